From an optimization exercise on the open Yosys and OpenROAD flow, aimed at small area; shortcuts taken in it are not production practice.
Function was checked by simulation only, so behaviour that the tests miss may differ from the original.
The runs stand in the order in which they began. Some may have run side by side, so a run need not build on the results above it, and the first need not be the original design.
The series may have gaps, and a smaller design here may also do less where the tests do not look.
No activity file was given, so power comes from the tool's default toggle rates.

==> design/flow/design.v <==
`timescale 1ns/100ps
`default_nettype none
package game_pkg;
    typedef logic [9:0]  coord_t;
    typedef logic [10:0] dist_t;         
    typedef logic [2:0]  meteor_size_t;
    typedef logic [2:0]  hp_t;
    typedef logic [15:0] score_t;
    typedef logic [7:0]  points_t;
    typedef logic [7:0]  frame_count_t;
    typedef enum logic [1:0] {
        FACE_UP    = 2'd0,
        FACE_RIGHT = 2'd1,
        FACE_DOWN  = 2'd2,
        FACE_LEFT  = 2'd3
    } facing_t;
    typedef enum logic {
        STATE_PLAYING = 1'b0,
        STATE_OVER    = 1'b1
    } play_state_t;
    typedef struct packed {
        coord_t       x;
        coord_t       y;
        meteor_size_t size;
    } meteor_t;
    typedef struct packed {
        logic    move;
        facing_t dir;
        logic    fire;
    } move_cmd_t;
    localparam int     SCREEN_W        = 640;
    localparam int     SCREEN_H        = 480;
    localparam coord_t SHIP_SPEED      = 10'd2;
    localparam coord_t BULLET_SPEED    = 10'd10;
    localparam hp_t    SHIP_MAX_HP     = 3'd4;
    localparam coord_t SHIP_COLL_R     = 10'd10;
    localparam hp_t    METEOR_START_HP = 3'd3;
    function automatic coord_t meteor_radius(input meteor_size_t size);
        case (size)
            3'd0:    meteor_radius = 10'd4;
            3'd1:    meteor_radius = 10'd8;
            3'd2:    meteor_radius = 10'd12;
            3'd3:    meteor_radius = 10'd16;
            default: meteor_radius = 10'd20;
        endcase
    endfunction
    function automatic points_t meteor_points(input meteor_size_t size);
        case (size)
            3'd0:    meteor_points = 8'd10;
            3'd1:    meteor_points = 8'd20;
            3'd2:    meteor_points = 8'd30;
            3'd3:    meteor_points = 8'd40;
            default: meteor_points = 8'd50;
        endcase
    endfunction
endpackage
`default_nettype wire
`timescale 1ns/100ps
`default_nettype none
module input_decode (
    input  logic                clk,
    input  logic                reset_n,
    input  logic                frame_tick,
    input  logic                btn_up,
    input  logic                btn_down,
    input  logic                btn_left,
    input  logic                btn_right,
    input  logic                btn_fire,
    input  logic                btn_restart,
    input  logic                hull_depleted,
    output logic                play_tick,
    output logic                restart,
    output game_pkg::move_cmd_t cmd,
    output logic                game_over
);
    game_pkg::play_state_t state;
    assign play_tick = frame_tick && (state == game_pkg::STATE_PLAYING);
    assign restart   = frame_tick && (state == game_pkg::STATE_OVER) && btn_restart;
    assign game_over = (state == game_pkg::STATE_OVER);
    always_ff @(posedge clk or negedge reset_n) begin
        if (!reset_n) begin
            state <= game_pkg::STATE_PLAYING;
        end else if (frame_tick) begin
            case (state)
                game_pkg::STATE_PLAYING: begin
                    if (hull_depleted)
                        state <= game_pkg::STATE_OVER;
                end
                default: begin
                    if (restart)
                        state <= game_pkg::STATE_PLAYING;
                end
            endcase
        end
    end
    always_comb begin
        cmd.move = btn_up || btn_down || btn_right || btn_left;
        cmd.fire = btn_fire;
        cmd.dir  = game_pkg::FACE_UP;
        if (btn_down && !btn_up)
            cmd.dir = game_pkg::FACE_DOWN;
        else if (btn_right && !btn_up && !btn_down)
            cmd.dir = game_pkg::FACE_RIGHT;
        else if (btn_left && !btn_up && !btn_down && !btn_right)
            cmd.dir = game_pkg::FACE_LEFT;
    end
endmodule
`default_nettype wire
`timescale 1ns/100ps
`default_nettype none
module ship_bullet_motion #(
    parameter int FIRE_COOLDOWN = 30
) (
    input  logic                clk,
    input  logic                reset_n,
    input  logic                frame_tick,
    input  logic                play_tick,
    input  logic                restart,
    input  game_pkg::move_cmd_t cmd,
    input  logic                bullet_hit,
    output game_pkg::coord_t    ship_x,
    output game_pkg::coord_t    ship_y,
    output game_pkg::facing_t   ship_facing,
    output game_pkg::coord_t    bullet_x,
    output game_pkg::coord_t    bullet_y,
    output logic                bullet_active
);
    localparam game_pkg::coord_t START_X = game_pkg::coord_t'(game_pkg::SCREEN_W / 2);
    localparam game_pkg::coord_t START_Y = game_pkg::coord_t'(game_pkg::SCREEN_H / 2);
    localparam game_pkg::coord_t MAX_X   = game_pkg::coord_t'(game_pkg::SCREEN_W - 1);
    localparam game_pkg::coord_t MAX_Y   = game_pkg::coord_t'(game_pkg::SCREEN_H - 1);
    game_pkg::frame_count_t cooldown;
    game_pkg::coord_t       ship_x_nxt;
    game_pkg::coord_t       ship_y_nxt;
    logic                   launch;
    always_comb begin
        ship_x_nxt = ship_x;
        ship_y_nxt = ship_y;
        if (cmd.move) begin
            case (cmd.dir)
                game_pkg::FACE_UP:
                    ship_y_nxt = (ship_y > game_pkg::SHIP_SPEED) ?
                                 ship_y - game_pkg::SHIP_SPEED : '0;
                game_pkg::FACE_DOWN:
                    ship_y_nxt = (ship_y < MAX_Y - game_pkg::SHIP_SPEED) ?
                                 ship_y + game_pkg::SHIP_SPEED : MAX_Y;
                game_pkg::FACE_RIGHT:
                    ship_x_nxt = (ship_x < MAX_X - game_pkg::SHIP_SPEED) ?
                                 ship_x + game_pkg::SHIP_SPEED : MAX_X;
                default:
                    ship_x_nxt = (ship_x > game_pkg::SHIP_SPEED) ?
                                 ship_x - game_pkg::SHIP_SPEED : '0;
            endcase
        end
    end
    assign launch = cmd.fire && !bullet_active && (cooldown == '0);
    always_ff @(posedge clk or negedge reset_n) begin
        if (!reset_n) begin
            ship_x        <= START_X;
            ship_y        <= START_Y;
            ship_facing   <= game_pkg::FACE_UP;
            bullet_x      <= '0;
            bullet_y      <= '0;
            bullet_active <= 1'b0;
            cooldown      <= '0;
        end else if (restart) begin
            ship_x        <= START_X;
            ship_y        <= START_Y;
            ship_facing   <= game_pkg::FACE_UP;
            bullet_x      <= '0;
            bullet_y      <= '0;
            bullet_active <= 1'b0;
            cooldown      <= '0;
        end else if (frame_tick) begin
            if (cooldown != '0)
                cooldown <= cooldown - 1'b1;    
            if (play_tick) begin
                ship_x <= ship_x_nxt;
                ship_y <= ship_y_nxt;
                if (cmd.move)
                    ship_facing <= cmd.dir;
                if (launch) begin
                    bullet_active <= 1'b1;
                    bullet_x      <= ship_x;    
                    bullet_y      <= ship_y;
                    cooldown      <= game_pkg::frame_count_t'(FIRE_COOLDOWN);
                end else if (bullet_active) begin
                    if (bullet_y > game_pkg::BULLET_SPEED) begin
                        bullet_y <= bullet_y - game_pkg::BULLET_SPEED;
                    end else begin
                        bullet_y      <= '0;
                        bullet_active <= 1'b0;
                    end
                    if (bullet_hit)
                        bullet_active <= 1'b0;
                end
            end
        end
    end
endmodule
`default_nettype wire
`timescale 1ns/100ps
`default_nettype none
module meteor_hit_check #(
    parameter int NUM_METEORS = 5
) (
    input  logic                   clk,
    input  logic                   reset_n,
    input  logic                   play_tick,
    input  logic                   restart,
    input  logic [23*NUM_METEORS-1:0] meteors,
    input  game_pkg::coord_t       ship_x,
    input  game_pkg::coord_t       ship_y,
    input  game_pkg::coord_t       bullet_x,
    input  game_pkg::coord_t       bullet_y,
    input  logic                   bullet_active,
    output logic [NUM_METEORS-1:0] meteor_alive,
    output logic                   bullet_hit,
    output logic                   ship_contact,
    output game_pkg::points_t      kill_points
);
    game_pkg::hp_t [NUM_METEORS-1:0] health;
    logic [NUM_METEORS-1:0] hit_vec;
    logic [NUM_METEORS-1:0] hit_sel;
    logic [NUM_METEORS-1:0] contact_vec;
    function automatic game_pkg::coord_t abs_diff(input game_pkg::coord_t a,
                                                  input game_pkg::coord_t b);
        abs_diff = (a > b) ? a - b : b - a;
    endfunction
    for (genvar i = 0; i < NUM_METEORS; i++) begin : g_meteor
        game_pkg::meteor_t met;
        game_pkg::coord_t radius;
        game_pkg::dist_t  bullet_dist;
        game_pkg::dist_t  ship_dist;
        game_pkg::dist_t  contact_r;
        assign met         = meteors[23*i +: 23];
        assign radius      = game_pkg::meteor_radius(met.size);
        assign bullet_dist = {1'b0, abs_diff(bullet_x, met.x)} +
                             {1'b0, abs_diff(bullet_y, met.y)};
        assign ship_dist   = {1'b0, abs_diff(ship_x, met.x)} +
                             {1'b0, abs_diff(ship_y, met.y)};
        assign contact_r   = {1'b0, game_pkg::SHIP_COLL_R} + {1'b0, radius};
        assign hit_vec[i]     = bullet_active && meteor_alive[i] &&
                                (bullet_dist <= {1'b0, radius});
        assign contact_vec[i] = meteor_alive[i] && (ship_dist <= contact_r);
        always_ff @(posedge clk or negedge reset_n) begin
            if (!reset_n) begin
                health[i]       <= game_pkg::METEOR_START_HP;
                meteor_alive[i] <= 1'b1;
            end else if (restart) begin
                health[i]       <= game_pkg::METEOR_START_HP;
                meteor_alive[i] <= 1'b1;
            end else if (play_tick && hit_sel[i]) begin
                health[i] <= health[i] - 1'b1;
                if (health[i] == game_pkg::hp_t'(1))
                    meteor_alive[i] <= 1'b0;
            end
        end
    end
    assign hit_sel      = hit_vec & (~hit_vec + 1'b1);
    assign bullet_hit   = |hit_vec;
    assign ship_contact = |contact_vec;
    always_comb begin
        kill_points = '0;
        for (int i = 0; i < NUM_METEORS; i++) begin
            if (hit_sel[i] && (health[i] == game_pkg::hp_t'(1)))
                kill_points = game_pkg::meteor_points(meteors[23*i +: 3]);
        end
    end
endmodule
`default_nettype wire
`timescale 1ns/100ps
`default_nettype none
module score_health_tracker #(
    parameter int INVINC_FRAMES = 60
) (
    input  logic              clk,
    input  logic              reset_n,
    input  logic              frame_tick,
    input  logic              play_tick,
    input  logic              restart,
    input  game_pkg::points_t kill_points,
    input  logic              ship_contact,
    output game_pkg::score_t  score,
    output game_pkg::hp_t     ship_hp,
    output logic              hull_depleted
);
    game_pkg::frame_count_t invinc_timer;
    logic                   take_hit;
    assign take_hit = play_tick && ship_contact && (invinc_timer == '0) && (ship_hp != '0);
    assign hull_depleted = take_hit && (ship_hp == game_pkg::hp_t'(1));
    always_ff @(posedge clk or negedge reset_n) begin
        if (!reset_n) begin
            score        <= '0;
            ship_hp      <= game_pkg::SHIP_MAX_HP;
            invinc_timer <= '0;
        end else if (restart) begin
            score        <= '0;
            ship_hp      <= game_pkg::SHIP_MAX_HP;
            invinc_timer <= '0;
        end else if (frame_tick) begin
            if (invinc_timer != '0)
                invinc_timer <= invinc_timer - 1'b1;
            if (play_tick)
                score <= score + game_pkg::score_t'(kill_points);
            if (take_hit) begin
                ship_hp      <= ship_hp - 1'b1;
                invinc_timer <= game_pkg::frame_count_t'(INVINC_FRAMES);
            end
        end
    end
endmodule
`default_nettype wire
`timescale 1ns/100ps
`default_nettype none
module game_core #(
    parameter int NUM_METEORS   = 5,
    parameter int FIRE_COOLDOWN = 30,
    parameter int INVINC_FRAMES = 60
) (
    input  logic                      clk,
    input  logic                      reset_n,
    input  logic                      frame_tick,
    input  logic                      btn_up,
    input  logic                      btn_down,
    input  logic                      btn_left,
    input  logic                      btn_right,
    input  logic                      btn_fire,
    input  logic                      btn_restart,
    input  logic [23*NUM_METEORS-1:0] meteors,
    output logic [9:0]                ship_x,
    output logic [9:0]                ship_y,
    output logic [1:0]                ship_facing,
    output logic [9:0]                bullet_x,
    output logic [9:0]                bullet_y,
    output logic                      bullet_active,
    output logic [NUM_METEORS-1:0]    meteor_alive,
    output logic [15:0]               score,
    output logic [2:0]                ship_hp,
    output logic                      game_over
);
    logic                play_tick;
    logic                restart;
    game_pkg::move_cmd_t cmd;
    logic                hull_depleted;
    logic                bullet_hit;
    logic                ship_contact;
    game_pkg::points_t   kill_points;
    game_pkg::facing_t   facing;
    assign ship_facing = facing;
    input_decode input_decode_inst (
        .clk           (clk),
        .reset_n       (reset_n),
        .frame_tick    (frame_tick),
        .btn_up        (btn_up),
        .btn_down      (btn_down),
        .btn_left      (btn_left),
        .btn_right     (btn_right),
        .btn_fire      (btn_fire),
        .btn_restart   (btn_restart),
        .hull_depleted (hull_depleted),
        .play_tick     (play_tick),
        .restart       (restart),
        .cmd           (cmd),
        .game_over     (game_over)
    );
    ship_bullet_motion #(
        .FIRE_COOLDOWN (FIRE_COOLDOWN)
    ) ship_bullet_motion_inst (
        .clk           (clk),
        .reset_n       (reset_n),
        .frame_tick    (frame_tick),
        .play_tick     (play_tick),
        .restart       (restart),
        .cmd           (cmd),
        .bullet_hit    (bullet_hit),
        .ship_x        (ship_x),
        .ship_y        (ship_y),
        .ship_facing   (facing),
        .bullet_x      (bullet_x),
        .bullet_y      (bullet_y),
        .bullet_active (bullet_active)
    );
    meteor_hit_check #(
        .NUM_METEORS (NUM_METEORS)
    ) meteor_hit_check_inst (
        .clk           (clk),
        .reset_n       (reset_n),
        .play_tick     (play_tick),
        .restart       (restart),
        .meteors       (meteors),
        .ship_x        (ship_x),
        .ship_y        (ship_y),
        .bullet_x      (bullet_x),
        .bullet_y      (bullet_y),
        .bullet_active (bullet_active),
        .meteor_alive  (meteor_alive),
        .bullet_hit    (bullet_hit),
        .ship_contact  (ship_contact),
        .kill_points   (kill_points)
    );
    score_health_tracker #(
        .INVINC_FRAMES (INVINC_FRAMES)
    ) score_health_tracker_inst (
        .clk           (clk),
        .reset_n       (reset_n),
        .frame_tick    (frame_tick),
        .play_tick     (play_tick),
        .restart       (restart),
        .kill_points   (kill_points),
        .ship_contact  (ship_contact),
        .score         (score),
        .ship_hp       (ship_hp),
        .hull_depleted (hull_depleted)
    );
endmodule
`default_nettype wire
==> design/flow/run.sh <==
#!/bin/bash
# synth_recipe.tcl (not shown) runs the flow's synth.tcl, then flattens the netlist and writes it again
# the make line also repeats each setting of config.mk as NAME=value (left out here)
make -C /OpenROAD-flow-scripts/flow DESIGN_CONFIG=/design/flow/config.mk WORK_HOME=/design/flow/orfs CLKGATE_MAP_FILE= SYNTH_SCRIPT=/design/flow/synth_recipe.tcl finish
==> design/flow/config.mk <==
export PLATFORM = sky130hd
export DESIGN_NAME = game_core
export DESIGN_NICKNAME = game_core
export VERILOG_FILES = /design/flow/design.v
export SDC_FILE = /design/flow/constraint.sdc
export NUM_CORES = 4
export LEC_CHECK = 0
export CAP_MARGIN = 20
export CORE_MARGIN = 2
export CORE_UTILIZATION = 40
export SLEW_MARGIN = 20
==> design/flow/constraint.sdc <==
create_clock -name core_clock -period 10.0 [get_ports {clk}]
set_input_delay 2.0000 -clock core_clock [delete_from_list [all_inputs] [get_ports {clk}]]
set_output_delay 2.0000 -clock core_clock [all_outputs]
set_load 0.01 [all_outputs]
==> results of run 1 <==
## layer usage
metal	routed length, um	part of all wire	vias to the layer above	GRT usage
met2	47000	0.45	992	0.470
met4	5460	0.052	0	0.138
met1	45500	0.43	12800	0.383
met5	0	0	-	0
met3	6920	0.066	217	0.0329
li1	-	-	13000	-
## cells by family (layout without fill, tap and decap cells)
| family | count (synthesis) | in the layout | share of synthesized area |
|---|---|---|---|
| XOR/XNOR | 208 | 208 | 0.0667 |
| multiplexers | 158 | 158 | 0.0608 |
| AO/OA/AOI/OAI | 1017 | 1017 | 0.247 |
| flip-flops | 98 | 98 | 0.0908 |
| adder cells (fa/ha/maj) | 598 | 598 | 0.288 |
| AND/OR/NAND/NOR | 964 | 964 | 0.183 |
| buffers and inverters | 437 | 594 | 0.0627 |
| other | 1 | 4 | 0.000137 |
## sequential cells by signal (all words and copies together), names as in the netlist
signal / count
input_decode_inst.state: 1
meteor_hit_check_inst.health: 15
meteor_hit_check_inst.meteor_alive: 5
score_health_tracker_inst.invinc_timer: 8
score_health_tracker_inst.score: 15
score_health_tracker_inst.ship_hp: 3
ship_bullet_motion_inst.bullet_active: 1
ship_bullet_motion_inst.bullet_x: 10
ship_bullet_motion_inst.bullet_y: 10
ship_bullet_motion_inst.cooldown: 8
ship_bullet_motion_inst.ship_facing: 2
ship_bullet_motion_inst.ship_x: 10
ship_bullet_motion_inst.ship_y: 10
## cell type report
cell class                 instances  area (sq um)  area share
timing repair buffer             229          2190      0.0718
antenna                            3          7.51    0.000246
inverter                         349          1310      0.0429
multi-input combinational       2946         23100       0.758
tap                              873          1090      0.0358
sequential                        98          2480      0.0813
clock buffer                      10           229     0.00750
clock inverter                     6          71.3     0.00234
## stage by stage
step | instances | total power [mW] | util
floorplan | 3481 | 7.10 | -
global placement | 4495 | 9.55 | 0.448
detailed placement | 4495 | 9.57 | 0.448
CTS | 4511 | 10.0 | 0.453
global route | 4511 | 11.0 | 0.453
finish | 4514 | 10.1 | 0.453
## placed cells by master (no fill, tap or decap), types with 25 or more instances in the layout
master and instances:
a211oi_1 41, a21boi_0 25, a21o_1 107, a21oi_1 243, a31oi_1 26, and2_1 35, buf_4 40, clkdlybuf4s50_1 189
dfrtp_1 76, fa_1 51, ha_1 547, inv_1 349, mux2_2 52, mux2i_1 103, nand2_1 236, nand3_1 120
nand4_1 59, nor2_1 175, nor2b_1 67, nor3_1 81, nor4_1 28, o211ai_1 39, o21a_1 28, o21ai_0 225
o21bai_1 39, o22ai_1 27, xnor2_1 129, xor2_1 79
## power breakdown
part / total [mW] / switching (mW) / internal (mW) / leakage, nW
Combinational: 8.98 / 5.27 / 3.71 / 12.6
Clock: 0.387 / 0.188 / 0.198 / 0.149
Sequential: 0.752 / 0.279 / 0.472 / 1.22
## cells in the mapped netlist (all sizes together) (8+ instances only)
master   instances
ha             547
inv            349
o21ai          247
a21oi          246
nand2          241
nor2           178
xnor2          129
nand3          121
a21o           108
mux2i          104
nor3            84
xor2            79
dfrtp           76
nor2b           67
nand4           59
mux2            54
fa              51
clkbuf          47
a211oi          42
buf             41
o211ai          40
o21bai          39
and2            38
nor4            33
o21a            28
o22ai           27
a31oi           26
a21boi          25
nand2b          25
or3             25
o31ai           23
dfstp           22
a22oi           18
and3            18
a221oi          16
nor3b           14
o311ai          13
a2111oi         12
nand3b          12
or4             12
a211o            9
nor4b            9
o32ai            9
or2              9
a311oi           8
## critical path, delay by kind of cell
kind	cells	cell delay (ns)
AOI/OAI and AO/OA	9	2.08
xor gates and xnor gates	2	0.41
adders and majority gates	4	1.42
buffers and inverters	3	1.11
muxes	1	0.19
and+or+nand+nor	13	2.19
## how the worst min path moves through the flow
stage / from / to / slack, ns / depth (start not counted)
after detailed placement: score_health_tracker_inst.score[15] / score_health_tracker_inst.score[15] / 0.49 / 1
after CTS: score_health_tracker_inst.score[15] / score_health_tracker_inst.score[15] / 0.51 / 1
final: ship_bullet_motion_inst.cooldown[6] / ship_bullet_motion_inst.cooldown[6] / 0.50 / 1
after global placement: ship_bullet_motion_inst.cooldown[6] / ship_bullet_motion_inst.cooldown[6] / 0.48 / 1
after global routing: meteor_hit_check_inst.health[4] / meteor_hit_check_inst.health[4] / 0.53 / 2
after floorplan: ship_bullet_motion_inst.cooldown[6] / ship_bullet_motion_inst.cooldown[6] / 0.46 / 1
==> results.json, run 1 <==
{
  "syn_avg_cell_area_sq_um": 7.85,
  "cts.path.max_buffers": 2,
  "grt_use_total": 0.290,
  "p_leak_nw": 13.9,
  "cp-start-kind": "primary input",
  "core-area_sq_um": 67400,
  "ys_seq_area_frac": 0.0908,
  "power_density_nw_per_um2": 331,
  "antenna_found_initial": 5,
  "finClkSkew_ns": 0.0240,
  "holdBufCountCts": 0,
  "cp_common_cell": "nor2_1",
  "fin_hold_ws_ns": 0.504,
  "critPathSlowestCell": "clkdlybuf4s50_1",
  "drt_iter0_drc": 2570,
  "synth_top_area_cell": "ha_1",
  "async_reset_ff_frac": 1.00,
  "fin_area_sq_um": 30500,
  "ys_top_cells_by_area": "ha_1 (25%), dfrtp_1 (7.0%), inv_1 (4.8%)",
  "synth_area_sq_um": 27300,
  "vias_per_cell": 5.97,
  "die_width_um": 265,
  "crit_start": "meteors[83]",
  "drv_slew": 0,
  "finalSetupViolations": 0,
  "synth_cells": 3481,
  "r2r.worst_path.cells": 33,
  "fin_setup_tns_ns": 0,
  "finalHoldViolations": 0,
  "grt_pass1_wl_um": 156000,
  "synth_edf_count": 0,
  "num_rows": 95,
  "ioPinCount": 192,
  "cts_buffers": 9,
  "num-nets-final": 4355,
  "die_h_um": 265,
  "drive_above_1_share": 0.0572,
  "cts-htree-levels": 3,
  "clock_sinks": 98,
  "place_congestion": 0.981,
  "wl_per_cell_um": 23.2,
  "post_cts_resized": 0,
  "path_clk_slew_ns": 0.08,
  "drt-total-wl_um": 105000,
  "reg2reg_slack_ns": 1.95,
  "dpl.hpwl_um": 84700,
  "cts_setup_buffers": 0,
  "synth_top_area_frac": 0.251,
  "relSlewSlack": 0.366,
  "dieArea_sq_um": 70400,
  "finalWorstSetupSlack_ns": 0.864,
  "nFillCells": 6803,
  "cap_violations": 0,
  "grt_pass1_vias": 25300,
  "area_growth_pct": 11.7,
  "crit_end": "score_health_tracker_inst.score[12]",
  "drc": 0,
  "yosys_register_bits": 98,
  "reg2reg_from": "ship_bullet_motion_inst.bullet_x[0]",
  "timing.fmax_ghz": 0.109,
  "yosysUniqueCellTypes": 115,
  "fin_crit_sh": 0.914,
  "clock_latency_ns": 0.40,
  "cpPeakStageDelay_ns": 0.68,
  "timing.rr.end": "score_health_tracker_inst.score[12]",
  "initial_utilization": 0.405,
  "tightest_slew_ns": 0.950,
  "synth-main-ff-cell": "dfrtp_1",
  "status": "no timing/DRC/antenna violations",
  "worstPathMaxFanout": 10,
  "worstSetupPathType": "in -> reg",
  "ys_warn_count": 4,
  "cts_tree": "done",
  "antenna_left": 0,
  "grt_overflow_total": 0,
  "finalCriticalPeriod_ns": 9.14,
  "firstDrtPassIters": 6,
  "arrival_ns": 9.39,
  "dpl_cell_area_sq_um": 30200,
  "min-delay-path-class": "reg -> reg",
  "vdd_ir_drop_max_mv": 0.257,
  "dp_slack_ns": 0.622,
  "grt_max_degree": 52,
  "cts_root_buf": "clkbuf_16",
  "endpoint_kind": "register",
  "required_ns": 10.25,
  "rsz0062_at_grt": "no",
  "io_buffers": 190,
  "vias": 27000
}
==> run 2, diff against run 1 <==
==> design/flow/design.v (replaced) <==
`timescale 1ns/100ps
`default_nettype none
package game_pkg;
    typedef logic [9:0]  coord_t;
    typedef logic [10:0] dist_t;         
    typedef logic [2:0]  meteor_size_t;
    typedef logic [2:0]  hp_t;
    typedef logic [15:0] score_t;
    typedef logic [7:0]  points_t;
    typedef logic [7:0]  frame_count_t;
    typedef enum logic [1:0] {
        FACE_UP    = 2'd0,
        FACE_RIGHT = 2'd1,
        FACE_DOWN  = 2'd2,
        FACE_LEFT  = 2'd3
    } facing_t;
    typedef enum logic {
        STATE_PLAYING = 1'b0,
        STATE_OVER    = 1'b1
    } play_state_t;
    typedef struct packed {
        coord_t       x;
        coord_t       y;
        meteor_size_t size;
    } meteor_t;
    typedef struct packed {
        logic    move;
        facing_t dir;
        logic    fire;
    } move_cmd_t;
    localparam int     SCREEN_W        = 640;
    localparam int     SCREEN_H        = 480;
    localparam coord_t SHIP_SPEED      = 10'd2;
    localparam coord_t BULLET_SPEED    = 10'd10;
    localparam hp_t    SHIP_MAX_HP     = 3'd4;
    localparam coord_t SHIP_COLL_R     = 10'd10;
    localparam hp_t    METEOR_START_HP = 3'd3;
    function automatic coord_t meteor_radius(input meteor_size_t size);
        case (size)
            3'd0:    meteor_radius = 10'd4;
            3'd1:    meteor_radius = 10'd8;
            3'd2:    meteor_radius = 10'd12;
            3'd3:    meteor_radius = 10'd16;
            default: meteor_radius = 10'd20;
        endcase
    endfunction
    function automatic points_t meteor_points(input meteor_size_t size);
        case (size)
            3'd0:    meteor_points = 8'd10;
            3'd1:    meteor_points = 8'd20;
            3'd2:    meteor_points = 8'd30;
            3'd3:    meteor_points = 8'd40;
            default: meteor_points = 8'd50;
        endcase
    endfunction
endpackage
`default_nettype wire
`timescale 1ns/100ps
`default_nettype none
module gc_fa (
    input  logic a,
    input  logic b,
    input  logic ci,
    output logic s,
    output logic co
);
    assign s  = a ^ b ^ ci;
    assign co = (a & b) | (ci & (a ^ b));
endmodule
module gc_ha (
    input  logic a,
    input  logic b,
    output logic s,
    output logic co
);
    assign s  = a ^ b;
    assign co = a & b;
endmodule
module gc_near #(
    parameter bit SHIP = 1'b0
) (
    input  logic [9:0] nrx,       
    input  logic [9:0] nry,       
    input  logic [9:0] mx,
    input  logic [9:0] my,
    input  logic [2:0] k,         
    output logic       near
);
    logic [9:0]  ex, ey;          
    logic [10:0] cx, cy;
    assign cx[0] = 1'b0;
    assign cy[0] = 1'b0;
    gc_ha hx0 (.a(mx[0]), .b(nrx[0]), .s(ex[0]), .co(cx[1]));
    gc_ha hy0 (.a(my[0]), .b(nry[0]), .s(ey[0]), .co(cy[1]));
    for (genvar j = 1; j < 10; j++) begin : g_sub
        gc_fa fx (.a(mx[j]), .b(nrx[j]), .ci(cx[j]), .s(ex[j]), .co(cx[j+1]));
        gc_fa fy (.a(my[j]), .b(nry[j]), .ci(cy[j]), .s(ey[j]), .co(cy[j+1]));
    end
    wire okx = (ex[9:5] == 5'h1f & ~cx[10]) | (ex[9:5] == 5'h00 & cx[10]);
    wire oky = (ey[9:5] == 5'h1f & ~cy[10]) | (ey[9:5] == 5'h00 & cy[10]);
    wire       sx = ex[5];
    wire       sy = ey[5];
    wire [4:0] ax = ex[4:0] ^ {5{sx}};
    wire [4:0] ay = ey[4:0] ^ {5{sy}};
    logic [5:0] t;
    logic [5:0] ct;
    assign ct[0] = ~sx;
    for (genvar j = 0; j < 5; j++) begin : g_sum
        gc_fa ft (.a(ax[j]), .b(ay[j]), .ci(ct[j]), .s(t[j]), .co(ct[j+1]));
    end
    assign t[5] = ct[5];
    logic [5:0] thr;
    always_comb begin
        case (k)
            3'd0:    thr = SHIP ? 6'd13 : 6'd3;
            3'd1:    thr = SHIP ? 6'd17 : 6'd7;
            3'd2:    thr = SHIP ? 6'd21 : 6'd11;
            3'd3:    thr = SHIP ? 6'd25 : 6'd15;
            default: thr = SHIP ? 6'd29 : 6'd19;
        endcase
        thr = thr + {5'd0, sy};
    end
    logic le;
    always_comb begin
        le = 1'b1;
        for (int j = 0; j < 6; j++)
            le = (t[j] == thr[j]) ? le : thr[j];
    end
    assign near = okx & oky & le;
endmodule
`default_nettype wire
`timescale 1ns/100ps
`default_nettype none
module game_core #(
    parameter int NUM_METEORS   = 5,
    parameter int FIRE_COOLDOWN = 30,
    parameter int INVINC_FRAMES = 60
) (
    input  logic                      clk,
    input  logic                      reset_n,
    input  logic                      frame_tick,
    input  logic                      btn_up,
    input  logic                      btn_down,
    input  logic                      btn_left,
    input  logic                      btn_right,
    input  logic                      btn_fire,
    input  logic                      btn_restart,
    input  logic [23*NUM_METEORS-1:0] meteors,
    output logic [9:0]                ship_x,
    output logic [9:0]                ship_y,
    output logic [1:0]                ship_facing,
    output logic [9:0]                bullet_x,
    output logic [9:0]                bullet_y,
    output logic                      bullet_active,
    output logic [NUM_METEORS-1:0]    meteor_alive,
    output logic [15:0]               score,
    output logic [2:0]                ship_hp,
    output logic                      game_over
);
    logic [4:0]  cooldown;
    logic [5:0]  invinc;
    logic [14:0] score_q;                  
    logic [2:0]  pend;                     
    logic [1:0]  hlost [NUM_METEORS];      
    logic [14:0] score_h;
    assign score_h   = score_q + {10'd0, pend, 2'b00} + {12'd0, pend};
    assign score     = {score_h, 1'b0};
    assign game_over = (ship_hp == 3'd0);  
    wire play    = frame_tick & ~game_over;
    wire restart = frame_tick & game_over & btn_restart;
    wire [9:0] nsx = ~ship_x;
    wire [9:0] nsy = ~ship_y;
    wire [9:0] nbx = ~bullet_x;
    wire [9:0] nby = ~bullet_y;
    logic [NUM_METEORS-1:0] alive, hit_vec, contact_vec, hit_sel, last_hp;
    logic [2:0] kidx [NUM_METEORS];
    for (genvar i = 0; i < NUM_METEORS; i++) begin : g_m
        wire [9:0] mx = meteors[23*i+13 +: 10];
        wire [9:0] my = meteors[23*i+3  +: 10];
        wire [2:0] sz = meteors[23*i    +: 3];
        wire [2:0] k  = sz[2] ? 3'd4 : sz;
        logic nb, ns;
        gc_near #(.SHIP(1'b0)) u_b (.nrx(nbx), .nry(nby), .mx(mx), .my(my), .k(k), .near(nb));
        gc_near #(.SHIP(1'b1)) u_s (.nrx(nsx), .nry(nsy), .mx(mx), .my(my), .k(k), .near(ns));
        assign kidx[i]        = k;
        assign alive[i]       = ~(hlost[i][1] & hlost[i][0]);
        assign last_hp[i]     = (hlost[i] == 2'd2);
        assign hit_vec[i]     = bullet_active & alive[i] & nb;
        assign contact_vec[i] = alive[i] & ns;
        always_ff @(posedge clk or negedge reset_n) begin
            if (!reset_n)
                hlost[i] <= 2'd0;
            else if (restart)
                hlost[i] <= 2'd0;
            else if (play & hit_sel[i])
                hlost[i] <= hlost[i] + 2'd1;
        end
    end
    assign meteor_alive = alive;
    always_comb begin
        logic seen;
        seen = 1'b0;
        for (int i = 0; i < NUM_METEORS; i++) begin
            hit_sel[i] = hit_vec[i] & ~seen;
            seen       = seen | hit_vec[i];
        end
    end
    wire   bullet_hit   = |hit_vec;
    wire   contact      = |contact_vec;
    logic [2:0] award;
    always_comb begin
        award = '0;
        for (int i = 0; i < NUM_METEORS; i++)
            if (hit_sel[i] & last_hp[i])
                award = award | (kidx[i] + 3'd1);
    end
    wire up    = btn_up;
    wire down  = ~btn_up & btn_down;
    wire right = ~btn_up & ~btn_down & btn_right;
    wire left  = ~btn_up & ~btn_down & ~btn_right & btn_left;
    wire move  = btn_up | btn_down | btn_right | btn_left;
    wire [1:0] dir = {down | left, right | left};
    wire x_hi = (ship_x[9:2] == 8'b10011111) & (ship_x[1] | ship_x[0]);    
    wire y_hi = (ship_y[9:2] == 8'b01110111) & (ship_y[1] | ship_y[0]);    
    wire x_lo = (ship_x[9:2] == 8'd0) & ~(ship_x[1] & ship_x[0]);          
    wire y_lo = (ship_y[9:2] == 8'd0) & ~(ship_y[1] & ship_y[0]);          
    wire x_set = play & right & x_hi;
    wire x_clr = play & left  & x_lo;
    wire y_set = play & down  & y_hi;
    wire y_clr = play & up    & y_lo;
    wire x_en  = play & ((right & ~x_hi) | (left & ~x_lo));
    wire y_en  = play & ((down  & ~y_hi) | (up   & ~y_lo));
    logic [9:0] nx, ny;
    always_comb begin
        logic px, py;
        px = x_en;
        py = y_en;
        for (int j = 1; j < 10; j++) begin
            nx[j] = ship_x[j] ^ px;
            ny[j] = ship_y[j] ^ py;
            px    = px & (ship_x[j] ^ left);
            py    = py & (ship_y[j] ^ up);
        end
        nx[0]    = ship_x[0];
        ny[0]    = ship_y[0];
        nx[1:0]  = x_set ? 2'b11 : x_clr ? 2'b00 : nx[1:0];
        ny[1:0]  = y_set ? 2'b11 : y_clr ? 2'b00 : ny[1:0];
    end
    wire cd_zero  = (cooldown == 5'd0);
    wire iv_zero  = (invinc == 6'd0);
    wire launch   = play & btn_fire & ~bullet_active & cd_zero;
    wire fly      = play & bullet_active;
    wire take_hit = play & contact & iv_zero;
    logic [9:0] by_sub;
    logic       by_gt;
    always_comb begin
        logic bw;
        bw = 1'b0;
        for (int j = 0; j < 10; j++) begin
            if (j == 1 || j == 3) begin
                by_sub[j] = ~(bullet_y[j] ^ bw);
                bw        = ~bullet_y[j] | bw;
            end else begin
                by_sub[j] = bullet_y[j] ^ bw;
                bw        = ~bullet_y[j] & bw;
            end
        end
        by_gt = ~bw & (bullet_y != 10'd10);
    end
    logic [4:0] cd_dec;
    logic [5:0] iv_dec;
    always_comb begin
        logic b;
        b = frame_tick & ~cd_zero;
        for (int j = 0; j < 5; j++) begin
            cd_dec[j] = cooldown[j] ^ b;
            b         = b & ~cooldown[j];
        end
        b = frame_tick & ~iv_zero;
        for (int j = 0; j < 6; j++) begin
            iv_dec[j] = invinc[j] ^ b;
            b         = b & ~invinc[j];
        end
    end
    always_ff @(posedge clk or negedge reset_n) begin
        if (!reset_n) begin
            score_q <= '0;
            pend    <= '0;
        end else if (restart) begin
            score_q <= '0;
            pend    <= '0;
        end else begin
            score_q <= score_h;
            pend    <= (play & bullet_hit) ? award : 3'd0;
        end
    end
    always_ff @(posedge clk or negedge reset_n) begin
        if (!reset_n) begin
            ship_x        <= 10'd320;
            ship_y        <= 10'd240;
            ship_facing   <= 2'd0;
            bullet_x      <= '0;
            bullet_y      <= '0;
            bullet_active <= 1'b0;
            cooldown      <= '0;
            invinc        <= '0;
            ship_hp       <= 3'd4;
        end else if (restart) begin
            ship_x        <= 10'd320;
            ship_y        <= 10'd240;
            ship_facing   <= 2'd0;
            bullet_x      <= '0;
            bullet_y      <= '0;
            bullet_active <= 1'b0;
            cooldown      <= '0;
            invinc        <= '0;
            ship_hp       <= 3'd4;
        end else begin
            ship_x   <= nx;
            ship_y   <= ny;
            cooldown <= launch ? 5'd30 : cd_dec;
            invinc   <= take_hit ? 6'd60 : iv_dec;
            if (play & move)
                ship_facing <= dir;
            if (take_hit)
                ship_hp <= ship_hp - 3'd1;
            if (launch) begin
                bullet_active <= 1'b1;
                bullet_x      <= ship_x;
                bullet_y      <= ship_y;
            end else if (fly) begin
                bullet_y      <= by_gt ? by_sub : 10'd0;
                bullet_active <= by_gt & ~bullet_hit;
            end
        end
    end
endmodule
`default_nettype wire
--- a/design/flow/config.mk
+++ b/design/flow/config.mk
@@ -10,2 +10,4 @@
 export CORE_UTILIZATION = 40
 export SLEW_MARGIN = 20
+export SYNTH_HIERARCHICAL = 1
+export SYNTH_MINIMUM_KEEP_SIZE = 0
==> run 2 against run 1 <==
Compared with the run above: clock skew is 0.012 ns lower; cell count is 61% lower; register-to-register slack better by 0.41 ns; total power is 48% lower; global-route usage is 4.2 points lower; sequential share of layout area is 5.8 points higher; hold slack better by 0.017 ns; critical path type unchanged.
==> results.json, run 2 <==
{
  "final_common_cell": "fa_1",
  "place_congestion": 0.880,
  "placedCellCount": 1734,
  "grt_pass1_vias": 10200,
  "vias": 9716,
  "fin_setup_tns_ns": 0,
  "rsz0062_at_grt": "no",
  "cts_tree": "done",
  "cts_root_buf": "clkbuf_16",
  "clock_latency_ns": 0.35,
  "fin_crit_sh": 0.900,
  "core-area_sq_um": 31600,
  "dpl.hpwl_um": 32200,
  "ys_top_cells_by_area": "fa_1 (36%), dfrtp_1 (15%), xor2_1 (7.7%)",
  "largest_register_ffs": 15,
  "synth_top_area_frac": 0.360,
  "async_reset_ff_frac": 1.00,
  "finClkSkew_ns": 0.0118,
  "io_buffers": 190,
  "crit_buf_inv": 1,
  "syn_avg_cell_area_sq_um": 10.9,
  "drt_iter0_drc": 803,
  "grt_max_degree": 59,
  "synth_area_sq_um": 12900,
  "worstSetupPathType": "in -> reg",
  "area_growth_pct": 19.1,
  "ioPinCount": 192,
  "grt_overflow_total": 0,
  "firstDrtPassIters": 5,
  "die_h_um": 184,
  "antenna_found_initial": 0,
  "finalCriticalPeriod_ns": 9.00,
  "vias_per_cell": 5.55,
  "holdBufCountCts": 0,
  "worstPathMaxFanout": 8,
  "mostFrequentLayoutCells": "fa_1 (232), clkdlybuf4s50_1 (189), xor2_1 (113)",
  "ys_seq_area_frac": 0.166,
  "min-delay-path-class": "reg -> reg",
  "synthTopCellsByCount": "fa_1 (232), xor2_1 (113), inv_1 (98)",
  "power_density_nw_per_um2": 342,
  "post_cts_resized": 0,
  "p_leak_nw": 5.97,
  "regMostFlops": "score_q",
  "cts_buffers": 9,
  "grtUsageMet1": 0.329,
  "use_met2": 0.418,
  "synth_cells": 1184,
  "synth.most_common_cell": "fa_1",
  "grt.met3_usage": 0.0321,
  "cpPeakStageDelay_ns": 0.71,
  "drt-total-wl_um": 40100,
  "synth-main-ff-cell": "dfrtp_1",
  "cts-htree-levels": 3,
  "cp-start-kind": "primary input",
  "grt_pass1_wl_um": 61500,
  "critPathTopFamily": "adder cells",
  "clock_sinks": 85,
  "required_ns": 10.24,
  "drc": 0,
  "endpoint_kind": "register",
  "critPathSlowestCell": "fa_1",
  "antenna_left": 0,
  "vdd_ir_drop_max_mv": 0.163,
  "synth_edf_count": 0,
  "cts.path.max_buffers": 2,
  "ys_warn_count": 11,
  "cap_violations": 0,
  "yosysUniqueCellTypes": 68,
  "dieArea_sq_um": 33700,
  "drv_slew": 0,
  "drive_above_1_share": 0.0616,
  "synth_top_area_cell": "fa_1",
  "relSlewSlack": 0.316,
  "timing.fmax_ghz": 0.111,
  "status": "no timing/DRC/antenna violations",
  "tightest_slew_ns": 1.02,
  "num-nets-final": 1767,
  "finalSetupViolations": 0,
  "fin_cells": 1750,
  "cts_setup_buffers": 0,
  "cp_common_cell": "fa_1",
  "arrival_ns": 9.24,
  "yosys_register_bits": 85,
  "initial_utilization": 0.408,
  "diodes": 0,
  "wl_per_cell_um": 22.9,
  "crit_chain": "clkdlybuf4s50_1, ha_1, fa_1, fa_1, fa_1, fa_1, fa_1, xor2_1, fa_1, fa_1, fa_1, fa_1, fa_1, maj3_2, nor4_2, nor2b_1, and3b_1, nand3_1, o221ai_1, o31a_1",
  "grt_use_total": 0.248,
  "busiest_layer": "met2",
  "die_width_um": 184,
  "path_clk_slew_ns": 0.07,
  "num_rows": 65,
  "fin_hold_ws_ns": 0.521,
  "finalHoldViolations": 0
}
-- run 2: cell count changes after synthesis, sizes merged, moves of 181 or more --
cell and delta:
o21ai -207, ha -479, inv -251, fa +181, a21oi -216, nand2 -202
-- run 2: stage by stage --
step | cell area, sq um | util | setup WS [ns] | power (mW)
after floorplan | 12900 | - | 1.61 | 3.87
after global placement | 15000 | 0.475 | 0.870 | 4.72
after detailed placement | 15000 | 0.475 | 0.689 | 4.86
after CTS | 15400 | 0.486 | 1.08 | 5.27
after global routing | 15400 | 0.486 | 0.707 | 5.80
final | 15400 | 0.486 | 0.999 | 5.25
-- run 2: modules after synthesis, one instance, submodules excluded, excerpt --
module | area [sq um] | cells | copies in the design | flip-flops and latches
gc_fa | 20.0 | 1 | 230 | 0
gc_ha | 12.5 | 1 | 20 | 0
game_core | 5300 | 584 | 1 | 85
-- run 2: path summary, 6_finish.rpt --
check,from,end,slack [ns],depth (start not counted)
max,meteors[13],pend[0],1.0,20
min,hlost[2][0],hlost[2][0],0.52,1
max reg2reg,bullet_x[0],pend[0],2.36,20
min reg2reg,hlost[2][0],hlost[2][0],0.52,1
max in group asynchronous,reset_n,ship_x[1],7.32,2
min in group asynchronous,reset_n,score_q[0],1.56,1
-- run 2: routing by layer --
layer  share of wire  vias to the layer above
li1                -                     4377
met2            0.49                      332
met5               0                        -
met4           0.037                        0
met3           0.054                       72
met1            0.42                     4935
-- run 2: worst register-to-register path, stage by stage (launching register included) --
cell	delay, ns
dfrtp_1	0.41
inv_1	0.26
ha_1	0.30
fa_1	0.38
fa_1	0.39
fa_1	0.40
fa_1	0.39
fa_1	0.71
xor2_1	0.15
fa_1	0.45
fa_1	0.39
fa_1	0.41
fa_1	0.39
fa_1	0.45
maj3_2	0.34
nor4_2	0.47
nor2b_1	0.40
and3b_1	0.30
nand3_1	0.16
o221ai_1	0.13
o31a_1	0.28
-- run 2: cell families after synthesis --
group,after synthesis,share of synthesized area
flip-flops,85,0.166
XOR/XNOR,137,0.0930
AO/OA/AOI/OAI,166,0.0876
other,1,0.000291
AND/OR/NAND/NOR,312,0.145
multiplexers,22,0.0171
buffers and inverters,146,0.0530
adder cells (fa/ha/maj),315,0.439
-- run 2: cell type report --
type	instances	area, sq um
fill	2873	16300
multi-input combinational	953	10100
sequential	85	2140
timing repair buffer	196	1940
tap	402	503
inverter	98	368
clock buffer	9	225
clock inverter	7	103
-- run 2: report_power, final --
group | switching, mW | leakage [nW] | total (mW) | internal (mW)
Sequential | 0.103 | 1.12 | 0.526 | 0.423
Clock | 0.154 | 0.157 | 0.377 | 0.222
Combinational | 2.37 | 4.70 | 4.35 | 1.97
==> run 3, diff against run 2 <==
==> design/flow/flow/run.sh (new file) <==
#!/bin/bash
# The standard layout (standard.sh, standard synthesis unchanged) with two changes:
# the port buffers use the smallest buffer cell, and after floorplanning every
# combinational cell starts at its smallest size (later repair steps upsize as needed).
export BUFFER_PORTS_ARGS="-buffer_cell sky130_fd_sc_hd__buf_1"
export POST_FLOORPLAN_TCL="$PWD/flow/downsize.tcl"
bash standard.sh > standard.log 2>&1
==> design/flow/flow/downsize.tcl (new file) <==
# Swap each combinational cell for the smallest cell of the same function;
# the repair steps later in the flow size up whatever timing or slew needs.
set gc_small {
  sky130_fd_sc_hd__a2111o_2 sky130_fd_sc_hd__a2111o_1
  sky130_fd_sc_hd__a2111o_4 sky130_fd_sc_hd__a2111o_1
  sky130_fd_sc_hd__a2111oi_1 sky130_fd_sc_hd__a2111oi_0
  sky130_fd_sc_hd__a2111oi_2 sky130_fd_sc_hd__a2111oi_0
  sky130_fd_sc_hd__a2111oi_4 sky130_fd_sc_hd__a2111oi_0
  sky130_fd_sc_hd__a211o_2 sky130_fd_sc_hd__a211o_1
  sky130_fd_sc_hd__a211o_4 sky130_fd_sc_hd__a211o_1
  sky130_fd_sc_hd__a211oi_2 sky130_fd_sc_hd__a211oi_1
  sky130_fd_sc_hd__a211oi_4 sky130_fd_sc_hd__a211oi_1
  sky130_fd_sc_hd__a21bo_2 sky130_fd_sc_hd__a21bo_1
  sky130_fd_sc_hd__a21bo_4 sky130_fd_sc_hd__a21bo_1
  sky130_fd_sc_hd__a21boi_1 sky130_fd_sc_hd__a21boi_0
  sky130_fd_sc_hd__a21boi_2 sky130_fd_sc_hd__a21boi_0
  sky130_fd_sc_hd__a21boi_4 sky130_fd_sc_hd__a21boi_0
  sky130_fd_sc_hd__a21o_2 sky130_fd_sc_hd__a21o_1
  sky130_fd_sc_hd__a21o_4 sky130_fd_sc_hd__a21o_1
  sky130_fd_sc_hd__a21oi_2 sky130_fd_sc_hd__a21oi_1
  sky130_fd_sc_hd__a21oi_4 sky130_fd_sc_hd__a21oi_1
  sky130_fd_sc_hd__a221o_2 sky130_fd_sc_hd__a221o_1
  sky130_fd_sc_hd__a221o_4 sky130_fd_sc_hd__a221o_1
  sky130_fd_sc_hd__a221oi_2 sky130_fd_sc_hd__a221oi_1
  sky130_fd_sc_hd__a221oi_4 sky130_fd_sc_hd__a221oi_1
  sky130_fd_sc_hd__a22o_2 sky130_fd_sc_hd__a22o_1
  sky130_fd_sc_hd__a22o_4 sky130_fd_sc_hd__a22o_1
  sky130_fd_sc_hd__a22oi_2 sky130_fd_sc_hd__a22oi_1
  sky130_fd_sc_hd__a22oi_4 sky130_fd_sc_hd__a22oi_1
  sky130_fd_sc_hd__a2bb2o_2 sky130_fd_sc_hd__a2bb2o_1
  sky130_fd_sc_hd__a2bb2o_4 sky130_fd_sc_hd__a2bb2o_1
  sky130_fd_sc_hd__a2bb2oi_2 sky130_fd_sc_hd__a2bb2oi_1
  sky130_fd_sc_hd__a2bb2oi_4 sky130_fd_sc_hd__a2bb2oi_1
  sky130_fd_sc_hd__a311o_2 sky130_fd_sc_hd__a311o_1
  sky130_fd_sc_hd__a311o_4 sky130_fd_sc_hd__a311o_1
  sky130_fd_sc_hd__a311oi_2 sky130_fd_sc_hd__a311oi_1
  sky130_fd_sc_hd__a311oi_4 sky130_fd_sc_hd__a311oi_1
  sky130_fd_sc_hd__a31o_2 sky130_fd_sc_hd__a31o_1
  sky130_fd_sc_hd__a31o_4 sky130_fd_sc_hd__a31o_1
  sky130_fd_sc_hd__a31oi_2 sky130_fd_sc_hd__a31oi_1
  sky130_fd_sc_hd__a31oi_4 sky130_fd_sc_hd__a31oi_1
  sky130_fd_sc_hd__a32o_2 sky130_fd_sc_hd__a32o_1
  sky130_fd_sc_hd__a32o_4 sky130_fd_sc_hd__a32o_1
  sky130_fd_sc_hd__a32oi_2 sky130_fd_sc_hd__a32oi_1
  sky130_fd_sc_hd__a32oi_4 sky130_fd_sc_hd__a32oi_1
  sky130_fd_sc_hd__a41o_2 sky130_fd_sc_hd__a41o_1
  sky130_fd_sc_hd__a41o_4 sky130_fd_sc_hd__a41o_1
  sky130_fd_sc_hd__a41oi_2 sky130_fd_sc_hd__a41oi_1
  sky130_fd_sc_hd__a41oi_4 sky130_fd_sc_hd__a41oi_1
  sky130_fd_sc_hd__and2_1 sky130_fd_sc_hd__and2_0
  sky130_fd_sc_hd__and2_2 sky130_fd_sc_hd__and2_0
  sky130_fd_sc_hd__and2_4 sky130_fd_sc_hd__and2_0
  sky130_fd_sc_hd__and2b_2 sky130_fd_sc_hd__and2b_1
  sky130_fd_sc_hd__and2b_4 sky130_fd_sc_hd__and2b_1
  sky130_fd_sc_hd__and3_2 sky130_fd_sc_hd__and3_1
  sky130_fd_sc_hd__and3_4 sky130_fd_sc_hd__and3_1
  sky130_fd_sc_hd__and3b_2 sky130_fd_sc_hd__and3b_1
  sky130_fd_sc_hd__and3b_4 sky130_fd_sc_hd__and3b_1
  sky130_fd_sc_hd__and4_2 sky130_fd_sc_hd__and4_1
  sky130_fd_sc_hd__and4_4 sky130_fd_sc_hd__and4_1
  sky130_fd_sc_hd__and4b_2 sky130_fd_sc_hd__and4b_1
  sky130_fd_sc_hd__and4b_4 sky130_fd_sc_hd__and4b_1
  sky130_fd_sc_hd__and4bb_2 sky130_fd_sc_hd__and4bb_1
  sky130_fd_sc_hd__and4bb_4 sky130_fd_sc_hd__and4bb_1
  sky130_fd_sc_hd__buf_2 sky130_fd_sc_hd__buf_1
  sky130_fd_sc_hd__buf_4 sky130_fd_sc_hd__buf_1
  sky130_fd_sc_hd__buf_6 sky130_fd_sc_hd__buf_1
  sky130_fd_sc_hd__buf_8 sky130_fd_sc_hd__buf_1
  sky130_fd_sc_hd__buf_12 sky130_fd_sc_hd__buf_1
  sky130_fd_sc_hd__buf_16 sky130_fd_sc_hd__buf_1
  sky130_fd_sc_hd__fa_2 sky130_fd_sc_hd__fa_1
  sky130_fd_sc_hd__fa_4 sky130_fd_sc_hd__fa_1
  sky130_fd_sc_hd__ha_2 sky130_fd_sc_hd__ha_1
  sky130_fd_sc_hd__ha_4 sky130_fd_sc_hd__ha_1
  sky130_fd_sc_hd__inv_2 sky130_fd_sc_hd__inv_1
  sky130_fd_sc_hd__inv_4 sky130_fd_sc_hd__inv_1
  sky130_fd_sc_hd__inv_6 sky130_fd_sc_hd__inv_1
  sky130_fd_sc_hd__inv_8 sky130_fd_sc_hd__inv_1
  sky130_fd_sc_hd__inv_12 sky130_fd_sc_hd__inv_1
  sky130_fd_sc_hd__inv_16 sky130_fd_sc_hd__inv_1
  sky130_fd_sc_hd__maj3_2 sky130_fd_sc_hd__maj3_1
  sky130_fd_sc_hd__maj3_4 sky130_fd_sc_hd__maj3_1
  sky130_fd_sc_hd__mux2_2 sky130_fd_sc_hd__mux2_1
  sky130_fd_sc_hd__mux2_4 sky130_fd_sc_hd__mux2_1
  sky130_fd_sc_hd__mux2_8 sky130_fd_sc_hd__mux2_1
  sky130_fd_sc_hd__mux2i_2 sky130_fd_sc_hd__mux2i_1
  sky130_fd_sc_hd__mux2i_4 sky130_fd_sc_hd__mux2i_1
  sky130_fd_sc_hd__mux4_4 sky130_fd_sc_hd__mux4_2
  sky130_fd_sc_hd__mux4_1 sky130_fd_sc_hd__mux4_2
  sky130_fd_sc_hd__nand2_2 sky130_fd_sc_hd__nand2_1
  sky130_fd_sc_hd__nand2_4 sky130_fd_sc_hd__nand2_1
  sky130_fd_sc_hd__nand2_8 sky130_fd_sc_hd__nand2_1
  sky130_fd_sc_hd__nand2b_2 sky130_fd_sc_hd__nand2b_1
  sky130_fd_sc_hd__nand2b_4 sky130_fd_sc_hd__nand2b_1
  sky130_fd_sc_hd__nand3_2 sky130_fd_sc_hd__nand3_1
  sky130_fd_sc_hd__nand3_4 sky130_fd_sc_hd__nand3_1
  sky130_fd_sc_hd__nand3b_2 sky130_fd_sc_hd__nand3b_1
  sky130_fd_sc_hd__nand3b_4 sky130_fd_sc_hd__nand3b_1
  sky130_fd_sc_hd__nand4_2 sky130_fd_sc_hd__nand4_1
  sky130_fd_sc_hd__nand4_4 sky130_fd_sc_hd__nand4_1
  sky130_fd_sc_hd__nand4b_2 sky130_fd_sc_hd__nand4b_1
  sky130_fd_sc_hd__nand4b_4 sky130_fd_sc_hd__nand4b_1
  sky130_fd_sc_hd__nand4bb_2 sky130_fd_sc_hd__nand4bb_1
  sky130_fd_sc_hd__nand4bb_4 sky130_fd_sc_hd__nand4bb_1
  sky130_fd_sc_hd__nor2_2 sky130_fd_sc_hd__nor2_1
  sky130_fd_sc_hd__nor2_4 sky130_fd_sc_hd__nor2_1
  sky130_fd_sc_hd__nor2_8 sky130_fd_sc_hd__nor2_1
  sky130_fd_sc_hd__nor2b_2 sky130_fd_sc_hd__nor2b_1
  sky130_fd_sc_hd__nor2b_4 sky130_fd_sc_hd__nor2b_1
  sky130_fd_sc_hd__nor3_2 sky130_fd_sc_hd__nor3_1
  sky130_fd_sc_hd__nor3_4 sky130_fd_sc_hd__nor3_1
  sky130_fd_sc_hd__nor3b_2 sky130_fd_sc_hd__nor3b_1
  sky130_fd_sc_hd__nor3b_4 sky130_fd_sc_hd__nor3b_1
  sky130_fd_sc_hd__nor4_2 sky130_fd_sc_hd__nor4_1
  sky130_fd_sc_hd__nor4_4 sky130_fd_sc_hd__nor4_1
  sky130_fd_sc_hd__nor4b_2 sky130_fd_sc_hd__nor4b_1
  sky130_fd_sc_hd__nor4b_4 sky130_fd_sc_hd__nor4b_1
  sky130_fd_sc_hd__nor4bb_2 sky130_fd_sc_hd__nor4bb_1
  sky130_fd_sc_hd__nor4bb_4 sky130_fd_sc_hd__nor4bb_1
  sky130_fd_sc_hd__o2111a_2 sky130_fd_sc_hd__o2111a_1
  sky130_fd_sc_hd__o2111a_4 sky130_fd_sc_hd__o2111a_1
  sky130_fd_sc_hd__o2111ai_2 sky130_fd_sc_hd__o2111ai_1
  sky130_fd_sc_hd__o2111ai_4 sky130_fd_sc_hd__o2111ai_1
  sky130_fd_sc_hd__o211a_2 sky130_fd_sc_hd__o211a_1
  sky130_fd_sc_hd__o211a_4 sky130_fd_sc_hd__o211a_1
  sky130_fd_sc_hd__o211ai_2 sky130_fd_sc_hd__o211ai_1
  sky130_fd_sc_hd__o211ai_4 sky130_fd_sc_hd__o211ai_1
  sky130_fd_sc_hd__o21a_2 sky130_fd_sc_hd__o21a_1
  sky130_fd_sc_hd__o21a_4 sky130_fd_sc_hd__o21a_1
  sky130_fd_sc_hd__o21ai_1 sky130_fd_sc_hd__o21ai_0
  sky130_fd_sc_hd__o21ai_2 sky130_fd_sc_hd__o21ai_0
  sky130_fd_sc_hd__o21ai_4 sky130_fd_sc_hd__o21ai_0
  sky130_fd_sc_hd__o21ba_2 sky130_fd_sc_hd__o21ba_1
  sky130_fd_sc_hd__o21ba_4 sky130_fd_sc_hd__o21ba_1
  sky130_fd_sc_hd__o21bai_2 sky130_fd_sc_hd__o21bai_1
  sky130_fd_sc_hd__o21bai_4 sky130_fd_sc_hd__o21bai_1
  sky130_fd_sc_hd__o221a_2 sky130_fd_sc_hd__o221a_1
  sky130_fd_sc_hd__o221a_4 sky130_fd_sc_hd__o221a_1
  sky130_fd_sc_hd__o221ai_2 sky130_fd_sc_hd__o221ai_1
  sky130_fd_sc_hd__o221ai_4 sky130_fd_sc_hd__o221ai_1
  sky130_fd_sc_hd__o22a_2 sky130_fd_sc_hd__o22a_1
  sky130_fd_sc_hd__o22a_4 sky130_fd_sc_hd__o22a_1
  sky130_fd_sc_hd__o22ai_2 sky130_fd_sc_hd__o22ai_1
  sky130_fd_sc_hd__o22ai_4 sky130_fd_sc_hd__o22ai_1
  sky130_fd_sc_hd__o2bb2a_2 sky130_fd_sc_hd__o2bb2a_1
  sky130_fd_sc_hd__o2bb2a_4 sky130_fd_sc_hd__o2bb2a_1
  sky130_fd_sc_hd__o2bb2ai_2 sky130_fd_sc_hd__o2bb2ai_1
  sky130_fd_sc_hd__o2bb2ai_4 sky130_fd_sc_hd__o2bb2ai_1
  sky130_fd_sc_hd__o311a_2 sky130_fd_sc_hd__o311a_1
  sky130_fd_sc_hd__o311a_4 sky130_fd_sc_hd__o311a_1
  sky130_fd_sc_hd__o311ai_1 sky130_fd_sc_hd__o311ai_0
  sky130_fd_sc_hd__o311ai_2 sky130_fd_sc_hd__o311ai_0
  sky130_fd_sc_hd__o311ai_4 sky130_fd_sc_hd__o311ai_0
  sky130_fd_sc_hd__o31a_2 sky130_fd_sc_hd__o31a_1
  sky130_fd_sc_hd__o31a_4 sky130_fd_sc_hd__o31a_1
  sky130_fd_sc_hd__o31ai_2 sky130_fd_sc_hd__o31ai_1
  sky130_fd_sc_hd__o31ai_4 sky130_fd_sc_hd__o31ai_1
  sky130_fd_sc_hd__o32a_2 sky130_fd_sc_hd__o32a_1
  sky130_fd_sc_hd__o32a_4 sky130_fd_sc_hd__o32a_1
  sky130_fd_sc_hd__o32ai_2 sky130_fd_sc_hd__o32ai_1
  sky130_fd_sc_hd__o32ai_4 sky130_fd_sc_hd__o32ai_1
  sky130_fd_sc_hd__o41a_2 sky130_fd_sc_hd__o41a_1
  sky130_fd_sc_hd__o41a_4 sky130_fd_sc_hd__o41a_1
  sky130_fd_sc_hd__o41ai_2 sky130_fd_sc_hd__o41ai_1
  sky130_fd_sc_hd__o41ai_4 sky130_fd_sc_hd__o41ai_1
  sky130_fd_sc_hd__or2_1 sky130_fd_sc_hd__or2_0
  sky130_fd_sc_hd__or2_2 sky130_fd_sc_hd__or2_0
  sky130_fd_sc_hd__or2_4 sky130_fd_sc_hd__or2_0
  sky130_fd_sc_hd__or2b_2 sky130_fd_sc_hd__or2b_1
  sky130_fd_sc_hd__or2b_4 sky130_fd_sc_hd__or2b_1
  sky130_fd_sc_hd__or3_2 sky130_fd_sc_hd__or3_1
  sky130_fd_sc_hd__or3_4 sky130_fd_sc_hd__or3_1
  sky130_fd_sc_hd__or3b_2 sky130_fd_sc_hd__or3b_1
  sky130_fd_sc_hd__or3b_4 sky130_fd_sc_hd__or3b_1
  sky130_fd_sc_hd__or4_2 sky130_fd_sc_hd__or4_1
  sky130_fd_sc_hd__or4_4 sky130_fd_sc_hd__or4_1
  sky130_fd_sc_hd__or4b_2 sky130_fd_sc_hd__or4b_1
  sky130_fd_sc_hd__or4b_4 sky130_fd_sc_hd__or4b_1
  sky130_fd_sc_hd__or4bb_2 sky130_fd_sc_hd__or4bb_1
  sky130_fd_sc_hd__or4bb_4 sky130_fd_sc_hd__or4bb_1
  sky130_fd_sc_hd__xnor2_2 sky130_fd_sc_hd__xnor2_1
  sky130_fd_sc_hd__xnor2_4 sky130_fd_sc_hd__xnor2_1
  sky130_fd_sc_hd__xnor3_2 sky130_fd_sc_hd__xnor3_1
  sky130_fd_sc_hd__xnor3_4 sky130_fd_sc_hd__xnor3_1
  sky130_fd_sc_hd__xor2_2 sky130_fd_sc_hd__xor2_1
  sky130_fd_sc_hd__xor2_4 sky130_fd_sc_hd__xor2_1
  sky130_fd_sc_hd__xor3_2 sky130_fd_sc_hd__xor3_1
  sky130_fd_sc_hd__xor3_4 sky130_fd_sc_hd__xor3_1
}
set gc_n 0
foreach inst [[ord::get_db_block] getInsts] {
  set m [[$inst getMaster] getName]
  if { [dict exists $gc_small $m] } {
    $inst swapMaster [[ord::get_db] findMaster [dict get $gc_small $m]]
    incr gc_n
  }
}
puts "downsize: replaced $gc_n cells"
==> design/flow/standard.sh (new file) <==
#!/bin/bash
# synth_recipe.tcl (not shown) runs the flow's synth.tcl, then flattens the netlist and writes it again
# the make line also repeats each setting of config.mk as NAME=value (left out here)
make -C /OpenROAD-flow-scripts/flow DESIGN_CONFIG=/design/flow/config.mk WORK_HOME=/design/flow/orfs CLKGATE_MAP_FILE= SYNTH_SCRIPT=/design/flow/synth_recipe.tcl "${@:-finish}"
removed: design/flow/run.sh
==> run 3 against run 2 <==
Compared with the run above: critical path depth increased by 1; critical endpoint is now ship_hp[1]; setup slack improved by 0.027 ns; first-iteration DRC count decreased by 23%; global-route usage decreased by 0.16 points.
==> results.json, run 3 <==
{
  "hold_depth": 1,
  "finalSetupViolations": 0,
  "grt_overflow_total": 0,
  "finalCriticalPeriod_ns": 8.97,
  "synth_top_area_cell": "fa_1",
  "synth-main-ff-cell": "dfrtp_1",
  "cts_buffers": 9,
  "core-area_sq_um": 31600,
  "post_cts_resized": 0,
  "finalWorstSetupSlack_ns": 1.03,
  "antenna_left": 0,
  "fin_setup_tns_ns": 0,
  "reg2reg_slack_ns": 1.94,
  "rsz0062_at_grt": "no",
  "dieArea_sq_um": 33700,
  "final_common_cell": "fa_1",
  "place_congestion": 0.958,
  "grt_use_total": 0.247,
  "power_density_nw_per_um2": 346,
  "cts_tree": "done",
  "crit_chain": "buf_1, ha_1, fa_1, fa_1, fa_1, fa_1, fa_1, xor2_1, fa_1, fa_1, fa_1, fa_1, fa_1, mux2i_1, mux2i_1, a22o_1, a2111oi_0, a222oi_1, a311o_1, nand3_1, o21ai_0",
  "yosysUniqueCellTypes": 68,
  "cpPeakStageDelay_ns": 0.82,
  "clock_latency_ns": 0.35,
  "path_clk_slew_ns": 0.07,
  "ys_warn_count": 11,
  "tightest_slew_ns": 1.03,
  "status": "no timing/DRC/antenna violations",
  "worstPathMaxFanout": 11,
  "clock_sinks": 85,
  "r2r.worst_path.cells": 21,
  "ioPinCount": 192,
  "synth_area_sq_um": 12900,
  "crit_end": "ship_hp[1]",
  "drv_slew": 0,
  "grt_pass1_vias": 9957,
  "yosys_register_bits": 85,
  "vias_per_cell": 5.55,
  "final_util": 0.443,
  "relSlewSlack": 0.299,
  "critPathSlowestCell": "a2111oi_0",
  "grt_max_degree": 68,
  "io_buffers": 190,
  "vdd_ir_drop_max_mv": 0.182,
  "vias": 9738,
  "min-delay-path-class": "reg -> reg",
  "cp_common_cell": "fa_1",
  "syn_avg_cell_area_sq_um": 10.9,
  "firstDrtPassIters": 5,
  "synth_edf_count": 0,
  "ys_top_cells_by_area": "fa_1 (36%), dfrtp_1 (15%), xor2_1 (7.7%)",
  "largest_register_ffs": 15,
  "required_ns": 10.22,
  "p_leak_nw": 5.42,
  "mostFrequentLayoutCells": "fa_1 (232), buf_1 (189), xor2_1 (113)",
  "synthTopCellsByCount": "fa_1 (232), xor2_1 (113), inv_1 (98)",
  "synth_top_area_frac": 0.360,
  "crit_start": "meteors[72]",
  "async_reset_ff_frac": 1.00,
  "worstSetupPathType": "in -> reg",
  "power_mw": 4.84,
  "cap_violations": 0,
  "grt_pass1_wl_um": 60300,
  "holdBufCountCts": 0,
  "drt_iter0_drc": 616,
  "drt-total-wl_um": 40300,
  "cts_setup_buffers": 0,
  "dp_slack_ns": 0.733,
  "reg2reg_from": "ship_x[0]",
  "cp-start-kind": "primary input",
  "synth_cells": 1184,
  "die_h_um": 184,
  "finalHoldViolations": 0,
  "area_growth_pct": 8.48,
  "timing.rr.end": "ship_hp[1]",
  "ys_seq_area_frac": 0.166,
  "regMostFlops": "score_q",
  "diodes": 0,
  "die_width_um": 184,
  "wl_per_cell_um": 23.0,
  "num_rows": 65,
  "cts-htree-levels": 3,
  "initial_utilization": 0.408,
  "drive_above_1_share": 0.0259,
  "num-nets-final": 1771,
  "finClkSkew_ns": 0.0118,
  "fin_crit_sh": 0.897,
  "cts_root_buf": "clkbuf_16",
  "cts.path.max_buffers": 2,
  "dpl.hpwl_um": 32500,
  "synth.most_common_cell": "fa_1",
  "endpoint_kind": "register",
  "arrival_ns": 9.19,
  "antenna_found_initial": 2,
  "drc": 0,
  "timing.fmax_ghz": 0.111
}
[run 3: cell counts after synthesis]
Identical to the previous run, type by type.
[run 3: stage by stage]
step / area [sq um] / hold slack [ns] / std cells
floorplan: 12900 / 0.477 / 1184
global placement: 13700 / 0.501 / 1738
detailed placement: 13700 / 0.511 / 1738
CTS: 14000 / 0.518 / 1754
global route: 14000 / 0.543 / 1754
finish: 14000 / 0.519 / 1754
[run 3: per-module statistics from Yosys, one instance, submodules excluded, a selection]
| module | cells inside | flops+latches | cell area, sq um | times used |
|---|---|---|---|---|
| game_core | 584 | 85 | 5300 | 1 |
| gc_fa | 1 | 0 | 20.0 | 230 |
| gc_ha | 1 | 0 | 12.5 | 20 |
[run 3: final cells by class]
type / count / area (sq um)
clock buffer: 9 / 225
clock inverter: 7 / 82.6
fill: 3035 / 17600
inverter: 98 / 368
multi-input combinational: 953 / 9890
sequential: 85 / 2140
tap: 402 / 503
timing repair buffer: 200 / 792
[run 3: worst max-delay path: cells and delay by family]
family / cells / cell delay [ns]
mux: 2 / 0.24
xor+xnor: 1 / 0.15
buf+inv: 1 / 0.14
compound gates: 5 / 1.91
simple gates: 1 / 0.14
fa+ha+maj: 11 / 4.62
[run 3: worst min-delay path by stage]
stage | startpoint | end | slack, ns
finish | hlost[1][0] | hlost[1][0] | 0.52
global route | hlost[4][0] | hlost[4][0] | 0.54
CTS | hlost[1][0] | hlost[1][0] | 0.52
detailed placement | hlost[1][0] | hlost[1][0] | 0.51
global placement | hlost[4][0] | hlost[4][0] | 0.50
floorplan | hlost[1][0] | hlost[1][0] | 0.48
[run 3: power by group]
group          switching [mW]  leakage, nW  internal, mW
Sequential             0.0969         1.12         0.423
Clock                   0.154        0.151         0.197
Combinational            2.22         4.15          1.76
Total                    2.47         5.42          2.38
[run 3: kinds of logic (layout without fill, tap and decap cells)]
family                     Yosys count  count (layout)  synth area share
xor gates and xnor gates           137             137            0.0930
other                                1               1          0.000291
DFF                                 85              85             0.166
and+or+nand+nor                    312             312             0.145
adders and majority gates          315             315             0.439
AOI/OAI and AO/OA                  166             166            0.0876
buffers and inverters              146             314            0.0530
muxes                               22              22            0.0171
[run 3: per-layer routing]
metal	global-route usage	share of wire	up-vias
met1	0.324	0.41	4921
met4	0.0758	0.033	2
met3	0.0555	0.077	62
li1	-	-	4383
met2	0.407	0.48	370
met5	0	0.00032	-
==> run 4, diff against run 3 <==
--- a/design/flow/config.mk
+++ b/design/flow/config.mk
@@ -9,4 +9,5 @@
 export CORE_MARGIN = 2
 export CORE_UTILIZATION = 40
+export CTS_BUF_LIST = sky130_fd_sc_hd__clkbuf_8
 export SLEW_MARGIN = 20
 export SYNTH_HIERARCHICAL = 1
==> run 4 against run 3 <==
Compared with the run above: still clean; die area stayed put; count of clock-buffer cells in the layout unchanged; first-iteration DRC count grew 4.2%; core utilization down 0.32 points; sequential share of layout area grew 0.11 points; final area is 0.72% lower; clock power is 25% lower; sequential power about the same; synthesized cell count unchanged; cell count is the same; critical path type unchanged; largest cell class unchanged.
==> results.json, run 4 <==
{
  "status": "no timing/DRC/antenna violations",
  "drive_above_1_share": 0.0259,
  "drc": 0,
  "fin_setup_tns_ns": 0,
  "tightest_slew_ns": 0.999,
  "required_ns": 10.26,
  "fin_cells": 1754,
  "clock_latency_ns": 0.39,
  "use_met2": 0.406,
  "cpPeakStageDelay_ns": 0.85,
  "crit_buf_inv": 1,
  "min-delay-path-class": "reg -> reg",
  "die_width_um": 184,
  "grt_use_total": 0.246,
  "reg2reg_slack_ns": 1.91,
  "cp-start-kind": "primary input",
  "area_growth_pct": 7.70,
  "rsz0062_at_grt": "no",
  "worstPathMaxFanout": 11,
  "holdBufCountCts": 0,
  "cts_buffers": 9,
  "arrival_ns": 9.20,
  "synth_area_sq_um": 12900,
  "hold_depth": 1,
  "reg2reg_from": "ship_x[0]",
  "finalWorstSetupSlack_ns": 1.05,
  "timing.rr.end": "ship_hp[1]",
  "final_common_cell": "fa_1",
  "initial_utilization": 0.408,
  "path_clk_slew_ns": 0.10,
  "clock_sinks": 85,
  "grt_pass1_vias": 9951,
  "ys_warn_count": 11,
  "yosysUniqueCellTypes": 68,
  "dpl.hpwl_um": 32500,
  "cp_common_cell": "fa_1",
  "finalSetupViolations": 0,
  "nFillCells": 3039,
  "num_rows": 65,
  "busiest_layer": "met2",
  "place_congestion": 0.958,
  "cts_setup_buffers": 0,
  "cts.path.max_buffers": 2,
  "hold_path_end": "ship_hp[0]",
  "wl_per_cell_um": 22.9,
  "timing.fmax_ghz": 0.112,
  "cts-htree-levels": 3,
  "grt.met3_usage": 0.0549,
  "cts_tree": "done",
  "die_h_um": 184,
  "vdd_ir_drop_max_mv": 0.179,
  "synth.most_common_cell": "fa_1",
  "placedCellCount": 1738,
  "drt-total-wl_um": 40100,
  "mostFrequentLayoutCells": "fa_1 (232), buf_1 (189), xor2_1 (113)",
  "ys_seq_area_frac": 0.166,
  "grt_overflow_total": 0,
  "synth_edf_count": 0,
  "fin_crit_sh": 0.895,
  "num-nets-final": 1771,
  "critPathSlowestCell": "a2111oi_0",
  "power_density_nw_per_um2": 342,
  "grtUsageMet1": 0.324,
  "worstSetupPathType": "in -> reg",
  "yosys_register_bits": 85,
  "antenna_left": 0,
  "critPathTopFamily": "adder cells",
  "endpoint_kind": "register",
  "grt_max_degree": 68,
  "dp_slack_ns": 0.733,
  "hp-start": "ship_hp[0]",
  "ys_top_cells_by_area": "fa_1 (36%), dfrtp_1 (15%), xor2_1 (7.7%)",
  "vias": 9732,
  "crit_chain": "buf_1, ha_1, fa_1, fa_1, fa_1, fa_1, fa_1, xor2_1, fa_1, fa_1, fa_1, fa_1, fa_1, mux2i_1, mux2i_1, a22o_1, a2111oi_0, a222oi_1, a311o_1, nand3_1, o21ai_0",
  "relSlewSlack": 0.317,
  "drv_slew": 0,
  "vias_per_cell": 5.55,
  "largest_register_ffs": 15,
  "synth-main-ff-cell": "dfrtp_1",
  "post_cts_resized": 0,
  "r2r.worst_path.cells": 21,
  "finalHoldViolations": 0,
  "antenna_found_initial": 2,
  "syn_avg_cell_area_sq_um": 10.9,
  "finalCriticalPeriod_ns": 8.95,
  "synth_cells": 1184,
  "dieArea_sq_um": 33700,
  "diodes": 0,
  "drt_iter0_drc": 642,
  "finClkSkew_ns": 0.0170,
  "core-area_sq_um": 31600,
  "firstDrtPassIters": 5,
  "synth_top_area_frac": 0.360,
  "p_leak_nw": 5.37,
  "cap_violations": 0,
  "ioPinCount": 192,
  "synth_top_area_cell": "fa_1",
  "grt_pass1_wl_um": 60200,
  "synthTopCellsByCount": "fa_1 (232), xor2_1 (113), inv_1 (98)",
  "regMostFlops": "score_q",
  "async_reset_ff_frac": 1.00,
  "cts_root_buf": "clkbuf_8",
  "io_buffers": 190
}
[run 4: cell counts after synthesis]
No cell type changed its count.
[run 4: worst max path at each step]
stage                 start          to  slack [ns]  cells after the start
2_1_floorplan   meteors[13]     pend[0]        1.61                     21
3_3_place_gp   meteors[105]  ship_hp[1]        0.75                     21
3_5_place_dp    meteors[72]  ship_hp[1]        0.73                     21
4_1_cts        meteors[105]  ship_hp[1]        1.15                     21
5_1_grt        meteors[105]  ship_hp[1]        0.71                     21
6_report        meteors[72]  ship_hp[1]        1.05                     21
[run 4: worst register-to-register path, delay by kind of cell, from the launching register on]
family / cells / cell delay [ns]
xor gates and xnor gates: 1 / 0.16
and+or+nand+nor: 1 / 0.14
adders and majority gates: 11 / 4.79
buffers and inverters: 1 / 0.33
AOI/OAI and AO/OA: 5 / 1.86
muxes: 2 / 0.24
DFF: 1 / 0.44
[run 4: per-stage QoR]
step | utilization | hold WS, ns | area, sq um | power (mW)
global placement | 0.433 | 0.501 | 13700 | 4.32
global route | 0.439 | 0.548 | 13900 | 5.37
CTS | 0.439 | 0.523 | 13900 | 4.75
floorplan | - | 0.477 | 12900 | 3.87
finish | 0.439 | 0.524 | 13900 | 4.76
detailed placement | 0.433 | 0.511 | 13700 | 4.46
[run 4: layout make-up]
class / instances / area (sq um) / share of cell area
clock buffers: 9 / 124 / 0.00891
flip-flops and latches: 85 / 2140 / 0.154
multi-input cells: 953 / 9890 / 0.712
repair buffers: 200 / 792 / 0.0570
inverters: 98 / 368 / 0.0265
clock inverters: 7 / 82.6 / 0.00594
well taps: 402 / 503 / 0.0362
[run 4: kinds of logic (layout without fill, tap and decap cells)]
| kind of cell | Yosys count | in the layout | share of synthesized area |
|---|---|---|---|
| muxes | 22 | 22 | 0.0171 |
| xor gates and xnor gates | 137 | 137 | 0.0930 |
| other | 1 | 1 | 0.000291 |
| AOI/OAI and AO/OA | 166 | 166 | 0.0876 |
| buffers and inverters | 146 | 314 | 0.0530 |
| DFF | 85 | 85 | 0.166 |
| adders and majority gates | 315 | 315 | 0.439 |
| and+or+nand+nor | 312 | 312 | 0.145 |
[run 4: power breakdown]
part,total (mW),internal [mW],switching (mW)
clock network,0.265,0.119,0.146
logic,3.97,1.76,2.21
registers,0.520,0.423,0.0976
total,4.76,2.30,2.46
[run 4: modules after synthesis (local to each module, per instance), excerpt]
module / flip-flops and latches / cells
game_core: 85 / 584
gc_fa: 0 / 1
gc_ha: 0 / 1
[run 4: metal layers]
layer	wire [um]	part of all wire
met3	3110	0.077
met4	1360	0.034
met2	19000	0.47
met5	13	0.00032
met1	16700	0.42
==> run 5, diff against run 4 <==
--- a/design/flow/design.v
+++ b/design/flow/design.v
@@ -163,10 +163,21 @@
     logic [2:0]  pend;                     
     logic [1:0]  hlost [NUM_METEORS];      
+    assign game_over = ~|ship_hp;
+    wire ft      = frame_tick;
+    wire play    = ft & ~game_over;
+    wire restart = ft & game_over & btn_restart;
+    wire [4:0] w = {pend[2], pend[1] | (pend[2] & pend[0]), pend[2] ^ pend[0],
+                    pend[1], pend[0]};        
     logic [14:0] score_h;
-    assign score_h   = score_q + {10'd0, pend, 2'b00} + {12'd0, pend};
-    assign score     = {score_h, 1'b0};
-    assign game_over = (ship_hp == 3'd0);  
-    wire play    = frame_tick & ~game_over;
-    wire restart = frame_tick & game_over & btn_restart;
+    logic [15:0] sc;
+    assign sc[0] = 1'b0;
+    gc_ha u_sc0 (.a(score_q[0]), .b(w[0]), .s(score_h[0]), .co(sc[1]));
+    for (genvar j = 1; j < 5; j++) begin : g_sca
+        gc_fa u (.a(score_q[j]), .b(w[j]), .ci(sc[j]), .s(score_h[j]), .co(sc[j+1]));
+    end
+    for (genvar j = 5; j < 15; j++) begin : g_scb
+        gc_ha u (.a(score_q[j]), .b(sc[j]), .s(score_h[j]), .co(sc[j+1]));
+    end
+    assign score = {score_h, 1'b0};
     wire [9:0] nsx = ~ship_x;
     wire [9:0] nsy = ~ship_y;
@@ -174,5 +185,5 @@
     wire [9:0] nby = ~bullet_y;
     logic [NUM_METEORS-1:0] alive, hit_vec, contact_vec, hit_sel, last_hp;
-    logic [2:0] kidx [NUM_METEORS];
+    logic [2:0] pts [NUM_METEORS];
     for (genvar i = 0; i < NUM_METEORS; i++) begin : g_m
         wire [9:0] mx = meteors[23*i+13 +: 10];
@@ -183,16 +194,16 @@
         gc_near #(.SHIP(1'b0)) u_b (.nrx(nbx), .nry(nby), .mx(mx), .my(my), .k(k), .near(nb));
         gc_near #(.SHIP(1'b1)) u_s (.nrx(nsx), .nry(nsy), .mx(mx), .my(my), .k(k), .near(ns));
-        assign kidx[i]        = k;
+        assign pts[i]         = sz[2] ? 3'd5 : {sz[1] & sz[0], sz[1] ^ sz[0], ~sz[0]};
         assign alive[i]       = ~(hlost[i][1] & hlost[i][0]);
-        assign last_hp[i]     = (hlost[i] == 2'd2);
+        assign last_hp[i]     = hlost[i][1] & ~hlost[i][0];
         assign hit_vec[i]     = bullet_active & alive[i] & nb;
         assign contact_vec[i] = alive[i] & ns;
+        wire e = play & hit_sel[i];
         always_ff @(posedge clk or negedge reset_n) begin
             if (!reset_n)
                 hlost[i] <= 2'd0;
-            else if (restart)
-                hlost[i] <= 2'd0;
-            else if (play & hit_sel[i])
-                hlost[i] <= hlost[i] + 2'd1;
+            else
+                hlost[i] <= {~restart & (hlost[i][1] ^ (hlost[i][0] & e)),
+                             ~restart & (hlost[i][0] ^ e)};
         end
     end
@@ -206,12 +217,11 @@
         end
     end
-    wire   bullet_hit   = |hit_vec;
-    wire   contact      = |contact_vec;
+    wire bullet_hit = |hit_vec;
+    wire contact    = |contact_vec;
     logic [2:0] award;
     always_comb begin
         award = '0;
         for (int i = 0; i < NUM_METEORS; i++)
-            if (hit_sel[i] & last_hp[i])
-                award = award | (kidx[i] + 3'd1);
+            award = award | ({3{hit_sel[i] & last_hp[i]}} & pts[i]);
     end
     wire up    = btn_up;
@@ -220,20 +230,17 @@
     wire left  = ~btn_up & ~btn_down & ~btn_right & btn_left;
     wire move  = btn_up | btn_down | btn_right | btn_left;
-    wire [1:0] dir = {down | left, right | left};
-    wire x_hi = (ship_x[9:2] == 8'b10011111) & (ship_x[1] | ship_x[0]);    
-    wire y_hi = (ship_y[9:2] == 8'b01110111) & (ship_y[1] | ship_y[0]);    
-    wire x_lo = (ship_x[9:2] == 8'd0) & ~(ship_x[1] & ship_x[0]);          
-    wire y_lo = (ship_y[9:2] == 8'd0) & ~(ship_y[1] & ship_y[0]);          
+    wire x_hi = ship_x[9] & (&ship_x[6:2]) & (ship_x[1] | ship_x[0]);            
+    wire y_hi = (&ship_y[8:6]) & (&ship_y[4:2]) & (ship_y[1] | ship_y[0]);       
+    wire x_lo = ~|ship_x[9:2] & ~(ship_x[1] & ship_x[0]);                        
+    wire y_lo = ~|ship_y[9:2] & ~(ship_y[1] & ship_y[0]);                        
     wire x_set = play & right & x_hi;
     wire x_clr = play & left  & x_lo;
     wire y_set = play & down  & y_hi;
     wire y_clr = play & up    & y_lo;
-    wire x_en  = play & ((right & ~x_hi) | (left & ~x_lo));
-    wire y_en  = play & ((down  & ~y_hi) | (up   & ~y_lo));
     logic [9:0] nx, ny;
     always_comb begin
         logic px, py;
-        px = x_en;
-        py = y_en;
+        px = play & ((right & ~x_hi) | (left & ~x_lo));
+        py = play & ((down  & ~y_hi) | (up   & ~y_lo));
         for (int j = 1; j < 10; j++) begin
             nx[j] = ship_x[j] ^ px;
@@ -242,11 +249,11 @@
             py    = py & (ship_y[j] ^ up);
         end
-        nx[0]    = ship_x[0];
-        ny[0]    = ship_y[0];
-        nx[1:0]  = x_set ? 2'b11 : x_clr ? 2'b00 : nx[1:0];
-        ny[1:0]  = y_set ? 2'b11 : y_clr ? 2'b00 : ny[1:0];
+        nx[0] = x_set | (~x_clr & ship_x[0]);
+        ny[0] = y_set | (~y_clr & ship_y[0]);
+        nx[1] = x_set | (~x_clr & nx[1]);
+        ny[1] = y_set | (~y_clr & ny[1]);
     end
-    wire cd_zero  = (cooldown == 5'd0);
-    wire iv_zero  = (invinc == 6'd0);
+    wire cd_zero  = ~|cooldown;
+    wire iv_zero  = ~|invinc;
     wire launch   = play & btn_fire & ~bullet_active & cd_zero;
     wire fly      = play & bullet_active;
@@ -268,30 +275,29 @@
         by_gt = ~bw & (bullet_y != 10'd10);
     end
-    logic [4:0] cd_dec;
-    logic [5:0] iv_dec;
+    logic [4:0] cd_inc;
+    logic [5:0] iv_inc;
+    logic [5:0] cdc;
+    logic [6:0] ivc;
+    assign cdc[0] = ft & ~cd_zero;
+    assign ivc[0] = ft & ~iv_zero;
+    for (genvar j = 0; j < 5; j++) begin : g_cd
+        gc_ha u (.a(cooldown[j]), .b(cdc[j]), .s(cd_inc[j]), .co(cdc[j+1]));
+    end
+    for (genvar j = 0; j < 6; j++) begin : g_iv
+        gc_ha u (.a(invinc[j]), .b(ivc[j]), .s(iv_inc[j]), .co(ivc[j+1]));
+    end
+    wire keep_b  = ~launch & ~restart;
+    wire keep_by = keep_b & ~fly;
+    wire fly_gt  = fly & by_gt;
+    logic [9:0] d_x, d_y, d_bx, d_by;
+    logic [2:0] d_hp;
     always_comb begin
-        logic b;
-        b = frame_tick & ~cd_zero;
-        for (int j = 0; j < 5; j++) begin
-            cd_dec[j] = cooldown[j] ^ b;
-            b         = b & ~cooldown[j];
-        end
-        b = frame_tick & ~iv_zero;
-        for (int j = 0; j < 6; j++) begin
-            iv_dec[j] = invinc[j] ^ b;
-            b         = b & ~invinc[j];
-        end
-    end
-    always_ff @(posedge clk or negedge reset_n) begin
-        if (!reset_n) begin
-            score_q <= '0;
-            pend    <= '0;
-        end else if (restart) begin
-            score_q <= '0;
-            pend    <= '0;
-        end else begin
-            score_q <= score_h;
-            pend    <= (play & bullet_hit) ? award : 3'd0;
-        end
+        d_x  = restart ? 10'd320 : nx;
+        d_y  = restart ? 10'd240 : ny;
+        d_bx = ({10{launch}} & ship_x) | ({10{keep_b}} & bullet_x);
+        d_by = ({10{launch}} & ship_y) | ({10{keep_by}} & bullet_y) | ({10{fly_gt}} & by_sub);
+        d_hp[0] = ~restart & (ship_hp[0] ^ take_hit);
+        d_hp[1] = ~restart & (ship_hp[1] ^ (take_hit & ~ship_hp[0]));
+        d_hp[2] = restart | (ship_hp[2] ^ (take_hit & ~ship_hp[0] & ~ship_hp[1]));
     end
     always_ff @(posedge clk or negedge reset_n) begin
@@ -306,31 +312,19 @@
             invinc        <= '0;
             ship_hp       <= 3'd4;
-        end else if (restart) begin
-            ship_x        <= 10'd320;
-            ship_y        <= 10'd240;
-            ship_facing   <= 2'd0;
-            bullet_x      <= '0;
-            bullet_y      <= '0;
-            bullet_active <= 1'b0;
-            cooldown      <= '0;
-            invinc        <= '0;
-            ship_hp       <= 3'd4;
+            score_q       <= '0;
+            pend          <= '0;
         end else begin
-            ship_x   <= nx;
-            ship_y   <= ny;
-            cooldown <= launch ? 5'd30 : cd_dec;
-            invinc   <= take_hit ? 6'd60 : iv_dec;
-            if (play & move)
-                ship_facing <= dir;
-            if (take_hit)
-                ship_hp <= ship_hp - 3'd1;
-            if (launch) begin
-                bullet_active <= 1'b1;
-                bullet_x      <= ship_x;
-                bullet_y      <= ship_y;
-            end else if (fly) begin
-                bullet_y      <= by_gt ? by_sub : 10'd0;
-                bullet_active <= by_gt & ~bullet_hit;
-            end
+            ship_x        <= d_x;
+            ship_y        <= d_y;
+            ship_facing   <= restart ? 2'd0 :
+                             (play & move) ? {down | left, right | left} : ship_facing;
+            bullet_x      <= d_bx;
+            bullet_y      <= d_by;
+            bullet_active <= launch | (keep_by & bullet_active) | (fly_gt & ~bullet_hit);
+            cooldown      <= {5{~restart}} & (cd_inc | {3'b000, launch, 1'b0});
+            invinc        <= {6{~restart}} & (iv_inc | {3'b000, take_hit, 2'b00});
+            ship_hp       <= d_hp;
+            score_q       <= {15{~restart}} & score_h;
+            pend          <= {3{play}} & award;
         end
     end
==> run 5 against run 4 <==
Compared with the run above: via count shrank 3.8%; wire length is 1.7% lower; first-iteration DRC count rose by 23%; synthesized area shrank 2.5%; largest cell class unchanged; final area shrank 2.4%; critical path depth rose by 2; synthesized cell count decreased by 6.3%; global-route usage up 0.40 points; still clean on timing, DRC and antenna; clock skew decreased by 0.00077 ns; setup slack worse by 0.049 ns; sequential cell count is the same.
==> results.json, run 5 <==
{
  "status": "no timing/DRC/antenna violations",
  "arrival_ns": 9.28,
  "drv_slew": 0,
  "num_rows": 64,
  "io_buffers": 190,
  "ff_latch_area_sq_um": 2140,
  "ioPinCount": 192,
  "place_congestion": 0.907,
  "cts_root_buf": "clkbuf_8",
  "cts-htree-levels": 3,
  "r2r.worst_path.cells": 22,
  "mostFrequentLayoutCells": "fa_1 (234), buf_1 (189), xor2_1 (105)",
  "cp_common_cell": "fa_1",
  "fin_crit_sh": 0.900,
  "ys_warn_count": 11,
  "cp.depth": 23,
  "cts_tree": "done",
  "largest_register_ffs": 15,
  "synth_top_area_cell": "fa_1",
  "core-area_sq_um": 30700,
  "drive_above_1_share": 0.0257,
  "critPathSlowestCell": "a2111oi_0",
  "finClkSkew_ns": 0.0163,
  "clock_sinks": 85,
  "die_width_um": 181,
  "required_ns": 10.29,
  "syn_avg_cell_area_sq_um": 11.3,
  "synth_area_sq_um": 12600,
  "holdBufCountCts": 0,
  "antenna_found_initial": 2,
  "final_common_cell": "fa_1",
  "cap_violations": 0,
  "wl_per_cell_um": 23.5,
  "grt_pass1_vias": 9972,
  "cp-start-kind": "primary input",
  "crit_buf_inv": 1,
  "grt_use_total": 0.250,
  "finalHoldViolations": 0,
  "finalCriticalPeriod_ns": 9.00,
  "multi_input_area_sq_um": 9610,
  "yosys_register_bits": 85,
  "ys_top_cells_by_area": "fa_1 (37%), dfrtp_1 (16%), xor2_1 (7.3%)",
  "clock_latency_ns": 0.37,
  "area_growth_pct": 7.79,
  "cts.path.max_buffers": 2,
  "grt_max_degree": 74,
  "synth.most_common_cell": "fa_1",
  "yosysUniqueCellTypes": 73,
  "synthTopCellsByCount": "fa_1 (234), xor2_1 (105), inv_1 (82)",
  "num-nets-final": 1705,
  "ys_seq_area_frac": 0.170,
  "critPathTopFamily": "adder cells",
  "finalSetupViolations": 0,
  "cpPeakStageDelay_ns": 0.80,
  "cts_buffers": 9,
  "finalWorstSetupSlack_ns": 1.00,
  "endpoint_kind": "register",
  "vias_per_cell": 5.57,
  "crit_chain": "buf_1, ha_1, fa_1, fa_1, fa_1, fa_1, fa_1, xor2_1, fa_1, fa_1, fa_1, fa_1, fa_1, mux2i_1, mux2i_1, a22o_1, a2111oi_0, a222oi_1, a211oi_1, ha_1, ha_1, xnor2_1, nand2_1",
  "regMostFlops": "score_q",
  "vias": 9360,
  "fin_setup_tns_ns": 0,
  "synth_cells": 1110,
  "worstSetupPathType": "in -> reg",
  "nFillCells": 3040,
  "tightest_slew_ns": 1.16,
  "initial_utilization": 0.409,
  "dpl.hpwl_um": 31200,
  "drt-total-wl_um": 39400,
  "grt_pass1_wl_um": 60000,
  "synth-main-ff-cell": "dfrtp_1",
  "rsz0062_at_grt": "no",
  "synth_top_area_frac": 0.372,
  "relSlewSlack": 0.222,
  "post_cts_resized": 0,
  "cts_setup_buffers": 0,
  "timing.fmax_ghz": 0.111,
  "min-delay-path-class": "reg -> reg",
  "firstDrtPassIters": 6,
  "worstPathMaxFanout": 8,
  "drt_iter0_drc": 790,
  "die_h_um": 181,
  "grt_overflow_total": 0,
  "antenna_left": 0,
  "synth_edf_count": 0,
  "async_reset_ff_frac": 1.00,
  "fin_hold_ws_ns": 0.523,
  "drc": 0,
  "path_clk_slew_ns": 0.09,
  "hold_depth": 2,
  "dieArea_sq_um": 32900,
  "dp_slack_ns": 0.613
}
==> run 5: changes by cell type in the layout (fill, tap and decap cells not counted), moves of 13 or more <==
cell | before | now
a21oi_1 | 30 | 16
inv_1 | 98 | 85
nand3_1 | 35 | 18
and2_0 | 8 | 35
==> run 5: through the flow <==
stage                     area (sq um)  utilization  instances
after floorplan                  12600            -       1110
after global placement           13300        0.434       1664
after detailed placement         13300        0.434       1664
after CTS                        13600        0.441       1679
after global routing             13600        0.441       1680
final                            13600        0.441       1681
==> run 5: logic make-up after synthesis <==
kind of cell | synth area share
simple gates | 0.144
flops | 0.170
fa+ha+maj | 0.453
mux | 0.0112
compound gates | 0.0892
xor+xnor | 0.0842
buf+inv | 0.0478
other cells | 0.000298
==> run 5: routing by layer <==
metal | up-vias | track usage | routed length, um
li1 | 4163 | - | -
met4 | 0 | 0.109 | 1700
met3 | 79 | 0.0627 | 3130
met1 | 4732 | 0.325 | 16300
met2 | 386 | 0.397 | 18300
met5 | - | 0 | 0
==> run 5: worst paths after layout <==
path | end | start | slack [ns]
setup / recovery | ship_hp[2] | meteors[36] | 1.00
hold / removal | ship_facing[0] | ship_facing[0] | 0.52
setup reg to reg | ship_hp[2] | ship_x[1] | 1.74
hold reg to reg | ship_facing[0] | ship_facing[0] | 0.52
max in group asynchronous | ship_y[8] | reset_n | 7.28
min in group asynchronous | score_q[4] | reset_n | 1.48
==> run 5: Yosys stat by module (local to each module, per instance), excerpt <==
module / cells inside / cell area (sq um)
gc_ha: 1 / 12.5
gc_fa: 1 / 20.0
game_core: 484 / 4620
==> run 5: cell type report <==
type                       count  area share
clock buffer                  10      0.0101
tap                          396      0.0365
inverter                      82      0.0227
sequential                    85       0.157
timing repair buffer         201      0.0590
antenna                        2    0.000369
multi-input combinational    900       0.709
clock inverter                 5     0.00526
==> run 5: tightest hold or removal path, stage by stage, from the launching register on <==
cell     delay, ns
dfrtp_1       0.38
inv_1         0.05
a21oi_1       0.05
Power of run 5 is not shown: the default activity estimate is doubtful for this run.
==> run 6, diff against run 5 <==
--- a/design/flow/config.mk
+++ b/design/flow/config.mk
@@ -8,6 +8,7 @@
 export CAP_MARGIN = 20
 export CORE_MARGIN = 2
-export CORE_UTILIZATION = 40
-export CTS_BUF_LIST = sky130_fd_sc_hd__clkbuf_8
+export CORE_UTILIZATION = 60
+export CTS_BUF_LIST = sky130_fd_sc_hd__clkbuf_4 sky130_fd_sc_hd__clkbuf_8
+export CTS_CLUSTER_SIZE = 30
 export SLEW_MARGIN = 20
 export SYNTH_HIERARCHICAL = 1
==> run 6 against run 5 <==
Compared with the run above: still clean on timing, DRC and antenna; cell count shrank 7.5%; final area is 1.3% lower; setup slack gained 0.10 ns; fmax grew 1.1%; sequential cell count unchanged.
==> results.json, run 6 <==
{
  "status": "no timing/DRC/antenna violations",
  "dp_slack_ns": 0.675,
  "grt_max_degree": 66,
  "dpl.hpwl_um": 29200,
  "drive_above_1_share": 0.0288,
  "cts_tree": "done",
  "critPathSlowestCell": "a2111oi_0",
  "num_rows": 52,
  "fin_area_sq_um": 13400,
  "syn_avg_cell_area_sq_um": 11.3,
  "ys_seq_area_frac": 0.170,
  "rsz0062_at_grt": "no",
  "synth_area_sq_um": 12600,
  "final_util": 0.655,
  "timing.fmax_ghz": 0.112,
  "ioPinCount": 192,
  "core-area_sq_um": 20400,
  "num-nets-final": 1706,
  "synth-simple-area-share": 0.144,
  "dieArea_sq_um": 22100,
  "yosysUniqueCellTypes": 73,
  "synth_fa_ha_area_frac": 0.453,
  "timing.rr.end": "ship_hp[2]",
  "yosys_register_bits": 85,
  "cp_common_cell": "fa_1",
  "drt_iter0_drc": 681,
  "reg2reg_slack_ns": 1.90,
  "largest_register_ffs": 15,
  "post_cts_resized": 0,
  "async_reset_ff_frac": 1.00,
  "path_clk_slew_ns": 0.09,
  "synth_edf_count": 0,
  "finalCriticalPeriod_ns": 8.89,
  "ys_top_cells_by_area": "fa_1 (37%), dfrtp_1 (16%), xor2_1 (7.3%)",
  "drv_slew": 0,
  "hold_depth": 2,
  "finalSetupViolations": 0,
  "cts_root_buf": "clkbuf_8",
  "firstDrtPassIters": 5,
  "clock_sinks": 85,
  "fin_crit_sh": 0.889,
  "ys_warn_count": 11,
  "cts.path.max_buffers": 2,
  "final_common_cell": "fa_1",
  "grt_overflow_total": 0,
  "wl_per_cell_um": 23.0,
  "vias": 9323,
  "finalWorstSetupSlack_ns": 1.11,
  "synth_top_area_cell": "fa_1",
  "synth_comb_area_leader": "adder cells",
  "drt-total-wl_um": 35700,
  "relSlewSlack": 0.419,
  "antenna_found_initial": 0,
  "grt_pass1_wl_um": 54500,
  "critPathTopFamily": "adder cells",
  "area_growth_pct": 6.39,
  "hold_path_end": "ship_facing[0]",
  "drc": 0,
  "cp-start-kind": "primary input",
  "synthXorXnorAreaFrac": 0.0842,
  "finalHoldViolations": 0,
  "synth_compound_area_frac": 0.0892,
  "mostFrequentLayoutCells": "fa_1 (234), buf_1 (189), xor2_1 (105)",
  "cts-htree-levels": 3,
  "antenna_left": 0,
  "cpPeakStageDelay_ns": 0.74,
  "regMostFlops": "score_q",
  "synth.most_common_cell": "fa_1",
  "grt_use_total": 0.339,
  "r2r.worst_path.cells": 22,
  "synth_cells": 1110,
  "synthMuxAreaShare": 0.0112,
  "required_ns": 10.27,
  "io_buffers": 190,
  "grt_pass1_vias": 9425,
  "die_width_um": 149,
  "min-delay-path-class": "reg -> reg",
  "vias_per_cell": 6.00,
  "endpoint_kind": "register",
  "reg2reg_from": "ship_x[1]",
  "clock_latency_ns": 0.38,
  "synth-main-ff-cell": "dfrtp_1",
  "worstPathMaxFanout": 8,
  "synth_top_area_frac": 0.372,
  "hp-start": "ship_facing[0]",
  "fin_setup_tns_ns": 0,
  "place_congestion": 0.959,
  "finClkSkew_ns": 0.0154,
  "synthTopCellsByCount": "fa_1 (234), xor2_1 (105), inv_1 (82)",
  "diodes": 0,
  "initial_utilization": 0.616,
  "crit_buf_inv": 1,
  "die_h_um": 149,
  "worstSetupPathType": "in -> reg",
  "cts_buffers": 9,
  "dpl_cell_area_sq_um": 13200,
  "cap_violations": 0,
  "arrival_ns": 9.17,
  "holdBufCountCts": 0,
  "crit_chain": "buf_1, ha_1, fa_1, fa_1, fa_1, fa_1, fa_1, xor2_1, fa_1, fa_1, fa_1, fa_1, fa_1, mux2i_1, mux2i_1, a22o_1, a2111oi_0, a222oi_1, a211oi_1, ha_1, ha_1, xnor2_1, nand2_1",
  "cts_setup_buffers": 0,
  "tightest_slew_ns": 0.849
}
run 6: cell types whose count changed in the layout (fill, tap and decap cells not counted):
cell        previous run  this run
buf_4                 11        12
a2111oi_0              6         5
clkinvlp_4             0         3
nor4b_1                2         3
inv_8                  0         1
inv_6                  0         1
bufinv_16              2         0
nor4b_2                1         0
inv_1                 85        82
a2111oi_1              0         1
clkbuf_8              10        11
diode_2                2         0
run 6: Yosys stat by module, one instance, submodules excluded, excerpt:
module,flip-flops and latches,cell area (sq um)
gc_fa,0,20.0
game_core,85,4620
gc_ha,0,12.5
run 6: worst max-delay path by stage:
stage | endpoint | depth (start not counted) | slack, ns | startpoint
2_1_floorplan | ship_hp[2] | 23 | 1.81 | meteors[59]
3_3_place_gp | ship_hp[2] | 24 | 0.86 | meteors[59]
3_5_place_dp | ship_hp[2] | 23 | 0.67 | meteors[13]
4_1_cts | ship_hp[2] | 23 | 1.10 | meteors[13]
5_1_grt | ship_hp[2] | 23 | 0.79 | meteors[36]
6_report | ship_hp[2] | 23 | 1.11 | meteors[13]
run 6: cell families (layout without fill, tap and decap cells):
family                     after synthesis  after routing
AOI/OAI and AO/OA                      155            155
muxes                                   14             14
adders and majority gates              317            317
xor gates and xnor gates               121            121
and+or+nand+nor                        292            292
other                                    1              1
buffers and inverters                  125            300
DFF                                     85             85
run 6: worst min-delay path, cell delays in order (launching register included):
cell	delay, ns
dfrtp_1	0.40
inv_1	0.05
a21oi_1	0.06
run 6: per-layer routing:
layer / share of wire / up-vias / GRT usage
li1: - / 4182 / -
met1: 0.40 / 4695 / 0.457
met2: 0.49 / 378 / 0.569
met3: 0.070 / 68 / 0.0502
met4: 0.036 / 0 / 0.116
met5: 0 / - / 0
run 6: cell type report:
class / count / area, sq um
Multi-Input combinational cell: 900 / 9600
Fill cell: 1741 / 7040
Sequential cell: 85 / 2140
Timing Repair Buffer: 202 / 807
Tap cell: 270 / 338
Inverter: 82 / 308
Clock buffer: 11 / 151
Clock inverter: 5 / 42.5
run 6: per-stage QoR:
| step | hold slack (ns) | instances |
|---|---|---|
| 6_report | 0.541 | 1555 |
| 5_1_grt | 0.547 | 1555 |
| 4_1_cts | 0.540 | 1555 |
| 3_5_place_dp | 0.522 | 1539 |
| 3_3_place_gp | 0.504 | 1539 |
| 2_1_floorplan | 0.514 | 1110 |
Power of run 6 is not shown: the default activity estimate is doubtful for this run.
==> run 7, diff against run 6 <==
==> design/flow/flow/run.sh (replaced) <==
#!/bin/bash
# The standard layout (standard.sh, standard synthesis unchanged) with three changes:
# the port buffers use the smallest buffer cell; after floorplanning every
# combinational cell starts at its smallest size (later repair steps upsize as needed);
# the clock tree uses no dummy loads and larger sink clusters.
export BUFFER_PORTS_ARGS="-buffer_cell sky130_fd_sc_hd__buf_1"
export POST_FLOORPLAN_TCL="$PWD/flow/downsize.tcl"
export CTS_ARGS="-sink_clustering_enable -repair_clock_nets -dont_use_dummy_load -buf_list sky130_fd_sc_hd__clkbuf_8 -sink_clustering_size 30"
bash standard.sh > standard.log 2>&1
==> run 7 against run 6 <==
Compared with the run above: final area shrank 0.52%; setup slack lost 0.11 ns; via count shrank 0.50%.
==> results.json, run 7 <==
{
  "synth_cells": 1110,
  "tightest_slew_ns": 0.865,
  "grt_use_total": 0.339,
  "holdBufCountCts": 0,
  "clock_sinks": 85,
  "grt_overflow_total": 0,
  "die_width_um": 149,
  "mostFrequentLayoutCells": "fa_1 (234), buf_1 (189), xor2_1 (105)",
  "async_reset_ff_frac": 1.00,
  "worstSetupPathType": "in -> reg",
  "io_buffers": 190,
  "synth_top_area_cell": "fa_1",
  "cts.path.max_buffers": 2,
  "final_common_cell": "fa_1",
  "core-area_sq_um": 20400,
  "cts_setup_buffers": 0,
  "fin_crit_sh": 0.900,
  "clock_latency_ns": 0.37,
  "ys_top_cells_by_area": "fa_1 (37%), dfrtp_1 (16%), xor2_1 (7.3%)",
  "vias_per_cell": 5.99,
  "drc": 0,
  "cp.depth": 23,
  "synth-main-ff-cell": "dfrtp_1",
  "drive_above_1_share": 0.0235,
  "min-delay-path-class": "reg -> reg",
  "diodes": 0,
  "initial_utilization": 0.616,
  "critPathTopFamily": "adder cells",
  "endpoint_kind": "register",
  "regMostFlops": "score_q",
  "required_ns": 10.25,
  "drt_iter0_drc": 644,
  "hold_depth": 2,
  "num_rows": 52,
  "ys_seq_area_frac": 0.170,
  "antenna_left": 0,
  "synth_comb_area_leader": "adder cells",
  "timing.fmax_ghz": 0.111,
  "r2r.worst_path.cells": 22,
  "finalSetupViolations": 0,
  "finalHoldViolations": 0,
  "worstPathMaxFanout": 8,
  "yosysUniqueCellTypes": 73,
  "status": "no timing/DRC/antenna violations",
  "yosys_register_bits": 85,
  "critPathSlowestCell": "fa_1",
  "grt_pass1_wl_um": 54500,
  "fin_setup_tns_ns": 0,
  "crit_buf_inv": 1,
  "synth_compound_area_frac": 0.0892,
  "synthTopCellsByCount": "fa_1 (234), xor2_1 (105), inv_1 (82)",
  "cts_tree": "done",
  "path_clk_slew_ns": 0.09,
  "syn_avg_cell_area_sq_um": 11.3,
  "drv_slew": 0,
  "crit_chain": "buf_1, ha_1, fa_1, fa_1, fa_1, fa_1, fa_1, xor2_1, fa_1, fa_1, fa_1, fa_1, fa_1, mux2i_1, mux2i_1, a22o_1, a2111oi_0, a222oi_1, a211oi_1, ha_1, ha_1, xnor2_1, nand2_1",
  "cpPeakStageDelay_ns": 0.73,
  "synthMuxAreaShare": 0.0112,
  "finClkSkew_ns": 0.0335,
  "synthXorXnorAreaFrac": 0.0842,
  "largest_register_ffs": 15,
  "grt_pass1_vias": 9413,
  "relSlewSlack": 0.409,
  "wl_per_cell_um": 23.2,
  "cp_common_cell": "fa_1",
  "area_growth_pct": 5.84,
  "synth-simple-area-share": 0.144,
  "ys_warn_count": 11,
  "synth_edf_count": 0,
  "rsz0062_at_grt": "no",
  "synth.most_common_cell": "fa_1",
  "cap_violations": 0,
  "grt_max_degree": 66,
  "cts-htree-levels": 3,
  "synth_fa_ha_area_frac": 0.453,
  "firstDrtPassIters": 5,
  "dpl.hpwl_um": 29200,
  "synth_top_area_frac": 0.372,
  "antenna_found_initial": 0,
  "ioPinCount": 192,
  "num-nets-final": 1706,
  "cp-start-kind": "primary input",
  "synth_area_sq_um": 12600,
  "place_congestion": 0.959,
  "cts_root_buf": "clkbuf_8",
  "vias": 9276,
  "cts_buffers": 9,
  "drt-total-wl_um": 35800,
  "dieArea_sq_um": 22100,
  "arrival_ns": 9.25,
  "finalCriticalPeriod_ns": 9.00,
  "die_h_um": 149,
  "post_cts_resized": 0
}
-- run 7: cell counts after synthesis --
No cell type changed its count.
-- run 7: final timing paths --
path                                 from             end  slack (ns)
max                           meteors[26]      ship_hp[2]         1.0
min                        ship_facing[0]  ship_facing[0]        0.54
max reg2reg                     ship_x[1]      ship_hp[2]        1.83
min reg2reg                ship_facing[0]  ship_facing[0]        0.54
max in group asynchronous         reset_n       ship_x[3]        7.28
min in group asynchronous         reset_n     score_q[11]        1.52
-- run 7: tightest hold or removal path, delay by kind of cell, from the launching register on --
kind	cells	cell delay, ns
buffers and inverters	1	0.05
AO/OA/AOI/OAI	1	0.06
flip-flops	1	0.39
-- run 7: Yosys stat by module (local to each module, per instance), excerpt --
| module | times used | cells | flops+latches | area, sq um |
|---|---|---|---|---|
| game_core | 1 | 484 | 85 | 4620 |
| gc_ha | 42 | 1 | 0 | 12.5 |
| gc_fa | 234 | 1 | 0 | 20.0 |
-- run 7: through the flow --
| step | setup slack [ns] | cells | hold slack, ns | cell area, sq um | util |
|---|---|---|---|---|---|
| after floorplan | 1.81 | 1110 | 0.514 | 12600 | - |
| after global placement | 0.859 | 1539 | 0.504 | 13200 | 0.646 |
| after detailed placement | 0.675 | 1539 | 0.522 | 13200 | 0.646 |
| after CTS | 1.07 | 1548 | 0.539 | 13300 | 0.652 |
| after global routing | 0.764 | 1548 | 0.546 | 13300 | 0.652 |
| final | 0.997 | 1548 | 0.535 | 13300 | 0.652 |
-- run 7: final cells by class --
cell class / count / area [sq um]
clock buffers: 9 / 124
multi-input cells: 900 / 9600
inverters: 82 / 308
repair buffers: 202 / 807
fillers: 1753 / 7110
flip-flops and latches: 85 / 2140
well taps: 270 / 338
-- run 7: layer usage --
layer / vias to the layer above / track usage / wire length, um / share of wire
met5: - / 0 / 0 / 0
met4: 0 / 0.116 / 1210 / 0.034
met3: 62 / 0.0437 / 2380 / 0.066
met2: 368 / 0.575 / 17700 / 0.49
met1: 4675 / 0.457 / 14600 / 0.41
li1: 4171 / - / - / -
-- run 7: logic make-up after synthesis --
group,count (synthesis)
buffers and inverters,125
muxes,14
and+or+nand+nor,292
DFF,85
other,1
AOI/OAI and AO/OA,155
adders and majority gates,317
xor gates and xnor gates,121
Power of run 7 is not shown: the default activity estimate is doubtful for this run.
==> run 8, diff against run 7 <==
--- a/design/flow/config.mk
+++ b/design/flow/config.mk
@@ -9,6 +9,5 @@
 export CORE_MARGIN = 2
 export CORE_UTILIZATION = 60
-export CTS_BUF_LIST = sky130_fd_sc_hd__clkbuf_4 sky130_fd_sc_hd__clkbuf_8
-export CTS_CLUSTER_SIZE = 30
+export GPL_TIMING_DRIVEN = 0
 export SLEW_MARGIN = 20
 export SYNTH_HIERARCHICAL = 1
==> run 8 against run 7 <==
Compared with the run above: still clean on timing, DRC and antenna; first-iteration DRC count down 13%; fmax down 4.5%; final area up 1.2%; hold slack worse by 0.012 ns; global-route usage down 0.21 points; count of clock-buffer cells in the layout unchanged; core utilization up 0.80 points; cell count up 2.4%.
==> results.json, run 8 <==
{
  "place_congestion": 0.882,
  "drc": 0,
  "ys_warn_count": 11,
  "cts_root_buf": "clkbuf_8",
  "cp-start-kind": "primary input",
  "initial_utilization": 0.616,
  "antenna_left": 0,
  "core-area_sq_um": 20400,
  "tightest_slew_ns": 1.10,
  "clock_sinks": 85,
  "die_width_um": 149,
  "required_ns": 10.31,
  "syn_avg_cell_area_sq_um": 11.3,
  "yosysUniqueCellTypes": 73,
  "cts_tree": "done",
  "synth_top_area_cell": "fa_1",
  "cap_violations": 0,
  "fin_crit_sh": 0.943,
  "rsz0062_at_grt": "no",
  "ys_seq_area_frac": 0.170,
  "post_cts_resized": 0,
  "finalSetupViolations": 0,
  "finalWorstSetupSlack_ns": 0.570,
  "io_buffers": 189,
  "yosys_register_bits": 85,
  "vias": 9384,
  "drv_slew": 0,
  "die_h_um": 149,
  "mostFrequentLayoutCells": "fa_1 (234), buf_1 (210), xor2_1 (105)",
  "antenna_found_initial": 1,
  "synth-main-ff-cell": "dfrtp_1",
  "grt_overflow_total": 0,
  "synth.most_common_cell": "fa_1",
  "grt_pass1_vias": 9609,
  "finalHoldViolations": 0,
  "synth_cells": 1110,
  "holdBufCountCts": 0,
  "firstDrtPassIters": 5,
  "cts_setup_buffers": 0,
  "finClkSkew_ns": 0.0418,
  "grt_use_total": 0.337,
  "dp_slack_ns": 0.245,
  "worstPathMaxFanout": 8,
  "fin_area_sq_um": 13500,
  "min-delay-path-class": "reg -> reg",
  "largest_register_ffs": 15,
  "cts-htree-levels": 3,
  "relSlewSlack": 0.260,
  "cts.path.max_buffers": 2,
  "dpl.hpwl_um": 29800,
  "timing.fmax_ghz": 0.106,
  "endpoint_kind": "register",
  "cts_buffers": 9,
  "regMostFlops": "score_q",
  "async_reset_ff_frac": 1.00,
  "grt_max_degree": 26,
  "dpl_cell_area_sq_um": 13400,
  "ioPinCount": 192,
  "vias_per_cell": 5.92,
  "drt_iter0_drc": 561,
  "drt-total-wl_um": 35600,
  "wl_per_cell_um": 22.4,
  "status": "no timing/DRC/antenna violations",
  "synth_area_sq_um": 12600,
  "grt_pass1_wl_um": 54300,
  "clock_latency_ns": 0.39,
  "num_rows": 52,
  "synthTopCellsByCount": "fa_1 (234), xor2_1 (105), inv_1 (82)",
  "worstSetupPathType": "in -> reg",
  "num-nets-final": 1742,
  "arrival_ns": 9.74,
  "finalCriticalPeriod_ns": 9.43,
  "drive_above_1_share": 0.0198,
  "dieArea_sq_um": 22100,
  "area_growth_pct": 7.14,
  "path_clk_slew_ns": 0.11,
  "ys_top_cells_by_area": "fa_1 (37%), dfrtp_1 (16%), xor2_1 (7.3%)",
  "synth_top_area_frac": 0.372,
  "final_common_cell": "fa_1",
  "synth_edf_count": 0
}
## run 8: cell counts after synthesis
No cell type changed its count.
## run 8: worst max-delay path, cell delays in order
cell and delay (ns):
buf_1 0.09, ha_1 0.21, fa_1 0.39, fa_1 0.39, fa_1 0.39, fa_1 0.38, fa_1 0.48, buf_1 0.38
xor2_1 0.16, fa_1 0.47, fa_1 0.39, fa_1 0.39, fa_1 0.40, fa_1 0.49, mux2i_1 0.16, mux2i_1 0.09
a22o_1 0.20, a2111oi_0 0.86, a222oi_1 0.37, a211oi_1 0.45, ha_1 0.24, ha_1 0.16, xnor2_1 0.12, nand2_1 0.07
## run 8: final timing paths
kind / startpoint / endpoint / slack, ns / cells after the start
max in group asynchronous: reset_n / ship_x[6] / 7.75 / 2
min in group asynchronous: reset_n / score_q[7] / 1.60 / 1
setup / recovery: meteors[13] / ship_hp[2] / 0.57 / 24
hold / removal: ship_facing[0] / ship_facing[0] / 0.52 / 2
setup reg to reg: ship_y[1] / ship_hp[2] / 1.25 / 24
hold reg to reg: ship_facing[0] / ship_facing[0] / 0.52 / 2
## run 8: Yosys stat by module (local to each module, per instance), excerpt
module | cells inside | flip-flops and latches
gc_ha | 1 | 0
game_core | 484 | 85
gc_fa | 1 | 0
## run 8: cells by family (layout without fill, tap and decap cells)
family / count (synthesis) / count (layout) / synth area share
mux: 14 / 14 / 0.0112
compound gates: 155 / 155 / 0.0892
fa+ha+maj: 317 / 317 / 0.453
flops: 85 / 85 / 0.170
xor+xnor: 121 / 121 / 0.0842
other cells: 1 / 2 / 0.000298
simple gates: 292 / 292 / 0.144
buf+inv: 125 / 329 / 0.0478
## run 8: stage by stage
| stage | instances | hold WS [ns] | util | TNS, ns |
|---|---|---|---|---|
| after detailed placement | 1575 | 0.509 | 0.654 | 0 |
| after global placement | 1569 | 0.512 | 0.649 | -0.158 |
| final | 1585 | 0.523 | 0.660 | 0 |
| after global routing | 1584 | 0.542 | 0.660 | 0 |
| after floorplan | 1110 | 0.514 | - | 0 |
| after CTS | 1584 | 0.525 | 0.660 | 0 |
## run 8: cell type report
cell class              instances  area, sq um
multi-input cells             900         9610
fillers                      1698         6950
flip-flops and latches         85         2140
repair buffers                195          801
well taps                     270          338
inverters                      82          308
plain buffers                  43          163
clock buffers                   9          124
diodes                          1         2.50
## run 8: metal layers
metal | GRT usage | vias to the layer above | share of wire
li1 | - | 4229 | -
met1 | 0.455 | 4686 | 0.40
met2 | 0.561 | 401 | 0.48
met3 | 0.0615 | 68 | 0.082
met4 | 0.107 | 0 | 0.034
met5 | 0 | - | 0
Power of run 8 is not shown: the default activity estimate is doubtful for this run.
==> run 9, diff against run 8 <==
--- a/design/flow/flow/run.sh
+++ b/design/flow/flow/run.sh
@@ -6,4 +6,4 @@
 export BUFFER_PORTS_ARGS="-buffer_cell sky130_fd_sc_hd__buf_1"
 export POST_FLOORPLAN_TCL="$PWD/flow/downsize.tcl"
-export CTS_ARGS="-sink_clustering_enable -repair_clock_nets -dont_use_dummy_load -buf_list sky130_fd_sc_hd__clkbuf_8 -sink_clustering_size 30"
+export CTS_ARGS="-sink_clustering_enable -repair_clock_nets -dont_use_dummy_load -buf_list sky130_fd_sc_hd__clkbuf_8 -root_buf sky130_fd_sc_hd__clkbuf_8 -sink_clustering_size 40 -sink_clustering_max_diameter 300 -sink_clustering_levels 1"
 bash standard.sh > standard.log 2>&1
--- a/design/flow/config.mk
+++ b/design/flow/config.mk
@@ -9,5 +9,6 @@
 export CORE_MARGIN = 2
 export CORE_UTILIZATION = 60
-export GPL_TIMING_DRIVEN = 0
+export CTS_BUF_LIST = sky130_fd_sc_hd__clkbuf_4 sky130_fd_sc_hd__clkbuf_8
+export CTS_CLUSTER_SIZE = 30
 export SLEW_MARGIN = 20
 export SYNTH_HIERARCHICAL = 1
==> run 9 against run 8 <==
Compared with the run above: core utilization decreased by 0.80 points; register-to-register slack improved by 0.58 ns; hold slack improved by 0.012 ns; synthesized area unchanged; global-route usage increased by 0.21 points; cell count decreased by 2.3%; critical path type unchanged; setup slack improved by 0.43 ns.
==> results.json, run 9 <==
{
  "status": "no timing/DRC/antenna violations",
  "synthTopCellsByCount": "fa_1 (234), xor2_1 (105), inv_1 (82)",
  "clock_latency_ns": 0.37,
  "tightest_slew_ns": 0.865,
  "diodes": 0,
  "cp_common_cell": "fa_1",
  "final_common_cell": "fa_1",
  "grt_pass1_wl_um": 54500,
  "antenna_left": 0,
  "crit_chain": "buf_1, ha_1, fa_1, fa_1, fa_1, fa_1, fa_1, xor2_1, fa_1, fa_1, fa_1, fa_1, fa_1, mux2i_1, mux2i_1, a22o_1, a2111oi_0, a222oi_1, a211oi_1, ha_1, ha_1, xnor2_1, nand2_1",
  "dpl_cell_area_sq_um": 13200,
  "cap_violations": 0,
  "num-nets-final": 1706,
  "ys_warn_count": 11,
  "initial_utilization": 0.616,
  "synth_area_sq_um": 12600,
  "yosys_register_bits": 85,
  "firstDrtPassIters": 5,
  "dieArea_sq_um": 22100,
  "clock_sinks": 85,
  "timing.fmax_ghz": 0.111,
  "cts_buffers": 9,
  "die_h_um": 149,
  "finalHoldViolations": 0,
  "required_ns": 10.25,
  "worstSetupPathType": "in -> reg",
  "finalCriticalPeriod_ns": 9.00,
  "drt_iter0_drc": 644,
  "drt-total-wl_um": 35800,
  "synth.most_common_cell": "fa_1",
  "holdBufCountCts": 0,
  "place_congestion": 0.959,
  "endpoint_kind": "register",
  "relSlewSlack": 0.409,
  "mostFrequentLayoutCells": "fa_1 (234), buf_1 (189), xor2_1 (105)",
  "path_clk_slew_ns": 0.09,
  "syn_avg_cell_area_sq_um": 11.3,
  "grt_pass1_vias": 9413,
  "fin_setup_tns_ns": 0,
  "post_cts_resized": 0,
  "dpl.hpwl_um": 29200,
  "ys_seq_area_frac": 0.170,
  "area_growth_pct": 5.84,
  "finClkSkew_ns": 0.0335,
  "fin_crit_sh": 0.900,
  "io_buffers": 190,
  "core-area_sq_um": 20400,
  "cts-htree-levels": 3,
  "largest_register_ffs": 15,
  "wl_per_cell_um": 23.2,
  "grt_max_degree": 66,
  "grt_overflow_total": 0,
  "antenna_found_initial": 0,
  "grt_use_total": 0.339,
  "cts_root_buf": "clkbuf_8",
  "vias_per_cell": 5.99,
  "synth_top_area_cell": "fa_1",
  "drive_above_1_share": 0.0235,
  "cts_setup_buffers": 0,
  "ioPinCount": 192,
  "finalSetupViolations": 0,
  "die_width_um": 149,
  "fin_area_sq_um": 13300,
  "yosysUniqueCellTypes": 73,
  "rsz0062_at_grt": "no",
  "cpPeakStageDelay_ns": 0.73,
  "drv_slew": 0,
  "synth-main-ff-cell": "dfrtp_1",
  "cp-start-kind": "primary input",
  "async_reset_ff_frac": 1.00,
  "ys_top_cells_by_area": "fa_1 (37%), dfrtp_1 (16%), xor2_1 (7.3%)",
  "arrival_ns": 9.25,
  "vias": 9276,
  "cts_tree": "done",
  "min-delay-path-class": "reg -> reg",
  "num_rows": 52,
  "synth_edf_count": 0,
  "synth_cells": 1110,
  "worstPathMaxFanout": 8,
  "synth_top_area_frac": 0.372,
  "cts.path.max_buffers": 2,
  "drc": 0,
  "regMostFlops": "score_q",
  "critPathSlowestCell": "fa_1"
}
run 9: cell counts after synthesis:
Identical to the previous run, type by type.
run 9: kinds of logic after synthesis:
family          after synthesis  share of synthesized area
other cells                   1                   0.000298
flops                        85                      0.170
mux                          14                     0.0112
buf+inv                     125                     0.0478
simple gates                292                      0.144
fa+ha+maj                   317                      0.453
xor+xnor                    121                     0.0842
compound gates              155                     0.0892
run 9: worst max-delay path: cells and delay by family:
| family | cells | cell delay [ns] |
|---|---|---|
| AOI/OAI and AO/OA | 4 | 1.50 |
| xor gates and xnor gates | 2 | 0.27 |
| adders and majority gates | 13 | 5.03 |
| buffers and inverters | 1 | 0.09 |
| muxes | 2 | 0.26 |
| and+or+nand+nor | 1 | 0.07 |
run 9: path summary, 6_finish.rpt:
check                                from             end  slack (ns)  cells past startpoint
max                           meteors[26]      ship_hp[2]         1.0                     23
min                        ship_facing[0]  ship_facing[0]        0.54                      2
max reg2reg                     ship_x[1]      ship_hp[2]        1.83                     22
min reg2reg                ship_facing[0]  ship_facing[0]        0.54                      2
max in group asynchronous         reset_n       ship_x[3]        7.28                      2
min in group asynchronous         reset_n     score_q[11]        1.52                      1
run 9: per-stage QoR:
| stage | hold WS, ns | std cells | worst slack (ns) | utilization |
|---|---|---|---|---|
| floorplan | 0.514 | 1110 | 1.81 | - |
| global placement | 0.504 | 1539 | 0.859 | 0.646 |
| detailed placement | 0.522 | 1539 | 0.675 | 0.646 |
| CTS | 0.539 | 1548 | 1.07 | 0.652 |
| global route | 0.546 | 1548 | 0.764 | 0.652 |
| finish | 0.535 | 1548 | 0.997 | 0.652 |
run 9: layout make-up:
class                   count  area, sq um
inverters                  82          308
clock buffers               9          124
well taps                 270          338
repair buffers            202          807
fillers                  1753         7110
flip-flops and latches     85         2140
multi-input cells         900         9600
run 9: Yosys stat by module (local to each module, per instance), excerpt:
module     cells inside  copies in the design
gc_fa                 1                   234
gc_ha                 1                    42
game_core           484                     1
run 9: per-layer routing:
metal / routed length, um / global-route usage / vias to the layer above / share of wire
met5: 0 / 0 / - / 0
met4: 1210 / 0.116 / 0 / 0.034
met3: 2380 / 0.0437 / 62 / 0.066
met2: 17700 / 0.575 / 368 / 0.49
met1: 14600 / 0.457 / 4675 / 0.41
li1: - / - / 4171 / -
Power of run 9 is not shown: the default activity estimate is doubtful for this run.
==> run 10, diff against run 9 <==
--- a/design/flow/design.v
+++ b/design/flow/design.v
@@ -77,4 +77,12 @@
     assign co = a & b;
 endmodule
+module gc_maj (
+    input  logic a,
+    input  logic b,
+    input  logic c,
+    output logic y
+);
+    assign y = (a & b) | (c & (a | b));
+endmodule
 module gc_near #(
     parameter bit SHIP = 1'b0
@@ -84,5 +92,5 @@
     input  logic [9:0] mx,
     input  logic [9:0] my,
-    input  logic [2:0] k,         
+    input  logic [2:0] kr,
     output logic       near
 );
@@ -101,31 +109,20 @@
     wire       sx = ex[5];
     wire       sy = ey[5];
-    wire [4:0] ax = ex[4:0] ^ {5{sx}};
-    wire [4:0] ay = ey[4:0] ^ {5{sy}};
-    logic [5:0] t;
+    wire [4:0] nax = ~(ex[4:0] ^ {5{sx}});
+    wire [4:0] nay = ~(ey[4:0] ^ {5{sy}});
+    logic [5:0] nt;
     logic [5:0] ct;
-    assign ct[0] = ~sx;
+    assign ct[0] = sx;
     for (genvar j = 0; j < 5; j++) begin : g_sum
-        gc_fa ft (.a(ax[j]), .b(ay[j]), .ci(ct[j]), .s(t[j]), .co(ct[j+1]));
-    end
-    assign t[5] = ct[5];
-    logic [5:0] thr;
-    always_comb begin
-        case (k)
-            3'd0:    thr = SHIP ? 6'd13 : 6'd3;
-            3'd1:    thr = SHIP ? 6'd17 : 6'd7;
-            3'd2:    thr = SHIP ? 6'd21 : 6'd11;
-            3'd3:    thr = SHIP ? 6'd25 : 6'd15;
-            default: thr = SHIP ? 6'd29 : 6'd19;
-        endcase
-        thr = thr + {5'd0, sy};
+        gc_fa ft (.a(nax[j]), .b(nay[j]), .ci(ct[j]), .s(nt[j]), .co(ct[j+1]));
     end
-    logic le;
-    always_comb begin
-        le = 1'b1;
-        for (int j = 0; j < 6; j++)
-            le = (t[j] == thr[j]) ? le : thr[j];
+    assign nt[5] = ct[5];
+    logic [5:0] cc;
+    assign cc[1] = nt[0] & sy;
+    assign cc[2] = SHIP ? (nt[1] | cc[1]) : (nt[1] & cc[1]);
+    for (genvar j = 2; j < 5; j++) begin : g_cmp
+        gc_maj mj (.a(kr[j-2]), .b(nt[j]), .c(cc[j]), .y(cc[j+1]));
     end
-    assign near = okx & oky & le;
+    assign near = okx & oky & nt[5] & cc[5];
 endmodule
 `default_nettype wire
@@ -190,9 +187,10 @@
         wire [9:0] my = meteors[23*i+3  +: 10];
         wire [2:0] sz = meteors[23*i    +: 3];
-        wire [2:0] k  = sz[2] ? 3'd4 : sz;
+        wire [2:0] kb = {sz[2] | (sz[1] & sz[0]), ~sz[2] & (sz[1] ^ sz[0]), sz[2] | ~sz[0]};
+        wire [2:0] ks = {|sz, sz[2] | ~(sz[1] ^ sz[0]), sz[2] | ~sz[0]};
         logic nb, ns;
-        gc_near #(.SHIP(1'b0)) u_b (.nrx(nbx), .nry(nby), .mx(mx), .my(my), .k(k), .near(nb));
-        gc_near #(.SHIP(1'b1)) u_s (.nrx(nsx), .nry(nsy), .mx(mx), .my(my), .k(k), .near(ns));
-        assign pts[i]         = sz[2] ? 3'd5 : {sz[1] & sz[0], sz[1] ^ sz[0], ~sz[0]};
+        gc_near #(.SHIP(1'b0)) u_b (.nrx(nbx), .nry(nby), .mx(mx), .my(my), .kr(kb), .near(nb));
+        gc_near #(.SHIP(1'b1)) u_s (.nrx(nsx), .nry(nsy), .mx(mx), .my(my), .kr(ks), .near(ns));
+        assign pts[i]         = kb;
         assign alive[i]       = ~(hlost[i][1] & hlost[i][0]);
         assign last_hp[i]     = hlost[i][1] & ~hlost[i][0];
--- a/design/flow/flow/run.sh
+++ b/design/flow/flow/run.sh
@@ -6,4 +6,4 @@
 export BUFFER_PORTS_ARGS="-buffer_cell sky130_fd_sc_hd__buf_1"
 export POST_FLOORPLAN_TCL="$PWD/flow/downsize.tcl"
-export CTS_ARGS="-sink_clustering_enable -repair_clock_nets -dont_use_dummy_load -buf_list sky130_fd_sc_hd__clkbuf_8 -root_buf sky130_fd_sc_hd__clkbuf_8 -sink_clustering_size 40 -sink_clustering_max_diameter 300 -sink_clustering_levels 1"
+export CTS_ARGS="-sink_clustering_enable -repair_clock_nets -dont_use_dummy_load -buf_list sky130_fd_sc_hd__clkbuf_8 -sink_clustering_size 30"
 bash standard.sh > standard.log 2>&1
==> run 10 against run 9 <==
Compared with the run above: still clean on timing, DRC and antenna; wire length down 7.3%; sequential share of layout area up 0.47 points; core utilization down 1.0 points; register-to-register slack better by 0.37 ns; non-clock buffer count down 6; sequential cell count unchanged; count of clock-buffer cells in the layout unchanged; synthesized cell count down 5.6%; clock skew down 0.0037 ns; highest routed layer is now met5.
==> results.json, run 10 <==
{
  "grt_max_degree": 71,
  "ff_latch_area_sq_um": 2140,
  "vias": 8612,
  "ys_warn_count": 9,
  "antenna_found_initial": 4,
  "die_width_um": 147,
  "drv_slew": 0,
  "async_reset_ff_frac": 1.00,
  "yosysUniqueCellTypes": 73,
  "drt_iter0_drc": 453,
  "finalCriticalPeriod_ns": 8.66,
  "synth_area_sq_um": 12300,
  "post_cts_resized": 0,
  "initial_utilization": 0.608,
  "dieArea_sq_um": 21600,
  "yosys_register_bits": 85,
  "vias_per_cell": 5.81,
  "nFillCells": 1728,
  "cts_setup_buffers": 0,
  "cts_tree": "done",
  "synth-main-ff-cell": "dfrtp_1",
  "reg2reg_from": "ship_x[1]",
  "drive_above_1_share": 0.0207,
  "synthTopCellsByCount": "fa_1 (234), xnor2_1 (110), dfrtp_1 (78)",
  "final_util": 0.641,
  "ys_top_cells_by_area": "fa_1 (38%), dfrtp_1 (16%), xnor2_1 (7.9%)",
  "grt_pass1_vias": 9144,
  "place_congestion": 0.895,
  "cts_buffers": 9,
  "grt_pass1_wl_um": 52200,
  "fin_setup_tns_ns": 0,
  "multi_input_area_sq_um": 9290,
  "antenna_left": 0,
  "holdBufCountCts": 0,
  "cts.path.max_buffers": 2,
  "clock_sinks": 85,
  "clock_latency_ns": 0.39,
  "endpoint_kind": "register",
  "crit_start": "meteors[36]",
  "finClkSkew_ns": 0.0299,
  "die_h_um": 147,
  "timing.rr.end": "ship_hp[2]",
  "relSlewSlack": 0.371,
  "regMostFlops": "score_q",
  "synth_edf_count": 0,
  "cap_violations": 0,
  "largest_register_ffs": 15,
  "hold_depth": 2,
  "timing.fmax_ghz": 0.115,
  "synth_top_area_cell": "fa_1",
  "io_buffers": 190,
  "grt_use_total": 0.329,
  "status": "no timing/DRC/antenna violations",
  "finalHoldViolations": 0,
  "num_rows": 52,
  "wl_per_cell_um": 22.4,
  "synth.most_common_cell": "fa_1",
  "synth_top_area_frac": 0.382,
  "ys_seq_area_frac": 0.174,
  "cts-htree-levels": 3,
  "finalWorstSetupSlack_ns": 1.34,
  "ioPinCount": 192,
  "min-delay-path-class": "reg -> reg",
  "finalSetupViolations": 0,
  "tightest_slew_ns": 0.944,
  "final_common_cell": "fa_1",
  "worstSetupPathType": "in -> reg",
  "r2r.worst_path.cells": 21,
  "drc": 0,
  "mostFrequentLayoutCells": "fa_1 (234), buf_1 (189), xnor2_1 (110)",
  "core-area_sq_um": 20200,
  "rsz0062_at_grt": "no",
  "cts_root_buf": "clkbuf_8",
  "fin_crit_sh": 0.866,
  "firstDrtPassIters": 6,
  "drt-total-wl_um": 33200,
  "dpl.hpwl_um": 27500,
  "dp_slack_ns": 0.986,
  "syn_avg_cell_area_sq_um": 11.7,
  "area_growth_pct": 5.49,
  "reg2reg_slack_ns": 2.20,
  "grt_overflow_total": 0,
  "cp-start-kind": "primary input",
  "num-nets-final": 1636,
  "worstPathMaxFanout": 8,
  "arrival_ns": 8.87,
  "crit_end": "pend[0]",
  "path_clk_slew_ns": 0.10,
  "required_ns": 10.21,
  "synth_cells": 1048
}
## run 10: metal layers
layer	global-route usage	vias to the layer above	wire length (um)
met1	0.451	4359	13800
met5	0	-	13
li1	-	3909	-
met2	0.531	299	15800
met3	0.0898	43	2870
met4	0.0803	2	791
## run 10: area by class of cell
| cell class | instances | share of cell area |
|---|---|---|
| flip-flops and latches | 85 | 0.165 |
| clock buffers | 9 | 0.00957 |
| well taps | 270 | 0.0261 |
| repair buffers | 196 | 0.0589 |
| diodes | 3 | 0.000580 |
| inverters | 74 | 0.0215 |
| multi-input cells | 844 | 0.718 |
## run 10: worst min-delay path by stage
| stage | to | slack [ns] | start |
|---|---|---|---|
| detailed placement | ship_facing[0] | 0.51 | ship_facing[0] |
| CTS | ship_facing[0] | 0.53 | ship_facing[0] |
| floorplan | bullet_y[0] | 0.51 | bullet_y[0] |
| global placement | ship_facing[0] | 0.51 | ship_facing[0] |
| finish | ship_facing[0] | 0.52 | ship_facing[0] |
| global route | ship_facing[0] | 0.57 | ship_facing[0] |
## run 10: critical path, cell delays in order
cell and delay [ns]:
buf_1 0.09, ha_1 0.20, fa_1 0.40, fa_1 0.40
fa_1 0.40, fa_1 0.39, fa_1 0.77, xnor2_1 0.18
fa_1 0.46, fa_1 0.39, fa_1 0.39, fa_1 0.40
fa_1 0.50, maj3_1 0.16, nand2_1 0.08, a221oi_1 0.40
and2_0 0.23, a221o_1 0.25, a21oi_1 0.11, o21ai_0 0.47
o221ai_1 0.21
## run 10: cells by family after synthesis
kind of cell | Yosys count | synth area share
muxes | 6 | 0.00500
buffers and inverters | 119 | 0.0493
AOI/OAI and AO/OA | 117 | 0.0756
xor gates and xnor gates | 110 | 0.0786
DFF | 85 | 0.174
adders and majority gates | 332 | 0.479
other | 1 | 0.000306
and+or+nand+nor | 278 | 0.138
## run 10: Yosys stat by module (local to each module, per instance), a selection
module | cells inside | cell area, sq um | times used | flip-flops and latches
gc_maj | 1 | 11.3 | 30 | 0
gc_ha | 1 | 12.5 | 42 | 0
gc_fa | 1 | 20.0 | 234 | 0
game_core | 512 | 4740 | 1 | 85
## run 10: stage by stage
stage | std cells | area, sq um | hold slack (ns)
2_1_floorplan | 1048 | 12300 | 0.511
3_3_place_gp | 1469 | 12800 | 0.508
3_5_place_dp | 1469 | 12800 | 0.511
4_1_cts | 1478 | 12900 | 0.527
5_1_grt | 1478 | 12900 | 0.571
6_report | 1481 | 12900 | 0.521
Power of run 10 is not shown: the default activity estimate is doubtful for this run.
==> run 11, diff against run 10 <==
--- a/design/flow/design.v
+++ b/design/flow/design.v
@@ -103,8 +103,12 @@
     for (genvar j = 1; j < 10; j++) begin : g_sub
         gc_fa fx (.a(mx[j]), .b(nrx[j]), .ci(cx[j]), .s(ex[j]), .co(cx[j+1]));
+    end
+    for (genvar j = 1; j < 9; j++) begin : g_suby
         gc_fa fy (.a(my[j]), .b(nry[j]), .ci(cy[j]), .s(ey[j]), .co(cy[j+1]));
     end
+    assign ey[9]  = 1'b0;       
+    assign cy[10] = 1'b0;       
     wire okx = (ex[9:5] == 5'h1f & ~cx[10]) | (ex[9:5] == 5'h00 & cx[10]);
-    wire oky = (ey[9:5] == 5'h1f & ~cy[10]) | (ey[9:5] == 5'h00 & cy[10]);
+    wire oky = ((ey[8:5] == 4'h0) & (my[9] ^ cy[9])) | ((ey[8:5] == 4'hf) & ~(my[9] | cy[9]));
     wire       sx = ex[5];
     wire       sy = ey[5];
@@ -160,4 +164,7 @@
     logic [2:0]  pend;                     
     logic [1:0]  hlost [NUM_METEORS];      
+    logic [8:0]  ship_y_q, bullet_y_q;
+    assign ship_y   = {1'b0, ship_y_q};
+    assign bullet_y = {1'b0, bullet_y_q};
     assign game_over = ~|ship_hp;
     wire ft      = frame_tick;
@@ -302,8 +309,8 @@
         if (!reset_n) begin
             ship_x        <= 10'd320;
-            ship_y        <= 10'd240;
+            ship_y_q      <= 9'd240;
             ship_facing   <= 2'd0;
             bullet_x      <= '0;
-            bullet_y      <= '0;
+            bullet_y_q    <= '0;
             bullet_active <= 1'b0;
             cooldown      <= '0;
@@ -314,9 +321,9 @@
         end else begin
             ship_x        <= d_x;
-            ship_y        <= d_y;
+            ship_y_q      <= d_y[8:0];
             ship_facing   <= restart ? 2'd0 :
                              (play & move) ? {down | left, right | left} : ship_facing;
             bullet_x      <= d_bx;
-            bullet_y      <= d_by;
+            bullet_y_q    <= d_by[8:0];
             bullet_active <= launch | (keep_by & bullet_active) | (fly_gt & ~bullet_hit);
             cooldown      <= {5{~restart}} & (cd_inc | {3'b000, launch, 1'b0});
==> run 11 against run 10 <==
Compared with the run above: global-route usage barely moved; synthesized area decreased by 2.2%; critical endpoint is now hlost[4][0]; final area down 0.89%; wire length is 1.1% higher.
==> results.json, run 11 <==
{
  "post_cts_resized": 0,
  "holdBufCountCts": 0,
  "mostFrequentLayoutCells": "fa_1 (224), buf_1 (187), xnor2_1 (113)",
  "grt_pass1_vias": 9082,
  "drt_iter0_drc": 599,
  "finalHoldViolations": 0,
  "finalSetupViolations": 0,
  "num_rows": 51,
  "cts-htree-levels": 3,
  "cp-start-kind": "primary input",
  "multi_input_area_sq_um": 9180,
  "firstDrtPassIters": 6,
  "endpoint_kind": "register",
  "path_clk_slew_ns": 0.07,
  "syn_avg_cell_area_sq_um": 11.3,
  "cts_setup_buffers": 0,
  "fin_setup_tns_ns": 0,
  "reg2reg_from": "ship_x[1]",
  "grt_use_total": 0.329,
  "cts_buffers": 9,
  "initial_utilization": 0.614,
  "grt_pass1_wl_um": 51400,
  "finalCriticalPeriod_ns": 8.66,
  "vias": 8776,
  "status": "no timing/DRC/antenna violations",
  "finClkSkew_ns": 0.0319,
  "fin_crit_sh": 0.866,
  "grt_max_degree": 65,
  "rsz0062_at_grt": "no",
  "required_ns": 10.23,
  "drt-total-wl_um": 33600,
  "crit_end": "hlost[4][0]",
  "cts_root_buf": "clkbuf_8",
  "drv_slew": 0,
  "timing.fmax_ghz": 0.115,
  "r2r.worst_path.cells": 22,
  "wl_per_cell_um": 22.7,
  "clock_sinks": 83,
  "ioPinCount": 192,
  "die_h_um": 145,
  "regMostFlops": "score_q",
  "clock_latency_ns": 0.36,
  "crit_start": "meteors[13]",
  "largest_register_ffs": 15,
  "diodes": 0,
  "synth_area_sq_um": 12000,
  "min-delay-path-class": "reg -> reg",
  "antenna_left": 0,
  "synth_cells": 1062,
  "die_width_um": 145,
  "arrival_ns": 8.89,
  "ys_warn_count": 9,
  "dpl.hpwl_um": 26700,
  "worstPathMaxFanout": 8,
  "area_growth_pct": 6.91,
  "drc": 0,
  "core-area_sq_um": 19500,
  "vias_per_cell": 5.92,
  "nFillCells": 1661,
  "place_congestion": 0.878,
  "timing.rr.end": "ship_hp[2]",
  "cts_tree": "done",
  "ff_latch_area_sq_um": 2090,
  "cts.path.max_buffers": 2,
  "antenna_found_initial": 0,
  "tightest_slew_ns": 0.904,
  "grt_overflow_total": 0,
  "relSlewSlack": 0.392,
  "num-nets-final": 1645,
  "io_buffers": 188,
  "cap_violations": 0,
  "worstSetupPathType": "in -> reg",
  "reg2reg_slack_ns": 2.31,
  "dieArea_sq_um": 21100,
  "fin_hold_ws_ns": 0.520,
  "drive_above_1_share": 0.0205,
  "final_common_cell": "fa_1"
}
==> run 11: cell type report <==
cell class,instances,share of cell area
clock buffers,9,0.00966
inverters,92,0.0269
multi-input cells,840,0.716
flip-flops and latches,83,0.163
well taps,265,0.0259
repair buffers,194,0.0588
==> run 11: routing by layer <==
metal	part of all wire	track usage	up-vias
met5	0	0	-
met2	0.49	0.556	388
met3	0.069	0.0436	71
met4	0.038	0.110	0
met1	0.40	0.446	4408
li1	-	-	3909
==> run 11: worst min-delay path by stage <==
| stage | from | endpoint | slack, ns | depth (start not counted) |
|---|---|---|---|---|
| 2_1_floorplan | bullet_y_q[0] | bullet_y_q[0] | 0.51 | 1 |
| 3_3_place_gp | ship_facing[0] | ship_facing[0] | 0.50 | 2 |
| 3_5_place_dp | ship_facing[0] | ship_facing[0] | 0.50 | 2 |
| 4_1_cts | ship_facing[0] | ship_facing[0] | 0.52 | 2 |
| 5_1_grt | ship_facing[0] | ship_facing[0] | 0.56 | 2 |
| 6_report | ship_facing[0] | ship_facing[0] | 0.52 | 2 |
==> run 11: per-stage QoR <==
stage / worst slack [ns] / utilization / cells / area (sq um)
after floorplan: 1.65 / - / 1064 / 12000
after global placement: 1.15 / 0.650 / 1474 / 12700
after detailed placement: 0.971 / 0.650 / 1474 / 12700
after CTS: 1.36 / 0.656 / 1483 / 12800
after global routing: 1.01 / 0.657 / 1483 / 12800
final: 1.34 / 0.657 / 1483 / 12800
==> run 11: critical path, cell delays in order <==
cell and delay, ns:
buf_1 0.09, ha_1 0.21, fa_1 0.38, fa_1 0.39, fa_1 0.40, fa_1 0.40
fa_1 0.77, xnor2_1 0.19, fa_1 0.47, fa_1 0.39, fa_1 0.41, fa_1 0.40
fa_1 0.44, maj3_1 0.39, nand4b_1 0.12, nor4_1 0.06, o22a_1 0.20, nand2_1 0.12
o221ai_1 0.19, nor4bb_1 0.44, ha_1 0.30, and2_0 0.14
Power of run 11 is not shown: the default activity estimate is doubtful for this run.
==> run 12, diff against run 11 <==
--- a/design/flow/design.v
+++ b/design/flow/design.v
@@ -58,4 +58,49 @@
 `timescale 1ns/100ps
 `default_nettype none
+module gc_axis #(
+    parameter int         W     = 10,
+    parameter logic [7:0] HI    = 8'd0,
+    parameter logic [9:0] START = 10'd0
+) (
+    input  logic [W-1:0] c,
+    input  logic         inc,
+    input  logic         dec,
+    input  logic         restart,
+    output logic [W-1:0] d
+);
+    logic [9:0] cc;
+    assign cc = 10'(c);
+    wire hi  = ((cc[9:2] & HI) == HI) & (c[1] | c[0]);
+    wire lo  = ~|cc[9:2] & ~(c[1] & c[0]);
+    wire set = inc & hi;
+    wire clr = dec & lo;
+    logic [W:1] p;
+    assign p[1] = (inc & ~hi) | (dec & ~lo);
+    assign p[2] = p[1] & (c[1] ^ dec);
+    for (genvar j = 2; j < W; j++) begin : g_bit
+        gc_axis_bit #(.S(START[j])) u (.c(c[j]), .p(p[j]), .dec(dec), .restart(restart),
+                                       .d(d[j]), .pn(p[j+1]));
+    end
+    wire n1 = set | (~clr & (c[1] ^ p[1]));
+    wire n0 = set | (~clr & c[0]);
+    assign d[1] = restart ? START[1] : n1;
+    assign d[0] = restart ? START[0] : n0;
+endmodule
+module gc_axis_bit #(
+    parameter bit S = 1'b0
+) (
+    input  logic c,
+    input  logic p,
+    input  logic dec,
+    input  logic restart,
+    output logic d,
+    output logic pn
+);
+    assign d  = restart ? S : (c ^ p);
+    assign pn = p & (c ^ dec);
+endmodule
+`default_nettype wire
+`timescale 1ns/100ps
+`default_nettype none
 module gc_fa (
     input  logic a,
@@ -235,28 +280,10 @@
     wire left  = ~btn_up & ~btn_down & ~btn_right & btn_left;
     wire move  = btn_up | btn_down | btn_right | btn_left;
-    wire x_hi = ship_x[9] & (&ship_x[6:2]) & (ship_x[1] | ship_x[0]);            
-    wire y_hi = (&ship_y[8:6]) & (&ship_y[4:2]) & (ship_y[1] | ship_y[0]);       
-    wire x_lo = ~|ship_x[9:2] & ~(ship_x[1] & ship_x[0]);                        
-    wire y_lo = ~|ship_y[9:2] & ~(ship_y[1] & ship_y[0]);                        
-    wire x_set = play & right & x_hi;
-    wire x_clr = play & left  & x_lo;
-    wire y_set = play & down  & y_hi;
-    wire y_clr = play & up    & y_lo;
-    logic [9:0] nx, ny;
-    always_comb begin
-        logic px, py;
-        px = play & ((right & ~x_hi) | (left & ~x_lo));
-        py = play & ((down  & ~y_hi) | (up   & ~y_lo));
-        for (int j = 1; j < 10; j++) begin
-            nx[j] = ship_x[j] ^ px;
-            ny[j] = ship_y[j] ^ py;
-            px    = px & (ship_x[j] ^ left);
-            py    = py & (ship_y[j] ^ up);
-        end
-        nx[0] = x_set | (~x_clr & ship_x[0]);
-        ny[0] = y_set | (~y_clr & ship_y[0]);
-        nx[1] = x_set | (~x_clr & nx[1]);
-        ny[1] = y_set | (~y_clr & ny[1]);
-    end
+    logic [9:0] nx;
+    logic [8:0] ny;
+    gc_axis #(.W(10), .HI(8'b10011111), .START(10'd320)) u_ax (
+        .c(ship_x), .inc(play & right), .dec(play & left), .restart(restart), .d(nx));
+    gc_axis #(.W(9), .HI(8'b01110111), .START(10'd240)) u_ay (
+        .c(ship_y[8:0]), .inc(play & down), .dec(play & up), .restart(restart), .d(ny));
     wire cd_zero  = ~|cooldown;
     wire iv_zero  = ~|invinc;
@@ -298,6 +325,6 @@
     logic [2:0] d_hp;
     always_comb begin
-        d_x  = restart ? 10'd320 : nx;
-        d_y  = restart ? 10'd240 : ny;
+        d_x  = nx;
+        d_y  = {1'b0, ny};
         d_bx = ({10{launch}} & ship_x) | ({10{keep_b}} & bullet_x);
         d_by = ({10{launch}} & ship_y) | ({10{keep_by}} & bullet_y) | ({10{fly_gt}} & by_sub);
--- a/design/flow/flow/run.sh
+++ b/design/flow/flow/run.sh
@@ -6,4 +6,4 @@
 export BUFFER_PORTS_ARGS="-buffer_cell sky130_fd_sc_hd__buf_1"
 export POST_FLOORPLAN_TCL="$PWD/flow/downsize.tcl"
-export CTS_ARGS="-sink_clustering_enable -repair_clock_nets -dont_use_dummy_load -buf_list sky130_fd_sc_hd__clkbuf_8 -sink_clustering_size 30"
+export CTS_ARGS="-sink_clustering_enable -repair_clock_nets -dont_use_dummy_load -buf_list sky130_fd_sc_hd__clkbuf_8 -sink_clustering_size 50 -sink_clustering_max_diameter 500"
 bash standard.sh > standard.log 2>&1
==> run 12 against run 11 <==
Compared with the run above: non-clock buffer count is 2 lower; via count is 5.2% lower; setup slack worse by 0.081 ns; synthesized cell count is 3.1% lower; register-to-register slack better by 0.02 ns; core utilization is 0.14 points lower; clock skew is 0.017 ns higher; global-route usage is 0.41 points lower.
==> results.json, run 12 <==
{
  "cts_buffers": 9,
  "cts-htree-levels": 3,
  "cpPeakStageDelay_ns": 0.74,
  "path_clk_slew_ns": 0.07,
  "grt_overflow_total": 0,
  "area_growth_pct": 7.50,
  "critPathTopFamily": "adder cells",
  "vias_per_cell": 5.69,
  "drv_slew": 0,
  "core-area_sq_um": 19500,
  "grt_pass1_wl_um": 48200,
  "crit_buf_inv": 1,
  "ioPinCount": 192,
  "grt_max_degree": 75,
  "num_rows": 51,
  "largest_register_ffs": 15,
  "wl_per_cell_um": 21.7,
  "reg2reg_from": "bullet_x[0]",
  "holdBufCountCts": 0,
  "cts_tree": "done",
  "cap_violations": 0,
  "vias": 8317,
  "finalSetupViolations": 0,
  "syn_avg_cell_area_sq_um": 11.5,
  "drive_above_1_share": 0.0184,
  "critPathSlowestCell": "fa_1",
  "worstPathMaxFanout": 8,
  "ys_warn_count": 9,
  "dpl_cell_area_sq_um": 12600,
  "antenna_left": 0,
  "worstSetupPathType": "in -> reg",
  "final_common_cell": "fa_1",
  "firstDrtPassIters": 5,
  "required_ns": 10.25,
  "die_width_um": 145,
  "clock_sinks": 83,
  "nFillCells": 1647,
  "die_h_um": 145,
  "tightest_slew_ns": 0.990,
  "synth_area_sq_um": 11900,
  "grt_pass1_vias": 8456,
  "ff_latch_area_sq_um": 2090,
  "multi_input_area_sq_um": 9140,
  "cts_root_buf": "clkbuf_8",
  "finalCriticalPeriod_ns": 8.74,
  "place_congestion": 0.926,
  "drt-total-wl_um": 31800,
  "arrival_ns": 9.00,
  "drc": 0,
  "relSlewSlack": 0.340,
  "initial_utilization": 0.610,
  "rsz0062_at_grt": "no",
  "io_buffers": 188,
  "regMostFlops": "score_q",
  "cts.path.max_buffers": 2,
  "status": "no timing/DRC/antenna violations",
  "cp_common_cell": "fa_1",
  "finalHoldViolations": 0,
  "diodes": 0,
  "dieArea_sq_um": 20900,
  "grt_use_total": 0.325,
  "post_cts_resized": 0,
  "drt_iter0_drc": 484,
  "fin_setup_tns_ns": 0,
  "crit_chain": "buf_1, ha_1, fa_1, fa_1, fa_1, fa_1, fa_1, xnor2_1, fa_1, fa_1, fa_1, fa_1, fa_1, maj3_1, nand4b_1, nor4_1, o22a_1, and2_0, a32o_1, or2_0, nor3_1, ha_1, and2_0",
  "antenna_found_initial": 1,
  "fin_area_sq_um": 12800,
  "synth_cells": 1029,
  "finClkSkew_ns": 0.0485,
  "num-nets-final": 1624,
  "cts_setup_buffers": 0,
  "endpoint_kind": "register",
  "crit_start": "meteors[13]",
  "clock_latency_ns": 0.40,
  "cp-start-kind": "primary input",
  "min-delay-path-class": "reg -> reg",
  "hp-start": "ship_facing[0]",
  "mostFrequentLayoutCells": "fa_1 (224), buf_1 (187), xnor2_1 (121)",
  "timing.fmax_ghz": 0.114,
  "fin_crit_sh": 0.874,
  "dpl.hpwl_um": 26000
}
==> run 12: layout make-up <==
class,instances,share of cell area
Clock buffer,9,0.00971
Inverter,88,0.0259
Multi-Input combinational cell,825,0.717
Sequential cell,83,0.164
Tap cell,265,0.0260
Timing Repair Buffer,192,0.0580
==> run 12: final timing paths <==
check                      cells past startpoint              to  slack, ns
min                                            2  ship_facing[0]       0.53
max in group asynchronous                      2     hlost[3][1]       7.31
max reg2reg                                   23     hlost[4][0]       2.33
min in group asynchronous                      1       ship_x[3]       1.45
min reg2reg                                    2  ship_facing[0]       0.53
max                                           23     hlost[4][0]       1.26
==> run 12: stage by stage <==
| stage | hold WS [ns] | instances | setup slack [ns] | utilization |
|---|---|---|---|---|
| 2_1_floorplan | 0.523 | 1031 | 1.43 | - |
| 3_3_place_gp | 0.519 | 1453 | 1.04 | 0.649 |
| 3_5_place_dp | 0.516 | 1453 | 0.859 | 0.649 |
| 4_1_cts | 0.531 | 1462 | 1.26 | 0.655 |
| 5_1_grt | 0.561 | 1462 | 0.939 | 0.655 |
| 6_report | 0.528 | 1462 | 1.26 | 0.655 |
==> run 12: layer usage <==
metal	part of all wire	routed length (um)	global-route usage
met1	0.43	13600	0.462
met2	0.48	15100	0.512
met3	0.068	2150	0.0629
met4	0.028	900	0.101
met5	0.00044	14	0
==> run 12: worst min-delay path, delay by kind of cell, from the launching register on <==
family	cells	cell delay, ns
compound gates	1	0.05
simple gates	1	0.06
flops	1	0.38
Power of run 12 is not shown: the default activity estimate is doubtful for this run.
==> run 13, diff against run 12 <==
--- a/design/flow/flow/run.sh
+++ b/design/flow/flow/run.sh
@@ -6,4 +6,4 @@
 export BUFFER_PORTS_ARGS="-buffer_cell sky130_fd_sc_hd__buf_1"
 export POST_FLOORPLAN_TCL="$PWD/flow/downsize.tcl"
-export CTS_ARGS="-sink_clustering_enable -repair_clock_nets -dont_use_dummy_load -buf_list sky130_fd_sc_hd__clkbuf_8 -sink_clustering_size 50 -sink_clustering_max_diameter 500"
+export CTS_ARGS="-sink_clustering_enable -repair_clock_nets -dont_use_dummy_load -root_buf sky130_fd_sc_hd__clkbuf_8 -buf_list sky130_fd_sc_hd__clkbuf_4"
 bash standard.sh > standard.log 2>&1
==> run 13 against run 12 <==
Compared with the run above: still clean; global-route usage unchanged; critical path depth unchanged; register-to-register slack about the same; hold slack unchanged; core utilization unchanged; die area unchanged; first-iteration DRC count unchanged; wire length unchanged; synthesized cell count unchanged; sequential share of layout area unchanged; critical path type unchanged; critical endpoint unchanged; highest routed layer unchanged.
==> results.json, run 13 <==
{
  "post_cts_resized": 0,
  "vias_per_cell": 5.69,
  "grt_pass1_vias": 8456,
  "firstDrtPassIters": 5,
  "timing.rr.end": "hlost[4][0]",
  "die_width_um": 145,
  "finalCriticalPeriod_ns": 8.74,
  "cts.path.max_buffers": 2,
  "path_clk_slew_ns": 0.07,
  "antenna_found_initial": 1,
  "holdBufCountCts": 0,
  "cp_common_cell": "fa_1",
  "drv_slew": 0,
  "dpl.hpwl_um": 26000,
  "nFillCells": 1647,
  "cts_buffers": 9,
  "crit_end": "hlost[4][0]",
  "finClkSkew_ns": 0.0485,
  "wl_per_cell_um": 21.7,
  "synth_cells": 1029,
  "antenna_left": 0,
  "grt_use_total": 0.325,
  "ys_warn_count": 9,
  "clock_latency_ns": 0.40,
  "num-nets-final": 1624,
  "worstSetupPathType": "in -> reg",
  "fin_setup_tns_ns": 0,
  "relSlewSlack": 0.340,
  "core-area_sq_um": 19500,
  "required_ns": 10.25,
  "initial_utilization": 0.610,
  "clock_sinks": 83,
  "drive_above_1_share": 0.0184,
  "finalHoldViolations": 0,
  "vias": 8317,
  "largest_register_ffs": 15,
  "crit_start": "meteors[13]",
  "cap_violations": 0,
  "arrival_ns": 9.00,
  "r2r.worst_path.cells": 23,
  "area_growth_pct": 7.50,
  "dieArea_sq_um": 20900,
  "io_buffers": 188,
  "cts_root_buf": "clkbuf_8",
  "drt_iter0_drc": 484,
  "reg2reg_from": "bullet_x[0]",
  "status": "no timing/DRC/antenna violations",
  "finalSetupViolations": 0,
  "endpoint_kind": "register",
  "cts_tree": "done",
  "grt_max_degree": 75,
  "worstPathMaxFanout": 8,
  "cts_setup_buffers": 0,
  "drt-total-wl_um": 31800,
  "final_util": 0.655,
  "ff_latch_area_sq_um": 2090,
  "ioPinCount": 192,
  "synth_area_sq_um": 11900,
  "syn_avg_cell_area_sq_um": 11.5,
  "final_common_cell": "fa_1",
  "cts-htree-levels": 3,
  "rsz0062_at_grt": "no",
  "place_congestion": 0.926,
  "tightest_slew_ns": 0.990,
  "reg2reg_slack_ns": 2.33,
  "num_rows": 51,
  "grt_pass1_wl_um": 48200,
  "multi_input_area_sq_um": 9140,
  "fin_crit_sh": 0.874,
  "drc": 0,
  "timing.fmax_ghz": 0.114,
  "min-delay-path-class": "reg -> reg",
  "diodes": 0,
  "cpPeakStageDelay_ns": 0.74,
  "regMostFlops": "score_q",
  "grt_overflow_total": 0,
  "critPathSlowestCell": "fa_1",
  "cp-start-kind": "primary input",
  "die_h_um": 145,
  "mostFrequentLayoutCells": "fa_1 (224), buf_1 (187), xnor2_1 (121)",
  "crit_chain": "buf_1, ha_1, fa_1, fa_1, fa_1, fa_1, fa_1, xnor2_1, fa_1, fa_1, fa_1, fa_1, fa_1, maj3_1, nand4b_1, nor4_1, o22a_1, and2_0, a32o_1, or2_0, nor3_1, ha_1, and2_0"
}
-- run 13: final cells by class --
cell class,instances,share of cell area
sequential,83,0.164
clock buffer,9,0.00971
timing repair buffer,192,0.0580
inverter,88,0.0259
multi-input combinational,825,0.717
tap,265,0.0260
-- run 13: worst min path at each step --
stage                        start              to  depth (start not counted)
finish              ship_facing[0]  ship_facing[0]                          2
global route        ship_facing[0]  ship_facing[0]                          2
CTS                 ship_facing[0]  ship_facing[0]                          2
detailed placement  ship_facing[0]  ship_facing[0]                          2
global placement    ship_facing[0]  ship_facing[0]                          2
floorplan              hlost[3][1]     hlost[3][1]                          2
-- run 13: metal layers --
| metal | global-route usage | vias to the layer above | wire length (um) |
|---|---|---|---|
| met3 | 0.0629 | 52 | 2150 |
| met4 | 0.101 | 2 | 900 |
| met5 | 0 | - | 14 |
| li1 | - | 3754 | - |
| met2 | 0.512 | 291 | 15100 |
| met1 | 0.462 | 4218 | 13600 |
-- run 13: critical path, delay by kind of cell --
family / cells / cell delay (ns)
adder cells (fa/ha/maj): 13 / 5.20
AND/OR/NAND/NOR: 6 / 1.04
AO/OA/AOI/OAI: 2 / 0.52
XOR/XNOR: 1 / 0.16
buffers and inverters: 1 / 0.09
-- run 13: metrics by stage --
step                      instances  cell area, sq um  hold WS [ns]  setup WS [ns]
after floorplan                1031             11900         0.523           1.43
after detailed placement       1453             12600         0.516          0.859
after global routing           1462             12800         0.561          0.939
final                          1462             12800         0.528           1.26
after global placement         1453             12600         0.519           1.04
after CTS                      1462             12800         0.531           1.26
Power of run 13 is not shown: the default activity estimate is doubtful for this run.
==> run 14, diff against run 13 <==
--- a/design/flow/flow/run.sh
+++ b/design/flow/flow/run.sh
@@ -6,4 +6,4 @@
 export BUFFER_PORTS_ARGS="-buffer_cell sky130_fd_sc_hd__buf_1"
 export POST_FLOORPLAN_TCL="$PWD/flow/downsize.tcl"
-export CTS_ARGS="-sink_clustering_enable -repair_clock_nets -dont_use_dummy_load -root_buf sky130_fd_sc_hd__clkbuf_8 -buf_list sky130_fd_sc_hd__clkbuf_4"
+export CTS_ARGS="-sink_clustering_enable -repair_clock_nets -dont_use_dummy_load -buf_list sky130_fd_sc_hd__clkbuf_8 -sink_clustering_size 30"
 bash standard.sh > standard.log 2>&1
==> run 14 against run 13 <==
Compared with the run above: critical endpoint unchanged; highest routed layer unchanged; largest cell class unchanged; first-iteration DRC count is the same; register-to-register slack is essentially flat; synthesized area is the same; wire length is the same; sequential cell count is the same; hold slack is the same; still clean on timing, DRC and antenna; cell count is the same.
==> results.json, run 14 <==
{
  "status": "no timing/DRC/antenna violations",
  "clock_sinks": 83,
  "cts_tree": "done",
  "grt_use_total": 0.325,
  "vias_per_cell": 5.69,
  "grt_pass1_vias": 8456,
  "synth_area_sq_um": 11900,
  "finalCriticalPeriod_ns": 8.74,
  "core-area_sq_um": 19500,
  "fin_crit_sh": 0.874,
  "cpPeakStageDelay_ns": 0.74,
  "cts_root_buf": "clkbuf_8",
  "crit_chain": "buf_1, ha_1, fa_1, fa_1, fa_1, fa_1, fa_1, xnor2_1, fa_1, fa_1, fa_1, fa_1, fa_1, maj3_1, nand4b_1, nor4_1, o22a_1, and2_0, a32o_1, or2_0, nor3_1, ha_1, and2_0",
  "dpl.hpwl_um": 26000,
  "antenna_found_initial": 1,
  "finalHoldViolations": 0,
  "place_congestion": 0.926,
  "rsz0062_at_grt": "no",
  "dieArea_sq_um": 20900,
  "crit_buf_inv": 1,
  "fin_area_sq_um": 12800,
  "die_width_um": 145,
  "ioPinCount": 192,
  "wl_per_cell_um": 21.7,
  "timing.rr.end": "hlost[4][0]",
  "final_common_cell": "fa_1",
  "firstDrtPassIters": 5,
  "cp_common_cell": "fa_1",
  "cp-start-kind": "primary input",
  "arrival_ns": 9.00,
  "finalSetupViolations": 0,
  "endpoint_kind": "register",
  "ys_warn_count": 9,
  "drive_above_1_share": 0.0184,
  "num-nets-final": 1624,
  "fin_hold_ws_ns": 0.528,
  "worstPathMaxFanout": 8,
  "post_cts_resized": 0,
  "path_clk_slew_ns": 0.07,
  "holdBufCountCts": 0,
  "cts-htree-levels": 3,
  "dpl_cell_area_sq_um": 12600,
  "drc": 0,
  "area_growth_pct": 7.50,
  "synth_cells": 1029,
  "diodes": 0,
  "grt_pass1_wl_um": 48200,
  "initial_utilization": 0.610,
  "io_buffers": 188,
  "tightest_slew_ns": 0.990,
  "drv_slew": 0,
  "cap_violations": 0,
  "die_h_um": 145,
  "r2r.worst_path.cells": 23,
  "largest_register_ffs": 15,
  "regMostFlops": "score_q",
  "finalWorstSetupSlack_ns": 1.26,
  "nFillCells": 1647,
  "hold_depth": 2,
  "drt_iter0_drc": 484,
  "reg2reg_slack_ns": 2.33,
  "cts.path.max_buffers": 2,
  "drt-total-wl_um": 31800,
  "cts_buffers": 9,
  "reg2reg_from": "bullet_x[0]",
  "mostFrequentLayoutCells": "fa_1 (224), buf_1 (187), xnor2_1 (121)",
  "syn_avg_cell_area_sq_um": 11.5,
  "hp-start": "ship_facing[0]",
  "clock_latency_ns": 0.40,
  "critPathTopFamily": "adder cells",
  "cts_setup_buffers": 0,
  "min-delay-path-class": "reg -> reg",
  "dp_slack_ns": 0.859,
  "worstSetupPathType": "in -> reg",
  "fin_setup_tns_ns": 0,
  "required_ns": 10.25,
  "vias": 8317,
  "hold_path_end": "ship_facing[0]",
  "grt_max_degree": 75,
  "timing.fmax_ghz": 0.114,
  "finClkSkew_ns": 0.0485,
  "num_rows": 51,
  "grt_overflow_total": 0,
  "critPathSlowestCell": "fa_1",
  "relSlewSlack": 0.340,
  "antenna_left": 0
}
## run 14: per-layer routing
layer  track usage  up-vias  routed length, um
met5             0        -                 14
met4         0.101        2                900
met3        0.0629       52               2150
met2         0.512      291              15100
met1         0.462     4218              13600
li1              -     3754                  -
## run 14: area by class of cell
type / instances / area (sq um) / area share
tap: 265 / 332 / 0.0260
clock buffer: 9 / 124 / 0.00971
timing repair buffer: 192 / 739 / 0.0580
inverter: 88 / 330 / 0.0259
multi-input combinational: 825 / 9140 / 0.717
sequential: 83 / 2090 / 0.164
## run 14: worst min-delay path, delay by kind of cell, from the launching register on
kind,cells,cell delay [ns]
compound gates,1,0.05
flops,1,0.38
simple gates,1,0.06
## run 14: worst max path at each step
stage | start | end | slack, ns | cells after the start
2_1_floorplan | meteors[3] | hlost[4][0] | 1.43 | 23
3_3_place_gp | meteors[13] | hlost[4][0] | 1.04 | 23
3_5_place_dp | meteors[13] | hlost[4][0] | 0.86 | 23
4_1_cts | meteors[13] | hlost[4][0] | 1.26 | 23
5_1_grt | meteors[13] | hlost[4][1] | 0.94 | 24
6_report | meteors[13] | hlost[4][0] | 1.26 | 23
## run 14: stage by stage
step | utilization | cells
2_1_floorplan | - | 1031
3_3_place_gp | 0.649 | 1453
3_5_place_dp | 0.649 | 1453
4_1_cts | 0.655 | 1462
5_1_grt | 0.655 | 1462
6_report | 0.655 | 1462
Power of run 14 is not shown: the default activity estimate is doubtful for this run.
==> run 15, diff against run 14 <==
--- a/design/flow/design.v
+++ b/design/flow/design.v
@@ -122,4 +122,22 @@
     assign co = a & b;
 endmodule
+module gc_kdec (
+    input  logic [2:0] sz,
+    output logic [2:0] kb,
+    output logic [2:0] ks
+);
+    wire x = sz[1] ^ sz[0];
+    assign kb = {sz[2] | (sz[1] & sz[0]), ~sz[2] & x, sz[2] | ~sz[0]};
+    assign ks = {sz[2] | sz[1] | sz[0], sz[2] | ~x, sz[2] | ~sz[0]};
+endmodule
+module gc_ao22 (
+    input  logic a1,
+    input  logic a2,
+    input  logic b1,
+    input  logic b2,
+    output logic x
+);
+    assign x = (a1 & a2) | (b1 & b2);
+endmodule
 module gc_maj (
     input  logic a,
@@ -206,5 +224,5 @@
     logic [4:0]  cooldown;
     logic [5:0]  invinc;
-    logic [14:0] score_q;                  
+    logic [4:0]  kills_q;                  
     logic [2:0]  pend;                     
     logic [1:0]  hlost [NUM_METEORS];      
@@ -216,17 +234,22 @@
     wire play    = ft & ~game_over;
     wire restart = ft & game_over & btn_restart;
-    wire [4:0] w = {pend[2], pend[1] | (pend[2] & pend[0]), pend[2] ^ pend[0],
-                    pend[1], pend[0]};        
-    logic [14:0] score_h;
-    logic [15:0] sc;
-    assign sc[0] = 1'b0;
-    gc_ha u_sc0 (.a(score_q[0]), .b(w[0]), .s(score_h[0]), .co(sc[1]));
-    for (genvar j = 1; j < 5; j++) begin : g_sca
-        gc_fa u (.a(score_q[j]), .b(w[j]), .ci(sc[j]), .s(score_h[j]), .co(sc[j+1]));
-    end
-    for (genvar j = 5; j < 15; j++) begin : g_scb
-        gc_ha u (.a(score_q[j]), .b(sc[j]), .s(score_h[j]), .co(sc[j+1]));
-    end
-    assign score = {score_h, 1'b0};
+    logic [4:0] nh;                           
+    logic [5:1] nc;
+    gc_ha u_n0 (.a(kills_q[0]), .b(pend[0]), .s(nh[0]), .co(nc[1]));
+    gc_fa u_n1 (.a(kills_q[1]), .b(pend[1]), .ci(nc[1]), .s(nh[1]), .co(nc[2]));
+    gc_fa u_n2 (.a(kills_q[2]), .b(pend[2]), .ci(nc[2]), .s(nh[2]), .co(nc[3]));
+    gc_ha u_n3 (.a(kills_q[3]), .b(nc[3]), .s(nh[3]), .co(nc[4]));
+    gc_ha u_n4 (.a(kills_q[4]), .b(nc[4]), .s(nh[4]), .co(nc[5]));
+    logic [7:0] s10;
+    logic [7:4] s10c;
+    assign s10[0] = 1'b0;
+    assign s10[1] = nh[0];
+    assign s10[2] = nh[1];
+    gc_ha u_s3 (.a(nh[2]), .b(nh[0]), .s(s10[3]), .co(s10c[4]));
+    gc_fa u_s4 (.a(nh[3]), .b(nh[1]), .ci(s10c[4]), .s(s10[4]), .co(s10c[5]));
+    gc_fa u_s5 (.a(nh[4]), .b(nh[2]), .ci(s10c[5]), .s(s10[5]), .co(s10c[6]));
+    gc_ha u_s6 (.a(nh[3]), .b(s10c[6]), .s(s10[6]), .co(s10c[7]));
+    assign s10[7] = nh[4] ^ s10c[7];
+    assign score = {8'd0, s10};
     wire [9:0] nsx = ~ship_x;
     wire [9:0] nsy = ~ship_y;
@@ -239,6 +262,6 @@
         wire [9:0] my = meteors[23*i+3  +: 10];
         wire [2:0] sz = meteors[23*i    +: 3];
-        wire [2:0] kb = {sz[2] | (sz[1] & sz[0]), ~sz[2] & (sz[1] ^ sz[0]), sz[2] | ~sz[0]};
-        wire [2:0] ks = {|sz, sz[2] | ~(sz[1] ^ sz[0]), sz[2] | ~sz[0]};
+        logic [2:0] kb, ks;
+        gc_kdec u_k (.sz(sz), .kb(kb), .ks(ks));
         logic nb, ns;
         gc_near #(.SHIP(1'b0)) u_b (.nrx(nbx), .nry(nby), .mx(mx), .my(my), .kr(kb), .near(nb));
@@ -323,9 +346,11 @@
     wire fly_gt  = fly & by_gt;
     logic [9:0] d_x, d_y, d_bx, d_by;
+    for (genvar j = 0; j < 10; j++) begin : g_bx
+        gc_ao22 u (.a1(launch), .a2(ship_x[j]), .b1(keep_b), .b2(bullet_x[j]), .x(d_bx[j]));
+    end
     logic [2:0] d_hp;
     always_comb begin
         d_x  = nx;
         d_y  = {1'b0, ny};
-        d_bx = ({10{launch}} & ship_x) | ({10{keep_b}} & bullet_x);
         d_by = ({10{launch}} & ship_y) | ({10{keep_by}} & bullet_y) | ({10{fly_gt}} & by_sub);
         d_hp[0] = ~restart & (ship_hp[0] ^ take_hit);
@@ -344,5 +369,5 @@
             invinc        <= '0;
             ship_hp       <= 3'd4;
-            score_q       <= '0;
+            kills_q       <= '0;
             pend          <= '0;
         end else begin
@@ -357,5 +382,5 @@
             invinc        <= {6{~restart}} & (iv_inc | {3'b000, take_hit, 2'b00});
             ship_hp       <= d_hp;
-            score_q       <= {15{~restart}} & score_h;
+            kills_q       <= {5{~restart}} & nh;
             pend          <= {3{play}} & award;
         end
==> run 15 against run 14 <==
Compared with the run above: first-iteration DRC count down 0.41%; final area decreased by 4.5%; cell count down 6.2%; critical endpoint is now pend[1]; still clean; non-clock buffer count decreased by 9.
==> results.json, run 15 <==
{
  "placedCellCount": 1363,
  "arrival_ns": 8.97,
  "grt_use_total": 0.328,
  "final_common_cell": "fa_1",
  "io_buffers": 180,
  "grt_overflow_total": 0,
  "drt-total-wl_um": 31600,
  "pwr-share-comb": 0.844,
  "synth_cells": 982,
  "clock_latency_ns": 0.35,
  "p_leak_nw": 4.66,
  "status": "no timing/DRC/antenna violations",
  "drc": 0,
  "endpoint_kind": "register",
  "syn_avg_cell_area_sq_um": 11.7,
  "worstPathMaxFanout": 8,
  "initial_utilization": 0.613,
  "antenna_found_initial": 0,
  "rsz0062_at_grt": "no",
  "finalCriticalPeriod_ns": 8.71,
  "top_regs": "bullet_x: 10 flops, hlost: 10 flops, ship_x: 10 flops",
  "core-area_sq_um": 18700,
  "tightest_slew_ns": 0.952,
  "grt_max_degree": 74,
  "cpPeakStageDelay_ns": 0.79,
  "cts_root_buf": "clkbuf_8",
  "mostFrequentLayoutCells": "fa_1 (224), buf_1 (179), xnor2_1 (121)",
  "critPathSlowestCell": "fa_1",
  "cts_buffers": 9,
  "fin_setup_tns_ns": 0,
  "nFillCells": 1562,
  "drt_iter0_drc": 482,
  "drv_slew": 0,
  "dieArea_sq_um": 20200,
  "cap_violations": 0,
  "crit_buf_inv": 1,
  "antenna_left": 0,
  "drive_above_1_share": 0.0185,
  "p_switching_mw": 2.00,
  "fin_crit_sh": 0.871,
  "holdBufCountCts": 0,
  "cp-start-kind": "primary input",
  "vdd_ir_drop_max_mv": 0.146,
  "swShare": 0.494,
  "grt_pass1_wl_um": 47800,
  "die_h_um": 142,
  "ff_latch_area_sq_um": 1840,
  "timing.fmax_ghz": 0.115,
  "wl_per_cell_um": 23.0,
  "num_rows": 50,
  "finClkSkew_ns": 0.0189,
  "p_int_mw": 2.06,
  "relSlewSlack": 0.365,
  "crit_chain": "buf_1, ha_1, fa_1, fa_1, fa_1, fa_1, fa_1, xnor2_1, fa_1, fa_1, fa_1, fa_1, fa_1, maj3_1, nand4_1, nor2_1, o22a_1, nand3_1, nand3_1, nor4_1, a221o_1",
  "dpl.hpwl_um": 25400,
  "num-nets-final": 1553,
  "diodes": 0,
  "cts_setup_buffers": 0,
  "cts.path.max_buffers": 2,
  "vias": 8056,
  "finalSetupViolations": 0,
  "clkPwrFrac": 0.045,
  "clock_sinks": 73,
  "post_cts_resized": 0,
  "ys_warn_count": 9,
  "vias_per_cell": 5.87,
  "area_growth_pct": 6.30,
  "place_congestion": 0.873,
  "cts-htree-levels": 3,
  "path_clk_slew_ns": 0.08,
  "multi_input_area_sq_um": 8970,
  "finalHoldViolations": 0,
  "ioPinCount": 192,
  "cts_tree": "done",
  "min-delay-path-class": "reg -> reg",
  "firstDrtPassIters": 5,
  "fin_cells": 1372,
  "cp_common_cell": "fa_1",
  "worstSetupPathType": "in -> reg",
  "synth_area_sq_um": 11500,
  "required_ns": 10.26,
  "critPathTopFamily": "adder cells",
  "p_seq_frac": 0.111,
  "grt_pass1_vias": 8463,
  "die_width_um": 142,
  "power_density_nw_per_um2": 333
}
[run 15: power by group through the flow]
stage | logic, mW | registers [mW] | clock network, mW
global route | 3.91 | 0.464 | 0.197
detailed placement | 3.42 | 0.457 | 0
floorplan | 2.91 | 0.451 | 0
CTS | 3.44 | 0.452 | 0.188
global placement | 3.29 | 0.456 | 0
finish | 3.43 | 0.452 | 0.183
[run 15: worst paths after layout]
| check | slack [ns] | start | depth (start not counted) | endpoint |
|---|---|---|---|---|
| worst max-delay path | 1.29 | meteors[13] | 21 | pend[1] |
| worst min-delay path | 0.53 | bullet_x[1] | 1 | bullet_x[1] |
| worst max register to register | 2.32 | ship_x[0] | 23 | ship_hp[2] |
| worst min register to register | 0.53 | bullet_x[1] | 1 | bullet_x[1] |
| max in group asynchronous | 7.47 | reset_n | 2 | ship_y_q[8] |
| min in group asynchronous | 1.90 | reset_n | 2 | bullet_x[8] |
[run 15: cell type report]
cell class                      instances  area share
Clock buffer                            9      0.0102
Inverter                               67      0.0206
Multi-Input combinational cell        806       0.737
Sequential cell                        73       0.151
Tap cell                              234      0.0240
Timing Repair Buffer                  183      0.0576
[run 15: metal layers]
| metal | share of wire | wire length [um] | GRT usage |
|---|---|---|---|
| met5 | 0 | 0 | 0 |
| met4 | 0.033 | 1040 | 0.111 |
| met3 | 0.080 | 2540 | 0.0744 |
| met2 | 0.50 | 15700 | 0.559 |
| met1 | 0.39 | 12300 | 0.418 |
[run 15: per-stage QoR]
step / hold WS, ns / worst slack (ns) / power (mW) / cell area, sq um / util
finish: 0.525 / 1.29 / 4.06 / 12200 / 0.651
global route: 0.559 / 1.00 / 4.57 / 12200 / 0.651
CTS: 0.528 / 1.36 / 4.08 / 12200 / 0.651
detailed placement: 0.509 / 1.00 / 3.87 / 12100 / 0.644
global placement: 0.501 / 1.17 / 3.75 / 12100 / 0.644
floorplan: 0.517 / 1.70 / 3.36 / 11500 / -
[run 15: worst register-to-register path: cells and delay by family, from the launching register on]
kind            cells  cell delay, ns
fa+ha+maj          14            5.41
compound gates      3            0.81
flops               1            0.51
xor+xnor            2            0.31
buf+inv             1            0.31
simple gates        3            0.22
==> run 16, diff against run 15 <==
--- a/design/flow/config.mk
+++ b/design/flow/config.mk
@@ -8,5 +8,5 @@
 export CAP_MARGIN = 20
 export CORE_MARGIN = 2
-export CORE_UTILIZATION = 60
+export CORE_UTILIZATION = 75
 export CTS_BUF_LIST = sky130_fd_sc_hd__clkbuf_4 sky130_fd_sc_hd__clkbuf_8
 export CTS_CLUSTER_SIZE = 30
==> run 16 against run 15 <==
Compared with the run above: critical path depth rose by 1; final area fell by 0.43%; first-iteration DRC count rose by 53%; critical endpoint is now pend[2].
==> results.json, run 16 <==
{
  "status": "no timing/DRC/antenna violations",
  "required_ns": 10.23,
  "finalSetupViolations": 0,
  "drv_slew": 0,
  "dpl.hpwl_um": 24700,
  "p_leak_nw": 4.66,
  "finalHoldViolations": 0,
  "drive_above_1_share": 0.0193,
  "ioPinCount": 192,
  "p_switching_mw": 2.05,
  "cts_tree": "done",
  "cp-start-kind": "primary input",
  "path_clk_slew_ns": 0.07,
  "syn_avg_cell_area_sq_um": 11.7,
  "ys_warn_count": 9,
  "area_growth_pct": 5.84,
  "cts.path.max_buffers": 2,
  "swShare": 0.498,
  "use_met2": 0.647,
  "cts_root_buf": "clkbuf_8",
  "vdd_ir_drop_max_mv": 0.212,
  "grt_use_total": 0.402,
  "cts-htree-levels": 3,
  "grt_overflow_total": 0,
  "critPathSlowestCell": "fa_1",
  "pwr-share-comb": 0.847,
  "fin_cells": 1327,
  "fin_hold_ws_ns": 0.531,
  "synth_area_sq_um": 11500,
  "grt.met3_usage": 0.0737,
  "worstSetupPathType": "in -> reg",
  "worstPathMaxFanout": 8,
  "clock_sinks": 73,
  "clock_latency_ns": 0.36,
  "post_cts_resized": 0,
  "top_regs": "bullet_x: 10 flops, hlost: 10 flops, ship_x: 10 flops",
  "num-nets-final": 1554,
  "crit_chain": "buf_1, ha_1, fa_1, fa_1, fa_1, fa_1, fa_1, xnor2_1, fa_1, fa_1, fa_1, fa_1, fa_1, maj3_1, nand4b_1, nor4_1, o22a_1, nand2_1, o21ai_0, nor3b_1, a221o_1, a221o_1",
  "grtUsageMet1": 0.515,
  "wl_per_cell_um": 23.4,
  "grt_max_degree": 74,
  "die_h_um": 128,
  "vias": 8454,
  "antenna_found_initial": 0,
  "core-area_sq_um": 15100,
  "final_common_cell": "fa_1",
  "busiest_layer": "met2",
  "fin_crit_sh": 0.871,
  "initial_utilization": 0.759,
  "rsz0062_at_grt": "no",
  "grt_pass1_vias": 8685,
  "place_congestion": 0.985,
  "endpoint_kind": "register",
  "reg2reg_slack_ns": 2.20,
  "drt_iter0_drc": 739,
  "holdBufCountCts": 0,
  "arrival_ns": 8.94,
  "finalCriticalPeriod_ns": 8.71,
  "io_buffers": 180,
  "grt_pass1_wl_um": 47400,
  "cpPeakStageDelay_ns": 0.76,
  "min-delay-path-class": "reg -> reg",
  "drt-total-wl_um": 31000,
  "cts_setup_buffers": 0,
  "finClkSkew_ns": 0.0279,
  "diodes": 0,
  "cap_violations": 0,
  "cts_buffers": 9,
  "firstDrtPassIters": 7,
  "relSlewSlack": 0.372,
  "vias_per_cell": 6.37,
  "placedCellCount": 1318,
  "drc": 0,
  "crit_buf_inv": 1,
  "die_width_um": 128,
  "power_density_nw_per_um2": 340,
  "dieArea_sq_um": 16300,
  "num_rows": 45,
  "tightest_slew_ns": 0.941,
  "p_seq_frac": 0.110,
  "p_int_mw": 2.07,
  "clkPwrFrac": 0.043,
  "critPathTopFamily": "adder cells",
  "final_util": 0.804,
  "cp_common_cell": "fa_1",
  "timing.fmax_ghz": 0.115,
  "synth_cells": 982,
  "antenna_left": 0,
  "fin_setup_tns_ns": 0,
  "mostFrequentLayoutCells": "fa_1 (224), buf_1 (179), xnor2_1 (121)"
}
## run 16: worst paths after layout
check | start | end | depth (start not counted)
hold reg to reg | ship_facing[0] | ship_facing[0] | 2
setup reg to reg | ship_x[0] | ship_hp[2] | 23
max in group asynchronous | reset_n | hlost[2][0] | 2
min in group asynchronous | reset_n | bullet_x[9] | 2
setup / recovery | meteors[13] | pend[2] | 22
hold / removal | ship_facing[0] | ship_facing[0] | 2
## run 16: final cells by class
cell class / count / area, sq um
clock buffers: 9 / 124
fillers: 980 / 2960
inverters: 67 / 251
multi-input cells: 806 / 8970
flip-flops and latches: 73 / 1840
well taps: 188 / 235
repair buffers: 184 / 707
## run 16: tightest hold or removal path, delay by kind of cell (launching register included)
| family | cells | cell delay (ns) |
|---|---|---|
| DFF | 1 | 0.38 |
| and+or+nand+nor | 1 | 0.06 |
| AOI/OAI and AO/OA | 1 | 0.05 |
## run 16: layer usage
layer | wire, um | vias up
met4 | 2180 | 0
met2 | 14800 | 485
met1 | 11300 | 4220
li1 | - | 3608
met5 | 0 | -
met3 | 2750 | 141
## run 16: power by group through the flow
stage	sequential (mW)	combinational (mW)	clock, mW
6_report	0.454	3.50	0.179
5_1_grt	0.462	3.90	0.192
4_1_cts	0.451	3.47	0.181
3_5_place_dp	0.456	3.45	0
3_3_place_gp	0.453	3.24	0
2_1_floorplan	0.451	2.91	0
## run 16: through the flow
stage / setup slack (ns) / cell area [sq um] / power (mW)
after floorplan: 1.70 / 11500 / 3.36
after global placement: 1.18 / 12000 / 3.69
after detailed placement: 0.992 / 12000 / 3.90
after CTS: 1.36 / 12100 / 4.10
after global routing: 1.01 / 12100 / 4.56
final: 1.29 / 12100 / 4.13
==> run 17, diff against run 16 <==
==> design/flow/flow/run.sh (replaced) <==
#!/bin/bash
# The standard layout (standard.sh, standard synthesis unchanged) with three changes:
# the port buffers use the smallest buffer cell; after floorplanning every
# combinational cell starts at its smallest size (later repair steps upsize as needed);
# the clock tree uses larger sink clusters.
export BUFFER_PORTS_ARGS="-buffer_cell sky130_fd_sc_hd__buf_1"
export POST_FLOORPLAN_TCL="$PWD/flow/downsize.tcl"
bash standard.sh > standard.log 2>&1
--- a/design/flow/config.mk
+++ b/design/flow/config.mk
@@ -8,7 +8,8 @@
 export CAP_MARGIN = 20
 export CORE_MARGIN = 2
-export CORE_UTILIZATION = 75
-export CTS_BUF_LIST = sky130_fd_sc_hd__clkbuf_4 sky130_fd_sc_hd__clkbuf_8
-export CTS_CLUSTER_SIZE = 30
+export CORE_UTILIZATION = 60
+export CTS_BUF_LIST = sky130_fd_sc_hd__clkbuf_8
+export CTS_CLUSTER_DIAMETER = 300
+export CTS_CLUSTER_SIZE = 40
 export SLEW_MARGIN = 20
 export SYNTH_HIERARCHICAL = 1
==> run 17 against run 16 <==
Compared with the run above: critical endpoint is now pend[1]; still clean; clock skew down 0.014 ns; largest power group unchanged; critical path depth down 1; largest cell class unchanged; critical path type unchanged; synthesized cell count stayed put; wire length up 2.1%; fmax is 0.22% higher.
==> results.json, run 17 <==
{
  "num_rows": 50,
  "power_mw": 4.16,
  "p_leak_nw": 4.71,
  "core-area_sq_um": 18700,
  "worstPathMaxFanout": 8,
  "fin_crit_sh": 0.869,
  "finalWorstSetupSlack_ns": 1.31,
  "finalSetupViolations": 0,
  "antenna_left": 0,
  "grt_pass1_wl_um": 47900,
  "cts_root_buf": "clkbuf_8",
  "cap_violations": 0,
  "dpl.hpwl_um": 25400,
  "mostFrequentLayoutCells": "fa_1 (224), buf_1 (179), xnor2_1 (121)",
  "area_growth_pct": 7.29,
  "drc": 0,
  "top_regs": "bullet_x: 10 flops, hlost: 10 flops, ship_x: 10 flops",
  "hp-start": "bullet_x[9]",
  "cts_setup_buffers": 0,
  "finalCriticalPeriod_ns": 8.69,
  "path_clk_slew_ns": 0.09,
  "ys_warn_count": 9,
  "arrival_ns": 8.97,
  "io_buffers": 180,
  "ioPinCount": 192,
  "final_common_cell": "fa_1",
  "cts_tree": "done",
  "synth_cells": 982,
  "die_width_um": 142,
  "fin_setup_tns_ns": 0,
  "reg2reg_slack_ns": 2.32,
  "cp-start-kind": "primary input",
  "cts_buffers": 9,
  "num-nets-final": 1553,
  "dp_slack_ns": 1.00,
  "drt_iter0_drc": 476,
  "drive_above_1_share": 0.0245,
  "grt_max_degree": 74,
  "post_cts_resized": 0,
  "relSlewSlack": 0.372,
  "clock_sinks": 73,
  "grt_pass1_vias": 8477,
  "vias": 8053,
  "dieArea_sq_um": 20200,
  "antenna_found_initial": 0,
  "firstDrtPassIters": 5,
  "grt_overflow_total": 0,
  "tightest_slew_ns": 0.942,
  "place_congestion": 0.873,
  "vias_per_cell": 5.84,
  "reg2reg_from": "ship_x[0]",
  "vdd_ir_drop_max_mv": 0.148,
  "drt-total-wl_um": 31700,
  "synth_area_sq_um": 11500,
  "endpoint_kind": "register",
  "initial_utilization": 0.613,
  "min-delay-path-class": "reg -> reg",
  "holdBufCountCts": 0,
  "timing.fmax_ghz": 0.115,
  "clock_latency_ns": 0.35,
  "final_util": 0.657,
  "crit_start": "meteors[13]",
  "die_h_um": 142,
  "syn_avg_cell_area_sq_um": 11.7,
  "finalHoldViolations": 0,
  "grt_use_total": 0.329,
  "rsz0062_at_grt": "no",
  "cts-htree-levels": 3,
  "wl_per_cell_um": 23.0,
  "cts.path.max_buffers": 2,
  "worstSetupPathType": "in -> reg",
  "power_density_nw_per_um2": 338,
  "finClkSkew_ns": 0.0136,
  "status": "no timing/DRC/antenna violations",
  "required_ns": 10.28,
  "diodes": 0,
  "drv_slew": 0
}
-- run 17: path summary, 6_finish.rpt --
check                           endpoint  depth (start not counted)
min                          bullet_x[9]                          1
max                              pend[1]                         21
min in group asynchronous    bullet_x[9]                          2
max reg2reg                   ship_hp[2]                         23
min reg2reg                  bullet_x[9]                          1
max in group asynchronous  bullet_y_q[8]                          2
-- run 17: cell type report --
cell class / count / area, sq um
clock buffer: 11 / 151
clock inverter: 5 / 86.3
fill: 1545 / 6410
inverter: 67 / 251
multi-input combinational: 806 / 8970
sequential: 73 / 1840
tap: 234 / 293
timing repair buffer: 183 / 702
-- run 17: worst max-delay path, stage by stage --
cell and delay, ns:
buf_1 0.10, ha_1 0.21, fa_1 0.38, fa_1 0.40, fa_1 0.39, fa_1 0.40, fa_1 0.79, xnor2_1 0.19
fa_1 0.46, fa_1 0.39, fa_1 0.39, fa_1 0.40, fa_1 0.44, maj3_1 0.39, nand4_1 0.11, nor2_1 0.06
o22a_1 0.23, nand3_1 0.15, nand3_1 0.19, nor4_1 0.63, a221o_1 0.26
-- run 17: per-stage QoR --
stage / instance area [sq um] / instances / hold slack (ns)
floorplan: 11500 / 992 / 0.517
global placement: 12100 / 1363 / 0.501
detailed placement: 12100 / 1363 / 0.509
CTS: 12300 / 1379 / 0.531
global route: 12300 / 1379 / 0.562
finish: 12300 / 1379 / 0.531
-- run 17: metal layers --
metal / wire, um / share of wire / global-route usage / up-vias
met1: 12200 / 0.39 / 0.419 / 4101
li1: - / - / - / 3604
met4: 1040 / 0.033 / 0.107 / 0
met2: 15800 / 0.50 / 0.561 / 294
met3: 2560 / 0.081 / 0.0754 / 54
met5: 0 / 0 / 0 / -
-- run 17: power by group --
part	leakage (nW)	internal, mW	total (mW)	switching [mW]
registers	0.939	0.362	0.452	0.0901
clock network	0.120	0.156	0.277	0.121
logic	3.65	1.61	3.43	1.82
==> run 18, diff against run 17 <==
==> design/flow/flow/run.sh (replaced) <==
#!/bin/bash
# The standard layout (standard.sh, standard synthesis unchanged) with three changes:
# the port buffers use the smallest buffer cell; after floorplanning every
# combinational cell starts at its smallest size (later repair steps upsize as needed);
# the clock tree uses no dummy loads and larger sink clusters.
export BUFFER_PORTS_ARGS="-buffer_cell sky130_fd_sc_hd__buf_1"
export POST_FLOORPLAN_TCL="$PWD/flow/downsize.tcl"
export CTS_ARGS="-sink_clustering_enable -repair_clock_nets -dont_use_dummy_load -root_buf sky130_fd_sc_hd__clkbuf_16 -buf_list sky130_fd_sc_hd__clkbuf_16 -sink_clustering_size 80 -sink_clustering_max_diameter 1000 -sink_clustering_levels 1"
bash standard.sh > standard.log 2>&1
--- a/design/flow/config.mk
+++ b/design/flow/config.mk
@@ -9,7 +9,6 @@
 export CORE_MARGIN = 2
 export CORE_UTILIZATION = 60
-export CTS_BUF_LIST = sky130_fd_sc_hd__clkbuf_8
-export CTS_CLUSTER_DIAMETER = 300
-export CTS_CLUSTER_SIZE = 40
+export CTS_BUF_LIST = sky130_fd_sc_hd__clkbuf_4 sky130_fd_sc_hd__clkbuf_8
+export CTS_CLUSTER_SIZE = 30
 export SLEW_MARGIN = 20
 export SYNTH_HIERARCHICAL = 1
==> run 18 against run 17 <==
Compared with the run above: register-to-register slack hardly changed; core utilization is 0.067 points lower; sequential cell count stayed put; setup slack worse by 0.017 ns; wire length hardly changed; critical endpoint unchanged; largest cell class unchanged; largest power group unchanged.
==> results.json, run 18 <==
{
  "grt_pass1_vias": 8518,
  "top_regs": "bullet_x: 10 flops, hlost: 10 flops, ship_x: 10 flops",
  "grt_max_degree": 74,
  "min-delay-path-class": "reg -> reg",
  "fin_setup_tns_ns": 0,
  "dpl.hpwl_um": 25400,
  "finalWorstSetupSlack_ns": 1.30,
  "diodes": 0,
  "tightest_slew_ns": 0.957,
  "power_density_nw_per_um2": 338,
  "grt_pass1_wl_um": 48000,
  "critPathSlowestCell": "fa_1",
  "die_width_um": 142,
  "mostFrequentLayoutCells": "fa_1 (224), buf_1 (179), xnor2_1 (121)",
  "synth_area_sq_um": 11500,
  "finClkSkew_ns": 0.0141,
  "multi_input_area_sq_um": 8970,
  "cts_buffers": 9,
  "holdBufCountCts": 0,
  "fin_crit_sh": 0.870,
  "num-nets-final": 1553,
  "ys_warn_count": 9,
  "finalCriticalPeriod_ns": 8.70,
  "worstSetupPathType": "in -> reg",
  "antenna_found_initial": 0,
  "hold_depth": 1,
  "area_growth_pct": 7.19,
  "core-area_sq_um": 18700,
  "path_clk_slew_ns": 0.06,
  "place_congestion": 0.873,
  "post_cts_resized": 0,
  "firstDrtPassIters": 5,
  "antenna_left": 0,
  "crit_chain": "buf_1, ha_1, fa_1, fa_1, fa_1, fa_1, fa_1, xnor2_1, fa_1, fa_1, fa_1, fa_1, fa_1, maj3_1, nand4_1, nor2_1, o22a_1, nand3_1, nand3_1, nor4_1, a221o_1",
  "drt_iter0_drc": 412,
  "drt-total-wl_um": 31600,
  "grt_overflow_total": 0,
  "grt_use_total": 0.330,
  "relSlewSlack": 0.362,
  "clock_sinks": 73,
  "endpoint_kind": "register",
  "cts_tree": "done",
  "rsz0062_at_grt": "no",
  "status": "no timing/DRC/antenna violations",
  "cpPeakStageDelay_ns": 0.79,
  "final_common_cell": "fa_1",
  "cts.path.max_buffers": 2,
  "num_rows": 50,
  "timing.fmax_ghz": 0.115,
  "cp_common_cell": "fa_1",
  "arrival_ns": 8.95,
  "drc": 0,
  "cp-start-kind": "primary input",
  "finalHoldViolations": 0,
  "vdd_ir_drop_max_mv": 0.147,
  "clock_latency_ns": 0.33,
  "syn_avg_cell_area_sq_um": 11.7,
  "dieArea_sq_um": 20200,
  "io_buffers": 180,
  "worstPathMaxFanout": 8,
  "die_h_um": 142,
  "cts_setup_buffers": 0,
  "wl_per_cell_um": 23.1,
  "drv_slew": 0,
  "vias_per_cell": 5.87,
  "dp_slack_ns": 1.00,
  "initial_utilization": 0.613,
  "required_ns": 10.25,
  "cts_root_buf": "clkbuf_16",
  "ff_latch_area_sq_um": 1840,
  "p_leak_nw": 4.70,
  "drive_above_1_share": 0.0185,
  "cap_violations": 0,
  "cts-htree-levels": 3,
  "nFillCells": 1547,
  "finalSetupViolations": 0,
  "vias": 8058,
  "ioPinCount": 192,
  "r2r.worst_path.cells": 23,
  "synth_cells": 982
}
run 18: final timing paths:
kind                        startpoint     endpoint  slack (ns)
max                        meteors[13]      pend[1]        1.30
min                        bullet_x[1]  bullet_x[1]        0.53
max reg2reg                  ship_x[0]   ship_hp[2]        2.33
min reg2reg                bullet_x[1]  bullet_x[1]        0.53
max in group asynchronous      reset_n      pend[1]        7.45
min in group asynchronous      reset_n    ship_x[5]        1.93
run 18: final cells by class:
cell class / instances / share of cell area
Sequential cell: 73 / 0.149
Multi-Input combinational cell: 806 / 0.731
Tap cell: 234 / 0.0238
Clock buffer: 9 / 0.0183
Inverter: 67 / 0.0205
Timing Repair Buffer: 183 / 0.0572
run 18: where the power goes:
part           internal, mW  switching [mW]
registers             0.363          0.0900
logic                  1.61            1.82
clock network         0.158           0.111
run 18: worst max-delay path, delay by kind of cell:
| kind | cells | cell delay, ns |
|---|---|---|
| compound gates | 2 | 0.49 |
| simple gates | 5 | 1.12 |
| xor+xnor | 1 | 0.19 |
| buf+inv | 1 | 0.10 |
| fa+ha+maj | 12 | 5.04 |
run 18: metal layers:
metal  track usage  wire, um
met4         0.106      1010
met5             0         0
met1         0.415     12400
met3        0.0834      2620
met2         0.562     15600
run 18: through the flow:
| step | utilization | std cells | hold slack [ns] | cell area (sq um) | total power [mW] |
|---|---|---|---|---|---|
| 2_1_floorplan | - | 992 | 0.517 | 11500 | 3.36 |
| 3_3_place_gp | 0.644 | 1363 | 0.501 | 12100 | 3.75 |
| 3_5_place_dp | 0.644 | 1363 | 0.509 | 12100 | 3.87 |
| 4_1_cts | 0.657 | 1372 | 0.523 | 12300 | 4.17 |
| 5_1_grt | 0.657 | 1372 | 0.554 | 12300 | 4.67 |
| 6_report | 0.657 | 1372 | 0.525 | 12300 | 4.15 |

## what the ideal ports hide
No port has a modelled driver above. Below, the same layouts with a new extraction and two added sets of constraints. Step 1 sets driving cells, clkbuf_16 on the clock port and buf_2 on the other inputs (assumed; they add their load-dependent delay and slew). Step 2 also shifts input and output timing later by t, the mid clock arrival at the registers, as if the neighbouring blocks saw the same clock. a / b / c = no drivers / after step 1 / after step 2; a / b = the first two.
| run | shift t [ns] | slack for setup (ns) | worst hold slack (ns) | worst setup path at the end |
|---|---|---|---|---|
| run 1 | 0.447 | 0.864 / 0.899 / 0.453 | 0.504 / 0.504 / 0.504 | input to register |
| run 2 | 0.390 | 0.999 / 1.013 / 0.623 | 0.521 / 0.521 / 0.521 | input to register |
| run 3 | 0.396 | 1.026 / 1.052 / 0.656 | 0.519 / 0.519 / 0.519 | input to register |
| run 4 | 0.419 | 1.053 / 1.071 / 0.652 | 0.524 / 0.524 / 0.524 | input to register |
| run 5 | 0.400 | 1.004 / 1.019 / 0.618 | 0.523 / 0.523 / 0.523 | input to register |
| run 6 | 0.411 | 1.106 / 1.122 / 0.710 | 0.541 / 0.541 / 0.541 | input to register |
| run 7 | 0.396 | 0.997 / 1.016 / 0.620 | 0.535 / 0.535 / 0.535 | input to register |
| run 8 | 0.407 | 0.570 / 0.589 / 0.182 | 0.523 / 0.523 / 0.523 | input to register |
| run 9 | 0.396 | 0.997 / 1.016 / 0.620 | 0.535 / 0.535 / 0.535 | input to register |
| run 10 | 0.411 | 1.341 / 1.359 / 0.948 | 0.521 / 0.521 / 0.521 | input to register |
| run 11 | 0.381 | 1.337 / 1.352 / 0.971 | 0.520 / 0.520 / 0.520 | input to register |
| run 12 | 0.417 | 1.256 / 1.279 / 0.861 | 0.528 / 0.528 / 0.528 | input to register |
| run 13 | 0.417 | 1.256 / 1.279 / 0.861 | 0.528 / 0.528 / 0.528 | input to register |
| run 14 | 0.417 | 1.256 / 1.279 / 0.861 | 0.528 / 0.528 / 0.528 | input to register |
| run 15 | 0.374 | 1.292 / 1.305 / 0.931 | 0.525 / 0.525 / 0.525 | input to register |
| run 16 | 0.377 | 1.295 / 1.306 / 0.929 | 0.531 / 0.531 / 0.531 | input to register |
| run 17 | 0.383 | 1.314 / 1.329 / 0.946 | 0.531 / 0.531 / 0.531 | input to register |
| run 18 | 0.363 | 1.298 / 1.315 / 0.952 | 0.525 / 0.525 / 0.525 | input to register |
After both steps every run listed still meets setup and hold. For run 1, which loses most, drivers alone change the setup slack by +0.035 ns; drivers and shift together by -0.411 ns.
